Source: an optimization exercise on an open RTL-to-GDS flow (aim: small area and a short achievable clock period). Production flows keep margins and buffers that such runs may drop. At most, simulation tests tie the RTL to the original design; equivalence was not proved. The runs stand in the order in which they began. Some may have run side by side, so a run need not build on the results above it, and the first need not be the original design. Some runs may be left out. An edit can pass the tests and still lose a function that they never use. No functional check of the RTL was part of runs 6, 7 and 20. Power figures rest on the tool's default switching activity, not on a simulated workload.

$ cat flow/config.mk
export PLATFORM = sky130hd
export DESIGN_NAME = scoreboard_ctrl
export DESIGN_NICKNAME = scoreboard_ctrl
export VERILOG_FILES = /design/flow/design.v
export SDC_FILE = /design/flow/constraint.sdc
export NUM_CORES = 4
export LEC_CHECK = 0
export CAP_MARGIN = 20
export CORE_MARGIN = 2
export CORE_UTILIZATION = 40
export SETUP_SLACK_MARGIN = 0.2
export SLEW_MARGIN = 20
$ cat flow/constraint.sdc
create_clock -name core_clock -period 8.5 [get_ports {clk}]
set_input_delay 1.7000 -clock core_clock [delete_from_list [all_inputs] [get_ports {clk}]]
set_output_delay 1.7000 -clock core_clock [all_outputs]
set_load 0.01 [all_outputs]
$ cat flow/design.v
package sb_pkg;
    typedef logic [32-1:0]  inst_word_t;
    typedef logic [5-1:0] reg_idx_t;
    typedef logic [3-1:0]  fu_id_t;    
    typedef logic [5-1:0]  op_code_t;
    typedef enum logic [1:0] {
        CTRL_RUN,
        CTRL_WAIT_JUMP,
        CTRL_FLUSH
    } ctrl_state_t;
endpackage
`timescale 1ns/1ps
module scoreboard_ctrl (
    input  logic               clk,
    input  logic               rst,
    input  sb_pkg::inst_word_t inst,
    input  logic               alu_done,
    input  logic               mem_done,
    input  logic               mul_done,
    input  logic               div_done,
    input  logic               jump_done,
    input  logic               is_jump,
    output logic               issue_en,
    output logic               alu_en,
    output logic               mem_en,
    output logic               mul_en,
    output logic               div_en,
    output logic               jump_en,
    output sb_pkg::op_code_t   disp_op,
    output sb_pkg::reg_idx_t   rs1_ctrl,
    output sb_pkg::reg_idx_t   rs2_ctrl,
    output logic               reg_write,
    output sb_pkg::fu_id_t     write_sel,
    output sb_pkg::reg_idx_t   rd_ctrl
);
    localparam int N = 5;
    logic [6:0] opcode;
    logic [2:0] funct3;
    logic [6:0] funct7;
    logic [4:0] rd_f, rs1_f, rs2_f;
    logic       alt_ok;
    logic [2:0] dec_fu;
    logic [4:0] dec_op;
    logic       use_rd, use_rs1, use_rs2;
    assign opcode = inst[6:0];
    assign funct3 = inst[14:12];
    assign funct7 = inst[31:25];
    assign rd_f   = inst[11:7];
    assign rs1_f  = inst[19:15];
    assign rs2_f  = inst[24:20];
    assign alt_ok = (funct7 == 7'h00) ||
                    (funct7 == 7'h20 && (funct3 == 3'b000 || funct3 == 3'b101));
    always_comb begin
        dec_fu  = 3'd0;
        dec_op  = '0;
        use_rd  = 1'b0;
        use_rs1 = 1'b0;
        use_rs2 = 1'b0;
        case (opcode)
            7'b0110011: begin
                if (funct7 == 7'h01) begin
                    dec_fu = funct3[2] ? 3'd4 : 3'd3;
                    dec_op = {3'b000, funct3[1:0]};
                    use_rd = 1'b1; use_rs1 = 1'b1; use_rs2 = 1'b1;
                end else if (alt_ok) begin
                    dec_fu = 3'd1;
                    dec_op = {1'b0, funct7[5], funct3};
                    use_rd = 1'b1; use_rs1 = 1'b1; use_rs2 = 1'b1;
                end
            end
            7'b0010011: begin
                if (funct3[1:0] != 2'b01 || alt_ok) begin
                    dec_fu  = 3'd1;
                    dec_op  = {1'b1, funct3 == 3'b101 && funct7[5], funct3};
                    use_rd  = 1'b1;
                    use_rs1 = 1'b1;
                end
            end
            7'b0000011: begin
                if (funct3 != 3'd3 && funct3 != 3'd6 && funct3 != 3'd7) begin
                    dec_fu  = 3'd2;
                    dec_op  = {2'b00, funct3};
                    use_rd  = 1'b1;
                    use_rs1 = 1'b1;
                end
            end
            7'b0100011: begin
                if (funct3 == 3'd0 || funct3 == 3'd1 || funct3 == 3'd2) begin
                    dec_fu  = 3'd2;
                    dec_op  = {2'b01, funct3};
                    use_rs1 = 1'b1;
                    use_rs2 = 1'b1;
                end
            end
            7'b1100011: begin
                if (funct3[2:1] != 2'b01) begin
                    dec_fu  = 3'd5;
                    dec_op  = {2'b00, funct3};
                    use_rs1 = 1'b1;
                    use_rs2 = 1'b1;
                end
            end
            7'b0110111: begin
                dec_fu = 3'd1;
                dec_op = 5'd24;
                use_rd = 1'b1;
            end
            7'b0010111: begin
                dec_fu = 3'd1;
                dec_op = 5'd25;
                use_rd = 1'b1;
            end
            7'b1101111: begin
                dec_fu = 3'd5;
                dec_op = 5'd8;
                use_rd = 1'b1;
            end
            7'b1100111: begin
                if (funct3 == 3'b000) begin
                    dec_fu  = 3'd5;
                    dec_op  = 5'd9;
                    use_rd  = 1'b1;
                    use_rs1 = 1'b1;
                end
            end
            default: ;
        endcase
    end
    logic [4:0] dec_dst, dec_src1, dec_src2;
    assign dec_dst  = use_rd  ? rd_f  : '0;
    assign dec_src1 = use_rs1 ? rs1_f : '0;
    assign dec_src2 = use_rs2 ? rs2_f : '0;
    logic [N:1] sel;
    always_comb begin
        for (int u = 1; u <= N; u++) sel[u] = (dec_fu == 3'(u));
    end
    logic [1:0]      state;             
    logic [N:1]      busy, done, rdy1, rdy2, wt1, wt2;
    logic [4:0]      dst  [1:N];
    logic [4:0]      src1 [1:N];
    logic [4:0]      src2 [1:N];
    logic [4:0]      op_alu;
    logic [3:0]      op_mem, op_jmp;
    logic [1:0]      op_mul, op_div;
    logic [N:1]      war [1:N];         
    logic st_run, st_flush;
    assign st_run   = (state == 2'd0);
    assign st_flush = (state == 2'd2);
    logic [N:1] m_d, m1, m2;
    always_comb begin
        for (int u = 1; u <= N; u++) begin
            m_d[u] = busy[u] && (dst[u] == rd_f);
            m1[u]  = busy[u] && (dst[u] == rs1_f);
            m2[u]  = busy[u] && (dst[u] == rs2_f);
        end
    end
    logic dd_nz, ds1_nz, ds2_nz;
    assign dd_nz  = use_rd  && (rd_f  != 5'd0);
    assign ds1_nz = use_rs1 && (rs1_f != 5'd0);
    assign ds2_nz = use_rs2 && (rs2_f != 5'd0);
    logic busy_hit, dst_pending, stall, record_en;
    logic [N:1] rec;
    assign busy_hit    = |(sel & busy);
    assign dst_pending = dd_nz && (|m_d);
    assign stall       = busy_hit || dst_pending;
    assign issue_en    = st_flush || (st_run && !stall);
    assign record_en   = st_run && !stall && (dec_fu != 3'd0);
    assign rec         = record_en ? sel : '0;
    logic [N:1] both, disp;
    assign both = rdy1 & rdy2;
    always_comb begin
        disp = '0;
        if (both[5])      disp[5] = 1'b1;
        else if (both[1]) disp[1] = 1'b1;
        else if (both[2]) disp[2] = 1'b1;
        else if (both[3]) disp[3] = 1'b1;
        else if (both[4]) disp[4] = 1'b1;
    end
    assign alu_en  = disp[1];
    assign mem_en  = disp[2];
    assign mul_en  = disp[3];
    assign div_en  = disp[4];
    assign jump_en = disp[5];
    always_comb begin
        disp_op  = ({5{disp[1]}} & op_alu)
                 | ({5{disp[2]}} & {1'b0, op_mem})
                 | ({5{disp[3]}} & {3'b000, op_mul})
                 | ({5{disp[4]}} & {3'b000, op_div})
                 | ({5{disp[5]}} & {1'b0, op_jmp});
        rs1_ctrl = '0;
        rs2_ctrl = '0;
        for (int u = 1; u <= N; u++) begin
            rs1_ctrl = rs1_ctrl | ({5{disp[u]}} & src1[u]);
            rs2_ctrl = rs2_ctrl | ({5{disp[u]}} & src2[u]);
        end
    end
    logic [N:1] cand, wb;
    always_comb begin
        for (int u = 1; u <= N; u++) begin
            logic blk;
            blk = 1'b0;
            for (int v = 1; v <= N; v++) begin
                if (v != u) blk = blk | war[v][u];
            end
            cand[u] = done[u] && !blk;
        end
        wb = '0;
        if (cand[5])      wb[5] = 1'b1;
        else if (cand[1]) wb[1] = 1'b1;
        else if (cand[2]) wb[2] = 1'b1;
        else if (cand[3]) wb[3] = 1'b1;
        else if (cand[4]) wb[4] = 1'b1;
    end
    assign reg_write = |cand;
    assign write_sel = {wb[4] | wb[5], wb[2] | wb[3], wb[1] | wb[3] | wb[5]};
    always_comb begin
        rd_ctrl = '0;
        for (int u = 1; u <= N; u++) rd_ctrl = rd_ctrl | ({5{wb[u]}} & dst[u]);
    end
    logic rdy1_now, rdy2_now;
    assign rdy1_now = !(ds1_nz && |(m1 & ~wb));
    assign rdy2_now = !(ds2_nz && |(m2 & ~wb));
    logic [N:1] wake1, wake2, rdy1_n, rdy2_n, wt1_n, wt2_n;
    logic [N:1] done_in;
    assign done_in = {jump_done, div_done, mul_done, mem_done, alu_done};
    always_comb begin
        for (int u = 1; u <= N; u++) begin
            wake1[u] = wt1[u] && (src1[u] == rd_ctrl);
            wake2[u] = wt2[u] && (src2[u] == rd_ctrl);
            rdy1_n[u] = ((rec[u] ? rdy1_now : rdy1[u]) && !disp[u]) || wake1[u];
            rdy2_n[u] = ((rec[u] ? rdy2_now : rdy2[u]) && !disp[u]) || wake2[u];
            wt1_n[u]  = (rec[u] ? !rdy1_now : wt1[u]) && !wake1[u];
            wt2_n[u]  = (rec[u] ? !rdy2_now : wt2[u]) && !wake2[u];
        end
    end
    always_ff @(posedge clk or posedge rst) begin
        if (rst) begin
            state <= 2'd0;
            busy  <= '0;
            done  <= '0;
            rdy1  <= '0;
            rdy2  <= '0;
            wt1   <= '0;
            wt2   <= '0;
        end else begin
            case (state)
                2'd0:    if (rec[5]) state <= 2'd1;
                2'd1:    if (jump_done) state <= is_jump ? 2'd2 : 2'd0;
                default: state <= 2'd0;
            endcase
            busy <= (busy | rec) & ~wb;
            done <= (done | (done_in & busy)) & ~wb;
            rdy1 <= rdy1_n;
            rdy2 <= rdy2_n;
            wt1  <= wt1_n;
            wt2  <= wt2_n;
        end
    end
    always_ff @(posedge clk) begin
        for (int u = 1; u <= N; u++) begin
            if (rec[u]) begin
                dst[u]  <= dec_dst;
                src1[u] <= dec_src1;
                src2[u] <= dec_src2;
            end
        end
        if (rec[1]) op_alu <= dec_op;
        if (rec[2]) op_mem <= dec_op[3:0];
        if (rec[3]) op_mul <= dec_op[1:0];
        if (rec[4]) op_div <= dec_op[1:0];
        if (rec[5]) op_jmp <= dec_op[3:0];
    end
    always_ff @(posedge clk) begin
        for (int u = 1; u <= N; u++) begin
            for (int v = 1; v <= N; v++) begin
                if (v != u) begin
                    if (rec[u])
                        war[v][u] <= dd_nz && ((rdy1_n[v] && src1[v] == rd_f) ||
                                               (rdy2_n[v] && src2[v] == rd_f));
                    else if (rec[v])
                        war[v][u] <= (rdy1_n[v] && ds1_nz && m1[u]) ||
                                     (rdy2_n[v] && ds2_nz && m2[u]);
                    else
                        war[v][u] <= war[v][u] && !disp[v];
                end else begin
                    war[v][u] <= 1'b0;
                end
            end
        end
    end
endmodule
$ cat flow/run.sh
#!/bin/bash
# synth_recipe.tcl (not shown) runs the flow's synth.tcl, then flattens the netlist and writes it again
# the make line also repeats each setting of config.mk as NAME=value (left out here)
make -C /OpenROAD-flow-scripts/flow DESIGN_CONFIG=/design/flow/config.mk WORK_HOME=/design/flow/orfs CLKGATE_MAP_FILE= SYNTH_SCRIPT=/design/flow/synth_recipe.tcl finish
==> results of run 1 <==
[synth_stat cells (all sizes together), types with 6 or more instances]
library cell	number	area share (%)
o31ai	9	0.76
nand2	107	4.2
o32ai	12	1.2
dfrtp	32	8.3
a222oi	15	1.6
nand4	17	1.1
nor2b	9	0.59
or4	7	0.63
or3	6	0.44
a31oi	15	1.1
o221ai	11	1.0
inv	35	1.4
edfxtp	92	29
a211oi	8	0.89
nand3	63	3.3
o21ai	23	1.2
nor3	33	1.8
nor4	30	2.3
and2	21	1.4
a2111oi	14	1.3
o22ai	6	0.39
a21oi	32	1.7
o311ai	8	0.73
dfxtp	20	4.2
xor2	97	8.9
xnor2	64	5.8
nand2b	13	0.85
and3	16	1.1
buf	14	0.80
o211ai	10	0.78
clkbuf	48	1.9
nor2	46	1.8
[worst reg2reg max path, delay by kind of cell, from the launching register on]
kind	cells	cell delay [ns]
AO/OA/AOI/OAI	4	1.57
XOR/XNOR	1	0.28
buffers and inverters	1	0.26
flip-flops	1	0.32
AND/OR/NAND/NOR	5	2.78
[flip-flops by register name, summed over array words and instances, names as in the netlist, 4 cells and up]
| register | cells |
|---|---|
| rdy1 | 5 |
| op_mem | 4 |
| src2 | 25 |
| busy | 5 |
| wt2 | 5 |
| rdy2 | 5 |
| src1 | 25 |
| war | 20 |
| op_jmp | 4 |
| done | 5 |
| wt1 | 5 |
| op_alu | 5 |
| dst | 25 |
[through the flow]
| step | total power, W | hold slack [ns] | utilization (%) | instances | area (sq um) |
|---|---|---|---|---|---|
| 3_5_place_dp | 0.00164 | 0.493 | 45.0 | 1360 | 10600 |
| 2_1_floorplan | 0.00136 | 0.454 | - | 1017 | 9590 |
| 3_3_place_gp | 0.00164 | 0.484 | 45.0 | 1360 | 10600 |
| 5_1_grt | 0.00246 | 0.554 | 47.3 | 1392 | 11100 |
| 4_1_cts | 0.00235 | 0.509 | 47.3 | 1392 | 11100 |
| 6_report | 0.00237 | 0.514 | 47.3 | 1392 | 11100 |
[power breakdown]
group          switching, W  internal (W)  total (W)  leakage [nW]
Sequential        0.0000660      0.000791   0.000857          1.52
Combinational      0.000491      0.000309   0.000800          2.36
Clock              0.000334      0.000381   0.000715         0.260
[per-layer routing]
| layer | track usage [%] | part of all wire [%] |
|---|---|---|
| met3 | 5.33 | 9.7 |
| met1 | 39.2 | 42 |
| met2 | 43.4 | 45 |
| met4 | 9.13 | 3.1 |
| met5 | 0 | 0 |
[final cells by class]
class                           instances  share of cell area (%)
Clock buffer                           17                    3.83
Clock inverter                         15                    1.10
Inverter                               39                    1.32
Multi-Input combinational cell        772                    47.1
Sequential cell                       144                    35.7
Tap cell                              319                    3.59
Timing Repair Buffer                   86                    7.37
[path summary, 6_finish.rpt]
check,from,endpoint,slack [ns],depth (start not counted)
worst max-delay path,inst[10],issue_en,1.61,9
worst min-delay path,done[5]$_DFF_PP0_,done[5]$_DFF_PP0_,0.51,2
worst min register to register,done[5]$_DFF_PP0_,done[5]$_DFF_PP0_,0.51,2
max in group asynchronous,rst,rdy1[1]$_DFF_PP0_,6.48,3
worst max register to register,war[1][5]$_DFF_P_,war[3][1]$_DFF_P_,3.22,11
min in group asynchronous,rst,state[1]$_DFFE_PP0P_,1.68,3
[logic make-up (layout without fill, tap and decap cells)]
family	Yosys count	in the layout
AO/OA/AOI/OAI	214	214
XOR/XNOR	161	161
buffers and inverters	101	157
flip-flops	144	144
multiplexers	7	7
AND/OR/NAND/NOR	390	390
==> summary.txt, run 1 <==
- Fin crit share: between 80 and 90%
- Final hold vios: 0
- CP Cell Sequence: clkdlybuf4s50_1, or4_1, nor2_1, a31oi_4, o31ai_2, buf_4, nand2_1, o22ai_1, clkdlybuf4s50_1
- Clk latency of the worst-skew pair: roughly 0.43 ns
- Slew HR: a little under a fifth
- Setup Buffers After CTS: 0
- Largest family of logic cells by synthesized area: simple AND/OR/NAND/NOR gates
- Setup TNS: 0 ns
- Unrepaired setup endpoints after global routing: false
- Die area: about 0.025 sq mm
- CP top delay family: buffers and inverters
- Max-Cap Viols: 0
- Post-synthesis adder-cell area fraction: 0%
- Clk slew on worst S/H paths: ~0.07 ns
- Root Driver: clkbuf_16
- Syn_area_per_cell: about 9.4 sq um
- Most common cell after layout, fill and taps aside: nand2_1
- Ys async rst share: ~22%
- # resized after CTS: 0
- Core Area: around 0.023 sq mm
- Xor/xnor share of the synthesized area: roughly 15%
- Fillers: roughly 2,200
- Deepest clock path buffer count: 2
- Pre-CTS setup slack: 1.66 ns
- Syn Inst Count: ~1,000
- Worst path slowest cell: clkdlybuf4s50_1
- Max stage delay on crit path: 1.00 ns
- Final wirelength: around 35 mm
- Critical path fanouts, max: 25
- Detailed Place HPWL: 25.7 mm
- Outcome: timing/DRC/antenna clean
- Initial antenna violation count: 0
- Syn Nets: around 1,100
- Compound-Gate Fraction of Synth Area: around 18%
- Most frequent cells in the layout: nand2_1 (106), xor2_1 (97), edfxtp_1 (92)
- Pwr dens: roughly 210 mW/mm^2
- Critical Path RT: 6.80 ns
- P_leak: 4.14 nW
- Final-report max-slew violation count: 0
- Vias/cell: roughly 6.4
- Routed WL per cell: 25.4 microns
- Synth Warn #: 5
- Ys flop type: edfxtp_1
- Finish-stage setup viols: 0
- Final #Nets: 1,100
- Multi-input combinational cell area: ~0.0052 sq mm
- Hold bufs inserted after CTS: 0
- CP startpoint kind: input port
- Row count: 56
- P&R area growth vs syn: 15.8%
- Vias in the first global route: 8,409
- Worst Max-Slew Pin Slew: about 1.2 ns
- Total track usage: around 28%
- Crit path top cell by count: clkdlybuf4s50_1
- TritonCTS buffer count: 17
- Die width: roughly 160 microns
- Multiplexer share of the synthesized area: less than 1%
- Worst vdd ir: 107 uV
- Vias: roughly 8,900
- #FFs+latches synth: 144
- Buf/Inv on CP: 3
- Largest net degree at the start of global routing: 33
- DRC: 0
- Simple-gate share of the synthesized area: a little over a fifth
- Clk sink count: 144
- Crit path kind: input port to output pin
- Post-synth EDFFs: 92
- Setup ws final: between 1.5 and 2 ns
- Final Skew: 0.0107 ns
- Ratio of cells with drive above 1 in the final layout: around 8.1%
- Min cycle time layout: slightly below 7 ns
- Register area share after synthesis: about two fifths
- Initial DRC count: between 1,000 and 1,500
- N_diodes: 0
- Die Ht: approximately 160 microns
- H-tree depth: 4
- Global placement routability congestion: 0.959
- Arr. time, crit path: slightly above 5 ns
- Worst setup EP type: output pin
- Synth Cell Area: ~0.0096 sq mm
- GR Overflow Total: 0
- Max Freq: 0.145 GHz
- Post-DRT Antenna Nets: 0
- IO Pins: 70
- IO buf count: 69
- Seq. cell area: just under 0.004 sq mm
- CTS tree: built
- Synth cell types: just under 90
- First-pass GRT wire length: about 54 mm
- Worst min path class: register to register
- DR pass1 iterations: 7
- Initial core utilization: 40.9%
==> run 2: changes to the inputs <==
--- a/flow/config.mk
+++ b/flow/config.mk
@@ -10,3 +10,3 @@
 export CORE_UTILIZATION = 40
-export SETUP_SLACK_MARGIN = 0.2
+export SETUP_SLACK_MARGIN = 5
 export SLEW_MARGIN = 20
==> summary.txt, run 2 <==
- Clk sink count: 144 (unchanged)
- Final #Nets: 1,258 (+14%)
- Initial antenna violation count: 0 (unchanged)
- Vias: 10,094 (+13%)
- Synth Cell Area: 0.00959 sq mm (unchanged)
- Total track usage: 31.2% (+3.2 points)
- WL met3: 4.69 mm (+37%)
- Die area: 0.0252 sq mm (unchanged)
- Detailed Place HPWL: 25.8 mm (+0.22%)
- Compound-Gate Fraction of Synth Area: 17.5% (unchanged)
- Most frequent cell after synthesis: nand2_1
- CP Cell Sequence: buf_6, or4_4, or2_4, or3_4, a31oi_4, o31ai_4, buf_8, nand2_4, o22ai_2, buf_2
- Post-synthesis adder-cell area fraction: 0% (unchanged)
- Tot Pwr: 0.00268 W (+13%)
- Unrepaired setup endpoints after global routing: true
- Crit. Startpoint: inst[31]
- Area contributors post-synth: edfxtp_1 (29%), xor2_1 (8.9%), dfrtp_1 (8.3%)
- GR Overflow Total: 0 (unchanged)
- Slew HR: 20.3% (+1.7 points)
- Flop-to-flop setup slack: 3.94 ns (+0.72 ns)
- Vias/cell: 6.51 (+1.6%)
- Final Skew: 0.0164 ns (+0.00563 ns)
- Worst Max-Slew Pin Slew: 1.18 ns (-0.0331 ns)
- Post-synth EDFFs: 92 (unchanged)
- P_leak: 5.29 nW (+28%)
- Min cycle time layout: 5.52 ns (-1.38 ns)
- Max-Cap Viols: 0 (unchanged)
- Core Area: 0.0235 sq mm (unchanged)
- Die width: 159 microns (unchanged)
- #FFs+latches synth: 144 (unchanged)
- Critical path fanouts, max: 3 (-88%)
- Max Freq: 0.181 GHz (+25%)
- Hold bufs inserted after CTS: 0 (unchanged)
- Register area share after synthesis: 41.3% (unchanged)
- Max stage delay on crit path: 0.54 ns (-0.46 ns)
- TritonCTS buffer count: 17 (unchanged)
- Multiplexer share of the synthesized area: 0.757% (unchanged)
- Worst min path class: register to register
- Largest net degree at the start of global routing: 33 (unchanged)
- Setup TNS: 0 ns (unchanged)
- Most common cell after layout, fill and taps aside: buf_4
- Global placement routability congestion: 0.945 (-1.4%)
- Hold Path Origin: done[5]$_DFF_PP0_
- CTS tree: built
- Worst setup EP type: output pin
- Die Ht: 159 microns (unchanged)
- Area leader, netlist: edfxtp_1
- Worst path slowest cell: or4_4
- Top-area cell type share of the netlist area: 28.8% (unchanged)
- Placed Area: 0.0107 sq mm (+0.94%)
- Initial core utilization: 40.9% (unchanged)
- Final hold vios: 0 (unchanged)
- Pwr dens: 199 mW/mm^2 (-6.8%)
- Simple-gate share of the synthesized area: 21.5% (unchanged)
- Post-synth top cells: nand2_1 (106), xor2_1 (97), edfxtp_1 (92)
- Root Driver: clkbuf_16
- Row count: 56 (unchanged)
- DR top layer: met4
- Wire length on met2: 18.1 mm (+13%)
- DRC: 0 (unchanged)
- Finish-stage setup viols: 0 (unchanged)
- Synth Warn #: 5 (unchanged)
- Clk slew on worst S/H paths: 0.07 ns (about the same)
- First-pass GRT wire length: 59.7 mm (+11%)
- Initial DRC count: 1,501 (+6.9%)
- Syn Inst Count: 1,017 (unchanged)
- P&R area growth vs syn: 40.5%
- Clk latency of the worst-skew pair: 0.44 ns (about the same)
- Synth cell types: 89 (unchanged)
- Final wirelength: 41.4 mm (+17%)
- IO buf count: 69 (unchanged)
- Non-Filler Instances: 1,550 (+11%)
- Final-report max-slew violation count: 0 (unchanged)
- Post-route cell area: 0.0135 sq mm (+21%)
- IO Pins: 70 (unchanged)
- Fin crit share: 64.9% (-16 points)
- Dpl cells: 1,357 (-0.22%)
- Vias in the first global route: 9,438 (+12%)
- Outcome: timing/DRC/antenna clean
- Deepest clock path buffer count: 2 (unchanged)
- Wl on met1: 15.8 mm (+6.3%)
- H-tree depth: 4 (unchanged)
- N_diodes: 0 (unchanged)
- Ys async rst share: 22.2% (unchanged)
- Critical Path RT: 6.80 ns (about the same)
- DR pass1 iterations: 9 (+2)
- Crit path kind: input port to output pin
- Ys flop type: edfxtp_1
- Most frequent cells in the layout: buf_4 (104), xor2_1 (97), nand2_1 (97)
- Worst reg2reg path startpoint: war[3][5]$_DFF_P_
- Ratio of cells with drive above 1 in the final layout: 31.4% (+23 points)
- Biggest regs: dst (25), src1 (25), src2 (25)
- Syn Nets: 1,057 (unchanged)
- Syn_area_per_cell: 9.43 sq um (unchanged)
- Routed WL per cell: 26.7 microns (+5.0%)
- Post-DRT Antenna Nets: 0 (unchanged)
- Largest family of logic cells by synthesized area: simple AND/OR/NAND/NOR gates
- Xor/xnor share of the synthesized area: 14.7% (unchanged)
- Worst vdd ir: 145 uV (+35%)
- Arr. time, crit path: 3.82 ns (-1.37 ns)
- CP startpoint kind: input port
-- run 2: cell counts after synthesis --
No cell type changed its count.
-- run 2: worst paths after layout --
kind	depth (start not counted)	end
setup / recovery	10	issue_en
hold / removal	2	done[5]$_DFF_PP0_
setup reg to reg	13	war[2][4]$_DFF_P_
hold reg to reg	2	done[5]$_DFF_PP0_
max in group asynchronous	3	done[3]$_DFF_PP0_
min in group asynchronous	3	rdy1[1]$_DFF_PP0_
-- run 2: critical path: cells and delay by family --
kind / cells / cell delay (ns)
simple gates: 4 / 1.25
buf+inv: 3 / 0.38
compound gates: 3 / 0.48
-- run 2: cell type report --
cell class | count | area, sq um
Clock buffer | 17 | 425
Clock inverter | 15 | 146
Fill cell | 1959 | 9990
Inverter | 39 | 219
Multi-Input combinational cell | 773 | 5990
Sequential cell | 144 | 3970
Tap cell | 319 | 399
Timing Repair Buffer | 242 | 2330
Timing Repair inverter | 1 | 7.51
-- run 2: metrics by stage --
| step | worst slack [ns] | hold slack (ns) | utilization (%) |
|---|---|---|---|
| after floorplan | 3.07 | 0.454 | - |
| after global placement | 1.91 | 0.470 | 45.4 |
| after detailed placement | 1.85 | 0.478 | 45.4 |
| after CTS | 3.02 | 0.495 | 54.1 |
| after global routing | 2.96 | 0.541 | 57.4 |
| final | 2.98 | 0.489 | 57.4 |
-- run 2: cell families after synthesis --
kind of cell              Yosys count
DFF                               144
xor gates and xnor gates          161
muxes                               7
AOI/OAI and AO/OA                 214
buffers and inverters             101
and+or+nand+nor                   390
-- run 2: power by group --
group | total (W) | leakage [nW] | switching (W) | internal (W)
clock | 0.000749 | 0.272 | 0.000338 | 0.000411
sequential | 0.000877 | 1.52 | 0.0000860 | 0.000791
combinational | 0.00106 | 3.49 | 0.000608 | 0.000449
total | 0.00268 | 5.29 | 0.00103 | 0.00165
-- run 2: what timing repair did --
action,CTS,global route
resized for setup,306,107
pin swaps,67,46
gates cloned,7,2
setup endpoints to repair,256,232
setup buffers,97,55
-- run 2: per-layer routing --
layer / up-vias / global-route usage [%]
met4: 0 / 15.8
met3: 229 / 7.05
met5: - / 0
met2: 797 / 47.7
li1: 4223 / -
met1: 4845 / 41.4
==> run 3: changes to the inputs <==
--- a/flow/config.mk
+++ b/flow/config.mk
@@ -10,3 +10,3 @@
 export CORE_UTILIZATION = 40
-export SETUP_SLACK_MARGIN = 5
+export SETUP_SLACK_MARGIN = 4
 export SLEW_MARGIN = 20
==> summary.txt, run 3 <==
- Xor/xnor share of the synthesized area: 14.7% (unchanged)
- CP Cell Sequence: buf_8, or4_4, or2_4, or3_4, a31oi_4, o31ai_4, buf_8, nand2_4, o22ai_4, buf_2
- Pwr dens: 212 mW/mm^2 (+6.4%)
- Worst R2R End: war[4][5]$_DFF_P_
- Area contributors post-synth: edfxtp_1 (29%), xor2_1 (8.9%), dfrtp_1 (8.3%)
- Worst min path class: register to register
- GR Overflow Total: 0 (unchanged)
- Post-DRT Antenna Nets: 0 (unchanged)
- Worst vdd ir: 151 uV (+4.0%)
- Ys async rst share: 22.2% (unchanged)
- Deepest clock path buffer count: 2 (unchanged)
- Unrepaired setup endpoints after global routing: true
- Crit path kind: input port to output pin
- Core Area: 0.0235 sq mm (unchanged)
- Most frequent cell after synthesis: nand2_1
- Arr. time, crit path: 3.75 ns (-0.07 ns)
- Total track usage: 29.3% (-1.9 points)
- Initial DRC count: 1,395 (-7.1%)
- Synth Cell Area: 0.00959 sq mm (unchanged)
- Global placement routability congestion: 1.01 (+6.9%)
- Top-area cell type share of the netlist area: 28.8% (unchanged)
- Synth cell types: 89 (unchanged)
- Max Freq: 0.184 GHz (+1.3%)
- WHS Path Cells: 2 (unchanged)
- Crit path top cell by count: buf_8
- Final Skew: 0.00969 ns (-0.00667 ns)
- Ratio of cells with drive above 1 in the final layout: 18.9% (-12 points)
- Final wirelength: 37.7 mm (-8.8%)
- Worst hold endpoint: done[5]$_DFF_PP0_
- Setup ws final: 3.05 ns (+0.0711 ns)
- Vias/cell: 6.48 (-0.48%)
- Post-synthesis adder-cell area fraction: 0% (unchanged)
- #FFs+latches synth: 144 (unchanged)
- Largest net degree at the start of global routing: 33 (unchanged)
- Largest family of logic cells by synthesized area: simple AND/OR/NAND/NOR gates
- Syn Nets: 1,057 (unchanged)
- Max stage delay on crit path: 0.53 ns (about the same)
- Initial antenna violation count: 1 (+1)
- Die Ht: 159 microns (unchanged)
- Final #Nets: 1,158 (-7.9%)
- Clk sink count: 144 (unchanged)
- Register area share after synthesis: 41.3% (unchanged)
- Multi-input combinational cell area: 0.00565 sq mm (-5.7%)
- Biggest regs: dst (25), src1 (25), src2 (25)
- Worst Max-Slew Pin Slew: 0.928 ns (-0.257 ns)
- Seq. cell area: 0.00396 sq mm (about the same)
- Post-synth top cells: nand2_1 (106), xor2_1 (97), edfxtp_1 (92)
- Final-report max-slew violation count: 0 (unchanged)
- Flop-to-flop setup slack: 4.24 ns (+0.30 ns)
- First-pass GRT wire length: 56.0 mm (-6.2%)
- Worst reg2reg path startpoint: war[1][5]$_DFF_P_
- Hold bufs inserted after CTS: 0 (unchanged)
- Root Driver: clkbuf_16
- Critical path fanouts, max: 5 (+2)
- CP startpoint kind: input port
- Pre-CTS setup slack: 1.85 ns (-0.00463 ns)
- Fillers: 2,124 (+8.4%)
- Slew HR: 37.3% (+17 points)
- P&R area growth vs syn: 26.2%
- Most frequent cells in the layout: nand2_1 (102), xor2_1 (97), edfxtp_1 (92)
- H-tree depth: 4 (unchanged)
- DRC: 0 (unchanged)
- CTS tree: built
- Most common cell after layout, fill and taps aside: nand2_1
- Post-synth EDFFs: 92 (unchanged)
- Finish-stage setup viols: 0 (unchanged)
- Row count: 56 (unchanged)
- Vias in the first global route: 8,816 (-6.6%)
- Final hold vios: 0 (unchanged)
- IO Pins: 70 (unchanged)
- Hold slack: 0.510 ns (+0.0205 ns)
- Synth Warn #: 5 (unchanged)
- Vias: 9,410 (-6.8%)
- Ys flop type: edfxtp_1
- Syn_area_per_cell: 9.43 sq um (unchanged)
- IO buf count: 69 (unchanged)
- Setup TNS: 0 ns (unchanged)
- Worst setup EP type: output pin
- Hold Path Origin: done[5]$_DFF_PP0_
- Routed WL per cell: 26.0 microns (-2.7%)
- Area leader, netlist: edfxtp_1
- TritonCTS buffer count: 17 (unchanged)
- Die width: 159 microns (unchanged)
- Detailed Place HPWL: 26.2 mm (+1.6%)
- Max-Cap Viols: 0 (unchanged)
- Die area: 0.0252 sq mm (unchanged)
- Reg2Reg Depth: 12 (-1)
- Outcome: timing/DRC/antenna clean
- P_leak: 4.60 nW (-13%)
- Worst path slowest cell: or4_4
- Clk latency of the worst-skew pair: 0.43 ns (about the same)
- Simple-gate share of the synthesized area: 21.5% (unchanged)
- Clk slew on worst S/H paths: 0.06 ns (about the same)
- Syn Inst Count: 1,017 (unchanged)
- Critical Path RT: 6.80 ns (about the same)
- Compound-Gate Fraction of Synth Area: 17.5% (unchanged)
- Multiplexer share of the synthesized area: 0.757% (unchanged)
- Initial core utilization: 40.9% (unchanged)
- Fin crit share: 64.1% (-0.84 points)
- Min cycle time layout: 5.45 ns (-0.0711 ns)
- DR pass1 iterations: 7 (-2)
[run 3: per-stage QoR]
stage               power, W  utilization [%]  instance area (sq um)  instances
finish               0.00256             51.6                  12100       1452
global route         0.00266             51.6                  12100       1450
CTS                  0.00250             50.2                  11800       1428
detailed placement   0.00165             45.1                  10600       1357
global placement     0.00165             45.1                  10600       1357
floorplan            0.00136                -                   9650       1017
[run 3: final cells by class]
class                      count  area share [%]
multi-input combinational    774            46.6
sequential                   144            32.7
timing repair buffer         142            11.0
clock buffer                  18            3.54
tap                          319            3.30
inverter                      39            1.50
clock inverter                14            1.29
antenna                        2          0.0413
[run 3: per-layer routing]
| layer | vias up | global-route usage, % | wire length (microns) |
|---|---|---|---|
| li1 | 4020 | - | - |
| met1 | 4566 | 39.2 | 15000 |
| met2 | 668 | 47.1 | 17600 |
| met3 | 156 | 5.38 | 3440 |
| met4 | 0 | 11.4 | 1670 |
| met5 | - | 0 | 0 |
[run 3: repair_timing]
item                                    4_1_cts  5_1_grt
setup buffers                                38       20
cloned                                        1        2
hold endpoints to repair                      0        0
resized for setup                           108       46
pin swaps                                    18       15
endpoints found under the setup margin      165      114
[run 3: cell families (layout without fill, tap and decap cells)]
kind of cell,after synthesis,in the layout
AO/OA/AOI/OAI,214,214
AND/OR/NAND/NOR,390,392
multiplexers,7,7
other,0,2
XOR/XNOR,161,161
buffers and inverters,101,213
flip-flops,144,144
[run 3: worst max-delay path by stage]
stage	startpoint	to	slack (ns)	cells past startpoint
after floorplan	inst[26]	issue_en	3.07	10
after CTS	inst[31]	issue_en	3.03	10
final	inst[28]	issue_en	3.05	10
after global placement	inst[7]	issue_en	1.85	9
after global routing	inst[2]	issue_en	3.03	10
after detailed placement	inst[7]	issue_en	1.85	9
[run 3: power breakdown]
| part | switching [W] | internal [W] | leakage, nW |
|---|---|---|---|
| Combinational | 0.000545 | 0.000386 | 2.80 |
| Clock | 0.000322 | 0.000437 | 0.274 |
| Sequential | 0.0000827 | 0.000791 | 1.52 |
[run 3: worst max-delay path, delay by kind of cell]
family                 cells  cell delay [ns]
and+or+nand+nor            4             1.22
AOI/OAI and AO/OA          3             0.43
buffers and inverters      3             0.38
==> run 4: changes to the inputs <==
--- a/flow/design.v
+++ b/flow/design.v
@@ -12,26 +12,20 @@
 `timescale 1ns/1ps
-module scoreboard_ctrl (
-    input  logic               clk,
-    input  logic               rst,
-    input  sb_pkg::inst_word_t inst,
-    input  logic               alu_done,
-    input  logic               mem_done,
-    input  logic               mul_done,
-    input  logic               div_done,
-    input  logic               jump_done,
-    input  logic               is_jump,
-    output logic               issue_en,
-    output logic               alu_en,
-    output logic               mem_en,
-    output logic               mul_en,
-    output logic               div_en,
-    output logic               jump_en,
-    output sb_pkg::op_code_t   disp_op,
-    output sb_pkg::reg_idx_t   rs1_ctrl,
-    output sb_pkg::reg_idx_t   rs2_ctrl,
-    output logic               reg_write,
-    output sb_pkg::fu_id_t     write_sel,
-    output sb_pkg::reg_idx_t   rd_ctrl
+module inst_decoder (
+    input  logic [31:0]  inst,
+    input  logic         st_run,
+    input  logic         st_flush,
+    input  logic [5:1]   busy,
+    input  logic [24:0]  dst_all,      
+    output logic         issue_en,
+    output logic [5:1]   rec,          
+    output logic [4:0]   dec_op,
+    output logic [4:0]   dec_dst,
+    output logic [4:0]   dec_src1,
+    output logic [4:0]   dec_src2,
+    output logic         dd_nz,        
+    output logic         ds1_nz,
+    output logic         ds2_nz,
+    output logic [5:1]   m1,           
+    output logic [5:1]   m2
 );
-    localparam int N = 5;
     logic [6:0] opcode;
@@ -42,3 +36,2 @@
     logic [2:0] dec_fu;
-    logic [4:0] dec_op;
     logic       use_rd, use_rs1, use_rs2;
@@ -128,3 +121,2 @@
     end
-    logic [4:0] dec_dst, dec_src1, dec_src2;
     assign dec_dst  = use_rd  ? rd_f  : '0;
@@ -132,40 +124,45 @@
     assign dec_src2 = use_rs2 ? rs2_f : '0;
-    logic [N:1] sel;
-    always_comb begin
-        for (int u = 1; u <= N; u++) sel[u] = (dec_fu == 3'(u));
-    end
-    logic [1:0]      state;             
-    logic [N:1]      busy, done, rdy1, rdy2, wt1, wt2;
-    logic [4:0]      dst  [1:N];
-    logic [4:0]      src1 [1:N];
-    logic [4:0]      src2 [1:N];
-    logic [4:0]      op_alu;
-    logic [3:0]      op_mem, op_jmp;
-    logic [1:0]      op_mul, op_div;
-    logic [N:1]      war [1:N];         
-    logic st_run, st_flush;
-    assign st_run   = (state == 2'd0);
-    assign st_flush = (state == 2'd2);
-    logic [N:1] m_d, m1, m2;
+    assign dd_nz    = use_rd  && (rd_f  != 5'd0);
+    assign ds1_nz   = use_rs1 && (rs1_f != 5'd0);
+    assign ds2_nz   = use_rs2 && (rs2_f != 5'd0);
+    logic [5:1] sel, m_d;
     always_comb begin
-        for (int u = 1; u <= N; u++) begin
-            m_d[u] = busy[u] && (dst[u] == rd_f);
-            m1[u]  = busy[u] && (dst[u] == rs1_f);
-            m2[u]  = busy[u] && (dst[u] == rs2_f);
+        for (int u = 1; u <= 5; u++) begin
+            sel[u] = (dec_fu == 3'(u));
+            m_d[u] = busy[u] && (dst_all[5*(u-1) +: 5] == rd_f);
+            m1[u]  = busy[u] && (dst_all[5*(u-1) +: 5] == rs1_f);
+            m2[u]  = busy[u] && (dst_all[5*(u-1) +: 5] == rs2_f);
         end
     end
-    logic dd_nz, ds1_nz, ds2_nz;
-    assign dd_nz  = use_rd  && (rd_f  != 5'd0);
-    assign ds1_nz = use_rs1 && (rs1_f != 5'd0);
-    assign ds2_nz = use_rs2 && (rs2_f != 5'd0);
-    logic busy_hit, dst_pending, stall, record_en;
-    logic [N:1] rec;
-    assign busy_hit    = |(sel & busy);
-    assign dst_pending = dd_nz && (|m_d);
-    assign stall       = busy_hit || dst_pending;
-    assign issue_en    = st_flush || (st_run && !stall);
-    assign record_en   = st_run && !stall && (dec_fu != 3'd0);
-    assign rec         = record_en ? sel : '0;
-    logic [N:1] both, disp;
+    logic stall;
+    assign stall    = (|(sel & busy)) || (dd_nz && (|m_d));
+    assign issue_en = st_flush || (st_run && !stall);
+    assign rec      = (st_run && !stall) ? sel : 5'b0;
+endmodule
+`timescale 1ns/1ps
+module writeback_arbiter (
+    input  logic [5:1]   rdy1,
+    input  logic [5:1]   rdy2,
+    input  logic [5:1]   done,
+    input  logic [5:1]   blk,          
+    input  logic [4:0]   op_alu,
+    input  logic [3:0]   op_mem,
+    input  logic [1:0]   op_mul,
+    input  logic [1:0]   op_div,
+    input  logic [3:0]   op_jmp,
+    input  logic [24:0]  src1_all,
+    input  logic [24:0]  src2_all,
+    input  logic [24:0]  dst_all,
+    output logic [5:1]   disp,
+    output logic [5:1]   wb,
+    output logic [4:0]   disp_op,
+    output logic [4:0]   rs1_ctrl,
+    output logic [4:0]   rs2_ctrl,
+    output logic         reg_write,
+    output logic [2:0]   write_sel,
+    output logic [4:0]   rd_ctrl
+);
+    logic [5:1] both, cand;
     assign both = rdy1 & rdy2;
+    assign cand = done & ~blk;
     always_comb begin
@@ -177,8 +174,9 @@
         else if (both[4]) disp[4] = 1'b1;
+        wb = '0;
+        if (cand[5])      wb[5] = 1'b1;
+        else if (cand[1]) wb[1] = 1'b1;
+        else if (cand[2]) wb[2] = 1'b1;
+        else if (cand[3]) wb[3] = 1'b1;
+        else if (cand[4]) wb[4] = 1'b1;
     end
-    assign alu_en  = disp[1];
-    assign mem_en  = disp[2];
-    assign mul_en  = disp[3];
-    assign div_en  = disp[4];
-    assign jump_en = disp[5];
     always_comb begin
@@ -191,30 +189,107 @@
         rs2_ctrl = '0;
-        for (int u = 1; u <= N; u++) begin
-            rs1_ctrl = rs1_ctrl | ({5{disp[u]}} & src1[u]);
-            rs2_ctrl = rs2_ctrl | ({5{disp[u]}} & src2[u]);
+        rd_ctrl  = '0;
+        for (int u = 1; u <= 5; u++) begin
+            rs1_ctrl = rs1_ctrl | ({5{disp[u]}} & src1_all[5*(u-1) +: 5]);
+            rs2_ctrl = rs2_ctrl | ({5{disp[u]}} & src2_all[5*(u-1) +: 5]);
+            rd_ctrl  = rd_ctrl  | ({5{wb[u]}}   & dst_all[5*(u-1) +: 5]);
         end
     end
-    logic [N:1] cand, wb;
+    assign reg_write = |cand;
+    assign write_sel = {wb[4] | wb[5], wb[2] | wb[3], wb[1] | wb[3] | wb[5]};
+endmodule
+`timescale 1ns/1ps
+module scoreboard_ctrl (
+    input  logic               clk,
+    input  logic               rst,
+    input  sb_pkg::inst_word_t inst,
+    input  logic               alu_done,
+    input  logic               mem_done,
+    input  logic               mul_done,
+    input  logic               div_done,
+    input  logic               jump_done,
+    input  logic               is_jump,
+    output logic               issue_en,
+    output logic               alu_en,
+    output logic               mem_en,
+    output logic               mul_en,
+    output logic               div_en,
+    output logic               jump_en,
+    output sb_pkg::op_code_t   disp_op,
+    output sb_pkg::reg_idx_t   rs1_ctrl,
+    output sb_pkg::reg_idx_t   rs2_ctrl,
+    output logic               reg_write,
+    output sb_pkg::fu_id_t     write_sel,
+    output sb_pkg::reg_idx_t   rd_ctrl
+);
+    localparam int N = 5;
+    logic [1:0]      state;             
+    logic [N:1]      busy, done, rdy1, rdy2, wt1, wt2;
+    logic [4:0]      dst  [1:N];
+    logic [4:0]      src1 [1:N];
+    logic [4:0]      src2 [1:N];
+    logic [4:0]      op_alu;
+    logic [3:0]      op_mem, op_jmp;
+    logic [1:0]      op_mul, op_div;
+    logic [N:1]      war [1:N];         
+    logic [24:0] dst_all, src1_all, src2_all;
+    assign dst_all  = {dst[5],  dst[4],  dst[3],  dst[2],  dst[1]};
+    assign src1_all = {src1[5], src1[4], src1[3], src1[2], src1[1]};
+    assign src2_all = {src2[5], src2[4], src2[3], src2[2], src2[1]};
+    logic [N:1] rec, m1, m2;
+    logic [4:0] dec_op, dec_dst, dec_src1, dec_src2;
+    logic       dd_nz, ds1_nz, ds2_nz;
+    inst_decoder u_dec (
+        .inst     (inst),
+        .st_run   (state == 2'd0),
+        .st_flush (state == 2'd2),
+        .busy     (busy),
+        .dst_all  (dst_all),
+        .issue_en (issue_en),
+        .rec      (rec),
+        .dec_op   (dec_op),
+        .dec_dst  (dec_dst),
+        .dec_src1 (dec_src1),
+        .dec_src2 (dec_src2),
+        .dd_nz    (dd_nz),
+        .ds1_nz   (ds1_nz),
+        .ds2_nz   (ds2_nz),
+        .m1       (m1),
+        .m2       (m2)
+    );
+    logic [N:1] blk, disp, wb;
     always_comb begin
         for (int u = 1; u <= N; u++) begin
-            logic blk;
-            blk = 1'b0;
+            blk[u] = 1'b0;
             for (int v = 1; v <= N; v++) begin
-                if (v != u) blk = blk | war[v][u];
+                if (v != u) blk[u] = blk[u] | war[v][u];
             end
-            cand[u] = done[u] && !blk;
         end
-        wb = '0;
-        if (cand[5])      wb[5] = 1'b1;
-        else if (cand[1]) wb[1] = 1'b1;
-        else if (cand[2]) wb[2] = 1'b1;
-        else if (cand[3]) wb[3] = 1'b1;
-        else if (cand[4]) wb[4] = 1'b1;
-    end
-    assign reg_write = |cand;
-    assign write_sel = {wb[4] | wb[5], wb[2] | wb[3], wb[1] | wb[3] | wb[5]};
-    always_comb begin
-        rd_ctrl = '0;
-        for (int u = 1; u <= N; u++) rd_ctrl = rd_ctrl | ({5{wb[u]}} & dst[u]);
     end
+    writeback_arbiter u_out (
+        .rdy1      (rdy1),
+        .rdy2      (rdy2),
+        .done      (done),
+        .blk       (blk),
+        .op_alu    (op_alu),
+        .op_mem    (op_mem),
+        .op_mul    (op_mul),
+        .op_div    (op_div),
+        .op_jmp    (op_jmp),
+        .src1_all  (src1_all),
+        .src2_all  (src2_all),
+        .dst_all   (dst_all),
+        .disp      (disp),
+        .wb        (wb),
+        .disp_op   (disp_op),
+        .rs1_ctrl  (rs1_ctrl),
+        .rs2_ctrl  (rs2_ctrl),
+        .reg_write (reg_write),
+        .write_sel (write_sel),
+        .rd_ctrl   (rd_ctrl)
+    );
+    assign alu_en  = disp[1];
+    assign mem_en  = disp[2];
+    assign mul_en  = disp[3];
+    assign div_en  = disp[4];
+    assign jump_en = disp[5];
     logic rdy1_now, rdy2_now;
@@ -277,4 +352,4 @@
                     if (rec[u])
-                        war[v][u] <= dd_nz && ((rdy1_n[v] && src1[v] == rd_f) ||
-                                               (rdy2_n[v] && src2[v] == rd_f));
+                        war[v][u] <= dd_nz && ((rdy1_n[v] && src1[v] == dec_dst) ||
+                                               (rdy2_n[v] && src2[v] == dec_dst));
                     else if (rec[v])
--- a/flow/config.mk
+++ b/flow/config.mk
@@ -12 +12,2 @@
 export SLEW_MARGIN = 20
+export SYNTH_HIERARCHICAL = 1
==> summary.txt, run 4 <==
- Vias: 7,254 (-23%)
- Min cycle time layout: 4.84 ns (-0.610 ns)
- Ys async rst share: 22.2% (unchanged)
- Die width: 153 microns (-4.0%)
- Grt peak-use layer: met2
- P_leak: 4.16 nW (-9.5%)
- Clk slew on worst S/H paths: 0.06 ns (about the same)
- Die Ht: 153 microns (-4.0%)
- Fillers: 1,999 (-5.9%)
- Slew HR: 55.5% (+18 points)
- Post-DRT Antenna Nets: 0 (unchanged)
- Finish-stage setup viols: 0 (unchanged)
- Hold slack: 0.480 ns (-0.0302 ns)
- Top-area cell type share of the netlist area: 31.3% (+2.5 points)
- N_diodes: 0 (-2)
- Worst setup EP type: output pin
- Critical path fanouts, max: 2 (-3)
- Outcome: timing/DRC/antenna clean
- Final-report max-slew violation count: 0 (unchanged)
- Initial DRC count: 648 (-54%)
- Total track usage: 24.0% (-5.3 points)
- P&R area growth vs syn: 24.5%
- IO Pins: 70 (unchanged)
- Setup TNS: 0 ns (unchanged)
- Buf/Inv on CP: 2 (-1)
- Synth cell types: 75 (-16%)
- Most frequent cell after synthesis: xor2_1
- First-pass GRT wire length: 43.1 mm (-23%)
- GRT met3 Usage: 4.49% (-0.89 points)
- Area leader, netlist: edfxtp_1
- Tot Pwr: 0.00223 W (-13%)
- CTS tree: built
- TritonCTS buffer count: 17 (unchanged)
- Routed WL per cell: 22.9 microns (-12%)
- Clk sink count: 144 (unchanged)
- Dpl cells: 1,151 (-15%)
- DRC: 0 (unchanged)
- Vias/cell: 5.92 (-8.7%)
- Worst vdd ir: 137 uV (-9.2%)
- Multi-input combinational cell area: 0.00491 sq mm (-13%)
- H-tree depth: 4 (unchanged)
- Max-Cap Viols: 0 (unchanged)
- Biggest regs: dst (25), src1 (25), src2 (25)
- Syn Nets: 881 (-17%)
- CP startpoint kind: input port
- DR pass1 iterations: 6 (-1)
- Register area share after synthesis: 44.9% (+3.6 points)
- Final Skew: 0.0188 ns (+0.00912 ns)
- Max stage delay on crit path: 0.57 ns (+0.04 ns)
- Row count: 54 (-3.6%)
- Root Driver: clkbuf_16
- Final #Nets: 973 (-16%)
- Area contributors post-synth: edfxtp_1 (31%), xor2_1 (14%), dfrtp_1 (9.1%)
- Arr. time, crit path: 3.14 ns (-0.61 ns)
- Most frequent cells in the layout: xor2_1 (140), edfxtp_1 (92), nand2_1 (58)
- GR Overflow Total: 0 (unchanged)
- Crit path kind: input port to output pin
- Ratio of cells with drive above 1 in the final layout: 19.7% (+0.74 points)
- Unrepaired setup endpoints after global routing: true
- Die area: 0.0233 sq mm (-7.8%)
- Vias in the first global route: 7,214 (-18%)
- CP top delay family: simple AND/OR/NAND/NOR gates
- Syn_area_per_cell: 10.5 sq um (+11%)
- Pwr dens: 203 mW/mm^2 (-4.3%)
- Non-Filler Instances: 1,226 (-16%)
- Worst Max-Slew Pin Slew: 0.665 ns (-0.263 ns)
- Core Area: 0.0218 sq mm (-7.3%)
- #FFs+latches synth: 144 (unchanged)
- Synth Warn #: 13 (+8)
- Largest net degree at the start of global routing: 39 (+18%)
- Final hold vios: 0 (unchanged)
- IO buf count: 69 (unchanged)
- Met1 Use GR: 32.8% (-6.4 points)
- Crit path top cell by count: buf_6
- Post-synth EDFFs: 92 (unchanged)
- Synth Cell Area: 0.00882 sq mm (-8.0%)
- Worst path slowest cell: or4_4
- Post-synth top cells: xor2_1 (141), edfxtp_1 (92), nand2_1 (58)
- Seq. cell area: 0.00396 sq mm (unchanged)
- Hold bufs inserted after CTS: 0 (unchanged)
- Critical Path RT: 6.80 ns (about the same)
- Met2 Track Usage GR: 38.7% (-8.4 points)
- Final wirelength: 28.1 mm (-26%)
- Syn Inst Count: 841 (-17%)
- Detailed Place HPWL: 19.6 mm (-25%)
- Initial core utilization: 40.5% (-0.31 points)
- Most common cell after layout, fill and taps aside: xor2_1
- Fin crit share: 56.9% (-7.2 points)
- Initial antenna violation count: 0 (-1)
- Clk latency of the worst-skew pair: 0.45 ns (+0.02 ns)
- CP Cell Sequence: buf_6, or4_4, nor2_4, nand3_4, a31oi_4, o21a_4, o21bai_4, buf_6
- Max Freq: 0.207 GHz (+13%)
- Deepest clock path buffer count: 2 (unchanged)
- Ys flop type: edfxtp_1
- Global placement routability congestion: 0.951 (-5.9%)
- Worst min path class: register to register
-- run 4: per-stage QoR --
stage | area, sq um | setup slack, ns | util (%)
finish | 11000 | 3.66 | 50.5
global route | 11000 | 3.61 | 50.5
CTS | 10800 | 3.67 | 49.6
detailed placement | 9800 | 2.44 | 45.1
global placement | 9800 | 2.44 | 45.1
floorplan | 8950 | 3.74 | -
-- run 4: final cells by class --
| type | instances | area share (%) |
|---|---|---|
| multi-input combinational | 635 | 44.7 |
| sequential | 144 | 36.1 |
| clock inverter | 15 | 1.63 |
| inverter | 11 | 0.444 |
| timing repair buffer | 124 | 10.1 |
| clock buffer | 17 | 3.87 |
| tap | 280 | 3.19 |
-- run 4: logic make-up (layout without fill, tap and decap cells) --
logic type / after synthesis / in the layout / synth area share, %
flops: 144 / 144 / 44.9
simple gates: 288 / 288 / 18.7
mux: 7 / 7 / 0.794
xor+xnor: 176 / 176 / 17.5
buf+inv: 62 / 167 / 3.28
compound gates: 164 / 164 / 14.8
-- run 4: what timing repair did --
| action | CTS | global route |
|---|---|---|
| endpoints found under the setup margin | 112 | 35 |
| setup buffers | 28 | 15 |
| gates resized for setup | 131 | 36 |
| pin swaps | 16 | 8 |
-- run 4: power by group --
part / internal, W / leakage, nW / total [W] / switching, W
Sequential: 0.000779 / 1.44 / 0.000821 / 0.0000419
Clock: 0.000423 / 0.295 / 0.000774 / 0.000352
Combinational: 0.000278 / 2.42 / 0.000630 / 0.000352
Total: 0.00148 / 4.16 / 0.00223 / 0.000745
-- run 4: worst paths after layout --
path	startpoint	end	slack (ns)	cells after the start
setup / recovery	inst[29]	issue_en	3.66	8
hold / removal	wt2[1]$_DFF_PP0_	wt2[1]$_DFF_PP0_	0.48	1
setup reg to reg	war[1][5]$_DFF_P_	war[1][5]$_DFF_P_	4.54	15
hold reg to reg	wt2[1]$_DFF_PP0_	wt2[1]$_DFF_PP0_	0.48	1
max in group asynchronous	rst	wt2[1]$_DFF_PP0_	6.49	3
min in group asynchronous	rst	rdy2[4]$_DFF_PP0_	1.66	3
-- run 4: per-module statistics from Yosys (local to each module, per instance) --
module / cell area [sq um] / copies in the design
writeback_arbiter: 654 / 1
inst_decoder: 1700 / 1
scoreboard_ctrl: 6460 / 1
-- run 4: routing by layer --
metal | vias to the layer above | wire, microns
met5 | - | 0
met4 | 0 | 560
met3 | 33 | 1960
met2 | 315 | 13400
met1 | 3585 | 12200
li1 | 3321 | -
==> run 5: changes to the inputs <==
--- a/flow/config.mk
+++ b/flow/config.mk
@@ -9,3 +9,3 @@
 export CORE_MARGIN = 2
-export CORE_UTILIZATION = 40
+export CORE_UTILIZATION = 65
 export SETUP_SLACK_MARGIN = 4
==> summary.txt, run 5 <==
- Outcome: timing/DRC/antenna clean
- Register area share after synthesis: 44.9% (unchanged)
- Fin crit share: 59.4% (+2.5 points)
- Min cycle time layout: 5.05 ns (+0.209 ns)
- Syn Nets: 881 (unchanged)
- Met2 Track Usage GR: 62.1% (+23 points)
- Slew HR: 52.0% (-3.6 points)
- N_diodes: 0 (unchanged)
- Post-synth EDFFs: 92 (unchanged)
- Grt peak-use layer: met2
- Ys async rst share: 22.2% (unchanged)
- TritonCTS buffer count: 17 (unchanged)
- Unrepaired setup endpoints after global routing: true
- Area contributors post-synth: edfxtp_1 (31%), xor2_1 (14%), dfrtp_1 (9.1%)
- Initial core utilization: 66.6% (+26 points)
- Worst min path class: register to register
- Largest family of logic cells by synthesized area: simple AND/OR/NAND/NOR gates
- Die area: 0.0145 sq mm (-38%)
- Max-Cap Viols: 0 (unchanged)
- P&R area growth vs syn: 24.2%
- Final wirelength: 29.3 mm (+4.3%)
- Detailed Place HPWL: 18.6 mm (-5.0%)
- Final-report max-slew violation count: 0 (unchanged)
- Post-DRT Antenna Nets: 0 (unchanged)
- #FFs+latches synth: 144 (unchanged)
- Critical Path RT: 6.80 ns (about the same)
- Clk latency of the worst-skew pair: 0.43 ns (-0.02 ns)
- Worst Max-Slew Pin Slew: 0.716 ns (+0.0511 ns)
- Worst vdd ir: 147 uV (+7.4%)
- Top-area cell type share of the netlist area: 31.3% (unchanged)
- IO Pins: 70 (unchanged)
- Arr. time, crit path: 3.35 ns (+0.21 ns)
- Met1 Use GR: 50.0% (+17 points)
- Critical path fanouts, max: 7 (+5)
- Ys flop type: edfxtp_1
- Biggest regs: dst (25), src1 (25), src2 (25)
- H-tree depth: 4 (unchanged)
- Global placement routability congestion: 0.931 (-2.2%)
- Clk slew on worst S/H paths: 0.06 ns (about the same)
- Deepest clock path buffer count: 2 (unchanged)
- GRT met3 Usage: 9.29% (+4.8 points)
- Vias: 8,160 (+12%)
- Vias/cell: 7.28 (+23%)
- Most frequent cell after synthesis: xor2_1
- Crit path kind: input port to output pin
- Largest net degree at the start of global routing: 39 (unchanged)
- Synth Cell Area: 0.00882 sq mm (unchanged)
- Die width: 120 microns (-21%)
- Ratio of cells with drive above 1 in the final layout: 20.3% (+0.66 points)
- Routed WL per cell: 26.1 microns (+14%)
- Max Freq: 0.198 GHz (-4.1%)
- Root Driver: clkbuf_16
- Post-synthesis adder-cell area fraction: 0% (unchanged)
- Multiplexer share of the synthesized area: 0.794% (unchanged)
- Final Skew: 0.00769 ns (-0.0111 ns)
- Initial antenna violation count: 1 (+1)
- Final #Nets: 972 (-0.10%)
- Post-synth top cells: xor2_1 (141), edfxtp_1 (92), nand2_1 (58)
- First-pass GRT wire length: 43.1 mm (+0.11%)
- Die Ht: 120 microns (-21%)
- Setup TNS: 0 ns (unchanged)
- Dpl cells: 1,047 (-9.0%)
- Clk sink count: 144 (unchanged)
- Worst setup EP type: output pin
- Syn_area_per_cell: 10.5 sq um (unchanged)
- GR Overflow Total: 0 (unchanged)
- Syn Inst Count: 841 (unchanged)
- Row count: 42 (-22%)
- Synth Warn #: 13 (unchanged)
- Tot Pwr: 0.00224 W (+0.84%)
- Finish-stage setup viols: 0 (unchanged)
- CP startpoint kind: input port
- DR pass1 iterations: 8 (+2)
- Non-Filler Instances: 1,121 (-8.6%)
- Synth cell types: 75 (unchanged)
- Pwr dens: 205 mW/mm^2 (+1.1%)
- Total track usage: 39.4% (+15 points)
- Vias in the first global route: 7,924 (+9.8%)
- Compound-Gate Fraction of Synth Area: 14.8% (unchanged)
- Fillers: 757 (-62%)
- P_leak: 4.19 nW (+0.74%)
- Simple-gate share of the synthesized area: 18.7% (unchanged)
- Most frequent cells in the layout: xor2_1 (141), edfxtp_1 (92), nand2_1 (58)
- Core Area: 0.0132 sq mm (-39%)
- Area leader, netlist: edfxtp_1
- DRC: 0 (unchanged)
- Final hold vios: 0 (unchanged)
- Xor/xnor share of the synthesized area: 17.5% (unchanged)
- CTS tree: built
- Most common cell after layout, fill and taps aside: xor2_1
- IO buf count: 69 (unchanged)
- Initial DRC count: 1,393 (+110%)
[run 5: cell counts after synthesis]
Identical to the previous run, type by type.
[run 5: final timing paths]
check	startpoint	to	slack (ns)	depth (start not counted)
worst max-delay path	inst[10]	issue_en	3.45	8
worst min-delay path	state[1]$_DFFE_PP0P_	state[1]$_DFFE_PP0P_	0.49	1
worst max register to register	war[3][2]$_DFF_P_	war[5][0]$_DFF_P_	4.55	13
worst min register to register	state[1]$_DFFE_PP0P_	state[1]$_DFFE_PP0P_	0.49	1
max in group asynchronous	rst	rdy1[5]$_DFF_PP0_	6.46	3
min in group asynchronous	rst	done[3]$_DFF_PP0_	1.69	3
[run 5: what timing repair did]
item,4_1_cts,5_1_grt
setup endpoints to repair,111,30
cloned,1,1
pin swaps,18,13
hold buffers,0,0
gates resized for setup,134,47
setup buffers,25,15
[run 5: Yosys stat by module (local to each module, per instance)]
module / copies in the design / area (sq um) / flops+latches
writeback_arbiter: 1 / 654 / 0
inst_decoder: 1 / 1700 / 0
scoreboard_ctrl: 1 / 6460 / 144
[run 5: area by class of cell]
cell class              count  area, sq um  area share (%)
clock buffers              17          425            3.88
clock inverters            15          208            1.90
inverters                  11         48.8           0.446
multi-input cells         636         4960            45.3
flip-flops and latches    144         3960            36.2
well taps                 176          220            2.01
repair buffers            122         1130            10.3
[run 5: report_power, final]
| part | switching (W) | internal [W] |
|---|---|---|
| combinational | 0.000356 | 0.000257 |
| sequential | 0.0000427 | 0.000780 |
| clock | 0.000313 | 0.000495 |
| total | 0.000712 | 0.00153 |
[run 5: cell families after synthesis]
logic type,after synthesis
AOI/OAI and AO/OA,164
muxes,7
and+or+nand+nor,288
xor gates and xnor gates,176
DFF,144
buffers and inverters,62
[run 5: layer usage]
layer,vias up,wire length (microns)
met2,741,13700
met5,-,13
li1,3323,-
met1,3916,10300
met4,2,1620
met3,178,3670
[run 5: critical path, cell delays in order]
cell             delay (ns)
clkdlybuf4s15_2        0.29
xor2_1                 0.21
nor4_2                 0.49
nand3_1                0.16
nand3_1                0.14
o21a_4                 0.16
o21bai_4               0.07
buf_6                  0.12
[run 5: through the flow]
step           cell area (sq um)  utilization (%)  hold slack, ns  worst slack (ns)
6_report                   11000             82.7           0.490              3.45
3_5_place_dp                9670             73.1           0.477              2.43
2_1_floorplan               8950                -           0.442              3.74
4_1_cts                    10700             80.7           0.489              3.66
3_3_place_gp                9670             73.1           0.462              2.47
5_1_grt                    11000             82.7           0.514              3.45
==> run 6: changes to the inputs <==
--- a/flow/design.v
+++ b/flow/design.v
@@ -136,4 +136,25 @@
     end
-    logic stall;
-    assign stall    = (|(sel & busy)) || (dd_nz && (|m_d));
+    logic is_op, is_imm, is_ld, is_st, is_br, is_ui, is_jal, is_jalr;
+    logic f7z, f7m, hit_rd, stall;
+    assign is_op   = (opcode == 7'b0110011);
+    assign is_imm  = (opcode == 7'b0010011);
+    assign is_ld   = (opcode == 7'b0000011);
+    assign is_st   = (opcode == 7'b0100011);
+    assign is_br   = (opcode == 7'b1100011);
+    assign is_ui   = (opcode == 7'b0110111) || (opcode == 7'b0010111);
+    assign is_jal  = (opcode == 7'b1101111);
+    assign is_jalr = (opcode == 7'b1100111);
+    assign f7z     = (funct7 == 7'h00);
+    assign f7m     = (funct7 == 7'h01);
+    assign hit_rd  = (rd_f != 5'd0) && (|m_d);
+    assign stall = (is_op && ((f7m && (funct3[2] ? busy[4] : busy[3])) ||
+                              (alt_ok && busy[1]) ||
+                              ((f7m || alt_ok) && hit_rd)))
+                || (is_imm && (funct3[1:0] != 2'b01 || alt_ok) && (busy[1] || hit_rd))
+                || (is_ld && !(funct3 == 3'd3 || funct3 == 3'd6 || funct3 == 3'd7) && (busy[2] || hit_rd))
+                || (is_st && (funct3 == 3'd0 || funct3 == 3'd1 || funct3 == 3'd2) && busy[2])
+                || (is_br && (funct3[2:1] != 2'b01) && busy[5])
+                || (is_ui && (busy[1] || hit_rd))
+                || (is_jal && (busy[5] || hit_rd))
+                || (is_jalr && (funct3 == 3'b000) && (busy[5] || hit_rd));
     assign issue_en = st_flush || (st_run && !stall);
@@ -347,2 +368,15 @@
     end
+    logic [N:1] war_rec_u [1:N];    
+    logic [N:1] war_rec_v [1:N];    
+    always_comb begin
+        for (int u = 1; u <= N; u++) begin
+            for (int v = 1; v <= N; v++) begin
+                war_rec_u[v][u] = dd_nz && !disp[v] &&
+                                  ((rdy1[v] && src1[v] == dec_dst) ||
+                                   (rdy2[v] && src2[v] == dec_dst));
+                war_rec_v[v][u] = (wake1[v] && ds1_nz && m1[u]) ||
+                                  (wake2[v] && ds2_nz && m2[u]);
+            end
+        end
+    end
     always_ff @(posedge clk) begin
@@ -352,7 +386,5 @@
                     if (rec[u])
-                        war[v][u] <= dd_nz && ((rdy1_n[v] && src1[v] == dec_dst) ||
-                                               (rdy2_n[v] && src2[v] == dec_dst));
+                        war[v][u] <= war_rec_u[v][u];
                     else if (rec[v])
-                        war[v][u] <= (rdy1_n[v] && ds1_nz && m1[u]) ||
-                                     (rdy2_n[v] && ds2_nz && m2[u]);
+                        war[v][u] <= war_rec_v[v][u];
                     else
--- a/flow/config.mk
+++ b/flow/config.mk
@@ -7,5 +7,6 @@
 export LEC_CHECK = 0
+export ABC_AREA = 0
 export CAP_MARGIN = 20
 export CORE_MARGIN = 2
-export CORE_UTILIZATION = 65
+export CORE_UTILIZATION = 40
 export SETUP_SLACK_MARGIN = 4
==> summary.txt, run 6 <==
- Outcome: timing/DRC/antenna clean
- Setup TNS: 0 ns (unchanged)
- Worst Max-Slew Pin Slew: 1.03 ns (+0.310 ns)
- Area contributors post-synth: edfxtp_1 (31%), dfrtp_1 (9.0%), xnor2_1 (8.8%)
- Initial antenna violation count: 0 (-1)
- Row count: 54 (+29%)
- Clk latency of the worst-skew pair: 0.43 ns (about the same)
- Largest net degree at the start of global routing: 42 (+7.7%)
- Flop-to-flop setup slack: 4.94 ns (+0.39 ns)
- CTS tree: built
- Final #Nets: 978 (+0.62%)
- WL met3: 2.52 mm (-31%)
- Worst hold endpoint: state[0]$_DFFE_PP0P_
- Ys flop type: edfxtp_1
- Deepest clock path buffer count: 2 (unchanged)
- Wl on met1: 12.8 mm (+25%)
- Die width: 153 microns (+27%)
- Routed WL per cell: 24.6 microns (-6.0%)
- Top-area cell type share of the netlist area: 31.0% (-0.27 points)
- Worst setup EP type: output pin
- Critical Path RT: 6.80 ns (about the same)
- Final core utilization: 50.0% (-33 points)
- Worst reg2reg path startpoint: war[1][5]$_DFF_P_
- H-tree depth: 4 (unchanged)
- Synth Cell Area: 0.00890 sq mm (+0.88%)
- Reg2Reg Depth: 13 (unchanged)
- Final wirelength: 30.2 mm (+3.3%)
- Setup ws final: 3.52 ns (+0.0674 ns)
- Max-Cap Viols: 0 (unchanged)
- WHS Path Cells: 1 (unchanged)
- CP startpoint kind: input port
- Switching share of power: 30.9% (-0.83 points)
- Die area: 0.0235 sq mm (+62%)
- Initial DRC count: 937 (-33%)
- IO Pins: 70 (unchanged)
- Clk sink count: 144 (unchanged)
- Biggest regs: dst (25), src1 (25), src2 (25)
- Worst R2R End: war[3][4]$_DFF_P_
- DRC: 0 (unchanged)
- Slew HR: 31.6% (-20 points)
- Final Skew: 0.00906 ns (+0.00137 ns)
- Hold slack: 0.476 ns (-0.0134 ns)
- Clk slew on worst S/H paths: 0.06 ns (about the same)
- Vias: 7,524 (-7.8%)
- Most frequent cells in the layout: edfxtp_1 (92), xnor2_1 (88), xor2_1 (88)
- Share of total power in the clock network: 37.7% (+1.7 points)
- Portion of total power attributed to sequential cells: 42.0% (+5.4 points)
- Area leader, netlist: edfxtp_1
- Post-synth top cells: edfxtp_1 (92), xnor2_1 (89), xor2_1 (88)
- #FFs+latches synth: 144 (unchanged)
- Syn Nets: 884 (+0.34%)
- Global placement routability congestion: 0.901 (-3.2%)
- DR pass1 iterations: 6 (-2)
- Total track usage: 25.5% (-14 points)
- IO buf count: 69 (unchanged)
- Int Power: 0.00137 W (-10%)
- Min cycle time layout: 4.98 ns (-0.0674 ns)
- Most frequent cell after synthesis: edfxtp_1
- N_diodes: 0 (unchanged)
- Die Ht: 153 microns (+27%)
- Synth Warn #: 15 (+2)
- Post-DRT Antenna Nets: 0 (unchanged)
- DR top layer: met4
- Critical path fanouts, max: 7 (unchanged)
- Crit path kind: input port to output pin
- Unrepaired setup endpoints after global routing: true
- P_leak: 4.45 nW (+6.1%)
- Core Area: 0.0218 sq mm (+65%)
- Arr. time, crit path: 3.28 ns (-0.07 ns)
- Psw: 0.000614 W (-14%)
- Pwr dens: 182 mW/mm^2 (-11%)
- Max Freq: 0.201 GHz (+1.4%)
- Worst vdd ir: 113 uV (-23%)
- TritonCTS buffer count: 17 (unchanged)
- Vias in the first global route: 7,602 (-4.1%)
- Syn_area_per_cell: 10.5 sq um (+0.52%)
- Root Driver: clkbuf_16
- Vias/cell: 6.11 (-16%)
- Wire length on met2: 14.1 mm (+2.7%)
- Final hold vios: 0 (unchanged)
- Worst min path class: register to register
- Post-synth EDFFs: 92 (unchanged)
- Most common cell after layout, fill and taps aside: edfxtp_1
- Initial core utilization: 40.8% (-26 points)
- Ys async rst share: 22.2% (unchanged)
- Combinational cell fraction of total power: 20.3% (-7.0 points)
- Syn Inst Count: 844 (+0.36%)
- Pre-CTS setup slack: 2.43 ns (+0.00835 ns)
- Ratio of cells with drive above 1 in the final layout: 18.4% (-1.9 points)
- First-pass GRT wire length: 45.2 mm (+4.9%)
- Finish-stage setup viols: 0 (unchanged)
- Synth cell types: 68 (-9.3%)
- Fin crit share: 58.6% (-0.79 points)
- Final-report max-slew violation count: 0 (unchanged)
- Hold Path Origin: state[1]$_DFFE_PP0P_
- Register area share after synthesis: 44.5% (-0.39 points)
- Hold bufs inserted after CTS: 0 (unchanged)
- GR Overflow Total: 0 (unchanged)
- Detailed Place HPWL: 20.4 mm (+9.6%)
- P&R area growth vs syn: 22.7%
run 6: cell types whose count changed in the layout (fill, tap and decap cells not counted), sizes merged, moves of 10 or more:
cell	change
and2	+22
nor2b	-10
a21oi	-26
xor2	-53
xnor2	+54
inv	+10
nor4	-19
nand2	-30
nand4	+35
run 6: cell families (layout without fill, tap and decap cells):
| logic type | Yosys count | count (layout) | share of synthesized area (%) |
|---|---|---|---|
| simple gates | 297 | 298 | 20.2 |
| xor+xnor | 177 | 177 | 17.4 |
| compound gates | 151 | 151 | 13.6 |
| flops | 144 | 144 | 44.5 |
| buf+inv | 73 | 179 | 3.94 |
| mux | 2 | 2 | 0.239 |
run 6: timing repair:
| action | 4_1_cts | 5_1_grt |
|---|---|---|
| pin swaps | 22 | 13 |
| setup endpoints to repair | 104 | 61 |
| resized for setup | 137 | 19 |
| setup buffers | 45 | 3 |
| cloned | 1 | 1 |
| endpoints found under the hold margin | 0 | 0 |
run 6: metal layers:
| layer | global-route usage [%] | vias up |
|---|---|---|
| li1 | - | 3360 |
| met1 | 34.5 | 3690 |
| met2 | 41.0 | 411 |
| met3 | 4.22 | 63 |
| met4 | 9.70 | 0 |
| met5 | 0 | - |
run 6: worst max-delay path: stages:
cell and delay [ns]:
clkdlybuf4s15_2 0.27, xor2_1 0.19, nor4_1 0.32, nand3_1 0.12
nand4_1 0.22, a221oi_4 0.10, or2_1 0.22, buf_2 0.14
run 6: through the flow:
| step | cell area [sq um] | instances | power (W) |
|---|---|---|---|
| 2_1_floorplan | 8910 | 844 | 0.00105 |
| 3_3_place_gp | 9760 | 1149 | 0.00118 |
| 3_5_place_dp | 9760 | 1149 | 0.00118 |
| 4_1_cts | 10900 | 1227 | 0.00196 |
| 5_1_grt | 10900 | 1231 | 0.00205 |
| 6_report | 10900 | 1231 | 0.00199 |
run 6: cell type report:
class                   count  area, sq um
clock buffers              17          425
flip-flops and latches    144         3960
repair buffers            129         1120
fillers                  2002        10900
multi-input cells         628         4840
inverters                  18         75.1
clock inverters            15          151
well taps                 280          350
run 6: how the worst max path moves through the flow:
stage              from  endpoint  depth (start not counted)
2_1_floorplan   inst[6]  issue_en                          7
3_3_place_gp   inst[14]  issue_en                          8
3_5_place_dp   inst[14]  issue_en                          8
4_1_cts         inst[3]  issue_en                          9
5_1_grt         inst[3]  issue_en                          9
6_report        inst[9]  issue_en                          8
run 6: power by group through the flow:
stage	Combinational (W)	Sequential, W	Clock, W
floorplan	0.000229	0.000820	0
global placement	0.000339	0.000840	0
detailed placement	0.000341	0.000840	0
CTS	0.000388	0.000829	0.000747
global route	0.000433	0.000837	0.000782
finish	0.000404	0.000834	0.000749
run 6: Yosys stat by module, one instance, submodules excluded:
module	area [sq um]	times used
inst_decoder	1590	1
scoreboard_ctrl	6660	1
writeback_arbiter	654	1
==> run 7: changes to the inputs <==
--- a/flow/config.mk
+++ b/flow/config.mk
@@ -7,3 +7,3 @@
 export LEC_CHECK = 0
-export ABC_AREA = 0
+export ABC_AREA = 1
 export CAP_MARGIN = 20
==> summary.txt, run 7 <==
- Dpl cells: 1,783 (+55%)
- Ratio of cells with drive above 1 in the final layout: 16.3% (-2.1 points)
- Row count: 57 (+5.6%)
- Buf/Inv on CP: 4 (+2)
- H-tree depth: 4 (unchanged)
- Worst path slowest cell: a21oi_4
- CTS tree: built
- Final-report max-slew violation count: 0 (unchanged)
- Post-DRT Antenna Nets: 0 (unchanged)
- Area contributors post-synth: edfxtp_1 (28%), nand2_1 (16%), dfrtp_1 (8.1%)
- Area leader, netlist: edfxtp_1
- Final #Nets: 1,565 (+60%)
- Portion of total power attributed to sequential cells: 33.9% (-8.1 points)
- Syn Inst Count: 1,409 (+67%)
- Clk latency of the worst-skew pair: 0.44 ns (about the same)
- Global placement routability congestion: 0.974 (+8.1%)
- Worst Max-Slew Pin Slew: 0.981 ns (-0.0451 ns)
- Unrepaired setup endpoints after global routing: true
- Crit path kind: input port to output pin
- Share of total power in the clock network: 30.4% (-7.3 points)
- Final hold vios: 0 (unchanged)
- Initial core utilization: 40.6% (-0.14 points)
- Pwr dens: 207 mW/mm^2 (+14%)
- Clk slew on worst S/H paths: 0.06 ns (about the same)
- Initial DRC count: 1,011 (+7.9%)
- Hold bufs inserted after CTS: 0 (unchanged)
- Max-Cap Viols: 0 (unchanged)
- CP Cell Sequence: buf_2, inv_2, nor2_4, nand2_2, nand3_4, nand2_4, a21oi_4, inv_2, nand2_4, nand2_2, nand3_4, nand2_2, buf_6
- Flop-to-flop setup slack: 5.20 ns (+0.26 ns)
- Crit path top cell by count: nand2_2
- Deepest clock path buffer count: 2 (unchanged)
- IO buf count: 69 (unchanged)
- Worst setup EP type: output pin
- Syn_area_per_cell: 6.99 sq um (-34%)
- Die width: 161 microns (+5.1%)
- Int Power: 0.00149 W (+8.8%)
- Synth Warn #: 15 (unchanged)
- Reg2Reg Depth: 19 (+6)
- Routed WL per cell: 20.5 microns (-16%)
- Most frequent cell after synthesis: nand2_1
- Total track usage: 29.8% (+4.4 points)
- Ys flop type: edfxtp_1
- Hold Path Origin: done[2]$_DFF_PP0_
- Final Skew: 0.0149 ns (+0.00585 ns)
- Synth cell types: 47 (-31%)
- Min cycle time layout: 4.63 ns (-0.353 ns)
- GR Overflow Total: 0 (unchanged)
- CP Depth: 13 (+5)
- Largest net degree at the start of global routing: 36 (-14%)
- Finish-stage setup viols: 0 (unchanged)
- Fillers: 2,435 (+22%)
- Slew HR: 34.2% (+2.6 points)
- Arr. time, crit path: 2.93 ns (-0.35 ns)
- Combinational cell fraction of total power: 35.7% (+15 points)
- Worst reg2reg path startpoint: dst[5][4]$_DFFE_PP_
- Psw: 0.000999 W (+63%)
- Outcome: timing/DRC/antenna clean
- DR pass1 iterations: 5 (-1)
- Initial antenna violation count: 0 (unchanged)
- DRC: 0 (unchanged)
- #FFs+latches synth: 144 (unchanged)
- Vias in the first global route: 9,734 (+28%)
- Root Driver: clkbuf_16
- Switching share of power: 40.1% (+9.2 points)
- Pre-CTS setup slack: 2.81 ns (+0.378 ns)
- IO Pins: 70 (unchanged)
- Setup TNS: 0 ns (unchanged)
- Clk sink count: 144 (unchanged)
- Syn Nets: 1,449 (+64%)
- CP top delay family: simple AND/OR/NAND/NOR gates
- Post-synth top cells: nand2_1 (423), inv_1 (180), nor2_1 (161)
- Crit path to: issue_en
- P_leak: 5.71 nW (+28%)
- Ys async rst share: 22.2% (unchanged)
- Top-area cell type share of the netlist area: 28.0% (-3.0 points)
- Fin crit share: 54.4% (-4.2 points)
- TritonCTS buffer count: 17 (unchanged)
- Max Freq: 0.216 GHz (+7.6%)
- Worst vdd ir: 135 uV (+20%)
- P&R area growth vs syn: 22.4%
- Detailed Place HPWL: 27.3 mm (+34%)
- Most common cell after layout, fill and taps aside: nand2_1
- Register area share after synthesis: 40.2% (-4.3 points)
- Post-synth EDFFs: 92 (unchanged)
- Worst R2R End: war[1][2]$_DFF_P_
- Most frequent cells in the layout: nand2_1 (413), inv_1 (169), nor2_1 (142)
- WHS Path Cells: 2 (+1)
- Critical Path RT: 6.80 ns (about the same)
- Final wirelength: 38.2 mm (+26%)
- Die area: 0.0259 sq mm (+10%)
- Worst min path class: register to register
- Vias: 10,219 (+36%)
- CP startpoint kind: input port
- Non-Filler Instances: 1,862 (+51%)
- Core Area: 0.0242 sq mm (+11%)
- Hold slack: 0.504 ns (+0.0274 ns)
- Crit. Startpoint: inst[12]
- Max stage delay on crit path: 0.16 ns (-0.16 ns)
- Vias/cell: 5.49 (-10%)
- Biggest regs: dst (25), src1 (25), src2 (25)
- Die Ht: 161 microns (+5.1%)
- Setup ws final: 3.87 ns (+0.353 ns)
- N_diodes: 0 (unchanged)
- Critical path fanouts, max: 5 (-2)
- First-pass GRT wire length: 58.2 mm (+29%)
- Synth Cell Area: 0.00985 sq mm (+11%)
[run 7: cell type report]
| class | instances | area (sq um) | share of cell area [%] |
|---|---|---|---|
| clock inverter | 15 | 158 | 1.31 |
| multi-input combinational | 1029 | 5190 | 43.1 |
| tap | 324 | 405 | 3.36 |
| inverter | 199 | 768 | 6.37 |
| clock buffer | 17 | 425 | 3.53 |
| timing repair buffer | 132 | 1130 | 9.38 |
| sequential | 144 | 3960 | 32.9 |
| timing repair inverter | 2 | 15.0 | 0.125 |
[run 7: power groups by stage]
| stage | Combinational (W) | Clock, W | Sequential, W |
|---|---|---|---|
| final | 0.000891 | 0.000756 | 0.000845 |
| after global routing | 0.000965 | 0.000802 | 0.000849 |
| after detailed placement | 0.000810 | 0 | 0.000856 |
| after global placement | 0.000809 | 0 | 0.000855 |
| after floorplan | 0.000501 | 0 | 0.000827 |
| after CTS | 0.000873 | 0.000767 | 0.000842 |
[run 7: layer usage]
metal  wire [microns]  vias up  track usage [%]
met5                0        -                0
met4             1400        0             11.9
met3             2910       84             4.03
met2            17200      526             47.1
met1            16700     4754             41.6
li1                 -     4855                -
[run 7: cells by family (layout without fill, tap and decap cells)]
| logic type | after synthesis | after routing | share of synthesized area [%] |
|---|---|---|---|
| simple gates | 787 | 788 | 34.9 |
| compound gates | 223 | 223 | 12.9 |
| buf+inv | 237 | 365 | 10.4 |
| xor+xnor | 18 | 18 | 1.60 |
| flops | 144 | 144 | 40.2 |
[run 7: timing repair]
item / CTS / global route
resized for setup: 156 / 41
setup buffers: 39 / 5
pin swaps: 35 / 14
setup endpoints to repair: 29 / 51
gates cloned: 2 / 1
[run 7: Yosys stat by module (local to each module, per instance)]
| module | area, sq um | flops+latches | cells inside |
|---|---|---|---|
| scoreboard_ctrl | 7090 | 144 | 821 |
| writeback_arbiter | 910 | 0 | 212 |
| inst_decoder | 1850 | 0 | 376 |
[run 7: how the worst min path moves through the flow]
stage | endpoint | slack [ns]
final | done[2]$_DFF_PP0_ | 0.50
after global routing | done[2]$_DFF_PP0_ | 0.53
after CTS | done[2]$_DFF_PP0_ | 0.50
after detailed placement | done[2]$_DFF_PP0_ | 0.49
after global placement | done[1]$_DFF_PP0_ | 0.48
after floorplan | done[2]$_DFF_PP0_ | 0.46
[run 7: stage by stage]
| step | util [%] | power [W] | area [sq um] |
|---|---|---|---|
| after floorplan | - | 0.00133 | 9850 |
| after global placement | 44.7 | 0.00166 | 10800 |
| after detailed placement | 44.7 | 0.00167 | 10800 |
| after CTS | 49.0 | 0.00248 | 11900 |
| after global routing | 49.7 | 0.00262 | 12100 |
| final | 49.7 | 0.00249 | 12100 |
[run 7: worst reg2reg max path: stages (launching register included)]
cell	delay (ns)
edfxtp_1	0.50
inv_1	0.20
nand2_1	0.08
nand2_1	0.06
nor2_1	0.05
nand3_1	0.10
inv_1	0.05
nor2_1	0.11
nand2_1	0.08
nand3_2	0.06
nand2_2	0.05
inv_2	0.06
nand3_4	0.08
buf_4	0.14
buf_4	0.17
nor2_4	0.64
buf_4	0.38
inv_1	0.20
a21oi_1	0.16
a21oi_1	0.05
==> run 8: changes to the inputs <==
==> flow/design.v: back to that of run 4 <==
--- a/flow/config.mk
+++ b/flow/config.mk
@@ -7,3 +7,2 @@
 export LEC_CHECK = 0
-export ABC_AREA = 1
 export CAP_MARGIN = 20
@@ -11,3 +10,4 @@
 export CORE_UTILIZATION = 40
-export SETUP_SLACK_MARGIN = 4
+export CTS_BUF_LIST = sky130_fd_sc_hd__clkbuf_8
+export SETUP_SLACK_MARGIN = 3.7
 export SLEW_MARGIN = 20
==> summary.txt, run 8 <==
- P_leak: 3.94 nW (-31%)
- Synth Warn #: 13 (-2)
- Xor/xnor share of the synthesized area: 17.5% (+16 points)
- P&R area growth vs syn: 19.3%
- Post-synth top cells: xor2_1 (141), edfxtp_1 (92), nand2_1 (58)
- Vias in the first global route: 7,141 (-27%)
- Die width: 153 microns (-5.3%)
- DR top layer: met4
- Register area share after synthesis: 44.9% (+4.7 points)
- Final hold vios: 0 (unchanged)
- Top-area cell type share of the netlist area: 31.3% (+3.3 points)
- Deepest clock path buffer count: 2 (unchanged)
- Global placement routability congestion: 0.949 (-2.6%)
- Root Driver: clkbuf_8
- Total track usage: 24.1% (-5.8 points)
- IO Pins: 70 (unchanged)
- Unrepaired setup endpoints after global routing: true
- Fin crit share: 57.4% (+3.0 points)
- H-tree depth: 4 (unchanged)
- CP startpoint kind: input port
- Multiplexer share of the synthesized area: 0.794% (+0.79 points)
- Hold slack: 0.491 ns (-0.0129 ns)
- Worst vdd ir: 86.0 uV (-36%)
- Area contributors post-synth: edfxtp_1 (31%), xor2_1 (14%), dfrtp_1 (9.1%)
- Post-synth EDFFs: 92 (unchanged)
- Max stage delay on crit path: 0.40 ns (+0.24 ns)
- Most frequent cell after synthesis: xor2_1
- Crit path kind: input port to output pin
- Row count: 54 (-5.3%)
- Post-DRT Antenna Nets: 0 (unchanged)
- Die Ht: 153 microns (-5.3%)
- CP Cell Sequence: buf_6, nor4_4, buf_4, a31oi_2, o22ai_2, o21ai_2, nand2b_4, o21bai_4, buf_6
- Detailed Place HPWL: 19.6 mm (-28%)
- Worst setup EP type: output pin
- Synth Cell Area: 0.00882 sq mm (-10%)
- Finish-stage setup viols: 0 (unchanged)
- Area leader, netlist: edfxtp_1
- #FFs+latches synth: 144 (unchanged)
- Largest family of logic cells by synthesized area: simple AND/OR/NAND/NOR gates
- Critical Path RT: 6.80 ns (about the same)
- Setup TNS: 0 ns (unchanged)
- Routed WL per cell: 23.3 microns (+14%)
- Most common cell after layout, fill and taps aside: xor2_1
- Final Skew: 0.0190 ns (+0.00412 ns)
- TritonCTS buffer count: 17 (unchanged)
- DR pass1 iterations: 6 (+1)
- Crit path top cell by count: buf_6
- Arr. time, crit path: 3.18 ns (+0.25 ns)
- N_diodes: 0 (unchanged)
- Clk latency of the worst-skew pair: 0.48 ns (+0.04 ns)
- Pwr dens: 188 mW/mm^2 (-9.2%)
- CTS tree: built
- CP top delay family: compound AO/OA/AOI/OAI gates
- Fillers: 2,005 (-18%)
- Most frequent cells in the layout: xor2_1 (141), edfxtp_1 (92), nand2_1 (58)
- Clk sink count: 144 (unchanged)
- Min cycle time layout: 4.88 ns (+0.251 ns)
- Syn_area_per_cell: 10.5 sq um (+50%)
- Outcome: timing/DRC/antenna clean
- Initial DRC count: 716 (-29%)
- Core Area: 0.0218 sq mm (-10%)
- Max Freq: 0.205 GHz (-5.1%)
- Compound-Gate Fraction of Synth Area: 14.8% (+1.9 points)
- Wire length on met2: 13.3 mm (-23%)
- Max-Cap Viols: 0 (unchanged)
- Ys flop type: edfxtp_1
- Buf/Inv on CP: 3 (-1)
- GR Overflow Total: 0 (unchanged)
- Vias/cell: 6.08 (+11%)
- Critical path fanouts, max: 3 (-2)
- Slew HR: 33.5% (-0.68 points)
- Worst min path class: register to register
- Syn Nets: 881 (-39%)
- Simple-gate share of the synthesized area: 18.7% (-16 points)
- Biggest regs: dst (25), src1 (25), src2 (25)
- Clk slew on worst S/H paths: 0.09 ns (+0.03 ns)
- Initial antenna violation count: 0 (unchanged)
- Worst path slowest cell: nor4_4
- Wl on met1: 12.3 mm (-26%)
- Ratio of cells with drive above 1 in the final layout: 16.2% (-0.039 points)
- Worst Max-Slew Pin Slew: 0.997 ns (+0.0162 ns)
- First-pass GRT wire length: 42.9 mm (-26%)
- Syn Inst Count: 841 (-40%)
- Final #Nets: 952 (-39%)
- Initial core utilization: 40.5% (-0.095 points)
- WL met3: 1.85 mm (-36%)
- Largest net degree at the start of global routing: 39 (+8.3%)
- Final-report max-slew violation count: 0 (unchanged)
- IO buf count: 69 (unchanged)
- Final wirelength: 28.1 mm (-26%)
- Vias: 7,321 (-28%)
- Die area: 0.0233 sq mm (-10%)
- DRC: 0 (unchanged)
- Synth cell types: 75 (+60%)
- Ys async rst share: 22.2% (unchanged)
- Post-synthesis adder-cell area fraction: 0% (unchanged)
[run 8: worst reg2reg max path, cell delays in order, from the launching register on]
cell	delay, ns
dfxtp_1	0.33
or4_1	0.54
nand2b_4	0.21
inv_6	0.08
nor4_4	0.04
buf_4	0.17
a221o_1	0.32
a221o_4	0.37
buf_4	0.21
xor2_1	0.19
nor4_1	0.64
nand3_1	0.24
a21oi_2	0.32
nand2_1	0.11
a32oi_1	0.21
[run 8: stage by stage]
step / cell area (sq um) / total power (W) / util (%) / instances / setup slack [ns]
2_1_floorplan: 8850 / 0.00117 / - / 841 / 3.72
4_1_cts: 10500 / 0.00197 / 48.1 / 1204 / 3.62
5_1_grt: 10500 / 0.00206 / 48.4 / 1205 / 3.62
3_5_place_dp: 9770 / 0.00138 / 44.9 / 1153 / 2.29
6_report: 10500 / 0.00197 / 48.4 / 1205 / 3.62
3_3_place_gp: 9770 / 0.00137 / 44.9 / 1153 / 2.30
[run 8: layer usage]
layer  up-vias  global-route usage (%)
li1       3287                       -
met1      3665                    32.4
met2       323                    39.3
met3        46                    3.90
met4         0                    9.04
met5         -                       0
[run 8: cell type report]
class	count	area (sq um)	share of cell area (%)
clock inverter	15	179	1.70
tap	280	350	3.33
inverter	11	46.3	0.440
timing repair buffer	103	931	8.85
multi-input combinational	635	4820	45.8
clock buffer	17	234	2.22
sequential	144	3960	37.7
[run 8: per-module statistics from Yosys, one instance, submodules excluded]
| module | copies in the design | cells |
|---|---|---|
| scoreboard_ctrl | 1 | 518 |
| inst_decoder | 1 | 234 |
| writeback_arbiter | 1 | 89 |
[run 8: path summary, 6_finish.rpt]
path                                   start                end  slack [ns]  cells past startpoint
setup / recovery                    inst[29]           issue_en        3.62                      9
hold / removal              wt2[3]$_DFF_PP0_   wt2[3]$_DFF_PP0_        0.49                      1
setup reg to reg           war[2][5]$_DFF_P_  war[3][4]$_DFF_P_        4.43                     14
hold reg to reg             wt2[3]$_DFF_PP0_   wt2[3]$_DFF_PP0_        0.49                      1
max in group asynchronous                rst  done[3]$_DFF_PP0_        6.52                      3
min in group asynchronous                rst  rdy1[2]$_DFF_PP0_        1.62                      3
[run 8: logic make-up (layout without fill, tap and decap cells)]
logic type      Yosys count  after routing
compound gates          164            164
xor+xnor                176            176
buf+inv                  62            146
flops                   144            144
mux                       7              7
simple gates            288            288
[run 8: repair_timing]
action	in CTS	in global routing
setup endpoints to repair	43	24
resized for setup	99	38
setup buffers	19	1
pin swaps	10	8
hold buffers	0	0
[run 8: where the power goes]
part	total (W)	internal, W	switching, W	leakage [nW]
Combinational	0.000600	0.000252	0.000347	2.29
Sequential	0.000817	0.000778	0.0000390	1.44
Clock	0.000557	0.000227	0.000330	0.210
==> run 9: changes to the inputs <==
--- a/flow/config.mk
+++ b/flow/config.mk
@@ -10,3 +10,2 @@
 export CORE_UTILIZATION = 40
-export CTS_BUF_LIST = sky130_fd_sc_hd__clkbuf_8
 export SETUP_SLACK_MARGIN = 3.7
==> summary.txt, run 9 <==
- Area leader, netlist: edfxtp_1
- Hold slack: 0.484 ns (-0.00642 ns)
- Slew HR: 38.7% (+5.2 points)
- Synth cell types: 75 (unchanged)
- GR Overflow Total: 0 (unchanged)
- Simple-gate share of the synthesized area: 18.7% (unchanged)
- Crit path kind: input port to output pin
- Pwr dens: 202 mW/mm^2 (+7.5%)
- Initial core utilization: 40.5% (unchanged)
- Worst reg2reg path startpoint: war[3][2]$_DFF_P_
- Row count: 54 (unchanged)
- First-pass GRT wire length: 42.9 mm (+0.14%)
- WHS Path Cells: 1 (unchanged)
- Biggest regs: dst (25), src1 (25), src2 (25)
- Tot Pwr: 0.00216 W (+9.5%)
- DR pass1 iterations: 6 (unchanged)
- Unrepaired setup endpoints after global routing: true
- Ys async rst share: 22.2% (unchanged)
- P_leak: 4.04 nW (+2.4%)
- Top-area cell type share of the netlist area: 31.3% (unchanged)
- Initial DRC count: 756 (+5.6%)
- Non-Filler Instances: 1,207 (+0.17%)
- TritonCTS buffer count: 17 (unchanged)
- Outcome: timing/DRC/antenna clean
- Total track usage: 24.0% (-0.079 points)
- Die Ht: 153 microns (unchanged)
- P&R area growth vs syn: 21.5%
- Fin crit share: 57.1% (-0.29 points)
- Vias in the first global route: 7,115 (-0.36%)
- Compound-Gate Fraction of Synth Area: 14.8% (unchanged)
- Final-report max-slew violation count: 0 (unchanged)
- Ratio of cells with drive above 1 in the final layout: 16.3% (+0.073 points)
- Ys flop type: edfxtp_1
- Largest net degree at the start of global routing: 39 (unchanged)
- Post-synthesis adder-cell area fraction: 0% (unchanged)
- DRC: 0 (unchanged)
- N_diodes: 0 (unchanged)
- Syn_area_per_cell: 10.5 sq um (unchanged)
- Dpl cells: 1,153 (unchanged)
- Area contributors post-synth: edfxtp_1 (31%), xor2_1 (14%), dfrtp_1 (9.1%)
- Final core utilization: 49.3% (+0.91 points)
- Critical Path RT: 6.80 ns (about the same)
- Initial antenna violation count: 0 (unchanged)
- Register area share after synthesis: 44.9% (unchanged)
- Most frequent cell after synthesis: xor2_1
- Hold bufs inserted after CTS: 0 (unchanged)
- Final Skew: 0.0122 ns (-0.00679 ns)
- IO Pins: 70 (unchanged)
- Synth Warn #: 13 (unchanged)
- Largest family of logic cells by synthesized area: simple AND/OR/NAND/NOR gates
- Synth Cell Area: 0.00882 sq mm (unchanged)
- Finish-stage setup viols: 0 (unchanged)
- Final #Nets: 954 (+0.21%)
- Clk sink count: 144 (unchanged)
- Most frequent cells in the layout: xor2_1 (141), edfxtp_1 (92), nand2_1 (58)
- Setup TNS: 0 ns (unchanged)
- Global placement routability congestion: 0.949 (unchanged)
- Critical path fanouts, max: 4 (+1)
- Reg2Reg Depth: 13 (-1)
- CTS tree: built
- Worst R2R End: war[3][4]$_DFF_P_
- Final hold vios: 0 (unchanged)
- Fillers: 1,982 (-1.1%)
- Vias: 7,280 (-0.56%)
- Most common cell after layout, fill and taps aside: xor2_1
- IO buf count: 69 (unchanged)
- Flop-to-flop setup slack: 4.39 ns (-0.04 ns)
- Clk latency of the worst-skew pair: 0.43 ns (-0.05 ns)
- Max Freq: 0.206 GHz (+0.51%)
- Multiplexer share of the synthesized area: 0.794% (unchanged)
- Worst min path class: register to register
- Post-synth EDFFs: 92 (unchanged)
- Crit. Startpoint: inst[25]
- Vias/cell: 6.03 (-0.72%)
- Die area: 0.0233 sq mm (unchanged)
- Routed WL per cell: 23.2 microns (-0.79%)
- Max-Cap Viols: 0 (unchanged)
- H-tree depth: 4 (unchanged)
- Final wirelength: 28.0 mm (-0.63%)
- Xor/xnor share of the synthesized area: 17.5% (unchanged)
- Crit path to: issue_en
- Syn Inst Count: 841 (unchanged)
- Syn Nets: 881 (unchanged)
- Arr. time, crit path: 3.15 ns (-0.03 ns)
- CP startpoint kind: input port
- Clk slew on worst S/H paths: 0.06 ns (-0.03 ns)
- Worst setup EP type: output pin
- Min cycle time layout: 4.85 ns (-0.0248 ns)
- Worst vdd ir: 130 uV (+51%)
- Post-DRT Antenna Nets: 0 (unchanged)
- Core Area: 0.0218 sq mm (unchanged)
- Detailed Place HPWL: 19.6 mm (unchanged)
- Root Driver: clkbuf_16
- Die width: 153 microns (unchanged)
- Deepest clock path buffer count: 2 (unchanged)
- Post-synth top cells: xor2_1 (141), edfxtp_1 (92), nand2_1 (58)
- #FFs+latches synth: 144 (unchanged)
- Worst Max-Slew Pin Slew: 0.919 ns (-0.0778 ns)
run 9: cell counts after synthesis:
Identical to the previous run, type by type.
run 9: how the worst min path moves through the flow:
stage	slack, ns	end	startpoint
2_1_floorplan	0.44	state[0]$_DFFE_PP0P_	state[1]$_DFFE_PP0P_
3_3_place_gp	0.46	wt2[3]$_DFF_PP0_	wt2[3]$_DFF_PP0_
3_5_place_dp	0.47	wt2[1]$_DFF_PP0_	wt2[1]$_DFF_PP0_
4_1_cts	0.48	wt2[1]$_DFF_PP0_	wt2[1]$_DFF_PP0_
5_1_grt	0.51	wt2[4]$_DFF_PP0_	wt2[4]$_DFF_PP0_
6_report	0.48	wt2[1]$_DFF_PP0_	wt2[1]$_DFF_PP0_
run 9: layout make-up:
type	count	area (sq um)	share of cell area, %
timing repair buffer	105	942	8.79
clock buffer	17	425	3.97
multi-input combinational	635	4810	44.9
inverter	11	46.3	0.432
sequential	144	3960	37.0
clock inverter	15	179	1.67
tap	280	350	3.27
run 9: layer usage:
metal  up-vias  global-route usage (%)  part of all wire (%)
met5         -                       0                     0
met4         0                    8.47                   2.8
met3        52                    3.73                   7.0
met2       341                    39.2                    47
met1      3600                    32.5                    43
li1       3287                       -                     -
run 9: where the power goes:
group          internal (W)  switching [W]  total [W]
sequential         0.000779      0.0000394   0.000818
combinational      0.000251       0.000346   0.000597
clock              0.000400       0.000348   0.000747
total               0.00143       0.000733    0.00216
run 9: timing repair:
item | 4_1_cts | 5_1_grt
gates resized for setup | 113 | 24
pin swaps | 11 | 8
setup buffers | 19 | 3
setup endpoints to repair | 42 | 21
run 9: cells by family after synthesis:
group,count (synthesis)
buffers and inverters,62
flip-flops,144
XOR/XNOR,176
AND/OR/NAND/NOR,288
AO/OA/AOI/OAI,164
multiplexers,7
run 9: worst max-delay path: stages:
cell and delay, ns:
dlygate4sd2_1 0.40, nor2_2 0.09, a31oi_2 0.27, o22ai_2 0.16
o21ai_2 0.20, nand2b_4 0.08, o21bai_4 0.13, buf_6 0.11
run 9: modules after synthesis, one instance, submodules excluded:
module | cells inside | flops+latches
inst_decoder | 234 | 0
scoreboard_ctrl | 518 | 144
writeback_arbiter | 89 | 0
run 9: metrics by stage:
step	setup WS, ns	cell area, sq um
after floorplan	3.72	8850
final	3.65	10700
after detailed placement	2.29	9770
after global placement	2.30	9770
after CTS	3.66	10700
after global routing	3.63	10700
==> run 10: changes to the inputs <==
==> flow/flow/run.sh (new file) <==
#!/bin/bash
# Layout: the standard ORFS flow, with the port buffers inserted at
# placement made of the smallest plain buffer (the resizer still sizes them up
# where timing or slew needs it). Make's full output goes to flow_make.log.
set -euo pipefail
export BUFFER_PORTS_ARGS="-buffer_cell sky130_fd_sc_hd__buf_1"
bash standard.sh > flow_make.log 2>&1
==> flow/standard.sh (new file) <==
#!/bin/bash
# synth_recipe.tcl (not shown) runs the flow's synth.tcl, then flattens the netlist and writes it again
# the make line also repeats each setting of config.mk as NAME=value (left out here)
make -C /OpenROAD-flow-scripts/flow DESIGN_CONFIG=/design/flow/config.mk WORK_HOME=/design/flow/orfs CLKGATE_MAP_FILE= SYNTH_SCRIPT=/design/flow/synth_recipe.tcl "${@:-finish}"
--- a/flow/config.mk
+++ b/flow/config.mk
@@ -10,2 +10,3 @@
 export CORE_UTILIZATION = 40
+export CTS_BUF_LIST = sky130_fd_sc_hd__clkbuf_8
 export SETUP_SLACK_MARGIN = 3.7
removed: flow/run.sh
==> summary.txt, run 10 <==
- Clk latency of the worst-skew pair: 0.47 ns (+0.04 ns)
- Simple-gate share of the synthesized area: 18.7% (unchanged)
- P&R area growth vs syn: 13.2%
- P_leak: 3.71 nW (-8.2%)
- First-pass GRT wire length: 41.6 mm (-3.2%)
- Setup ws final: 3.62 ns (-0.0279 ns)
- Finish-stage setup viols: 0 (unchanged)
- Syn Inst Count: 841 (unchanged)
- Most common cell after layout, fill and taps aside: xor2_1
- WL met3: 2.17 mm (+11%)
- IO Pins: 70 (unchanged)
- Row count: 54 (unchanged)
- Critical path fanouts, max: 3 (-1)
- Dpl cells: 1,154 (+0.087%)
- Wl on met1: 11.2 mm (-7.5%)
- Combinational cell fraction of total power: 26.8% (-0.8 points)
- Post-DRT Antenna Nets: 0 (unchanged)
- CP startpoint kind: input port
- Xor/xnor share of the synthesized area: 17.5% (unchanged)
- Ys flop type: edfxtp_1
- Largest net degree at the start of global routing: 33 (-15%)
- Final #Nets: 945 (-0.94%)
- Routed WL per cell: 22.6 microns (-2.2%)
- Clk sink count: 144 (unchanged)
- TritonCTS buffer count: 17 (unchanged)
- Pwr dens: 185 mW/mm^2 (-8.1%)
- Post-synth top cells: xor2_1 (141), edfxtp_1 (92), nand2_1 (58)
- Total track usage: 23.2% (-0.82 points)
- Die Ht: 153 microns (unchanged)
- Worst path slowest cell: or4_4
- Psw: 0.000658 W (-10%)
- Syn_area_per_cell: 10.5 sq um (unchanged)
- Worst min path class: register to register
- Max Freq: 0.205 GHz (-0.57%)
- Buf/Inv on CP: 2 (unchanged)
- #FFs+latches synth: 144 (unchanged)
- Worst setup EP type: output pin
- Area leader, netlist: edfxtp_1
- Root Driver: clkbuf_8
- Share of total power in the clock network: 29.1% (-5.5 points)
- H-tree depth: 4 (unchanged)
- DR top layer: met4
- Reg2Reg Depth: 13 (unchanged)
- Core Area: 0.0218 sq mm (unchanged)
- Post-synthesis adder-cell area fraction: 0% (unchanged)
- Most frequent cells in the layout: xor2_1 (141), edfxtp_1 (92), buf_1 (59)
- Pre-CTS setup slack: 2.94 ns (+0.656 ns)
- Top-area cell type share of the netlist area: 31.3% (unchanged)
- Multiplexer share of the synthesized area: 0.794% (unchanged)
- Non-Filler Instances: 1,198 (-0.75%)
- Largest family of logic cells by synthesized area: simple AND/OR/NAND/NOR gates
- Crit path kind: input port to output pin
- Initial core utilization: 40.5% (unchanged)
- Final wirelength: 27.1 mm (-3.0%)
- Final hold vios: 0 (unchanged)
- Global placement routability congestion: 0.909 (-4.2%)
- Register area share after synthesis: 44.9% (unchanged)
- Synth Cell Area: 0.00882 sq mm (unchanged)
- CP Depth: 8 (unchanged)
- Biggest regs: dst (25), src1 (25), src2 (25)
- Final Skew: 0.0220 ns (+0.00977 ns)
- Initial antenna violation count: 0 (unchanged)
- DRC: 0 (unchanged)
- Synth Warn #: 13 (unchanged)
- Outcome: timing/DRC/antenna clean
- Arr. time, crit path: 3.18 ns (+0.03 ns)
- N_diodes: 0 (unchanged)
- Wire length on met2: 12.9 mm (-1.6%)
- IO buf count: 69 (unchanged)
- Worst Max-Slew Pin Slew: 1.06 ns (+0.141 ns)
- Hold bufs inserted after CTS: 0 (unchanged)
- Hold slack: 0.483 ns (-0.00122 ns)
- Max stage delay on crit path: 0.55 ns (+0.15 ns)
- Area contributors post-synth: edfxtp_1 (31%), xor2_1 (14%), dfrtp_1 (9.1%)
- Critical Path RT: 6.80 ns (about the same)
- DR pass1 iterations: 8 (+2)
- Die area: 0.0233 sq mm (unchanged)
- WHS Path Cells: 1 (unchanged)
- Syn Nets: 881 (unchanged)
- Setup TNS: 0 ns (unchanged)
- Fin crit share: 57.4% (+0.33 points)
- Deepest clock path buffer count: 2 (unchanged)
- CTS tree: built
- GR Overflow Total: 0 (unchanged)
- Min cycle time layout: 4.88 ns (+0.0279 ns)
- Switching share of power: 35.5% (+1.7 points)
- Die width: 153 microns (unchanged)
- Vias: 7,208 (-0.99%)
- Vias/cell: 6.02 (-0.25%)
- Most frequent cell after synthesis: xor2_1
- Int Power: 0.00119 W (-17%)
- Compound-Gate Fraction of Synth Area: 14.8% (unchanged)
- Post-synth EDFFs: 92 (unchanged)
- Synth cell types: 75 (unchanged)
- Detailed Place HPWL: 19.7 mm (+0.28%)
- Slew HR: 28.8% (-9.9 points)
- Final-report max-slew violation count: 0 (unchanged)
- Fillers: 2,089 (+5.4%)
- Max-Cap Viols: 0 (unchanged)
- Ratio of cells with drive above 1 in the final layout: 13.0% (-3.3 points)
- CP Cell Sequence: buf_8, or4_4, nor2_4, nand3_4, a31oi_4, o21a_4, o21bai_4, buf_6
- Vias in the first global route: 7,017 (-1.4%)
- Clk slew on worst S/H paths: 0.08 ns (+0.02 ns)
- Portion of total power attributed to sequential cells: 44.1% (+6.3 points)
- Unrepaired setup endpoints after global routing: true
- Worst vdd ir: 78.2 uV (-40%)
- CP top delay family: simple AND/OR/NAND/NOR gates
- Ys async rst share: 22.2% (unchanged)
- Initial DRC count: 803 (+6.2%)
run 10: power by group through the flow:
stage / registers (W) / logic [W] / clock network [W]
after CTS: 0.000815 / 0.000476 / 0.000545
after global routing: 0.000821 / 0.000543 / 0.000575
after global placement: 0.000831 / 0.000467 / 0
after detailed placement: 0.000830 / 0.000470 / 0
final: 0.000816 / 0.000497 / 0.000538
after floorplan: 0.000815 / 0.000352 / 0
run 10: final cells by class:
| type | count | area, sq um | area share (%) |
|---|---|---|---|
| Clock buffer | 17 | 234 | 2.34 |
| Clock inverter | 15 | 145 | 1.45 |
| Inverter | 11 | 43.8 | 0.439 |
| Multi-Input combinational cell | 635 | 4740 | 47.5 |
| Sequential cell | 144 | 3960 | 39.7 |
| Tap cell | 280 | 350 | 3.51 |
| Timing Repair Buffer | 96 | 509 | 5.10 |
run 10: cells by family after synthesis:
logic type | Yosys count
AOI/OAI and AO/OA | 164
xor gates and xnor gates | 176
buffers and inverters | 62
DFF | 144
muxes | 7
and+or+nand+nor | 288
run 10: worst paths after layout:
| kind | from | endpoint | slack [ns] |
|---|---|---|---|
| min in group asynchronous | rst | rdy2[5]$_DFF_PP0_ | 1.33 |
| max in group asynchronous | rst | done[2]$_DFF_PP0_ | 6.82 |
| hold / removal | wt2[5]$_DFF_PP0_ | wt2[5]$_DFF_PP0_ | 0.48 |
| setup reg to reg | war[2][5]$_DFF_P_ | war[2][1]$_DFF_P_ | 4.34 |
| setup / recovery | inst[29] | issue_en | 3.62 |
| hold reg to reg | wt2[5]$_DFF_PP0_ | wt2[5]$_DFF_PP0_ | 0.48 |
run 10: stage by stage:
step	utilization [%]	area [sq um]	total power (W)
final	45.9	9990	0.00185
after global placement	42.9	9340	0.00130
after global routing	45.9	9990	0.00194
after detailed placement	42.9	9340	0.00130
after floorplan	-	8850	0.00117
after CTS	45.0	9780	0.00184
run 10: per-layer routing:
metal,vias to the layer above,GRT usage [%]
met3,70,5.26
met4,0,9.74
li1,3272,-
met5,-,0
met2,377,37.3
met1,3489,30.2
run 10: modules after synthesis, one instance, submodules excluded:
| module | cells inside | copies in the design | flops+latches |
|---|---|---|---|
| scoreboard_ctrl | 518 | 1 | 144 |
| writeback_arbiter | 89 | 1 | 0 |
| inst_decoder | 234 | 1 | 0 |
run 10: timing repair:
action,CTS,global route
pin swaps,1,13
resized for setup,10,40
setup buffers,3,9
endpoints found under the setup margin,22,26
==> run 11: changes to the inputs <==
--- a/flow/config.mk
+++ b/flow/config.mk
@@ -9,3 +9,3 @@
 export CORE_MARGIN = 2
-export CORE_UTILIZATION = 40
+export CORE_UTILIZATION = 55
 export CTS_BUF_LIST = sky130_fd_sc_hd__clkbuf_8
==> summary.txt, run 11 <==
- Hold bufs inserted after CTS: 0 (unchanged)
- Syn Inst Count: 841 (unchanged)
- Post-synth top cells: xor2_1 (141), edfxtp_1 (92), nand2_1 (58)
- Synth cell types: 75 (unchanged)
- IO buf count: 69 (unchanged)
- Final hold vios: 0 (unchanged)
- Vias in the first global route: 7,288 (+3.9%)
- Buf/Inv on CP: 2 (unchanged)
- Fin crit share: 57.4% (about the same)
- Flop-to-flop setup slack: 4.39 ns (+0.05 ns)
- Routed WL per cell: 24.2 microns (+6.7%)
- GR Overflow Total: 0 (unchanged)
- Top-area cell type share of the netlist area: 31.3% (unchanged)
- Min cycle time layout: 4.88 ns (-0.00216 ns)
- Final-report max-slew violation count: 0 (unchanged)
- Clk slew on worst S/H paths: 0.08 ns (about the same)
- Worst R2R End: war[1][5]$_DFF_P_
- Arr. time, crit path: 3.18 ns (about the same)
- Slew HR: 26.5% (-2.3 points)
- Most frequent cell after synthesis: xor2_1
- WHS Path Cells: 1 (unchanged)
- #FFs+latches synth: 144 (unchanged)
- Ratio of cells with drive above 1 in the final layout: 13.2% (+0.25 points)
- Core Area: 0.0158 sq mm (-28%)
- DRC: 0 (unchanged)
- Vias: 7,462 (+3.5%)
- Critical path fanouts, max: 5 (+2)
- Worst hold endpoint: wt2[4]$_DFF_PP0_
- Synth Cell Area: 0.00882 sq mm (unchanged)
- Max Freq: 0.205 GHz (about the same)
- Deepest clock path buffer count: 2 (unchanged)
- Unrepaired setup endpoints after global routing: true
- Reg2Reg Depth: 13 (unchanged)
- Max stage delay on crit path: 0.55 ns (about the same)
- Synth Warn #: 13 (unchanged)
- Final Skew: 0.0168 ns (-0.00519 ns)
- Initial DRC count: 791 (-1.5%)
- Outcome: timing/DRC/antenna clean
- Finish-stage setup viols: 0 (unchanged)
- Setup ws final: 3.62 ns (+0.00216 ns)
- Hold slack: 0.485 ns (+0.00206 ns)
- IO Pins: 70 (unchanged)
- Post-DRT Antenna Nets: 0 (unchanged)
- Ys flop type: edfxtp_1
- Final wirelength: 27.5 mm (+1.4%)
- Clk sink count: 144 (unchanged)
- Setup TNS: 0 ns (unchanged)
- Row count: 46 (-15%)
- Fillers: 1,295 (-38%)
- CP top delay family: simple AND/OR/NAND/NOR gates
- Largest net degree at the start of global routing: 39 (+18%)
- Die area: 0.0171 sq mm (-27%)
- Die Ht: 131 microns (-14%)
- Most common cell after layout, fill and taps aside: xor2_1
- Die width: 131 microns (-14%)
- CP startpoint kind: input port
- Critical Path RT: 6.80 ns (about the same)
- Worst Max-Slew Pin Slew: 1.10 ns (+0.0406 ns)
- Crit path top cell by count: buf_6
- Worst min path class: register to register
- First-pass GRT wire length: 41.4 mm (-0.35%)
- Initial antenna violation count: 0 (unchanged)
- Worst vdd ir: 125 uV (+60%)
- Initial core utilization: 55.9% (+15 points)
- CTS tree: built
- N_diodes: 0 (unchanged)
- Global placement routability congestion: 0.944 (+3.8%)
- Crit path kind: input port to output pin
- P&R area growth vs syn: 12.8%
- Pwr dens: 192 mW/mm^2 (+3.7%)
- Detailed Place HPWL: 19.5 mm (-0.61%)
- Max-Cap Viols: 0 (unchanged)
- Area leader, netlist: edfxtp_1
- Worst path slowest cell: or4_4
- CP Cell Sequence: buf_6, or4_4, nor2_4, nand3_4, a31oi_4, o21a_4, o21bai_4, buf_6
- Register area share after synthesis: 44.9% (unchanged)
- Syn Nets: 881 (unchanged)
- P_leak: 3.77 nW (+1.8%)
- Vias/cell: 6.55 (+8.9%)
- Pre-CTS setup slack: 2.80 ns (-0.141 ns)
- Final #Nets: 950 (+0.53%)
- TritonCTS buffer count: 17 (unchanged)
- Area contributors post-synth: edfxtp_1 (31%), xor2_1 (14%), dfrtp_1 (9.1%)
- Ys async rst share: 22.2% (unchanged)
- Biggest regs: dst (25), src1 (25), src2 (25)
- Total track usage: 32.8% (+9.6 points)
- Worst reg2reg path startpoint: war[2][5]$_DFF_P_
- Clk latency of the worst-skew pair: 0.46 ns (about the same)
- H-tree depth: 4 (unchanged)
- DR pass1 iterations: 8 (unchanged)
- Syn_area_per_cell: 10.5 sq um (unchanged)
- Hold Path Origin: wt2[4]$_DFF_PP0_
- Tot Pwr: 0.00191 W (+3.3%)
- Most frequent cells in the layout: xor2_1 (141), edfxtp_1 (92), nand2_1 (58)
- Post-synth EDFFs: 92 (unchanged)
- Root Driver: clkbuf_8
- Worst setup EP type: output pin
-- run 11: cell types whose count changed in the layout (fill, tap and decap cells not counted), moves of 3 or more --
cell        delta
a221o_2        +4
a221o_4        -4
buf_1          -4
bufinv_16      +3
clkbuf_2       +3
clkinvlp_4     -3
inv_1          +5
inv_6          -6
-- run 11: worst max path at each step --
stage,start,to,slack (ns),depth (start not counted)
after detailed placement,inst[14],war[3][2]$_DFF_P_,2.80,14
after global placement,inst[14],war[3][1]$_DFF_P_,2.90,14
after CTS,inst[3],issue_en,3.54,8
after floorplan,inst[12],issue_en,3.72,7
after global routing,inst[29],issue_en,3.58,8
final,inst[29],issue_en,3.62,8
-- run 11: repair_timing --
item | CTS | global route
resized for setup | 11 | 41
setup buffers | 9 | 9
pin swaps | 5 | 10
endpoints found under the setup margin | 26 | 26
-- run 11: area by class of cell --
cell class / instances / area (sq um) / area share (%)
Inverter: 11 / 46.3 / 0.465
Sequential cell: 144 / 3960 / 39.8
Timing Repair Buffer: 101 / 557 / 5.59
Clock buffer: 17 / 234 / 2.35
Multi-Input combinational cell: 635 / 4700 / 47.3
Tap cell: 216 / 270 / 2.72
Clock inverter: 15 / 179 / 1.80
-- run 11: where the power goes --
group          internal, W  leakage, nW  switching [W]  total (W)
Combinational     0.000178         2.10       0.000335   0.000513
Clock             0.000314        0.230       0.000265   0.000580
Sequential        0.000779         1.44      0.0000411   0.000820
Total              0.00127         3.77       0.000642    0.00191
-- run 11: modules after synthesis, one instance, submodules excluded --
module / flip-flops and latches / cell area, sq um / times used / cells
scoreboard_ctrl: 144 / 6460 / 1 / 518
inst_decoder: 0 / 1700 / 1 / 234
writeback_arbiter: 0 / 654 / 1 / 89
-- run 11: logic make-up (layout without fill, tap and decap cells) --
kind of cell	Yosys count	in the layout	synth area share, %
multiplexers	7	7	0.794
AO/OA/AOI/OAI	164	164	14.8
AND/OR/NAND/NOR	288	288	18.7
buffers and inverters	62	144	3.28
XOR/XNOR	176	176	17.5
flip-flops	144	144	44.9
-- run 11: metal layers --
layer | up-vias | share of wire [%] | global-route usage [%]
met5 | - | 0 | 0
met4 | 0 | 2.8 | 13.6
met3 | 70 | 8.0 | 7.21
met2 | 418 | 48 | 52.2
met1 | 3686 | 41 | 43.6
li1 | 3288 | - | -
-- run 11: per-stage QoR --
stage,std cells,area (sq um),utilization [%]
4_1_cts,1129,9770,61.9
5_1_grt,1139,9950,63.1
3_3_place_gp,1088,9250,58.6
6_report,1139,9950,63.1
2_1_floorplan,841,8850,-
3_5_place_dp,1088,9250,58.6
-- run 11: worst register-to-register path, stage by stage (launching register included) --
cell and delay (ns):
dfxtp_1 0.32, or4_1 0.59, nand2b_4 0.22, inv_6 0.14
nor4_4 0.04, buf_4 0.18, a221o_1 0.31, a221o_2 0.51
xor2_1 0.24, nor4_1 0.61, nand3_1 0.27, a21oi_1 0.34
nand2_1 0.11, a32oi_1 0.16
==> run 12: changes to the inputs <==
--- a/flow/config.mk
+++ b/flow/config.mk
@@ -9,4 +9,6 @@
 export CORE_MARGIN = 2
-export CORE_UTILIZATION = 55
+export CORE_UTILIZATION = 40
 export CTS_BUF_LIST = sky130_fd_sc_hd__clkbuf_8
+export CTS_CLUSTER_DIAMETER = 120
+export CTS_CLUSTER_SIZE = 30
 export SETUP_SLACK_MARGIN = 3.7
==> summary.txt, run 12 <==
- WHS Path Cells: 1 (unchanged)
- Finish-stage setup viols: 0 (unchanged)
- Combinational cell fraction of total power: 26.8% (about the same)
- Vias in the first global route: 7,017 (-3.7%)
- Deepest clock path buffer count: 2 (unchanged)
- Max Freq: 0.205 GHz (about the same)
- Initial DRC count: 803 (+1.5%)
- Critical Path RT: 6.80 ns (about the same)
- Final-report max-slew violation count: 0 (unchanged)
- Most common cell after layout, fill and taps aside: xor2_1
- Setup ws final: 3.62 ns (-0.00216 ns)
- Ys flop type: edfxtp_1
- N_diodes: 0 (unchanged)
- Min cycle time layout: 4.88 ns (+0.00216 ns)
- Flop-to-flop setup slack: 4.34 ns (-0.05 ns)
- Ratio of cells with drive above 1 in the final layout: 13.0% (-0.25 points)
- Clk latency of the worst-skew pair: 0.47 ns (about the same)
- #FFs+latches synth: 144 (unchanged)
- Synth cell types: 75 (unchanged)
- Max-Cap Viols: 0 (unchanged)
- Worst min path class: register to register
- Synth Warn #: 13 (unchanged)
- P_leak: 3.71 nW (-1.7%)
- Syn_area_per_cell: 10.5 sq um (unchanged)
- Initial core utilization: 40.5% (-15 points)
- Vias/cell: 6.02 (-8.2%)
- Synth Cell Area: 0.00882 sq mm (unchanged)
- Area contributors post-synth: edfxtp_1 (31%), xor2_1 (14%), dfrtp_1 (9.1%)
- Tot Pwr: 0.00185 W (-3.2%)
- Unrepaired setup endpoints after global routing: true
- Most frequent cell after synthesis: xor2_1
- Die Ht: 153 microns (+17%)
- Most frequent cells in the layout: xor2_1 (141), edfxtp_1 (92), buf_1 (59)
- Buf/Inv on CP: 2 (unchanged)
- Slew HR: 28.8% (+2.3 points)
- Critical path fanouts, max: 3 (-2)
- Root Driver: clkbuf_8
- Total track usage: 23.2% (-9.6 points)
- Portion of total power attributed to sequential cells: 44.1% (+1.2 points)
- Largest net degree at the start of global routing: 33 (-15%)
- DRC: 0 (unchanged)
- Die area: 0.0233 sq mm (+36%)
- Worst hold endpoint: wt2[5]$_DFF_PP0_
- Top-area cell type share of the netlist area: 31.3% (unchanged)
- Fillers: 2,089 (+61%)
- Hold Path Origin: wt2[5]$_DFF_PP0_
- Share of total power in the clock network: 29.1% (-1.2 points)
- Routed WL per cell: 22.6 microns (-6.3%)
- Syn Inst Count: 841 (unchanged)
- Max stage delay on crit path: 0.55 ns (about the same)
- Reg2Reg Depth: 13 (unchanged)
- DR pass1 iterations: 8 (unchanged)
- Global placement routability congestion: 0.909 (-3.7%)
- Die width: 153 microns (+17%)
- Setup TNS: 0 ns (unchanged)
- Register area share after synthesis: 44.9% (unchanged)
- Post-DRT Antenna Nets: 0 (unchanged)
- Int Power: 0.00119 W (-6.1%)
- Post-route cell area: 0.00999 sq mm (+0.33%)
- CTS tree: built
- Area leader, netlist: edfxtp_1
- Psw: 0.000658 W (+2.5%)
- Placed Area: 0.00934 sq mm (+1.0%)
- Vias: 7,208 (-3.4%)
- Final Skew: 0.0220 ns (+0.00519 ns)
- CP startpoint kind: input port
- First-pass GRT wire length: 41.6 mm (+0.35%)
- Clk sink count: 144 (unchanged)
- IO buf count: 69 (unchanged)
- Final #Nets: 945 (-0.53%)
- Detailed Place HPWL: 19.7 mm (+0.62%)
- P&R area growth vs syn: 13.2%
- Worst vdd ir: 78.2 uV (-37%)
- IO Pins: 70 (unchanged)
- Pwr dens: 185 mW/mm^2 (-3.5%)
- Worst setup EP type: output pin
- Multi-input combinational cell area: 0.00474 sq mm (+0.77%)
- GR Overflow Total: 0 (unchanged)
- Worst reg2reg path startpoint: war[2][5]$_DFF_P_
- Worst Max-Slew Pin Slew: 1.06 ns (-0.0406 ns)
- H-tree depth: 4 (unchanged)
- Worst path slowest cell: or4_4
- CP Cell Sequence: buf_8, or4_4, nor2_4, nand3_4, a31oi_4, o21a_4, o21bai_4, buf_6
- Pre-CTS setup slack: 2.94 ns (+0.141 ns)
- Ys async rst share: 22.2% (unchanged)
- Crit path kind: input port to output pin
- Post-synth EDFFs: 92 (unchanged)
- Initial antenna violation count: 0 (unchanged)
- Post-synth top cells: xor2_1 (141), edfxtp_1 (92), nand2_1 (58)
- Worst R2R End: war[2][1]$_DFF_P_
- Final hold vios: 0 (unchanged)
- Fin crit share: 57.4% (about the same)
- Biggest regs: dst (25), src1 (25), src2 (25)
- Final wirelength: 27.1 mm (-1.4%)
- CP top delay family: simple AND/OR/NAND/NOR gates
- Seq. cell area: 0.00396 sq mm (unchanged)
- Row count: 54 (+17%)
- TritonCTS buffer count: 17 (unchanged)
- Syn Nets: 881 (unchanged)
- Arr. time, crit path: 3.18 ns (about the same)
- Clk slew on worst S/H paths: 0.08 ns (about the same)
- Core Area: 0.0218 sq mm (+38%)
- Switching share of power: 35.5% (+2.0 points)
- Outcome: timing/DRC/antenna clean
[run 12: changes by cell type in the layout (fill, tap and decap cells not counted), moves of 3 or more]
cell,previous run,this run
buf_1,55,59
bufinv_16,4,1
inv_1,14,9
inv_6,1,7
clkbuf_2,8,5
clkinvlp_4,0,3
a221o_4,1,5
a221o_2,4,0
[run 12: worst max path at each step]
stage | from | slack [ns] | depth (start not counted) | endpoint
after floorplan | inst[12] | 3.72 | 7 | issue_en
after global placement | inst[14] | 2.95 | 8 | issue_en
after detailed placement | inst[14] | 2.94 | 8 | issue_en
after CTS | inst[3] | 3.49 | 8 | issue_en
after global routing | inst[29] | 3.54 | 8 | issue_en
final | inst[29] | 3.62 | 8 | issue_en
[run 12: what timing repair did]
| action | 4_1_cts | 5_1_grt |
|---|---|---|
| gates cloned | 0 | 0 |
| setup endpoints to repair | 22 | 26 |
| endpoints found under the hold margin | 0 | 0 |
| hold buffers | 0 | 0 |
| resized for setup | 10 | 40 |
| setup buffers | 3 | 9 |
| pin swaps | 1 | 13 |
[run 12: power groups by stage]
| stage | sequential [W] | clock [W] | combinational, W |
|---|---|---|---|
| 6_report | 0.000816 | 0.000538 | 0.000497 |
| 5_1_grt | 0.000821 | 0.000575 | 0.000543 |
| 4_1_cts | 0.000815 | 0.000545 | 0.000476 |
| 3_5_place_dp | 0.000830 | 0 | 0.000470 |
| 3_3_place_gp | 0.000831 | 0 | 0.000467 |
| 2_1_floorplan | 0.000815 | 0 | 0.000352 |
[run 12: per-layer routing]
layer | track usage [%] | wire length [microns]
met4 | 9.74 | 861
met1 | 30.2 | 11200
met5 | 0 | 0
met3 | 5.26 | 2170
met2 | 37.3 | 12900
[run 12: per-module statistics from Yosys, one instance, submodules excluded]
| module | times used | area, sq um | cells |
|---|---|---|---|
| inst_decoder | 1 | 1700 | 234 |
| scoreboard_ctrl | 1 | 6460 | 518 |
| writeback_arbiter | 1 | 654 | 89 |
[run 12: metrics by stage]
| step | util, % | instances | hold slack [ns] |
|---|---|---|---|
| floorplan | - | 841 | 0.442 |
| global placement | 42.9 | 1154 | 0.466 |
| detailed placement | 42.9 | 1154 | 0.473 |
| CTS | 45.0 | 1189 | 0.484 |
| global route | 45.9 | 1198 | 0.507 |
| finish | 45.9 | 1198 | 0.483 |
[run 12: final cells by class]
cell class | instances | share of cell area, %
sequential | 144 | 39.7
clock inverter | 15 | 1.45
clock buffer | 17 | 2.34
tap | 280 | 3.51
multi-input combinational | 635 | 47.5
timing repair buffer | 96 | 5.10
inverter | 11 | 0.439
[run 12: cell families (layout without fill, tap and decap cells)]
logic type,count (synthesis),after routing,synth area share (%)
AND/OR/NAND/NOR,288,288,18.7
XOR/XNOR,176,176,17.5
AO/OA/AOI/OAI,164,164,14.8
flip-flops,144,144,44.9
buffers and inverters,62,139,3.28
multiplexers,7,7,0.794
==> run 13: changes to the inputs <==
--- a/flow/config.mk
+++ b/flow/config.mk
@@ -10,5 +10,5 @@
 export CORE_UTILIZATION = 40
-export CTS_BUF_LIST = sky130_fd_sc_hd__clkbuf_8
-export CTS_CLUSTER_DIAMETER = 120
-export CTS_CLUSTER_SIZE = 30
+export CTS_BUF_LIST = sky130_fd_sc_hd__clkbuf_4 sky130_fd_sc_hd__clkbuf_8
+export CTS_CLUSTER_DIAMETER = 80
+export CTS_CLUSTER_SIZE = 25
 export SETUP_SLACK_MARGIN = 3.7
==> summary.txt, run 13 <==
- Post-DRT Antenna Nets: 0 (unchanged)
- Slew HR: 28.8% (unchanged)
- DR pass1 iterations: 8 (unchanged)
- P_leak: 3.71 nW (unchanged)
- CP startpoint kind: input port
- DRC: 0 (unchanged)
- CTS tree: built
- Final Skew: 0.0220 ns (unchanged)
- Register area share after synthesis: 44.9% (unchanged)
- Row count: 54 (unchanged)
- Root Driver: clkbuf_8
- Syn Nets: 881 (unchanged)
- Crit path kind: input port to output pin
- Worst Max-Slew Pin Slew: 1.06 ns (unchanged)
- Clk sink count: 144 (unchanged)
- Final-report max-slew violation count: 0 (unchanged)
- Setup ws final: 3.62 ns (unchanged)
- Die area: 0.0233 sq mm (unchanged)
- Detailed Place HPWL: 19.7 mm (unchanged)
- Global placement routability congestion: 0.909 (unchanged)
- Worst hold endpoint: wt2[5]$_DFF_PP0_
- Pwr dens: 185 mW/mm^2 (unchanged)
- GR Overflow Total: 0 (unchanged)
- Critical path fanouts, max: 3 (unchanged)
- Die Ht: 153 microns (unchanged)
- Biggest regs: dst (25), src1 (25), src2 (25)
- Vias in the first global route: 7,017 (unchanged)
- Dpl cells: 1,154 (unchanged)
- Area contributors post-synth: edfxtp_1 (31%), xor2_1 (14%), dfrtp_1 (9.1%)
- Initial core utilization: 40.5% (unchanged)
- Int Power: 0.00119 W (unchanged)
- Initial DRC count: 803 (unchanged)
- P&R area growth vs syn: 13.2% (unchanged)
- IO Pins: 70 (unchanged)
- Total track usage: 23.2% (unchanged)
- Core Area: 0.0218 sq mm (unchanged)
- N_diodes: 0 (unchanged)
- Clk slew on worst S/H paths: 0.08 ns (about the same)
- Reg2Reg Depth: 13 (unchanged)
- Ys flop type: edfxtp_1
- Area leader, netlist: edfxtp_1
- Fin crit share: 57.4% (unchanged)
- Share of total power in the clock network: 29.1% (about the same)
- Worst setup EP type: output pin
- Syn Inst Count: 841 (unchanged)
- Max Freq: 0.205 GHz (unchanged)
- Psw: 0.000658 W (unchanged)
- IO buf count: 69 (unchanged)
- Initial antenna violation count: 0 (unchanged)
- Fillers: 2,089 (unchanged)
- CP Cell Sequence: buf_8, or4_4, nor2_4, nand3_4, a31oi_4, o21a_4, o21bai_4, buf_6
- Synth Warn #: 13 (unchanged)
- Critical Path RT: 6.80 ns (about the same)
- Top-area cell type share of the netlist area: 31.3% (unchanged)
- First-pass GRT wire length: 41.6 mm (unchanged)
- Setup TNS: 0 ns (unchanged)
- Worst vdd ir: 78.2 uV (unchanged)
- Vias/cell: 6.02 (unchanged)
- #FFs+latches synth: 144 (unchanged)
- Switching share of power: 35.5% (unchanged)
- Unrepaired setup endpoints after global routing: true
- Multi-input combinational cell area: 0.00474 sq mm (unchanged)
- Portion of total power attributed to sequential cells: 44.1% (about the same)
- Worst path slowest cell: or4_4
- Min cycle time layout: 4.88 ns (unchanged)
- Max-Cap Viols: 0 (unchanged)
- Hold Path Origin: wt2[5]$_DFF_PP0_
- Routed WL per cell: 22.6 microns (unchanged)
- Synth Cell Area: 0.00882 sq mm (unchanged)
- Worst R2R End: war[2][1]$_DFF_P_
- Largest net degree at the start of global routing: 33 (unchanged)
- Most frequent cells in the layout: xor2_1 (141), edfxtp_1 (92), buf_1 (59)
- Final wirelength: 27.1 mm (unchanged)
- Hold bufs inserted after CTS: 0 (unchanged)
- Worst reg2reg path startpoint: war[2][5]$_DFF_P_
- Max stage delay on crit path: 0.55 ns (about the same)
- Post-synth top cells: xor2_1 (141), edfxtp_1 (92), nand2_1 (58)
- Outcome: timing/DRC/antenna clean
- Synth cell types: 75 (unchanged)
- Seq. cell area: 0.00396 sq mm (unchanged)
- Worst min path class: register to register
- TritonCTS buffer count: 17 (unchanged)
- Most frequent cell after synthesis: xor2_1
- Combinational cell fraction of total power: 26.8% (about the same)
- Vias: 7,208 (unchanged)
- Final hold vios: 0 (unchanged)
- Deepest clock path buffer count: 2 (unchanged)
- Hold slack: 0.483 ns (unchanged)
- Ys async rst share: 22.2% (unchanged)
- H-tree depth: 4 (unchanged)
- Non-Filler Instances: 1,198 (unchanged)
- Arr. time, crit path: 3.18 ns (about the same)
- Die width: 153 microns (unchanged)
- Most common cell after layout, fill and taps aside: xor2_1
- Syn_area_per_cell: 10.5 sq um (unchanged)
- Final #Nets: 945 (unchanged)
- Post-synth EDFFs: 92 (unchanged)
- Clk latency of the worst-skew pair: 0.47 ns (about the same)
- WHS Path Cells: 1 (unchanged)
- Flop-to-flop setup slack: 4.34 ns (about the same)
- Finish-stage setup viols: 0 (unchanged)
- Ratio of cells with drive above 1 in the final layout: 13.0% (unchanged)
- Pre-CTS setup slack: 2.94 ns (unchanged)
## run 13: cell counts after synthesis
Identical to the previous run, type by type.
## run 13: through the flow
step	cell area [sq um]	utilization (%)	power (W)
2_1_floorplan	8850	-	0.00117
3_3_place_gp	9340	42.9	0.00130
3_5_place_dp	9340	42.9	0.00130
4_1_cts	9780	45.0	0.00184
5_1_grt	9990	45.9	0.00194
6_report	9990	45.9	0.00185
## run 13: power by group through the flow
stage                     clock [W]  sequential [W]  combinational [W]
after global placement            0        0.000831           0.000467
after CTS                  0.000545        0.000815           0.000476
final                      0.000538        0.000816           0.000497
after floorplan                   0        0.000815           0.000352
after detailed placement          0        0.000830           0.000470
after global routing       0.000575        0.000821           0.000543
## run 13: worst max path at each step
stage | start | endpoint | slack (ns) | cells after the start
3_3_place_gp | inst[14] | issue_en | 2.95 | 8
6_report | inst[29] | issue_en | 3.62 | 8
4_1_cts | inst[3] | issue_en | 3.49 | 8
5_1_grt | inst[29] | issue_en | 3.54 | 8
2_1_floorplan | inst[12] | issue_en | 3.72 | 7
3_5_place_dp | inst[14] | issue_en | 2.94 | 8
## run 13: kinds of logic (layout without fill, tap and decap cells)
| kind of cell | after synthesis | after routing | share of synthesized area [%] |
|---|---|---|---|
| DFF | 144 | 144 | 44.9 |
| AOI/OAI and AO/OA | 164 | 164 | 14.8 |
| and+or+nand+nor | 288 | 288 | 18.7 |
| buffers and inverters | 62 | 139 | 3.28 |
| muxes | 7 | 7 | 0.794 |
| xor gates and xnor gates | 176 | 176 | 17.5 |
## run 13: cell type report
type / count / area share [%]
Clock buffer: 17 / 2.34
Clock inverter: 15 / 1.45
Inverter: 11 / 0.439
Multi-Input combinational cell: 635 / 47.5
Sequential cell: 144 / 39.7
Tap cell: 280 / 3.51
Timing Repair Buffer: 96 / 5.10
## run 13: layer usage
metal / share of wire [%] / up-vias / track usage, %
met3: 8.0 / 70 / 5.26
met4: 3.2 / 0 / 9.74
met5: 0 / - / 0
li1: - / 3272 / -
met2: 48 / 377 / 37.3
met1: 41 / 3489 / 30.2
## run 13: what timing repair did
action,4_1_cts,5_1_grt
setup buffers,3,9
resized for setup,10,40
setup endpoints to repair,22,26
pin swaps,1,13
cloned,0,0
## run 13: worst max-delay path: cells and delay by family
family / cells / cell delay (ns)
and+or+nand+nor: 3 / 0.81
AOI/OAI and AO/OA: 3 / 0.45
buffers and inverters: 2 / 0.22
## run 13: per-module statistics from Yosys, one instance, submodules excluded
module,flops+latches,cell area [sq um],cells,copies in the design
inst_decoder,0,1700,234,1
writeback_arbiter,0,654,89,1
scoreboard_ctrl,144,6460,518,1
==> run 14: changes to the inputs <==
--- a/flow/config.mk
+++ b/flow/config.mk
@@ -10,6 +10,4 @@
 export CORE_UTILIZATION = 40
-export CTS_BUF_LIST = sky130_fd_sc_hd__clkbuf_4 sky130_fd_sc_hd__clkbuf_8
-export CTS_CLUSTER_DIAMETER = 80
-export CTS_CLUSTER_SIZE = 25
-export SETUP_SLACK_MARGIN = 3.7
+export CTS_BUF_LIST = sky130_fd_sc_hd__clkbuf_8
+export SETUP_SLACK_MARGIN = 3.4
 export SLEW_MARGIN = 20
==> summary.txt, run 14 <==
- Outcome: timing/DRC/antenna clean
- Dpl cells: 1,152 (-0.17%)
- Max Freq: 0.199 GHz (-2.9%)
- Core Area: 0.0218 sq mm (unchanged)
- Vias in the first global route: 6,824 (-2.8%)
- Finish-stage setup viols: 0 (unchanged)
- Reg2Reg Depth: 11 (-2)
- Total track usage: 22.5% (-0.68 points)
- Final hold vios: 0 (unchanged)
- Row count: 54 (unchanged)
- Die area: 0.0233 sq mm (unchanged)
- Deepest clock path buffer count: 2 (unchanged)
- IO buf count: 69 (unchanged)
- Clk latency of the worst-skew pair: 0.47 ns (about the same)
- Area contributors post-synth: edfxtp_1 (31%), xor2_1 (14%), dfrtp_1 (9.1%)
- Slew HR: 32.2% (+3.4 points)
- CP startpoint kind: register
- Hold bufs inserted after CTS: 0 (unchanged)
- Routed WL per cell: 22.2 microns (-2.2%)
- Ys async rst share: 22.2% (unchanged)
- Crit path kind: register to output pin
- Crit path top cell by count: a221o_1
- Setup TNS: 0 ns (unchanged)
- Clk slew on worst S/H paths: 0.09 ns (about the same)
- GR Overflow Total: 0 (unchanged)
- Post-synthesis adder-cell area fraction: 0% (unchanged)
- Initial antenna violation count: 0 (unchanged)
- Max-Cap Viols: 0 (unchanged)
- Multiplexer share of the synthesized area: 0.794% (unchanged)
- First-pass GRT wire length: 40.5 mm (-2.7%)
- Post-synth EDFFs: 92 (unchanged)
- Fillers: 2,074 (-0.72%)
- Ys flop type: edfxtp_1
- P_leak: 3.68 nW (-0.75%)
- Syn Inst Count: 841 (unchanged)
- Xor/xnor share of the synthesized area: 17.5% (unchanged)
- Fin crit share: 59.1% (+1.7 points)
- Post-DRT Antenna Nets: 0 (unchanged)
- CP Cell Sequence: or4_1, nand2b_1, nor4_4, a221o_1, a221o_1, buf_1
- Post-synth top cells: xor2_1 (141), edfxtp_1 (92), nand2_1 (58)
- Vias/cell: 5.96 (-0.88%)
- WHS Path Cells: 1 (unchanged)
- Most frequent cell after synthesis: xor2_1
- Arr. time, crit path: 3.32 ns (+0.14 ns)
- Die width: 153 microns (unchanged)
- Synth cell types: 75 (unchanged)
- Non-Filler Instances: 1,192 (-0.50%)
- P&R area growth vs syn: 12.3%
- Synth Cell Area: 0.00882 sq mm (unchanged)
- Worst path slowest cell: a221o_1
- Root Driver: clkbuf_8
- Final #Nets: 939 (-0.63%)
- Area leader, netlist: edfxtp_1
- Critical Path RT: 6.80 ns (about the same)
- Most common cell after layout, fill and taps aside: xor2_1
- Largest family of logic cells by synthesized area: simple AND/OR/NAND/NOR gates
- Most frequent cells in the layout: xor2_1 (141), edfxtp_1 (92), buf_1 (65)
- Worst setup EP type: output pin
- Die Ht: 153 microns (unchanged)
- #FFs+latches synth: 144 (unchanged)
- Global placement routability congestion: 0.923 (+1.6%)
- Clk sink count: 144 (unchanged)
- Simple-gate share of the synthesized area: 18.7% (unchanged)
- Biggest regs: dst (25), src1 (25), src2 (25)
- Final wirelength: 26.4 mm (-2.6%)
- Placed Area: 0.00933 sq mm (-0.16%)
- Synth Warn #: 13 (unchanged)
- IO Pins: 70 (unchanged)
- Vias: 7,109 (-1.4%)
- Ratio of cells with drive above 1 in the final layout: 11.0% (-2.0 points)
- Register area share after synthesis: 44.9% (unchanged)
- TritonCTS buffer count: 17 (unchanged)
- Worst vdd ir: 103 uV (+32%)
- Post-route cell area: 0.00991 sq mm (-0.80%)
- Pwr dens: 197 mW/mm^2 (+6.4%)
- Initial DRC count: 772 (-3.9%)
- Syn_area_per_cell: 10.5 sq um (unchanged)
- Worst Max-Slew Pin Slew: 1.01 ns (-0.0476 ns)
- H-tree depth: 4 (unchanged)
- Syn Nets: 881 (unchanged)
- Max stage delay on crit path: 0.70 ns (+0.15 ns)
- Critical path fanouts, max: 11 (+8)
- Top-area cell type share of the netlist area: 31.3% (unchanged)
- Unrepaired setup endpoints after global routing: true
- CTS tree: built
- Min cycle time layout: 5.02 ns (+0.144 ns)
- N_diodes: 0 (unchanged)
- Final Skew: 0.0194 ns (-0.00260 ns)
- DRC: 0 (unchanged)
- Detailed Place HPWL: 19.1 mm (-2.9%)
- Worst min path class: register to register
- Largest net degree at the start of global routing: 42 (+27%)
- DR pass1 iterations: 7 (-1)
- Compound-Gate Fraction of Synth Area: 14.8% (unchanged)
- Final-report max-slew violation count: 0 (unchanged)
- Initial core utilization: 40.5% (unchanged)
-- run 14: changes by cell type in the layout (fill, tap and decap cells not counted), moves of 2 or more --
| cell | change |
|---|---|
| a221o_1 | +3 |
| a221o_2 | +2 |
| a221o_4 | -5 |
| buf_1 | +6 |
| buf_2 | +2 |
| buf_4 | -5 |
| buf_6 | -4 |
| bufinv_16 | +4 |
| clkbuf_2 | -3 |
| clkinv_4 | +4 |
| clkinvlp_4 | -3 |
| inv_6 | -5 |
-- run 14: layout make-up --
type | count | area (sq um) | share of cell area (%)
Clock buffer | 17 | 234 | 2.36
Clock inverter | 15 | 253 | 2.55
Inverter | 11 | 41.3 | 0.417
Multi-Input combinational cell | 635 | 4640 | 46.9
Sequential cell | 144 | 3960 | 40.0
Tap cell | 280 | 350 | 3.54
Timing Repair Buffer | 90 | 422 | 4.26
-- run 14: final timing paths --
check                                          to  slack [ns]         startpoint
worst max register to register  war[3][2]$_DFF_P_        4.03  war[2][3]$_DFF_P_
worst min register to register   wt2[4]$_DFF_PP0_        0.48   wt2[4]$_DFF_PP0_
worst min-delay path             wt2[4]$_DFF_PP0_        0.48   wt2[4]$_DFF_PP0_
max in group asynchronous       busy[4]$_DFF_PP0_        6.86                rst
min in group asynchronous       rdy2[1]$_DFF_PP0_        1.30                rst
worst max-delay path                   rd_ctrl[2]        3.48  war[2][3]$_DFF_P_
-- run 14: stage by stage --
step	setup slack [ns]	power [W]	util (%)	hold WS, ns
after floorplan	3.45	0.00117	-	0.442
after global placement	2.90	0.00130	42.9	0.464
after detailed placement	2.85	0.00131	42.9	0.471
after CTS	3.41	0.00196	45.3	0.484
after global routing	3.35	0.00203	45.5	0.495
final	3.48	0.00195	45.5	0.483
-- run 14: routing by layer --
metal / wire length (microns) / vias up / track usage [%]
met5: 0 / - / 0
met4: 797 / 0 / 8.95
met3: 1790 / 48 / 3.30
met2: 12500 / 336 / 36.7
met1: 11300 / 3474 / 30.3
li1: - / 3251 / -
-- run 14: cell families (layout without fill, tap and decap cells) --
kind of cell / after synthesis / after routing
buffers and inverters: 62 / 133
XOR/XNOR: 176 / 176
flip-flops: 144 / 144
AO/OA/AOI/OAI: 164 / 164
AND/OR/NAND/NOR: 288 / 288
multiplexers: 7 / 7
-- run 14: critical path, delay by kind of cell, from the launching register on --
kind | cells | cell delay [ns]
buf+inv | 1 | 0.22
simple gates | 3 | 1.35
flops | 1 | 0.32
compound gates | 2 | 0.97
-- run 14: report_power, final --
group,leakage (nW),switching (W),internal [W]
Sequential,1.44,0.0000376,0.000778
Combinational,1.99,0.000317,0.000165
Clock,0.243,0.000296,0.000361
-- run 14: per-module statistics from Yosys, one instance, submodules excluded --
module | cells | times used
inst_decoder | 234 | 1
scoreboard_ctrl | 518 | 1
writeback_arbiter | 89 | 1
-- run 14: timing repair --
action                                  CTS  global route
resized for setup                         5             5
endpoints found under the setup margin    5            10
setup buffers                             2             6
pin swaps                                 1             2
hold endpoints to repair                  0             0
==> run 15: changes to the inputs <==
--- a/flow/config.mk
+++ b/flow/config.mk
@@ -9,5 +9,5 @@
 export CORE_MARGIN = 2
-export CORE_UTILIZATION = 40
+export CORE_UTILIZATION = 45
 export CTS_BUF_LIST = sky130_fd_sc_hd__clkbuf_8
-export SETUP_SLACK_MARGIN = 3.4
+export SETUP_SLACK_MARGIN = 3.9
 export SLEW_MARGIN = 20
==> summary.txt, run 15 <==
- DR top layer: met4
- Largest net degree at the start of global routing: 37 (-12%)
- Global placement routability congestion: 0.929 (+0.66%)
- Most frequent cell after synthesis: xor2_1
- IO Pins: 70 (unchanged)
- Final wirelength: 27.8 mm (+5.2%)
- Vias/cell: 6.02 (+0.98%)
- P&R area growth vs syn: 15.8%
- Syn Inst Count: 841 (unchanged)
- Tot Pwr: 0.00192 W (-1.7%)
- Min cycle time layout: 4.80 ns (-0.221 ns)
- Max-Cap Viols: 0 (unchanged)
- Fillers: 1,766 (-15%)
- Pwr dens: 188 mW/mm^2 (-4.6%)
- Wire length on met2: 13.3 mm (+6.1%)
- Top-area cell type share of the netlist area: 31.3% (unchanged)
- Slew HR: 31.6% (-0.60 points)
- Hold Path Origin: wt2[5]$_DFF_PP0_
- TritonCTS buffer count: 17 (unchanged)
- Row count: 51 (-5.6%)
- Ys flop type: edfxtp_1
- Vias: 7,221 (+1.6%)
- Flop-to-flop setup slack: 4.27 ns (+0.24 ns)
- Most frequent cells in the layout: xor2_1 (141), edfxtp_1 (92), nand2_1 (58)
- Post-synth EDFFs: 92 (unchanged)
- Clk sink count: 144 (unchanged)
- #FFs+latches synth: 144 (unchanged)
- Deepest clock path buffer count: 2 (unchanged)
- Ys async rst share: 22.2% (unchanged)
- Arr. time, crit path: 3.10 ns (-0.22 ns)
- Register area share after synthesis: 44.9% (unchanged)
- Worst R2R End: war[4][1]$_DFF_P_
- Post-route cell area: 0.0102 sq mm (+3.1%)
- Ratio of cells with drive above 1 in the final layout: 15.6% (+4.7 points)
- GR Overflow Total: 0 (unchanged)
- Worst min path class: register to register
- Reg2Reg Depth: 14 (+3)
- Unrepaired setup endpoints after global routing: true
- Post-DRT Antenna Nets: 0 (unchanged)
- Worst Max-Slew Pin Slew: 1.03 ns (+0.0133 ns)
- Post-synth top cells: xor2_1 (141), edfxtp_1 (92), nand2_1 (58)
- CTS tree: built
- Worst vdd ir: 97.1 uV (-6.0%)
- Finish-stage setup viols: 0 (unchanged)
- Crit path kind: input port to output pin
- Non-Filler Instances: 1,199 (+0.59%)
- Die area: 0.0207 sq mm (-11%)
- Outcome: timing/DRC/antenna clean
- Die width: 144 microns (-5.6%)
- DRC: 0 (unchanged)
- Critical Path RT: 6.80 ns (about the same)
- P_leak: 3.84 nW (+4.4%)
- Initial DRC count: 859 (+11%)
- Synth cell types: 75 (unchanged)
- Clk latency of the worst-skew pair: 0.47 ns (about the same)
- Max Freq: 0.208 GHz (+4.6%)
- Area leader, netlist: edfxtp_1
- Vias in the first global route: 6,916 (+1.3%)
- Worst hold endpoint: wt2[5]$_DFF_PP0_
- Synth Warn #: 13 (unchanged)
- Biggest regs: dst (25), src1 (25), src2 (25)
- Pre-CTS setup slack: 3.02 ns (+0.170 ns)
- Worst reg2reg path startpoint: war[2][5]$_DFF_P_
- Setup ws final: 3.70 ns (+0.221 ns)
- Initial antenna violation count: 0 (unchanged)
- Die Ht: 144 microns (-5.6%)
- Setup TNS: 0 ns (unchanged)
- Detailed Place HPWL: 19.5 mm (+2.0%)
- Wl on met1: 11.8 mm (+4.2%)
- Final #Nets: 961 (+2.3%)
- Core Area: 0.0193 sq mm (-11%)
- N_diodes: 0 (unchanged)
- Dpl cells: 1,137 (-1.3%)
- Final Skew: 0.0157 ns (-0.00372 ns)
- Final hold vios: 0 (unchanged)
- Fin crit share: 56.5% (-2.6 points)
- Most common cell after layout, fill and taps aside: xor2_1
- Clk slew on worst S/H paths: 0.09 ns (about the same)
- Total track usage: 27.4% (+4.9 points)
- Worst setup EP type: output pin
- Routed WL per cell: 23.2 microns (+4.5%)
- Syn Nets: 881 (unchanged)
- Critical path fanouts, max: 5 (-6)
- Root Driver: clkbuf_8
- Initial core utilization: 45.6% (+5.1 points)
- Syn_area_per_cell: 10.5 sq um (unchanged)
- DR pass1 iterations: 6 (-1)
- Placed Area: 0.00934 sq mm (about the same)
- Area contributors post-synth: edfxtp_1 (31%), xor2_1 (14%), dfrtp_1 (9.1%)
- H-tree depth: 4 (unchanged)
- Final-report max-slew violation count: 0 (unchanged)
- First-pass GRT wire length: 41.5 mm (+2.7%)
- CP startpoint kind: input port
- IO buf count: 69 (unchanged)
- Synth Cell Area: 0.00882 sq mm (unchanged)
- WHS Path Cells: 1 (unchanged)
- WL met3: 1.84 mm (+2.6%)
-- run 15: cell counts after synthesis --
Identical to the previous run, type by type.
-- run 15: worst max-delay path, stage by stage --
cell and delay (ns):
buf_8 0.10, and4bb_4 0.36, and3_4 0.23, buf_12 0.11, nand3_4 0.08, a31oi_4 0.16, o21a_4 0.17, o21bai_4 0.07
buf_6 0.12
-- run 15: area by class of cell --
class | instances | area, sq um | share of cell area [%]
Tap cell | 265 | 332 | 3.25
Clock buffer | 17 | 234 | 2.29
Sequential cell | 144 | 3960 | 38.8
Timing Repair Buffer | 112 | 677 | 6.63
Clock inverter | 15 | 189 | 1.85
Multi-Input combinational cell | 635 | 4770 | 46.7
Inverter | 11 | 46.3 | 0.453
-- run 15: stage by stage --
step	utilization [%]	hold WS (ns)
3_5_place_dp	48.3	0.475
2_1_floorplan	-	0.442
3_3_place_gp	48.3	0.465
5_1_grt	52.8	0.509
6_report	52.8	0.492
4_1_cts	52.0	0.487
-- run 15: worst max path at each step --
stage,from,end,slack (ns)
floorplan,inst[9],war[2][1]$_DFF_P_,3.73
global placement,inst[14],war[1][2]$_DFF_P_,3.03
detailed placement,inst[14],issue_en,3.02
CTS,inst[29],issue_en,3.66
global route,inst[28],issue_en,3.63
finish,inst[2],issue_en,3.70
-- run 15: cell families (layout without fill, tap and decap cells) --
kind of cell / after synthesis / count (layout) / share of synthesized area, %
mux: 7 / 7 / 0.794
flops: 144 / 144 / 44.9
simple gates: 288 / 288 / 18.7
compound gates: 164 / 164 / 14.8
buf+inv: 62 / 155 / 3.28
xor+xnor: 176 / 176 / 17.5
-- run 15: power by group --
part | internal, W | leakage [nW] | switching [W] | total [W]
Sequential | 0.000778 | 1.44 | 0.0000379 | 0.000816
Clock | 0.000253 | 0.211 | 0.000322 | 0.000575
Combinational | 0.000193 | 2.19 | 0.000336 | 0.000530
-- run 15: Yosys stat by module (local to each module, per instance) --
| module | cells inside | cell area, sq um | times used | flops+latches |
|---|---|---|---|---|
| scoreboard_ctrl | 518 | 6460 | 1 | 144 |
| inst_decoder | 234 | 1700 | 1 | 0 |
| writeback_arbiter | 89 | 654 | 1 | 0 |
-- run 15: what timing repair did --
item | CTS | global route
setup buffers | 17 | 12
pin swaps | 9 | 10
hold buffers | 0 | 0
hold endpoints to repair | 0 | 0
resized for setup | 45 | 17
endpoints found under the setup margin | 42 | 25
-- run 15: metal layers --
metal | vias to the layer above | track usage (%)
met2 | 309 | 44.4
met4 | 0 | 12.0
met1 | 3558 | 36.3
met5 | - | 0
li1 | 3301 | -
met3 | 53 | 4.54
==> run 16: changes to the inputs <==
--- a/flow/flow/run.sh
+++ b/flow/flow/run.sh
@@ -6,2 +6,3 @@
 export BUFFER_PORTS_ARGS="-buffer_cell sky130_fd_sc_hd__buf_1"
+export RECOVER_POWER=100
 bash standard.sh > flow_make.log 2>&1
--- a/flow/config.mk
+++ b/flow/config.mk
@@ -9,5 +9,5 @@
 export CORE_MARGIN = 2
-export CORE_UTILIZATION = 45
+export CORE_UTILIZATION = 40
 export CTS_BUF_LIST = sky130_fd_sc_hd__clkbuf_8
-export SETUP_SLACK_MARGIN = 3.9
+export SETUP_SLACK_MARGIN = 3.7
 export SLEW_MARGIN = 20
==> summary.txt, run 16 <==
- Worst setup EP type: register
- Post-synth EDFFs: 92 (unchanged)
- Vias/cell: 6.01 (-0.15%)
- Largest family of logic cells by synthesized area: simple AND/OR/NAND/NOR gates
- Synth cell types: 75 (unchanged)
- Synth Cell Area: 0.00882 sq mm (unchanged)
- Outcome: complete, but fails checks
- Synth Warn #: 13 (unchanged)
- Unrepaired setup endpoints after global routing: true
- Die Ht: 153 microns (+5.9%)
- DR pass1 iterations: 5 (-1)
- Ys async rst share: 22.2% (unchanged)
- Core Area: 0.0218 sq mm (+13%)
- Area leader, netlist: edfxtp_1
- Final hold vios: 0 (unchanged)
- Post-DRT Antenna Nets: 0 (unchanged)
- Most frequent cells in the layout: xor2_1 (141), edfxtp_1 (92), buf_1 (59)
- TritonCTS buffer count: 17 (unchanged)
- Final Skew: 0.0207 ns (+0.00497 ns)
- Clk slew on worst S/H paths: 0.10 ns (about the same)
- Fillers: 2,155 (+22%)
- Max stage delay on crit path: 2.26 ns (+1.90 ns)
- Simple-gate share of the synthesized area: 18.7% (unchanged)
- Arr. time, crit path: 7.08 ns (+3.98 ns)
- Vias: 7,204 (-0.24%)
- Syn_area_per_cell: 10.5 sq um (unchanged)
- Detailed Place HPWL: 19.7 mm (+0.97%)
- Non-Filler Instances: 1,198 (-0.083%)
- Fin crit share: 79.0% (+22 points)
- Total track usage: 23.2% (-4.2 points)
- Initial core utilization: 40.5% (-5.1 points)
- Most frequent cell after synthesis: xor2_1
- Post-synthesis adder-cell area fraction: 0% (unchanged)
- First-pass GRT wire length: 41.6 mm (+0.12%)
- N_diodes: 0 (unchanged)
- Largest net degree at the start of global routing: 33 (-11%)
- CTS tree: built
- IO buf count: 69 (unchanged)
- Initial antenna violation count: 0 (unchanged)
- Root Driver: clkbuf_8
- Clk latency of the worst-skew pair: 0.47 ns (about the same)
- Pwr dens: 189 mW/mm^2 (+0.68%)
- P&R area growth vs syn: 8.77%
- Min cycle time layout: 6.71 ns (+1.91 ns)
- Max Freq: 0.149 GHz (-28%)
- Xor/xnor share of the synthesized area: 17.5% (unchanged)
- Initial DRC count: 760 (-12%)
- Tot Pwr: 0.00182 W (-5.4%)
- GR Overflow Total: 0 (unchanged)
- Critical path fanouts, max: 11 (+6)
- Final #Nets: 945 (-1.7%)
- Setup ws final: 1.79 ns (-1.91 ns)
- Final core utilization: 44.1% (-8.7 points)
- Ratio of cells with drive above 1 in the final layout: 7.84% (-7.8 points)
- DRC: 0 (unchanged)
- Dpl cells: 1,154 (+1.5%)
- H-tree depth: 4 (unchanged)
- Worst min path class: register to register
- Max-Cap Viols: 7 (+7)
- Global placement routability congestion: 0.909 (-2.2%)
- Critical Path RT: 8.87 ns (+2.07 ns)
- Top-area cell type share of the netlist area: 31.3% (unchanged)
- Ys flop type: edfxtp_1
- Worst Max-Slew Pin Slew: 2.92 ns (+1.90 ns)
- Slew HR: -96.7% (-130 points)
- P_leak: 3.56 nW (-7.4%)
- CP Cell Sequence: buf_1, xor2_1, nor4_1, nand3_1, nand3_1, o21a_4, clkbuf_1, nor4_1, nor2_1, o31ai_1, a22oi_1, a32oi_1
- Compound-Gate Fraction of Synth Area: 14.8% (unchanged)
- Die area: 0.0233 sq mm (+12%)
- Syn Nets: 881 (unchanged)
- Pre-CTS setup slack: 2.94 ns (-0.0759 ns)
- Deepest clock path buffer count: 2 (unchanged)
- Die width: 153 microns (+5.9%)
- Final-report max-slew violation count: 147 (+147)
- Finish-stage setup viols: 0 (unchanged)
- Hold bufs inserted after CTS: 0 (unchanged)
- Setup TNS: 0 ns (unchanged)
- Worst path slowest cell: nor4_1
- Routed WL per cell: 22.8 microns (-1.6%)
- Register area share after synthesis: 44.9% (unchanged)
- Crit path kind: input port to register
- Worst vdd ir: 77.9 uV (-20%)
- #FFs+latches synth: 144 (unchanged)
- Most common cell after layout, fill and taps aside: xor2_1
- IO Pins: 70 (unchanged)
- Final wirelength: 27.3 mm (-1.6%)
- SO Faults: max-capacitance violations, max-slew violations
- Area contributors post-synth: edfxtp_1 (31%), xor2_1 (14%), dfrtp_1 (9.1%)
- Biggest regs: dst (25), src1 (25), src2 (25)
- CP startpoint kind: input port
- Row count: 54 (+5.9%)
- Multiplexer share of the synthesized area: 0.794% (unchanged)
- Post-synth top cells: xor2_1 (141), edfxtp_1 (92), nand2_1 (58)
- Vias in the first global route: 7,017 (+1.5%)
- Syn Inst Count: 841 (unchanged)
- Clk sink count: 144 (unchanged)
## run 16: per-module statistics from Yosys, one instance, submodules excluded
module / area [sq um] / cells
writeback_arbiter: 654 / 89
scoreboard_ctrl: 6460 / 518
inst_decoder: 1700 / 234
## run 16: power by group
group / switching (W) / internal [W] / total, W
Sequential: 0.0000370 / 0.000779 / 0.000816
Combinational: 0.000307 / 0.000157 / 0.000464
Clock: 0.000298 / 0.000240 / 0.000537
## run 16: cell type report
type	instances	area, sq um	area share [%]
Multi-Input combinational cell	635	4420	46.1
Sequential cell	144	3960	41.3
Inverter	11	43.8	0.456
Clock buffer	17	234	2.44
Timing Repair Buffer	96	434	4.53
Clock inverter	15	145	1.51
Tap cell	280	350	3.65
## run 16: what timing repair did
action                                  in CTS  in global routing
pin swaps                                    1                 13
endpoints found under the setup margin      22                 26
resized for setup                           10                 40
setup buffers                                3                  9
## run 16: worst max-delay path, delay by kind of cell
kind            cells  cell delay, ns
compound gates      4            1.87
xor+xnor            1            0.19
buf+inv             2            0.61
simple gates        5            2.68
## run 16: metrics by stage
step | instance area (sq um) | hold slack (ns)
3_3_place_gp | 9340 | 0.466
5_1_grt | 9590 | 0.507
4_1_cts | 9780 | 0.484
3_5_place_dp | 9340 | 0.473
2_1_floorplan | 8850 | 0.442
6_report | 9590 | 0.487
## run 16: final timing paths
| path | depth (start not counted) | endpoint | slack, ns | startpoint |
|---|---|---|---|---|
| worst min register to register | 1 | state[1]$_DFFE_PP0P_ | 0.49 | state[1]$_DFFE_PP0P_ |
| min in group asynchronous | 3 | rdy2[5]$_DFF_PP0_ | 1.99 | rst |
| worst max-delay path | 12 | war[3][4]$_DFF_P_ | 1.79 | inst[7] |
| worst min-delay path | 1 | state[1]$_DFFE_PP0P_ | 0.49 | state[1]$_DFFE_PP0P_ |
| worst max register to register | 11 | war[3][4]$_DFF_P_ | 2.97 | dst[2][3]$_DFFE_PP_ |
| max in group asynchronous | 3 | wt2[5]$_DFF_PP0_ | 5.27 | rst |
## run 16: cells by family (layout without fill, tap and decap cells)
kind of cell,count (synthesis),after routing
and+or+nand+nor,288,288
xor gates and xnor gates,176,176
AOI/OAI and AO/OA,164,164
DFF,144,144
buffers and inverters,62,139
muxes,7,7
## run 16: per-layer routing
metal	global-route usage (%)	vias to the layer above	routed length, microns
met2	37.3	376	13100
met5	0	-	0
met3	5.26	50	2060
li1	-	3265	-
met1	30.2	3513	11400
met4	9.74	0	792
==> run 17: changes to the inputs <==
--- a/flow/flow/run.sh
+++ b/flow/flow/run.sh
@@ -6,3 +6,3 @@
 export BUFFER_PORTS_ARGS="-buffer_cell sky130_fd_sc_hd__buf_1"
-export RECOVER_POWER=100
+export RECOVER_POWER=30
 bash standard.sh > flow_make.log 2>&1
==> summary.txt, run 17 <==
- Vias/cell: 6.01 (about the same)
- Biggest regs: dst (25), src1 (25), src2 (25)
- Finish-stage setup viols: 0 (unchanged)
- IO buf count: 69 (unchanged)
- Post-DRT Antenna Nets: 0 (unchanged)
- P_leak: 3.69 nW (+3.6%)
- N_diodes: 0 (unchanged)
- Synth Cell Area: 0.00882 sq mm (unchanged)
- Fin crit share: 59.9% (-19 points)
- Outcome: complete, but fails checks
- Dpl cells: 1,154 (unchanged)
- Largest net degree at the start of global routing: 33 (unchanged)
- CP top delay family: simple AND/OR/NAND/NOR gates
- Post-synth top cells: xor2_1 (141), edfxtp_1 (92), nand2_1 (58)
- Detailed Place HPWL: 19.7 mm (unchanged)
- Ys async rst share: 22.2% (unchanged)
- Clk latency of the worst-skew pair: 0.47 ns (about the same)
- Clk slew on worst S/H paths: 0.08 ns (-0.02 ns)
- Ratio of cells with drive above 1 in the final layout: 11.7% (+3.8 points)
- Syn Nets: 881 (unchanged)
- Routed WL per cell: 22.7 microns (-0.43%)
- Non-Filler Instances: 1,198 (unchanged)
- Initial antenna violation count: 0 (unchanged)
- Syn Inst Count: 841 (unchanged)
- Synth Warn #: 13 (unchanged)
- Final-report max-slew violation count: 33 (-78%)
- IO Pins: 70 (unchanged)
- Die area: 0.0233 sq mm (unchanged)
- #FFs+latches synth: 144 (unchanged)
- Buf/Inv on CP: 1 (-1)
- SO Faults: max-capacitance violations, max-slew violations
- Pre-CTS setup slack: 2.94 ns (unchanged)
- Pwr dens: 186 mW/mm^2 (-1.8%)
- Critical path fanouts, max: 11 (unchanged)
- First-pass GRT wire length: 41.6 mm (unchanged)
- Slew HR: -47.0% (+50 points)
- DRC: 0 (unchanged)
- Unrepaired setup endpoints after global routing: true
- Setup TNS: 0 ns (unchanged)
- Min cycle time layout: 5.09 ns (-1.62 ns)
- Top-area cell type share of the netlist area: 31.3% (unchanged)
- Setup ws final: 3.41 ns (+1.62 ns)
- Clk sink count: 144 (unchanged)
- Die Ht: 153 microns (unchanged)
- Global placement routability congestion: 0.909 (unchanged)
- Syn_area_per_cell: 10.5 sq um (unchanged)
- Crit path kind: register to output pin
- Area leader, netlist: edfxtp_1
- Arr. time, crit path: 3.39 ns (-3.69 ns)
- Die width: 153 microns (unchanged)
- CTS tree: built
- Most common cell after layout, fill and taps aside: xor2_1
- Most frequent cells in the layout: xor2_1 (141), edfxtp_1 (92), buf_1 (59)
- H-tree depth: 4 (unchanged)
- Worst setup EP type: output pin
- Max-Cap Viols: 1 (-6)
- P&R area growth vs syn: 12.1%
- DR pass1 iterations: 7 (+2)
- Worst min path class: register to register
- Tot Pwr: 0.00184 W (+1.2%)
- Area contributors post-synth: edfxtp_1 (31%), xor2_1 (14%), dfrtp_1 (9.1%)
- Critical Path RT: 6.80 ns (-2.07 ns)
- Post-synth EDFFs: 92 (unchanged)
- Final #Nets: 945 (unchanged)
- Flop-to-flop setup slack: 4.08 ns (+1.11 ns)
- Worst vdd ir: 77.7 uV (-0.22%)
- Final Skew: 0.0202 ns (-0.000494 ns)
- Vias in the first global route: 7,017 (unchanged)
- Register area share after synthesis: 44.9% (unchanged)
- Worst path slowest cell: nor3_1
- Final hold vios: 0 (unchanged)
- Root Driver: clkbuf_8
- CP Cell Sequence: or4_1, nand4b_1, nor3_1, a221o_4, buf_1
- Worst Max-Slew Pin Slew: 2.21 ns (-0.718 ns)
- Most frequent cell after synthesis: xor2_1
- Hold bufs inserted after CTS: 0 (unchanged)
- Synth cell types: 75 (unchanged)
- Total track usage: 23.2% (unchanged)
- Core Area: 0.0218 sq mm (unchanged)
- Max Freq: 0.197 GHz (+32%)
- CP startpoint kind: register
- Final wirelength: 27.2 mm (-0.43%)
- Vias: 7,205 (+0.014%)
- Row count: 54 (unchanged)
- GR Overflow Total: 0 (unchanged)
- Initial DRC count: 782 (+2.9%)
- TritonCTS buffer count: 17 (unchanged)
- Ys flop type: edfxtp_1
- Max stage delay on crit path: 1.04 ns (-1.22 ns)
- Deepest clock path buffer count: 2 (unchanged)
- Initial core utilization: 40.5% (unchanged)
-- run 17: path summary, 6_finish.rpt --
kind | from | to | depth (start not counted)
worst min register to register | wt2[5]$_DFF_PP0_ | wt2[5]$_DFF_PP0_ | 1
worst min-delay path | wt2[5]$_DFF_PP0_ | wt2[5]$_DFF_PP0_ | 1
max in group asynchronous | rst | wt2[5]$_DFF_PP0_ | 3
worst max register to register | war[3][2]$_DFF_P_ | war[3][2]$_DFF_P_ | 9
min in group asynchronous | rst | rdy2[5]$_DFF_PP0_ | 3
worst max-delay path | war[1][4]$_DFF_P_ | rd_ctrl[2] | 5
-- run 17: worst register-to-register path: cells and delay by family (launching register included) --
family                 cells  cell delay, ns
AO/OA/AOI/OAI              5            2.08
buffers and inverters      1            0.18
flip-flops                 1            0.33
AND/OR/NAND/NOR            3            1.76
-- run 17: per-module statistics from Yosys (local to each module, per instance) --
module | copies in the design | cell area [sq um] | flip-flops and latches
writeback_arbiter | 1 | 654 | 0
inst_decoder | 1 | 1700 | 0
scoreboard_ctrl | 1 | 6460 | 144
-- run 17: final cells by class --
class / instances / area (sq um)
clock inverter: 15 / 145
multi-input combinational: 635 / 4660
clock buffer: 17 / 234
fill: 2103 / 11900
sequential: 144 / 3960
inverter: 11 / 43.8
tap: 280 / 350
timing repair buffer: 96 / 494
-- run 17: power breakdown --
part / leakage, nW / internal (W) / switching [W] / total [W]
logic: 2.06 / 0.000171 / 0.000315 / 0.000485
registers: 1.44 / 0.000779 / 0.0000379 / 0.000816
clock network: 0.186 / 0.000240 / 0.000297 / 0.000537
total: 3.69 / 0.00119 / 0.000650 / 0.00184
-- run 17: metal layers --
metal	vias up	track usage, %	share of wire [%]
met1	3552	30.2	42
met5	-	0	0
li1	3268	-	-
met2	326	37.3	48
met3	59	5.26	7.5
met4	0	9.74	2.9
-- run 17: kinds of logic (layout without fill, tap and decap cells) --
| group | count (synthesis) | count (layout) | share of synthesized area, % |
|---|---|---|---|
| AO/OA/AOI/OAI | 164 | 164 | 14.8 |
| XOR/XNOR | 176 | 176 | 17.5 |
| buffers and inverters | 62 | 139 | 3.28 |
| flip-flops | 144 | 144 | 44.9 |
| multiplexers | 7 | 7 | 0.794 |
| AND/OR/NAND/NOR | 288 | 288 | 18.7 |
-- run 17: through the flow --
| step | instance area (sq um) | hold slack (ns) | util (%) |
|---|---|---|---|
| 5_1_grt | 9890 | 0.507 | 45.5 |
| 4_1_cts | 9780 | 0.484 | 45.0 |
| 3_5_place_dp | 9340 | 0.473 | 42.9 |
| 3_3_place_gp | 9340 | 0.466 | 42.9 |
| 6_report | 9890 | 0.483 | 45.5 |
| 2_1_floorplan | 8850 | 0.442 | - |
-- run 17: repair_timing --
action	CTS	global route
setup buffers	3	9
pin swaps	1	13
setup endpoints to repair	22	26
gates resized for setup	10	40
==> run 18: changes to the inputs <==
--- a/flow/flow/run.sh
+++ b/flow/flow/run.sh
@@ -6,3 +6,2 @@
 export BUFFER_PORTS_ARGS="-buffer_cell sky130_fd_sc_hd__buf_1"
-export RECOVER_POWER=30
 bash standard.sh > flow_make.log 2>&1
--- a/flow/config.mk
+++ b/flow/config.mk
@@ -9,3 +9,3 @@
 export CORE_MARGIN = 2
-export CORE_UTILIZATION = 40
+export CORE_UTILIZATION = 35
 export CTS_BUF_LIST = sky130_fd_sc_hd__clkbuf_8
==> summary.txt, run 18 <==
- Reg2Reg Depth: 13 (+4)
- Worst reg2reg path startpoint: war[2][5]$_DFF_P_
- CTS tree: built
- Die area: 0.0265 sq mm (+14%)
- Clk latency of the worst-skew pair: 0.46 ns (about the same)
- Clk slew on worst S/H paths: 0.09 ns (about the same)
- Total track usage: 21.1% (-2.1 points)
- Post-synthesis adder-cell area fraction: 0% (unchanged)
- Most frequent cell after synthesis: xor2_1
- Top-area cell type share of the netlist area: 31.3% (unchanged)
- Ratio of cells with drive above 1 in the final layout: 14.1% (+2.5 points)
- Hold Path Origin: wt2[2]$_DFF_PP0_
- Worst setup EP type: output pin
- Pre-CTS setup slack: 2.95 ns (+0.00600 ns)
- Critical Path RT: 6.80 ns (about the same)
- Tot Pwr: 0.00191 W (+3.8%)
- Post-route cell area: 0.0101 sq mm (+2.6%)
- P_leak: 3.77 nW (+2.1%)
- Hold bufs inserted after CTS: 0 (unchanged)
- Flop-to-flop setup slack: 4.34 ns (+0.26 ns)
- Global placement routability congestion: 0.934 (+2.8%)
- Final Skew: 0.0143 ns (-0.00583 ns)
- Min cycle time layout: 4.86 ns (-0.229 ns)
- Ys async rst share: 22.2% (unchanged)
- Post-synth EDFFs: 92 (unchanged)
- Post-DRT Antenna Nets: 0 (unchanged)
- Post-synth top cells: xor2_1 (141), edfxtp_1 (92), nand2_1 (58)
- #FFs+latches synth: 144 (unchanged)
- Most frequent cells in the layout: xor2_1 (141), edfxtp_1 (92), nand2_1 (58)
- Compound-Gate Fraction of Synth Area: 14.8% (unchanged)
- Max Freq: 0.206 GHz (+4.7%)
- Final core utilization: 40.6% (-4.8 points)
- Biggest regs: dst (25), src1 (25), src2 (25)
- Core Area: 0.0250 sq mm (+15%)
- DRC: 0 (unchanged)
- Initial DRC count: 831 (+6.3%)
- Multiplexer share of the synthesized area: 0.794% (unchanged)
- Syn_area_per_cell: 10.5 sq um (unchanged)
- Xor/xnor share of the synthesized area: 17.5% (unchanged)
- Final #Nets: 947 (+0.21%)
- Final hold vios: 0 (unchanged)
- GR Overflow Total: 0 (unchanged)
- CP startpoint kind: input port
- Die width: 163 microns (+6.7%)
- Placed Area: 0.00941 sq mm (+0.75%)
- Pwr dens: 188 mW/mm^2 (+1.1%)
- IO Pins: 70 (unchanged)
- Arr. time, crit path: 3.16 ns (-0.23 ns)
- Detailed Place HPWL: 19.6 mm (-0.29%)
- N_diodes: 0 (unchanged)
- DR pass1 iterations: 8 (+1)
- Vias: 7,099 (-1.5%)
- Area leader, netlist: edfxtp_1
- Buf/Inv on CP: 2 (+1)
- Worst min path class: register to register
- Worst hold endpoint: wt2[2]$_DFF_PP0_
- H-tree depth: 4 (unchanged)
- Initial antenna violation count: 0 (unchanged)
- Fin crit share: 57.2% (-2.7 points)
- CP Cell Sequence: buf_6, or4_4, nor2_4, nand3_4, a31oi_4, o21a_4, o21bai_4, buf_6
- Area contributors post-synth: edfxtp_1 (31%), xor2_1 (14%), dfrtp_1 (9.1%)
- Finish-stage setup viols: 0 (unchanged)
- Worst path slowest cell: or4_4
- Critical path fanouts, max: 3 (-8)
- Largest family of logic cells by synthesized area: simple AND/OR/NAND/NOR gates
- Most common cell after layout, fill and taps aside: xor2_1
- Crit path kind: input port to output pin
- Max-Cap Viols: 0 (-1)
- Outcome: timing/DRC/antenna clean
- Worst Max-Slew Pin Slew: 1.08 ns (-1.12 ns)
- Initial core utilization: 35.3% (-5.2 points)
- Final wirelength: 27.4 mm (+0.73%)
- Register area share after synthesis: 44.9% (unchanged)
- Max stage delay on crit path: 0.55 ns (-0.49 ns)
- Unrepaired setup endpoints after global routing: true
- P&R area growth vs syn: 15.0%
- Crit path top cell by count: buf_6
- Final-report max-slew violation count: 0 (-100%)
- TritonCTS buffer count: 17 (unchanged)
- Ys flop type: edfxtp_1
- First-pass GRT wire length: 42.0 mm (+1.1%)
- Deepest clock path buffer count: 2 (unchanged)
- Row count: 58 (+7.4%)
- Setup TNS: 0 ns (unchanged)
- Syn Inst Count: 841 (unchanged)
- WHS Path Cells: 1 (unchanged)
- CP top delay family: simple AND/OR/NAND/NOR gates
- Syn Nets: 881 (unchanged)
- Largest net degree at the start of global routing: 39 (+18%)
- Setup ws final: 3.64 ns (+0.229 ns)
- Worst R2R End: war[1][4]$_DFF_P_
- Simple-gate share of the synthesized area: 18.7% (unchanged)
- Synth cell types: 75 (unchanged)
- Synth Warn #: 13 (unchanged)
- Die Ht: 163 microns (+6.7%)
- Clk sink count: 144 (unchanged)
- Vias in the first global route: 7,085 (+0.97%)
- IO buf count: 69 (unchanged)
- Routed WL per cell: 21.9 microns (-3.5%)
- Vias/cell: 5.68 (-5.6%)
- Slew HR: 27.9% (+75 points)
- Synth Cell Area: 0.00882 sq mm (unchanged)
- Worst vdd ir: 93.5 uV (+20%)
- Root Driver: clkbuf_8
==> run 18: how the worst max path moves through the flow <==
stage,start,endpoint,cells after the start
after global routing,inst[29],issue_en,8
after detailed placement,inst[14],issue_en,8
after CTS,inst[12],issue_en,8
after global placement,inst[14],issue_en,8
after floorplan,inst[12],issue_en,7
final,inst[29],issue_en,8
==> run 18: logic make-up after synthesis <==
group	Yosys count
simple gates	288
xor+xnor	176
compound gates	164
flops	144
buf+inv	62
mux	7
==> run 18: through the flow <==
step,hold slack [ns],cells
finish,0.485,1250
detailed placement,0.472,1205
global placement,0.464,1205
floorplan,0.442,841
CTS,0.485,1243
global route,0.506,1250
==> run 18: layer usage <==
layer  up-vias  global-route usage, %  routed length, microns
li1       3268                      -                       -
met1      3472                   27.0                   11400
met2       309                   35.9                   13500
met5         -                      0                       0
met4         0                   7.44                     712
met3        50                   3.57                    1740
==> run 18: Yosys stat by module (local to each module, per instance) <==
| module | area, sq um | copies in the design | flip-flops and latches |
|---|---|---|---|
| scoreboard_ctrl | 6460 | 1 | 144 |
| inst_decoder | 1700 | 1 | 0 |
| writeback_arbiter | 654 | 1 | 0 |
==> run 18: layout make-up <==
cell class                 instances  area, sq um
multi-input combinational        635         4760
tap                              330          413
fill                            2463        14800
timing repair buffer              98          536
clock inverter                    15          194
inverter                          11         42.5
sequential                       144         3960
clock buffer                      17          234
==> run 18: worst register-to-register path, stage by stage (launching register included) <==
cell	delay (ns)
dfxtp_1	0.33
or4_1	0.55
nand2b_2	0.26
clkinv_2	0.21
nor4_4	0.07
buf_4	0.17
a221o_1	0.31
a221o_4	0.46
xor2_1	0.21
nor4_1	0.53
nand3_1	0.24
a21oi_1	0.44
nand2_1	0.12
a32oi_1	0.19
==> run 18: what timing repair did <==
item / CTS / global route
gates resized for setup: 14 / 47
pin swaps: 3 / 10
gates cloned: 0 / 0
setup buffers: 6 / 7
endpoints found under the setup margin: 16 / 26
==> run 18: report_power, final <==
group          total, W  switching (W)  internal [W]
clock network  0.000585       0.000310      0.000275
registers      0.000815      0.0000369      0.000778
logic          0.000507       0.000329      0.000179
total           0.00191       0.000676       0.00123
==> run 19: changes to the inputs <==
--- a/flow/config.mk
+++ b/flow/config.mk
@@ -9,5 +9,5 @@
 export CORE_MARGIN = 2
-export CORE_UTILIZATION = 35
+export CORE_UTILIZATION = 40
 export CTS_BUF_LIST = sky130_fd_sc_hd__clkbuf_8
-export SETUP_SLACK_MARGIN = 3.7
+export SETUP_SLACK_MARGIN = 3.8
 export SLEW_MARGIN = 20
==> summary.txt, run 19 <==
- Outcome: timing/DRC/antenna clean
- Clk sink count: 144 (unchanged)
- Initial core utilization: 40.5% (+5.2 points)
- Post-synth EDFFs: 92 (unchanged)
- CP Depth: 8 (unchanged)
- Die Ht: 153 microns (-6.3%)
- Worst path slowest cell: nor4_4
- Worst vdd ir: 81.2 uV (-13%)
- P_leak: 3.78 nW (+0.43%)
- Buf/Inv on CP: 2 (unchanged)
- Compound-Gate Fraction of Synth Area: 14.8% (unchanged)
- CP Cell Sequence: buf_1, nor4_4, nand3_1, a31o_2, a31oi_4, o21a_4, o21bai_4, buf_6
- Crit path to: issue_en
- Arr. time, crit path: 3.13 ns (-0.03 ns)
- IO Pins: 70 (unchanged)
- Unrepaired setup endpoints after global routing: true
- Vias in the first global route: 7,126 (+0.58%)
- Worst Max-Slew Pin Slew: 1.16 ns (+0.0759 ns)
- IO buf count: 69 (unchanged)
- Total track usage: 24.1% (+3.0 points)
- Most common cell after layout, fill and taps aside: xor2_1
- DR pass1 iterations: 6 (-2)
- Clk latency of the worst-skew pair: 0.47 ns (about the same)
- Area leader, netlist: edfxtp_1
- Fin crit share: 56.8% (-0.32 points)
- Biggest regs: dst (25), src1 (25), src2 (25)
- Slew HR: 22.8% (-5.1 points)
- Ratio of cells with drive above 1 in the final layout: 14.7% (+0.57 points)
- Multiplexer share of the synthesized area: 0.794% (unchanged)
- Die area: 0.0233 sq mm (-12%)
- Vias: 7,252 (+2.2%)
- Most frequent cells in the layout: xor2_1 (141), edfxtp_1 (92), nand2_1 (58)
- DRC: 0 (unchanged)
- Routed WL per cell: 23.5 microns (+7.0%)
- Final hold vios: 0 (unchanged)
- Synth cell types: 75 (unchanged)
- Syn Inst Count: 841 (unchanged)
- Final Skew: 0.0162 ns (+0.00188 ns)
- Deepest clock path buffer count: 2 (unchanged)
- #FFs+latches synth: 144 (unchanged)
- CP startpoint kind: input port
- CTS tree: built
- Synth Cell Area: 0.00882 sq mm (unchanged)
- Syn Nets: 881 (unchanged)
- Top-area cell type share of the netlist area: 31.3% (unchanged)
- Post-synthesis adder-cell area fraction: 0% (unchanged)
- P&R area growth vs syn: 14.9% (about the same)
- Initial DRC count: 771 (-7.2%)
- GR Overflow Total: 0 (unchanged)
- First-pass GRT wire length: 42.7 mm (+1.5%)
- Simple-gate share of the synthesized area: 18.7% (unchanged)
- Vias/cell: 6.02 (+6.0%)
- Critical path fanouts, max: 3 (unchanged)
- Worst min path class: register to register
- Global placement routability congestion: 0.918 (-1.8%)
- Worst R2R End: war[2][4]$_DFF_P_
- H-tree depth: 4 (unchanged)
- CP top delay family: compound AO/OA/AOI/OAI gates
- Final-report max-slew violation count: 0 (unchanged)
- Core Area: 0.0218 sq mm (-13%)
- Crit. Startpoint: inst[28]
- Setup TNS: 0 ns (unchanged)
- Max stage delay on crit path: 0.38 ns (-0.17 ns)
- N_diodes: 0 (unchanged)
- Register area share after synthesis: 44.9% (unchanged)
- Max-Cap Viols: 0 (unchanged)
- Worst setup EP type: output pin
- Final core utilization: 46.6% (+5.9 points)
- Largest family of logic cells by synthesized area: simple AND/OR/NAND/NOR gates
- Crit path kind: input port to output pin
- Syn_area_per_cell: 10.5 sq um (unchanged)
- Final #Nets: 952 (+0.53%)
- Finish-stage setup viols: 0 (unchanged)
- Final wirelength: 28.3 mm (+3.2%)
- Detailed Place HPWL: 19.8 mm (+1.2%)
- Critical Path RT: 6.80 ns (about the same)
- Max Freq: 0.207 GHz (+0.56%)
- Area contributors post-synth: edfxtp_1 (31%), xor2_1 (14%), dfrtp_1 (9.1%)
- Root Driver: clkbuf_8
- Reg2Reg Depth: 12 (-1)
- Most frequent cell after synthesis: xor2_1
- Post-synth top cells: xor2_1 (141), edfxtp_1 (92), nand2_1 (58)
- Clk slew on worst S/H paths: 0.09 ns (about the same)
- Ys async rst share: 22.2% (unchanged)
- Pwr dens: 187 mW/mm^2 (-0.66%)
- Min cycle time layout: 4.83 ns (-0.0271 ns)
- Non-Filler Instances: 1,205 (-3.6%)
- Initial antenna violation count: 0 (unchanged)
- Flop-to-flop setup slack: 4.45 ns (+0.11 ns)
- Xor/xnor share of the synthesized area: 17.5% (unchanged)
- TritonCTS buffer count: 17 (unchanged)
- Post-DRT Antenna Nets: 0 (unchanged)
- Dpl cells: 1,152 (-4.4%)
- Worst reg2reg path startpoint: war[2][5]$_DFF_P_
- Synth Warn #: 13 (unchanged)
- Row count: 54 (-6.9%)
- Die width: 153 microns (-6.3%)
- Largest net degree at the start of global routing: 35 (-10%)
- Ys flop type: edfxtp_1
[run 19: report_power, final]
group          leakage [nW]  switching [W]  internal [W]  total [W]
clock                 0.205       0.000315      0.000247   0.000562
combinational          2.13       0.000336      0.000178   0.000513
sequential             1.44      0.0000395      0.000778   0.000818
[run 19: how the worst min path moves through the flow]
| stage | slack (ns) | cells after the start | start | end |
|---|---|---|---|---|
| final | 0.49 | 1 | wt2[1]$_DFF_PP0_ | wt2[1]$_DFF_PP0_ |
| after global routing | 0.51 | 1 | wt2[1]$_DFF_PP0_ | wt2[1]$_DFF_PP0_ |
| after CTS | 0.48 | 1 | wt2[1]$_DFF_PP0_ | wt2[1]$_DFF_PP0_ |
| after detailed placement | 0.47 | 1 | wt2[1]$_DFF_PP0_ | wt2[1]$_DFF_PP0_ |
| after global placement | 0.46 | 1 | state[1]$_DFFE_PP0P_ | state[0]$_DFFE_PP0P_ |
| after floorplan | 0.44 | 1 | state[1]$_DFFE_PP0P_ | state[0]$_DFFE_PP0P_ |
[run 19: timing repair]
action	4_1_cts	5_1_grt
gates resized for setup	37	20
endpoints found under the setup margin	42	14
pin swaps	9	7
endpoints found under the hold margin	0	0
hold buffers	0	0
setup buffers	13	7
gates cloned	0	0
[run 19: metal layers]
layer / vias up / track usage [%] / wire (microns)
met5: - / 0 / 0
met4: 0 / 9.44 / 783
met3: 62 / 4.38 / 1910
met2: 325 / 40.4 / 13900
met1: 3592 / 31.0 / 11600
li1: 3273 / - / -
[run 19: cell families (layout without fill, tap and decap cells)]
kind of cell | Yosys count | count (layout)
AOI/OAI and AO/OA | 164 | 164
xor gates and xnor gates | 176 | 176
buffers and inverters | 62 | 146
DFF | 144 | 144
muxes | 7 | 7
and+or+nand+nor | 288 | 288
[run 19: area by class of cell]
cell class / instances / area, sq um
clock buffers: 17 / 234
inverters: 11 / 46.3
fillers: 2079 / 11600
clock inverters: 15 / 165
multi-input cells: 635 / 4790
flip-flops and latches: 144 / 3960
repair buffers: 103 / 586
well taps: 280 / 350
[run 19: stage by stage]
step	area (sq um)	hold slack, ns	setup WS [ns]	total power [W]
finish	10100	0.487	3.67	0.00189
global route	10100	0.509	3.63	0.00197
CTS	10000	0.485	3.64	0.00189
detailed placement	9350	0.473	2.82	0.00131
global placement	9350	0.458	2.84	0.00131
floorplan	8880	0.442	3.73	0.00117
[run 19: Yosys stat by module, one instance, submodules excluded]
module             flops+latches  cells
scoreboard_ctrl              144    518
inst_decoder                   0    234
writeback_arbiter              0     89
==> run 20: changes to the inputs <==
--- a/flow/design.v
+++ b/flow/design.v
@@ -352,7 +352,7 @@
                     if (rec[u])
-                        war[v][u] <= dd_nz && ((rdy1_n[v] && src1[v] == dec_dst) ||
-                                               (rdy2_n[v] && src2[v] == dec_dst));
+                        war[v][u] <= dd_nz && !disp[v] && ((rdy1[v] && src1[v] == dec_dst) ||
+                                                           (rdy2[v] && src2[v] == dec_dst));
                     else if (rec[v])
-                        war[v][u] <= (rdy1_n[v] && ds1_nz && m1[u]) ||
-                                     (rdy2_n[v] && ds2_nz && m2[u]);
+                        war[v][u] <= (wake1[v] && ds1_nz && m1[u]) ||
+                                     (wake2[v] && ds2_nz && m2[u]);
                     else
--- a/flow/config.mk
+++ b/flow/config.mk
@@ -11,3 +11,3 @@
 export CTS_BUF_LIST = sky130_fd_sc_hd__clkbuf_8
-export SETUP_SLACK_MARGIN = 3.8
+export SETUP_SLACK_MARGIN = 3.7
 export SLEW_MARGIN = 20
==> summary.txt, run 20 <==
- CTS tree: built
- Largest net degree at the start of global routing: 42 (+20%)
- Non-Filler Instances: 1,207 (+0.17%)
- H-tree depth: 4 (unchanged)
- Most frequent cells in the layout: xor2_1 (98), edfxtp_1 (92), xnor2_1 (79)
- Fin crit share: 56.8% (about the same)
- Hold bufs inserted after CTS: 0 (unchanged)
- P_leak: 3.72 nW (-1.7%)
- Final wirelength: 28.8 mm (+1.9%)
- Synth Warn #: 13 (unchanged)
- Crit path kind: input port to output pin
- Clk latency of the worst-skew pair: 0.48 ns (about the same)
- DRC: 0 (unchanged)
- Initial antenna violation count: 0 (unchanged)
- Worst R2R End: war[4][2]$_DFF_P_
- TritonCTS buffer count: 17 (unchanged)
- Vias/cell: 6.11 (+1.5%)
- Worst Max-Slew Pin Slew: 0.945 ns (-0.213 ns)
- Vias in the first global route: 7,296 (+2.4%)
- Max-Cap Viols: 0 (unchanged)
- Detailed Place HPWL: 20.6 mm (+4.0%)
- Post-DRT Antenna Nets: 0 (unchanged)
- Deepest clock path buffer count: 2 (unchanged)
- Reg2Reg Depth: 11 (-1)
- Setup TNS: 0 ns (unchanged)
- IO buf count: 69 (unchanged)
- Final #Nets: 954 (+0.21%)
- Final Skew: 0.0184 ns (+0.00217 ns)
- Die width: 154 microns (+1.1%)
- Worst hold endpoint: state[0]$_DFFE_PP0P_
- Worst path slowest cell: or4_4
- Die Ht: 154 microns (+1.1%)
- Ratio of cells with drive above 1 in the final layout: 15.1% (+0.40 points)
- Row count: 54 (unchanged)
- Crit path top cell by count: buf_6
- Clk sink count: 144 (unchanged)
- Most common cell after layout, fill and taps aside: xor2_1
- Clk slew on worst S/H paths: 0.09 ns (about the same)
- Synth Cell Area: 0.00902 sq mm (+2.2%)
- Critical Path RT: 6.80 ns (about the same)
- Top-area cell type share of the netlist area: 30.6% (-0.68 points)
- CP top delay family: simple AND/OR/NAND/NOR gates
- Worst vdd ir: 91.7 uV (+13%)
- Syn Nets: 888 (+0.79%)
- GR Overflow Total: 0 (unchanged)
- Max stage delay on crit path: 0.55 ns (+0.17 ns)
- Post-synth EDFFs: 92 (unchanged)
- Ys flop type: edfxtp_1
- Post-synth top cells: xor2_1 (98), edfxtp_1 (92), xnor2_1 (79)
- Area contributors post-synth: edfxtp_1 (31%), xor2_1 (9.5%), dfrtp_1 (8.9%)
- Buf/Inv on CP: 2 (unchanged)
- Final-report max-slew violation count: 0 (unchanged)
- WHS Path Cells: 1 (unchanged)
- CP startpoint kind: input port
- CP Cell Sequence: buf_6, or4_4, nor2_4, nand3_4, a31oi_4, o21a_4, o21bai_4, buf_6
- Hold Path Origin: state[1]$_DFFE_PP0P_
- Syn_area_per_cell: 10.6 sq um (+1.4%)
- Outcome: timing/DRC/antenna clean
- Final hold vios: 0 (unchanged)
- Root Driver: clkbuf_8
- Core Area: 0.0220 sq mm (+0.93%)
- Syn Inst Count: 848 (+0.83%)
- Initial DRC count: 724 (-6.1%)
- Routed WL per cell: 23.9 microns (+1.7%)
- Max Freq: 0.207 GHz (about the same)
- Ys async rst share: 22.2% (unchanged)
- Critical path fanouts, max: 2 (-1)
- Finish-stage setup viols: 0 (unchanged)
- Most frequent cell after synthesis: xor2_1
- Initial core utilization: 41.1% (+0.52 points)
- P&R area growth vs syn: 13.5%
- Worst reg2reg path startpoint: war[1][5]$_DFF_P_
- N_diodes: 0 (unchanged)
- Unrepaired setup endpoints after global routing: true
- Slew HR: 37.0% (+14 points)
- Arr. time, crit path: 3.13 ns (about the same)
- Min cycle time layout: 4.83 ns (-0.00270 ns)
- Worst setup EP type: output pin
- Total track usage: 24.4% (+0.35 points)
- Register area share after synthesis: 44.0% (-0.98 points)
- Worst min path class: register to register
- Synth cell types: 79 (+5.3%)
- Area leader, netlist: edfxtp_1
- Dpl cells: 1,156 (+0.35%)
- First-pass GRT wire length: 44.0 mm (+3.1%)
- Biggest regs: dst (25), src1 (25), src2 (25)
- Vias: 7,371 (+1.6%)
- #FFs+latches synth: 144 (unchanged)
- IO Pins: 70 (unchanged)
- DR pass1 iterations: 6 (unchanged)
- Die area: 0.0238 sq mm (+2.2%)
- Pwr dens: 184 mW/mm^2 (-1.3%)
- Final core utilization: 46.6% (about the same)
- Flop-to-flop setup slack: 4.87 ns (+0.42 ns)
- Global placement routability congestion: 0.907 (-1.2%)
## run 20: cell types whose count changed after synthesis, sizes merged, moves of 6 or more
cell	previous run	this run
and2	3	18
a21oi	55	30
o211ai	1	11
nand2b	7	19
xnor2	35	79
nor4	39	25
clkbuf	15	22
xor2	141	98
nand4	21	47
a22o	0	6
nand2	58	24
nor2	45	59
and3	28	22
## run 20: routing by layer
metal | global-route usage [%] | share of wire (%)
met1 | 33.1 | 44
met2 | 39.6 | 47
met3 | 4.82 | 6.5
met4 | 7.30 | 2.3
met5 | 0 | 0
## run 20: how the worst max path moves through the flow
stage / start / endpoint / slack [ns] / depth (start not counted)
CTS: inst[28] / issue_en / 3.66 / 8
detailed placement: inst[14] / war[3][5]$_DFF_P_ / 2.93 / 12
global placement: inst[14] / war[3][5]$_DFF_P_ / 3.09 / 12
floorplan: inst[2] / issue_en / 3.75 / 6
global route: inst[3] / issue_en / 3.61 / 8
finish: inst[28] / issue_en / 3.67 / 8
## run 20: Yosys stat by module (local to each module, per instance)
module,copies in the design,cells,area [sq um]
inst_decoder,1,234,1700
scoreboard_ctrl,1,525,6660
writeback_arbiter,1,89,654
## run 20: area by class of cell
class,instances,area (sq um)
Fill cell,2057,11700
Multi-Input combinational cell,634,4910
Sequential cell,144,3960
Timing Repair Buffer,102,567
Tap cell,280,350
Clock buffer,17,234
Clock inverter,15,148
Inverter,15,61.3
## run 20: report_power, final
| part | leakage (nW) | internal, W | switching, W |
|---|---|---|---|
| logic | 2.07 | 0.000184 | 0.000313 |
| clock network | 0.187 | 0.000240 | 0.000312 |
| registers | 1.46 | 0.000785 | 0.0000525 |
## run 20: through the flow
| step | setup slack (ns) | cell area, sq um | hold WS, ns | total power, W |
|---|---|---|---|---|
| final | 3.67 | 10200 | 0.478 | 0.00189 |
| after global routing | 3.61 | 10200 | 0.520 | 0.00196 |
| after CTS | 3.66 | 10100 | 0.484 | 0.00186 |
| after detailed placement | 2.93 | 9490 | 0.471 | 0.00131 |
| after global placement | 3.09 | 9490 | 0.469 | 0.00130 |
| after floorplan | 3.75 | 9050 | 0.442 | 0.00117 |
## run 20: logic make-up after synthesis
family | Yosys count | synth area share [%]
xor gates and xnor gates | 177 | 17.2
AOI/OAI and AO/OA | 154 | 13.7
and+or+nand+nor | 301 | 21.1
DFF | 144 | 44.0
muxes | 2 | 0.222
buffers and inverters | 70 | 3.84
## run 20: what timing repair did
action | in CTS | in global routing
endpoints found under the setup margin | 10 | 14
resized for setup | 34 | 28
gates cloned | 0 | 0
pin swaps | 8 | 9
setup buffers | 10 | 9

## what the ideal ports hide
In the flow no input, the clock included, has a driving cell. The finished layouts below were timed again as built, in two steps. Step 1 assumes that a clkbuf_16 drives the clock port and a buf_2 every other input. Step 2 adds t to the input delays and takes it off the output delays; t is the mean of the earliest and latest rising clock arrival at the registers after step 1. Input paths then give back, and output paths get back, about the clock's delay inside the block. Slacks: ideal / step 1 / step 2; pairs: ideal / step 1.
run	t (ns)	slack for setup (ns)	worst setup path at the end	slew at the worst register clock pin (ns)	pins driven straight from the clock port
run 1	0.472	1.606 / 1.582 / 1.582	input to output	0.07 / 0.07	1
run 2	0.478	2.982 / 2.948 / 2.910	input to register	0.07 / 0.07	1
run 3	0.475	3.053 / 3.013 / 3.013	input to output	0.07 / 0.07	1
run 4	0.483	3.663 / 3.629 / 3.629	input to output	0.07 / 0.07	1
run 5	0.470	3.454 / 3.432 / 3.432	input to output	0.06 / 0.06	1
run 6	0.474	3.521 / 3.497 / 3.247	input to register	0.07 / 0.07	1
run 7	0.473	3.874 / 3.854 / 3.710	input to register	0.07 / 0.07	1
run 8	0.514	3.623 / 3.591 / 3.239	input to register	0.10 / 0.10	1
run 9	0.469	3.648 / 3.626 / 3.391	input to register	0.07 / 0.07	1
run 10	0.501	3.620 / 3.581 / 3.302	input to register	0.10 / 0.10	1
run 11	0.488	3.622 / 3.588 / 3.463	input to register	0.09 / 0.09	1
run 12	0.501	3.620 / 3.581 / 3.302	input to register	0.10 / 0.10	1
run 13	0.501	3.620 / 3.581 / 3.302	input to register	0.10 / 0.10	1
run 14	0.497	3.476 / 3.436 / 3.283	input to register	0.10 / 0.10	1
run 15	0.499	3.697 / 3.657 / 3.530	input to register	0.10 / 0.10	1
run 16	0.498	1.788 / 1.808 / 1.310	input to register	0.10 / 0.10	1
run 17	0.498	3.413 / 3.370 / 3.300	input to register	0.10 / 0.10	1
run 18	0.500	3.642 / 3.609 / 3.487	input to register	0.10 / 0.10	1
run 19	0.506	3.669 / 3.644 / 3.371	input to register	0.10 / 0.10	1
run 20	0.507	3.671 / 3.634 / 3.566	input to register	0.10 / 0.10	1
For run 16, which loses most, drivers alone change the setup slack by +0.020 ns; drivers and shift together by -0.478 ns.
